Source: an optimization exercise on an open RTL-to-GDS flow (aim: small area and few clock cycles). Production flows keep margins and buffers that such runs may drop.
RTL that was checked went through simulation tests only; none was proved equivalent to the original.
The runs stand in the order in which they began. Some may have run side by side, so a run need not build on the results above it, and the first need not be the original design.
The series may have gaps, and a smaller design here may also do less where the tests do not look.
Only the layout flow was run in runs 6 and 7; the RTL was not checked for function there.
Power is estimated from default activity; no workload was simulated.

`config.mk`:
```
export PLATFORM = sky130hd
export DESIGN_NAME = vlc_device_association_fsm
export DESIGN_NICKNAME = vlc_device_association_fsm
export VERILOG_FILES = /design/flow/design.v
export SDC_FILE = /design/flow/constraint.sdc
export NUM_CORES = 4
export LEC_CHECK = 0
export CAP_MARGIN = 20
export CORE_MARGIN = 2
export CORE_UTILIZATION = 40
export SLEW_MARGIN = 20
```
`constraint.sdc`:
```
create_clock -name core_clock -period 6.0 [get_ports {i_clk}]
set_input_delay 1.2000 -clock core_clock [delete_from_list [all_inputs] [get_ports {i_clk}]]
set_output_delay 1.2000 -clock core_clock [all_outputs]
set_load 0.01 [all_outputs]
```
`design.v`:
```
`default_nettype none
package vda_pkg;
    localparam logic [2:0] CMD_START     = 3'd0;
    localparam logic [2:0] CMD_TX_RESULT = 3'd1;
    localparam logic [2:0] CMD_BEACON    = 3'd2;
    localparam logic [2:0] CMD_GRANT     = 3'd3;
    localparam logic [2:0] CMD_RESP      = 3'd4;
    localparam logic [2:0] CMD_TICK      = 3'd5;
    localparam logic [2:0] ACT_NONE       = 3'd0;
    localparam logic [2:0] ACT_ASSOC_REQ  = 3'd1;
    localparam logic [2:0] ACT_DATA_REQ   = 3'd2;
    localparam logic [2:0] ACT_RX_SLOT    = 3'd3;
    localparam logic [2:0] ACT_ACK_SLOT   = 3'd4;
    localparam logic [2:0] ACT_SEND_ACK   = 3'd5;
    localparam logic [2:0] ACT_CONFIRM    = 3'd6;
    localparam logic [2:0] ST_SUCCESS     = 3'd0;
    localparam logic [2:0] ST_ACCESS_FAIL = 3'd1;
    localparam logic [2:0] ST_NO_ACK      = 3'd2;
    localparam logic [2:0] ST_NO_DATA     = 3'd3;
    localparam logic [2:0] ST_DENIED      = 3'd4;
    localparam logic [1:0] TX_SUCCESS     = 2'd0;
    localparam logic [1:0] TX_ACCESS_FAIL = 2'd1;
    localparam logic [1:0] RESP_SUCCESS   = 2'd0;
    localparam logic [3:0] PH_IDLE      = 4'd0;
    localparam logic [3:0] PH_TX_REQ    = 4'd1;
    localparam logic [3:0] PH_BEACON    = 4'd2;
    localparam logic [3:0] PH_POLL      = 4'd3;
    localparam logic [3:0] PH_TX_DATA   = 4'd4;
    localparam logic [3:0] PH_RX_GRANT  = 4'd5;
    localparam logic [3:0] PH_RESP      = 4'd6;
    localparam logic [3:0] PH_ACK_GRANT = 4'd7;
    localparam logic [3:0] PH_TX_ACK    = 4'd8;
    localparam logic [1:0] CFG_TRACK_BEACON = 2'd0;
    localparam logic [1:0] CFG_BEACON_WAIT  = 2'd1;
    localparam logic [1:0] CFG_POLL_WAIT    = 2'd2;
    localparam logic [23:0] BEACON_WAIT_RST = 24'd32;
    localparam logic [23:0] POLL_WAIT_RST   = 24'd30720;
    localparam logic [15:0] NO_ADDR         = 16'hffff;
    localparam logic [7:0]  NO_CHANNEL      = 8'hff;
    localparam logic [15:0] NO_NET_ID       = 16'h00ff;
    typedef struct packed {
        logic [2:0]  cmd;
        logic [7:0]  channel;
        logic [15:0] net_id;
        logic [63:0] coord_addr;
        logic [1:0]  coord_addr_mode;
        logic [1:0]  tx_status;
        logic        ack_pending;
        logic        listed_in_beacon;
        logic [1:0]  resp_status;
        logic [15:0] resp_short_addr;
        logic [63:0] resp_coord_ext;
    } t_in_word;
    typedef struct packed {
        logic [2:0]  action;
        logic [63:0] dest_addr;
        logic [15:0] dest_net_id;
        logic [7:0]  use_channel;
        logic [2:0]  confirm_status;
        logic [15:0] short_addr;
        logic [63:0] coord_ext_addr;
        logic        busy_res;
    } t_out_word;
    typedef struct packed {
        logic [3:0]  phase;
        logic [7:0]  saved_channel;
        logic [15:0] saved_net_id;
        logic [63:0] saved_coord;
        logic [23:0] wait_count;
        logic [15:0] given_addr;
        logic        resp_denied;
        logic [63:0] learned_ext;
    } t_state;
    typedef struct packed {
        logic        track_beacon;
        logic [23:0] beacon_wait_ticks;
        logic [23:0] poll_wait_ticks;
    } t_cfg;
endpackage
`default_nettype wire
`default_nettype none
module vda_step (
    input  vda_pkg::t_state    i_state,
    input  vda_pkg::t_cfg      i_cfg,
    input  vda_pkg::t_in_word  i_word,
    output vda_pkg::t_state    o_state,
    output vda_pkg::t_out_word o_res
);
    logic [23:0] w_cnt_inc;
    logic [23:0] w_limit;
    logic        w_timer_hit;
    logic [2:0]  w_fail_code;
    logic        w_fin;
    logic [2:0]  w_fin_status;
    logic        w_fill;
    vda_pkg::t_state    n_state;
    vda_pkg::t_out_word n_res;
    assign w_cnt_inc   = i_state.wait_count + 24'd1;
    assign w_limit     = (i_state.phase == vda_pkg::PH_BEACON) ? i_cfg.beacon_wait_ticks
                                                               : i_cfg.poll_wait_ticks;
    assign w_timer_hit = (w_cnt_inc >= w_limit);
    assign w_fail_code = (i_word.tx_status == vda_pkg::TX_ACCESS_FAIL) ? vda_pkg::ST_ACCESS_FAIL
                                                                       : vda_pkg::ST_NO_ACK;
    always_comb begin
        n_state      = i_state;
        w_fin        = 1'b0;
        w_fin_status = vda_pkg::ST_SUCCESS;
        w_fill       = 1'b0;
        n_res                = '0;
        n_res.action         = vda_pkg::ACT_NONE;
        n_res.short_addr     = vda_pkg::NO_ADDR;
        case (i_word.cmd)
            vda_pkg::CMD_START: begin
                if (i_state.phase == vda_pkg::PH_IDLE) begin
                    n_state.saved_channel = i_word.channel;
                    n_state.saved_net_id  = i_word.net_id;
                    n_state.saved_coord   = i_word.coord_addr;
                    n_state.phase         = vda_pkg::PH_TX_REQ;
                    n_res.action          = vda_pkg::ACT_ASSOC_REQ;
                    w_fill                = 1'b1;
                end
            end
            vda_pkg::CMD_TX_RESULT: begin
                case (i_state.phase)
                    vda_pkg::PH_TX_REQ: begin
                        if (i_word.tx_status == vda_pkg::TX_SUCCESS) begin
                            n_state.wait_count = '0;
                            n_state.phase      = i_cfg.track_beacon ? vda_pkg::PH_BEACON
                                                                    : vda_pkg::PH_POLL;
                        end else begin
                            w_fin        = 1'b1;
                            w_fin_status = w_fail_code;
                        end
                    end
                    vda_pkg::PH_TX_DATA: begin
                        if (i_word.tx_status != vda_pkg::TX_SUCCESS) begin
                            w_fin        = 1'b1;
                            w_fin_status = w_fail_code;
                        end else if (i_word.ack_pending) begin
                            n_state.phase = vda_pkg::PH_RX_GRANT;
                            n_res.action  = vda_pkg::ACT_RX_SLOT;
                            w_fill        = 1'b1;
                        end else begin
                            w_fin        = 1'b1;
                            w_fin_status = vda_pkg::ST_NO_DATA;
                        end
                    end
                    vda_pkg::PH_TX_ACK: begin
                        w_fin        = 1'b1;
                        w_fin_status = i_state.resp_denied ? vda_pkg::ST_DENIED
                                                           : vda_pkg::ST_SUCCESS;
                    end
                    default: ;
                endcase
            end
            vda_pkg::CMD_BEACON: begin
                if (i_state.phase == vda_pkg::PH_BEACON && i_word.listed_in_beacon) begin
                    n_state.wait_count = '0;
                    n_state.phase      = vda_pkg::PH_TX_DATA;
                    n_res.action       = vda_pkg::ACT_DATA_REQ;
                    w_fill             = 1'b1;
                end
            end
            vda_pkg::CMD_GRANT: begin
                if (i_state.phase == vda_pkg::PH_RX_GRANT) begin
                    n_state.phase = vda_pkg::PH_RESP;
                end else if (i_state.phase == vda_pkg::PH_ACK_GRANT) begin
                    n_state.phase = vda_pkg::PH_TX_ACK;
                    n_res.action  = vda_pkg::ACT_SEND_ACK;
                    w_fill        = 1'b1;
                end
            end
            vda_pkg::CMD_RESP: begin
                if (i_state.phase == vda_pkg::PH_RESP) begin
                    if (i_word.resp_status == vda_pkg::RESP_SUCCESS) begin
                        n_state.given_addr  = i_word.resp_short_addr;
                        n_state.learned_ext = i_word.resp_coord_ext;
                        n_state.resp_denied = 1'b0;
                    end else begin
                        n_state.given_addr  = vda_pkg::NO_ADDR;
                        n_state.resp_denied = 1'b1;
                    end
                    n_state.phase = vda_pkg::PH_ACK_GRANT;
                    n_res.action  = vda_pkg::ACT_ACK_SLOT;
                    w_fill        = 1'b1;
                end
            end
            vda_pkg::CMD_TICK: begin
                if (i_state.phase == vda_pkg::PH_BEACON) begin
                    n_state.wait_count = w_cnt_inc;
                    if (w_timer_hit) begin
                        w_fin        = 1'b1;
                        w_fin_status = vda_pkg::ST_NO_DATA;
                    end
                end else if (i_state.phase == vda_pkg::PH_POLL) begin
                    n_state.wait_count = w_cnt_inc;
                    if (w_timer_hit) begin
                        n_state.wait_count = '0;
                        n_state.phase      = vda_pkg::PH_TX_DATA;
                        n_res.action       = vda_pkg::ACT_DATA_REQ;
                        w_fill             = 1'b1;
                    end
                end
            end
            default: ;
        endcase
        if (w_fin) begin
            n_res.action         = vda_pkg::ACT_CONFIRM;
            n_res.confirm_status = w_fin_status;
            if (w_fin_status == vda_pkg::ST_SUCCESS) begin
                w_fill           = 1'b1;
                n_res.short_addr = i_state.given_addr;
            end
            n_state.phase         = vda_pkg::PH_IDLE;
            n_state.saved_channel = vda_pkg::NO_CHANNEL;
            n_state.saved_net_id  = vda_pkg::NO_NET_ID;
            n_state.wait_count    = '0;
            n_state.given_addr    = vda_pkg::NO_ADDR;
            n_state.resp_denied   = 1'b0;
        end
        if (w_fill) begin
            if (i_word.cmd == vda_pkg::CMD_START) begin
                n_res.dest_addr   = i_word.coord_addr;
                n_res.dest_net_id = i_word.net_id;
                n_res.use_channel = i_word.channel;
            end else begin
                n_res.dest_addr   = i_state.saved_coord;
                n_res.dest_net_id = i_state.saved_net_id;
                n_res.use_channel = i_state.saved_channel;
            end
        end
        n_res.coord_ext_addr = n_state.learned_ext;
        n_res.busy_res       = (n_state.phase != vda_pkg::PH_IDLE);
    end
    assign o_state = n_state;
    assign o_res   = n_res;
endmodule
`default_nettype wire
`default_nettype none
module vlc_device_association_fsm (
    input  wire logic         i_clk,
    input  wire logic         i_rst_n,
    input  wire logic         i_in_valid,
    output wire logic         i_in_ready,
    input  wire logic [178:0] i_in_data,
    output wire logic         o_out_valid,
    input  wire logic         o_out_ready,
    output wire logic [174:0] o_out_data,
    input  wire logic         i_cfg_we,
    input  wire logic [1:0]   i_cfg_idx,
    input  wire logic [23:0]  i_cfg_data
);
    vda_pkg::t_cfg      r_cfg;
    vda_pkg::t_state    r_st;
    vda_pkg::t_state    n_st;
    vda_pkg::t_in_word  r_s1_word;
    logic               r_s1_valid;
    vda_pkg::t_out_word r_out_word;
    vda_pkg::t_out_word n_out_word;
    logic               r_out_valid;
    logic               w_adv;
    logic               w_accept;
    assign w_adv      = r_s1_valid && (!r_out_valid || o_out_ready);
    assign i_in_ready = !r_s1_valid || w_adv;
    assign w_accept   = i_in_valid && i_in_ready;
    vda_step u_step (
        .i_state (r_st),
        .i_cfg   (r_cfg),
        .i_word  (r_s1_word),
        .o_state (n_st),
        .o_res   (n_out_word)
    );
    always_ff @(posedge i_clk) begin
        if (!i_rst_n) begin
            r_cfg.track_beacon      <= 1'b0;
            r_cfg.beacon_wait_ticks <= vda_pkg::BEACON_WAIT_RST;
            r_cfg.poll_wait_ticks   <= vda_pkg::POLL_WAIT_RST;
        end else if (i_cfg_we) begin
            case (i_cfg_idx)
                vda_pkg::CFG_TRACK_BEACON: r_cfg.track_beacon      <= i_cfg_data[0];
                vda_pkg::CFG_BEACON_WAIT:  r_cfg.beacon_wait_ticks <= i_cfg_data;
                vda_pkg::CFG_POLL_WAIT:    r_cfg.poll_wait_ticks   <= i_cfg_data;
                default: ;
            endcase
        end
    end
    always_ff @(posedge i_clk) begin
        if (!i_rst_n) begin
            r_st.phase         <= vda_pkg::PH_IDLE;
            r_st.saved_channel <= vda_pkg::NO_CHANNEL;
            r_st.saved_net_id  <= vda_pkg::NO_NET_ID;
            r_st.saved_coord   <= '0;
            r_st.wait_count    <= '0;
            r_st.given_addr    <= vda_pkg::NO_ADDR;
            r_st.resp_denied   <= 1'b0;
            r_st.learned_ext   <= '0;
        end else if (w_adv) begin
            r_st <= n_st;
        end
    end
    always_ff @(posedge i_clk) begin
        if (!i_rst_n) begin
            r_s1_valid <= 1'b0;
        end else if (w_accept) begin
            r_s1_valid <= 1'b1;
        end else if (w_adv) begin
            r_s1_valid <= 1'b0;
        end
    end
    always_ff @(posedge i_clk) begin
        if (w_accept) begin
            r_s1_word <= i_in_data;
        end
    end
    always_ff @(posedge i_clk) begin
        if (!i_rst_n) begin
            r_out_valid <= 1'b0;
        end else if (w_adv) begin
            r_out_valid <= 1'b1;
        end else if (o_out_ready) begin
            r_out_valid <= 1'b0;
        end
    end
    always_ff @(posedge i_clk) begin
        if (w_adv) begin
            r_out_word <= n_out_word;
        end
    end
    assign o_out_valid = r_out_valid;
    assign o_out_data  = r_out_word;
endmodule
`default_nettype wire
```
`run.sh`:
```
#!/bin/bash
# synth_recipe.tcl (not shown) runs the flow's synth.tcl, then flattens the netlist and writes it again
# the make line also repeats each setting of config.mk as NAME=value (left out here)
make -C /OpenROAD-flow-scripts/flow DESIGN_CONFIG=/design/flow/config.mk WORK_HOME=/design/flow/orfs CLKGATE_MAP_FILE= SYNTH_SCRIPT=/design/flow/synth_recipe.tcl finish
```
==> metrics.csv, run 1 <==
stage,metric,value,unit
die,Initial Utilization,40.3,%
worst_hold_path,Worst Hold Launch,r_st[122],
die,std cell rows,89,
power,total power,9210,uW
power,VDD IR max,0.237,mV
final_layout,Area growth syn-to-layout,28.1,%
synth,Synth area leaders,"edfxtp_1 (45%), dfxtp_1 (21%), nand2_1 (6.9%), a21boi_0 (3.7%), mux2_2 (3.1%)",
clock_network,PostCTS Resize Cnt,0,
routing,drt wl/cell,18.8,um
setup_path,CP endpoint kind,flop,
clock_network,CTS tree,built,
sta,relative slew slack,25.5,%
power,Pleak,0.0103,uW
power,pwr dens,303,mW/mm^2
routing,Vias/cell,5.13,
global_route,grt ovf,0,
routing,DRC,0,
synth,Post-synth EDFFs,352,
global_route,initial antenna violation count,9,
routing,Pre-Repair DR Iteration Count,5,
sta,Worst-Margin Slew,1110,ps
place,DP Wirelength,37600,um
synth,Yosys warning count,2,
final_layout,# fillers,5086,
routing,routed wire length,60900,um
sta,setup clock skew after layout,18.2,ps
setup_path,required time worst endpoint,6340,ps
synth,Mean Syn Cell Area,11.5,um^2
place,Port Buf Inserts,384,
synth,leading area contributor after synthesis,edfxtp_1,
setup_path,Crit Path Category,reg2reg,
clock_network,CTS H-Tree Depth,3,
final_layout,"Net count, final",2640,
global_route,global-route wire length before repair,91900,um
worst_hold_path,Hold Path Class,reg2reg,
routing,vias,16600,
run_status,status,timing/DRC/antenna clean,
clock_network,Worst-path clk slew,60,ps
clock_network,Clock Latency Late Sink,600,ps
sta,setup TNS,0,ps
place,Placer Congestion,0.814,
clock_network,clk sinks,600,
clock_network,clock tree buffer depth,3,
synth,post-synthesis async set-or-reset flop share,0,%
sta,"Hold Violations, Final",0,
clock_network,CTS buffer count,67,
setup_path,reg2reg start,r_st[81],
synth,top-area cell type share of the netlist area,44.6,%
clock_network,root buffer cell,clkbuf_16,
synth,post-synth net total,2303,
global_route,GRT Util Overall,19.4,%
global_route,vias in the first global route,16300,
routing,Final ANT Viol Nets,0,
sta,final setup fails,0,
run,number of max-cap violations,0,
sta,fin crit share,87.0,%
synth,Synth cell types,62,
sta,fin crit period,5220,ps
setup_path,crit path launch,r_st[81],
final_layout,share of cells above drive strength 1,9.89,%
die,Die ar.,0.0612,mm^2
die,Die X,247,um
synth,Mapped Cells,2068,
setup_path,Critical Path Fanout Max,33,
clock_network,cts-stage hold buffer count,0,
global_route,largest net degree at the start of global routing,194,
die,IO Pins,387,
sta,fmax,192,MHz
setup_path,CP arrival,5560,ps
synth,Syn Std Cell Area,0.0237,mm^2
die,die height,247,um
clock_network,setup bufs post-CTS,0,
synth,"Primary FF master, synth",edfxtp_1,
sta,unrepaired setup endpoints after global routing,false,
setup_path,CP startpoint kind,flop,
synth,"Seq/Total Area, Yosys",65.5,%
die,Core Region,0.0588,mm^2
synth,register bit total from synthesis,600,
sta,Max Slew Vio Count,0,
routing,initial DRC count,986,
==> worst max-delay path: stages, from the launching register on <==
cell      delay [ps]
dfxtp_1          420
ha_1             330
nand3_1          130
nor2_1           400
nand4_1          300
nor2_1           210
xor2_1           100
ha_1             320
nand4_2          140
nor4_4           460
a221oi_2         120
o21ai_2          130
a31oi_4          110
o211ai_2         630
and4bb_4         760
buf_4            330
a21oi_2           50
==> kinds of logic (layout without fill, tap and decap cells) <==
kind of cell | Yosys count | in the layout | share of synthesized area [%]
and+or+nand+nor | 839 | 839 | 15.9
DFF | 600 | 600 | 65.5
AOI/OAI and AO/OA | 352 | 352 | 9.85
buffers and inverters | 140 | 530 | 2.43
muxes | 90 | 90 | 4.14
adders and majority gates | 25 | 25 | 1.32
xor gates and xnor gates | 22 | 22 | 0.813
other | 0 | 6 | 0
==> state kept, by name, summed over array words and instances (netlist names) <==
register     count
r_s1_valid       1
r_out_valid      1
r_out_word     175
r_s1_word      177
r_cfg           49
r_st           197
==> final cells by class <==
| type | count | area (um^2) | share of cell area (%) |
|---|---|---|---|
| Timing Repair Buffer | 402 | 4070 | 13.4 |
| Sequential cell | 600 | 15500 | 51.2 |
| Clock buffer | 98 | 1920 | 6.31 |
| Clock inverter | 24 | 173 | 0.569 |
| Antenna cell | 6 | 15.0 | 0.0495 |
| Inverter | 6 | 30.0 | 0.0989 |
| Multi-Input combinational cell | 1328 | 7650 | 25.2 |
| Tap cell | 773 | 967 | 3.19 |
==> worst paths after layout <==
| check | endpoint | slack (ps) | cells after the start |
|---|---|---|---|
| max | r_out_word[162] | 780 | 16 |
| max reg2reg | r_out_word[162] | 780 | 16 |
| min reg2reg | r_st[122] | 460 | 2 |
| min | r_st[122] | 460 | 2 |
==> through the flow <==
step	instances	util (%)	hold slack, ps	worst slack (ps)	instance area, um^2
CTS	3231	51.6	465	757	30300
detailed placement	3109	48.1	456	786	28300
floorplan	2068	-	440	1090	23700
global route	3235	51.6	487	374	30400
finish	3237	51.6	462	779	30400
global placement	3107	48.0	450	828	28200
==> Yosys cell counts, types with 3 or more instances <==
cell type	n
mux2i_1	25
a31oi_1	4
buf_6	4
nor2_1	177
xor2_1	10
nor3b_1	68
nand2b_1	7
o22ai_1	25
nor3_1	39
clkbuf_1	107
and4_1	4
a21oi_2	20
inv_1	5
ha_1	25
a21boi_0	117
o21ai_1	3
edfxtp_1	352
nand3_1	36
a21o_1	4
and2_1	4
buf_1	7
a21oi_1	91
mux2_2	65
nand3b_1	5
or3b_2	4
dfxtp_1	248
nand2_1	436
o21ai_0	51
nand4_1	5
or2_2	18
nor2b_1	19
and3_1	4
o21a_1	4
a22oi_1	13
or3_1	3
buf_2	16
xnor2_1	12
==> power breakdown <==
part / internal [uW] / switching [uW]
Combinational: 323 / 327
Clock: 2270 / 1660
Sequential: 4560 / 78.4
Total: 7150 / 2060
==> layout by cell type, fill, tap and decap left out, types with 6 or more instances in the layout <==
master	netlist	routed
nand2_1	436	435
clkdlybuf4s50_1	0	383
edfxtp_1	352	352
dfxtp_1	248	248
nor2_1	177	174
a21boi_0	117	117
a21oi_1	91	91
clkbuf_16	0	70
nor3b_1	68	68
mux2_2	65	65
o21ai_0	51	51
nor3_1	39	37
nand3_1	36	36
mux2i_1	25	25
o22ai_1	25	25
ha_1	25	25
clkbuf_1	107	22
a21oi_2	20	20
nor2b_1	19	19
or2_2	18	18
a22oi_1	13	13
xnor2_1	12	12
clkinv_2	0	11
buf_4	0	11
xor2_1	10	10
clkinv_1	1	7
buf_12	0	7
diode_2	0	6
nand2b_1	7	6
clkbuf_8	0	6
==> layer usage <==
| metal | vias up | part of all wire, % | track usage (%) |
|---|---|---|---|
| li1 | 7942 | - | - |
| met1 | 8039 | 41 | 24.0 |
| met2 | 489 | 48 | 31.6 |
| met3 | 112 | 8.4 | 6.63 |
| met4 | 10 | 2.7 | 7.08 |
| met5 | - | 0.13 | 0 |
Testbench counts, summed over its fixed seeds: cycles 28,299.
==> run 2, diff against run 1 <==
==> design.v (replaced) <==
`default_nettype none
package vda_pkg;
    localparam logic [2:0] CMD_START     = 3'd0;
    localparam logic [2:0] CMD_TX_RESULT = 3'd1;
    localparam logic [2:0] CMD_BEACON    = 3'd2;
    localparam logic [2:0] CMD_GRANT     = 3'd3;
    localparam logic [2:0] CMD_RESP      = 3'd4;
    localparam logic [2:0] CMD_TICK      = 3'd5;
    localparam logic [2:0] ACT_NONE       = 3'd0;
    localparam logic [2:0] ACT_ASSOC_REQ  = 3'd1;
    localparam logic [2:0] ACT_DATA_REQ   = 3'd2;
    localparam logic [2:0] ACT_RX_SLOT    = 3'd3;
    localparam logic [2:0] ACT_ACK_SLOT   = 3'd4;
    localparam logic [2:0] ACT_SEND_ACK   = 3'd5;
    localparam logic [2:0] ACT_CONFIRM    = 3'd6;
    localparam logic [2:0] ST_SUCCESS     = 3'd0;
    localparam logic [2:0] ST_ACCESS_FAIL = 3'd1;
    localparam logic [2:0] ST_NO_ACK      = 3'd2;
    localparam logic [2:0] ST_NO_DATA     = 3'd3;
    localparam logic [2:0] ST_DENIED      = 3'd4;
    localparam logic [1:0] TX_SUCCESS     = 2'd0;
    localparam logic [1:0] TX_ACCESS_FAIL = 2'd1;
    localparam logic [1:0] RESP_SUCCESS   = 2'd0;
    localparam logic [3:0] PH_IDLE      = 4'd0;
    localparam logic [3:0] PH_TX_REQ    = 4'd1;
    localparam logic [3:0] PH_BEACON    = 4'd2;
    localparam logic [3:0] PH_POLL      = 4'd3;
    localparam logic [3:0] PH_TX_DATA   = 4'd4;
    localparam logic [3:0] PH_RX_GRANT  = 4'd5;
    localparam logic [3:0] PH_RESP      = 4'd6;
    localparam logic [3:0] PH_ACK_GRANT = 4'd7;
    localparam logic [3:0] PH_TX_ACK    = 4'd8;
    localparam logic [1:0] CFG_TRACK_BEACON = 2'd0;
    localparam logic [1:0] CFG_BEACON_WAIT  = 2'd1;
    localparam logic [1:0] CFG_POLL_WAIT    = 2'd2;
    localparam logic [23:0] BEACON_WAIT_RST = 24'd32;
    localparam logic [23:0] POLL_WAIT_RST   = 24'd30720;
    localparam logic [15:0] NO_ADDR         = 16'hffff;
    localparam logic [7:0]  NO_CHANNEL      = 8'hff;
    localparam logic [15:0] NO_NET_ID       = 16'h00ff;
    typedef struct packed {
        logic [2:0]  cmd;
        logic [7:0]  channel;
        logic [15:0] net_id;
        logic [63:0] coord_addr;
        logic [1:0]  coord_addr_mode;
        logic [1:0]  tx_status;
        logic        ack_pending;
        logic        listed_in_beacon;
        logic [1:0]  resp_status;
        logic [15:0] resp_short_addr;
        logic [63:0] resp_coord_ext;
    } t_in_word;
    typedef struct packed {
        logic [2:0]  action;
        logic [63:0] dest_addr;
        logic [15:0] dest_net_id;
        logic [7:0]  use_channel;
        logic [2:0]  confirm_status;
        logic [15:0] short_addr;
        logic [63:0] coord_ext_addr;
        logic        busy_res;
    } t_out_word;
    typedef struct packed {
        logic [3:0]  phase;
        logic [7:0]  saved_channel;
        logic [15:0] saved_net_id;
        logic [63:0] saved_coord;
        logic [23:0] wait_count;
        logic [15:0] given_addr;
        logic        resp_denied;
        logic [63:0] learned_ext;
    } t_state;
    typedef struct packed {
        logic        track_beacon;
        logic [23:0] beacon_wait_ticks;
        logic [23:0] poll_wait_ticks;
    } t_cfg;
endpackage
`default_nettype wire
`default_nettype none
module vlc_device_association_fsm (
    input  wire logic         i_clk,
    input  wire logic         i_rst_n,
    input  wire logic         i_in_valid,
    output wire logic         i_in_ready,
    input  wire logic [178:0] i_in_data,
    output wire logic         o_out_valid,
    input  wire logic         o_out_ready,
    output wire logic [174:0] o_out_data,
    input  wire logic         i_cfg_we,
    input  wire logic [1:0]   i_cfg_idx,
    input  wire logic [23:0]  i_cfg_data
);
    wire [2:0]  w_cmd     = i_in_data[178:176];
    wire [7:0]  w_channel = i_in_data[175:168];
    wire [15:0] w_net_id  = i_in_data[167:152];
    wire [63:0] w_coord   = i_in_data[151:88];
    wire [1:0]  w_tx      = i_in_data[85:84];
    wire        w_ackp    = i_in_data[83];
    wire        w_listed  = i_in_data[82];
    wire [1:0]  w_rs      = i_in_data[81:80];
    wire [15:0] w_rsa     = i_in_data[79:64];
    wire [63:0] w_rce     = i_in_data[63:0];
    localparam logic [3:0] PH_IDLE      = 4'd0;
    localparam logic [3:0] PH_TX_REQ    = 4'd1;
    localparam logic [3:0] PH_BEACON    = 4'd2;
    localparam logic [3:0] PH_POLL      = 4'd3;
    localparam logic [3:0] PH_TX_DATA   = 4'd4;
    localparam logic [3:0] PH_RX_GRANT  = 4'd5;
    localparam logic [3:0] PH_RESP      = 4'd6;
    localparam logic [3:0] PH_ACK_GRANT = 4'd7;
    localparam logic [3:0] PH_TX_ACK    = 4'd8;
    logic [3:0]  r_phase;
    logic [7:0]  r_channel;    
    logic [15:0] r_net_id;     
    logic [63:0] r_coord;      
    logic [23:0] r_remain;     
    logic [15:0] r_given;      
    logic        r_denied;     
    logic [63:0] r_ext;        
    logic        r_track;
    logic [23:0] r_bwait;
    logic [23:0] r_pwait;
    wire w_acc = i_in_valid & o_out_ready;
    assign i_in_ready  = o_out_ready;
    assign o_out_valid = i_in_valid;
    wire p_idle  = (r_phase == PH_IDLE);
    wire p_txreq = (r_phase == PH_TX_REQ);
    wire p_bcn   = (r_phase == PH_BEACON);
    wire p_poll  = (r_phase == PH_POLL);
    wire p_txdat = (r_phase == PH_TX_DATA);
    wire p_rxg   = (r_phase == PH_RX_GRANT);
    wire p_resp  = (r_phase == PH_RESP);
    wire p_ackg  = (r_phase == PH_ACK_GRANT);
    wire p_txack = (r_phase == PH_TX_ACK);
    wire w_hit   = ~|r_remain[23:1];
    wire w_succ  = (w_tx == 2'd0);
    wire [2:0] w_failc = (w_tx == 2'd1) ? 3'd1 : 3'd2;
    wire w_resp_ok = (w_rs == 2'd0);
    logic [3:0] n_phase;
    logic [2:0] n_action;
    logic       fin;
    logic [2:0] fin_st;
    logic       fill;
    always_comb begin
        n_phase  = r_phase;
        n_action = 3'd0;
        fin      = 1'b0;
        fin_st   = 3'd0;
        fill     = 1'b0;
        case (w_cmd)
            3'd0: if (p_idle) begin
                n_phase = PH_TX_REQ; n_action = 3'd1; fill = 1'b1;
            end
            3'd1: begin
                if (p_txreq) begin
                    if (w_succ) n_phase = r_track ? PH_BEACON : PH_POLL;
                    else begin fin = 1'b1; fin_st = w_failc; end
                end else if (p_txdat) begin
                    if (!w_succ) begin fin = 1'b1; fin_st = w_failc; end
                    else if (w_ackp) begin n_phase = PH_RX_GRANT; n_action = 3'd3; fill = 1'b1; end
                    else begin fin = 1'b1; fin_st = 3'd3; end
                end else if (p_txack) begin
                    fin = 1'b1; fin_st = r_denied ? 3'd4 : 3'd0;
                end
            end
            3'd2: if (p_bcn && w_listed) begin
                n_phase = PH_TX_DATA; n_action = 3'd2; fill = 1'b1;
            end
            3'd3: begin
                if (p_rxg) n_phase = PH_RESP;
                else if (p_ackg) begin n_phase = PH_TX_ACK; n_action = 3'd5; fill = 1'b1; end
            end
            3'd4: if (p_resp) begin
                n_phase = PH_ACK_GRANT; n_action = 3'd4; fill = 1'b1;
            end
            3'd5: begin
                if (p_bcn) begin
                    if (w_hit) begin fin = 1'b1; fin_st = 3'd3; end
                end else if (p_poll) begin
                    if (w_hit) begin n_phase = PH_TX_DATA; n_action = 3'd2; fill = 1'b1; end
                end
            end
            default: ;
        endcase
        if (fin) begin
            n_action = 3'd6;
            n_phase  = PH_IDLE;
            if (fin_st == 3'd0) fill = 1'b1;
        end
    end
    wire w_fin_ok = fin & (fin_st == 3'd0);
    wire w_ext_upd = i_in_valid & p_resp & (w_cmd == 3'd4) & w_resp_ok;
    wire [7:0]  d_channel = p_idle ? w_channel : r_channel;
    wire [15:0] d_net_id  = p_idle ? w_net_id  : r_net_id;
    wire [63:0] d_coord   = p_idle ? w_coord   : r_coord;
    wire [63:0] d_ext     = w_ext_upd ? w_rce : r_ext;
    assign o_out_data = {n_action,
                         fill ? d_coord   : 64'd0,
                         fill ? d_net_id  : 16'd0,
                         fill ? d_channel : 8'd0,
                         fin ? fin_st : 3'd0,
                         w_fin_ok ? r_given : 16'hffff,
                         d_ext,
                         (n_phase != PH_IDLE)};
    always_ff @(posedge i_clk) begin
        r_channel <= d_channel;
        r_net_id  <= d_net_id;
        r_coord   <= d_coord;
        if (p_resp) begin
            r_given  <= w_rsa;
            r_denied <= ~w_resp_ok;
        end
    end
    always_ff @(posedge i_clk) begin
        if (!i_rst_n) r_ext <= 64'd0;
        else          r_ext <= d_ext;
    end
    always_ff @(posedge i_clk) begin
        if (!i_rst_n) begin
            r_phase <= PH_IDLE;
        end else if (w_acc) begin
            r_phase <= n_phase;
        end
    end
    always_ff @(posedge i_clk) begin
        if (p_txreq) r_remain <= r_track ? r_bwait : r_pwait;
        else if (w_acc && w_cmd == 3'd5) r_remain <= r_remain - 24'd1;
    end
    always_ff @(posedge i_clk) begin
        if (!i_rst_n) begin
            r_track <= 1'b0;
            r_bwait <= 24'd32;
            r_pwait <= 24'd30720;
        end else if (i_cfg_we) begin
            case (i_cfg_idx)
                2'd0: r_track <= i_cfg_data[0];
                2'd1: r_bwait <= i_cfg_data;
                2'd2: r_pwait <= i_cfg_data;
                default: ;
            endcase
        end
    end
endmodule
`default_nettype wire
==> run 2 against run 1 <==
Count of clock-buffer cells in the layout down 52. Largest cell class unchanged. Power is 57% lower. Combinational power fell by about 30%. Die area fell by 54%. Final cell count down 46%. Core utilization is 7.8 points higher.
==> metrics.csv, run 2 <==
stage,metric,value,unit
die,IO Pins,387,
synth,"Seq/Total Area, Yosys",49.3,%
global_route,grt ovf,0,
die,Core Region,0.0267,mm^2
power,Psw,886,uW
sta,Worst-Margin Slew,1060,ps
routing,Vias/cell,4.86,
setup_path,Crit Path Category,in2out,
sta,fin crit share,92.9,%
clock_network,cts-stage hold buffer count,0,
final_layout,"commonest non-fill, non-tap cell in the layout",clkdlybuf4s50_1,
synth,Synth area leaders,"dfxtp_1 (38%), mux2_2 (16%), edfxtp_1 (11%), nand2_1 (4.1%), nor2b_1 (4.0%)",
synth,post-synthesis async set-or-reset flop share,0,%
clock_network,CTS tree,built,
sta,fin crit period,5570,ps
clock_network,clk sinks,246,
synth,Yosys warning count,1,
final_layout,"Net count, final",1603,
clock_network,PostCTS Resize Cnt,0,
final_layout,Area growth syn-to-layout,46.8,%
sta,Max Slew Vio Count,0,
power,Sw Share,22.4,%
die,die height,169,um
routing,routed wire length,31900,um
clock_network,clock tree buffer depth,3,
die,std cell rows,60,
die,Die X,169,um
setup_path,CP peak stage delay,590,ps
place,DP Wirelength,23600,um
setup_path,CP arrival,4370,ps
setup_path,CP max-delay cell,clkdlybuf4s50_1,
die,Initial Utilization,40.5,%
sta,Hold WS,457,ps
worst_hold_path,Worst Hold Launch,r_pwait[21],
sta,unrepaired setup endpoints after global routing,false,
sta,relative slew slack,29.4,%
place,Port Buf Inserts,384,
synth,Mapped Cells,1029,
power,pwr dens,248,mW/mm^2
synth,register bit total from synthesis,246,
clock_network,CTS buffer count,28,
run_status,status,timing/DRC/antenna clean,
final_layout,share of cells above drive strength 1,19.5,%
final_layout,Final Util,59.5,%
clock_network,CTS H-Tree Depth,1,
setup_path,reg2reg start,r_phase[2],
sta,"Hold Violations, Final",0,
setup_path,r2r setup slk,2980,ps
setup_path,RR Endpoint,r_ext[7],
setup_path,crit path launch,i_in_data[176],
routing,Final ANT Viol Nets,0,
die,Die ar.,0.0284,mm^2
synth,Synth cell types,56,
synth,top-area cell type share of the netlist area,37.9,%
clock_network,root buffer cell,clkbuf_16,
worst_hold_path,Min-Delay Endpoint,r_pwait[21],
synth,Syn Std Cell Area,0.0108,mm^2
sta,setup TNS,0,ps
routing,Pre-Repair DR Iteration Count,4,
global_route,GRT Util Overall,21.6,%
global_route,vias in the first global route,8538,
place,Placer Congestion,0.832,
final_layout,Largest regs,"r_coord (64), r_ext (64)",
setup_path,CP most frequent cell,clkdlybuf4s50_1,
sta,setup clock skew after layout,15.9,ps
synth,Mean Syn Cell Area,10.5,um^2
global_route,initial antenna violation count,2,
setup_path,required time worst endpoint,4800,ps
setup_path,Critical Path Fanout Max,34,
routing,vias,8542,
power,Pleak,0.00597,uW
setup_path,CP endpoint kind,output port,
clock_network,setup bufs post-CTS,0,
routing,initial DRC count,418,
power,register share of total power,45.2,%
power,clock share of power,43.2,%
power,Internal,3060,uW
global_route,global-route wire length before repair,48300,um
synth,post-synth net total,1240,
power,total power,3950,uW
routing,DRC,0,
run,number of max-cap violations,0,
sta,fmax,179,MHz
synth,leading area contributor after synthesis,dfxtp_1,
clock_network,Worst-path clk slew,60,ps
final_layout,"commonest non-fill, non-tap cells in the layout","clkdlybuf4s50_1 (383), dfxtp_1 (205), mux2_2 (152)",
synth,Post-synth EDFFs,41,
clock_network,Clock Latency Late Sink,540,ps
worst_hold_path,WHS Path Cells,2,
worst_hold_path,Hold Path Class,reg2reg,
synth,most frequent cell after synthesis,dfxtp_1,
power,proportion of power drawn by combinational gates,11.6,%
global_route,largest net degree at the start of global routing,66,
setup_path,CP startpoint kind,input port,
setup_path,crit-path cells,clkdlybuf4s50_1 -> or3b_2 -> a211o_1 -> or4b_1 -> and3_4 -> buf_4 -> nor2b_1 -> clkdlybuf4s50_1,
power,VDD IR max,0.202,mV
setup_path,path depth of the worst reg2reg path,8,
sta,final setup fails,0,
synth,synth cell count leaders,"dfxtp_1 (205), mux2_2 (152), nand2_1 (119)",
synth,"Primary FF master, synth",dfxtp_1,
routing,drt wl/cell,18.2,um
[run 2: changes by cell type in the layout (fill, tap and decap cells not counted), moves of 25 or more]
cell,before,now
a21boi_0,117,43
a21oi_1,91,23
and2_1,3,67
clkbuf_16,70,29
dfxtp_1,248,205
edfxtp_1,352,41
mux2_2,65,152
nand2_1,435,119
nor2_1,174,28
nor2b_1,19,69
nor3_1,37,11
nor3b_1,68,2
o21ai_0,51,13
o22ai_1,25,0
[run 2: power by group through the flow]
stage                     Combinational [uW]  Clock [uW]  Sequential [uW]
after floorplan                          225           0             1810
after global placement                   455           0             1820
after detailed placement                 460           0             1820
after CTS                                463        1750             1790
after global routing                     496        1820             1790
final                                    458        1710             1790
[run 2: area by class of cell]
class,instances,area (um^2)
Timing Repair Buffer,403,4000
Multi-Input combinational cell,705,5160
Tap cell,341,427
Sequential cell,246,5340
Inverter,8,30.0
Antenna cell,2,5.00
Clock inverter,5,25.0
Clock buffer,46,910
Fill cell,2340,10800
[run 2: through the flow]
step	instance area, um^2	worst slack [ps]	cells
floorplan	10800	1540	1029
global route	15900	270	1756
CTS	15900	406	1753
detailed placement	14900	434	1702
global placement	14900	446	1702
finish	15900	425	1756
[run 2: logic make-up (layout without fill, tap and decap cells)]
kind of cell,count (synthesis),count (layout),share of synthesized area [%]
AO/OA/AOI/OAI,112,112,7.03
XOR/XNOR,22,22,1.78
adder cells (fa/ha/maj),1,1,0.116
buffers and inverters,78,462,3.22
flip-flops,246,246,49.3
multiplexers,168,168,17.3
other,0,2,0
AND/OR/NAND/NOR,402,402,21.3
[run 2: worst max path at each step]
stage | end | slack, ps | depth (start not counted)
2_1_floorplan | o_out_data[150] | 1540 | 9
3_3_place_gp | o_out_data[87] | 450 | 8
3_5_place_dp | o_out_data[111] | 430 | 8
4_1_cts | o_out_data[110] | 410 | 8
5_1_grt | o_out_data[111] | 270 | 8
6_report | o_out_data[110] | 430 | 8
[run 2: per-layer routing]
layer  routed length (um)  up-vias  GRT usage, %
met5                    0        -             0
met4                  832        0          5.96
met3                 2440       46          6.17
met2                15200      312          37.8
met1                13400     3939          26.0
li1                     -     4245             -
[run 2: critical path: cells and delay by family]
family          cells  cell delay, ps
buf+inv             3            1350
compound gates      1             250
simple gates        4            1540
Testbench counts for the RTL of run 2, summed over its fixed seeds: cycles 28,281.
==> run 3, diff against run 2 <==
==> flow/run.sh (new file) <==
#!/bin/bash
set -euo pipefail
export BUFFER_PORTS_ARGS="-buffer_cell sky130_fd_sc_hd__buf_1"
bash standard.sh > standard.log 2>&1
==> standard.sh (new file) <==
#!/bin/bash
# synth_recipe.tcl (not shown) runs the flow's synth.tcl, then flattens the netlist and writes it again
# the make line also repeats each setting of config.mk as NAME=value (left out here)
make -C /OpenROAD-flow-scripts/flow DESIGN_CONFIG=/design/flow/config.mk WORK_HOME=/design/flow/orfs CLKGATE_MAP_FILE= SYNTH_SCRIPT=/design/flow/synth_recipe.tcl "${@:-finish}"
--- a/config.mk
+++ b/config.mk
@@ -9,3 +9,5 @@
 export CORE_MARGIN = 2
 export CORE_UTILIZATION = 40
+export CTS_BUF_LIST = sky130_fd_sc_hd__clkbuf_4
+export CTS_CLUSTER_SIZE = 30
 export SLEW_MARGIN = 20
removed: run.sh
==> run 3 against run 2 <==
Still clean. Cell area shrank 15%. Global-route usage fell by 2.1 points. Core utilization decreased by 9.2 points. Count of clock-buffer cells in the layout grew 59. Sequential power barely moved. Area after synthesis did not move. Clock skew is 29 ps higher. Setup slack gained 220 ps. Die area is the same. Register-to-register slack worse by 140 ps. Routed wire length decreased by 11%. Critical endpoint is now o_out_data[136]. Largest cell class unchanged.
==> metrics.csv, run 3 <==
stage,metric,value,unit
power,total power,3680,uW
setup_path,crit path launch,r_phase[1],
sta,setup TNS,0,ps
synth,post-synthesis async set-or-reset flop share,0,%
synth,Post-synth EDFFs,41,
global_route,GRT Util Overall,19.5,%
setup_path,Setup crit end,o_out_data[136],
setup_path,CP arrival,4160,ps
synth,Syn Std Cell Area,0.0108,mm^2
worst_hold_path,Hold Path Class,reg2reg,
synth,"Seq/Total Area, Yosys",49.3,%
synth,Synth area leaders,"dfxtp_1 (38%), mux2_2 (16%), edfxtp_1 (11%), nand2_1 (4.1%), nor2b_1 (4.0%)",
setup_path,CP startpoint kind,flop,
synth,"Primary FF master, synth",dfxtp_1,
sta,relative slew slack,34.0,%
routing,initial DRC count,364,
routing,drt wl/cell,15.5,um
sta,"Hold Violations, Final",0,
routing,DRC,0,
clock_network,CTS tree,built,
global_route,met2 usage,31.9,%
synth,register bit total from synthesis,246,
clock_network,setup bufs post-CTS,0,
sta,setup clock skew after layout,44.6,ps
final_layout,share of cells above drive strength 1,23.0,%
run_status,status,timing/DRC/antenna clean,
final_layout,Largest regs,"r_coord (64), r_ext (64)",
clock_network,clock tree buffer depth,3,
global_route,global-route wire length before repair,44500,um
global_route,grt ovf,0,
synth,leading area contributor after synthesis,dfxtp_1,
die,IO Pins,387,
setup_path,CP endpoint kind,output port,
synth,Yosys warning count,1,
die,std cell rows,60,
run,number of max-cap violations,0,
synth,synth cell count leaders,"dfxtp_1 (205), mux2_2 (152), nand2_1 (119)",
place,Port Buf Inserts,384,
clock_network,cts-stage hold buffer count,0,
global_route,largest net degree at the start of global routing,72,
sta,Worst-Margin Slew,990,ps
routing,routed wire length,28400,um
clock_network,PostCTS Resize Cnt,0,
synth,most frequent cell after synthesis,dfxtp_1,
sta,unrepaired setup endpoints after global routing,false,
synth,top-area cell type share of the netlist area,37.9,%
sta,Hold WS,463,ps
clock_network,Clock Latency Late Sink,650,ps
routing,vias,8739,
synth,Mean Syn Cell Area,10.5,um^2
routing,Final ANT Viol Nets,0,
sta,fmax,187,MHz
power,VDD IR max,0.179,mV
power,Pleak,0.00505,uW
sta,fin crit period,5360,ps
clock_network,CTS H-Tree Depth,3,
die,Die ar.,0.0284,mm^2
place,DP Wirelength,20500,um
global_route,GRT met1 Usage,23.4,%
place,Placer Congestion,0.824,
setup_path,Critical Path Fanout Max,55,
power,pwr dens,273,mW/mm^2
routing,Vias/cell,4.78,
clock_network,clk sinks,246,
setup_path,Crit Path Category,reg2out,
global_route,vias in the first global route,8664,
sta,Max Slew Vio Count,0,
die,die height,169,um
synth,Synth cell types,56,
final_layout,"Net count, final",1645,
setup_path,RR Endpoint,r_ext[21],
synth,post-synth net total,1240,
final_layout,Final Util,50.3,%
global_route,M3 GR Usage,6.43,%
die,Core Region,0.0267,mm^2
routing,Pre-Repair DR Iteration Count,5,
sta,fin crit share,89.3,%
global_route,initial antenna violation count,2,
clock_network,CTS buffer count,72,
sta,final setup fails,0,
final_layout,"commonest non-fill, non-tap cells in the layout","buf_1 (383), dfxtp_1 (205), mux2_2 (152)",
final_layout,Area growth syn-to-layout,24.2,%
setup_path,r2r setup slk,2840,ps
die,Initial Utilization,40.5,%
global_route,Top Usage Layer GRT,met2,
setup_path,path depth of the worst reg2reg path,8,
final_layout,"commonest non-fill, non-tap cell in the layout",buf_1,
place,placed cell count,1700,
setup_path,required time worst endpoint,4800,ps
clock_network,Worst-path clk slew,60,ps
synth,Mapped Cells,1029,
final_layout,"Cell Count, Final, Fillers Out",1828,
clock_network,root buffer cell,clkbuf_4,
die,Die X,169,um
setup_path,reg2reg start,r_phase[2],
==> run 3: worst min path at each step <==
stage                      start      endpoint  cells past startpoint
floorplan            r_pwait[17]   r_pwait[17]                      2
global route        r_net_id[12]  r_net_id[12]                      1
detailed placement   r_pwait[12]   r_pwait[12]                      2
global placement     r_pwait[23]   r_pwait[23]                      2
CTS                   r_pwait[1]    r_pwait[1]                      2
finish               r_bwait[19]   r_bwait[19]                      2
==> run 3: where the power goes <==
group | switching (uW) | leakage, uW | internal (uW) | total, uW
sequential | 28.2 | 0.00206 | 1760 | 1790
clock | 703 | 0.000537 | 848 | 1550
combinational | 177 | 0.00245 | 161 | 338
total | 908 | 0.00505 | 2770 | 3680
==> run 3: cells by family (layout without fill, tap and decap cells) <==
logic type	after synthesis	count (layout)	synth area share (%)
mux	168	168	17.3
buf+inv	78	534	3.22
xor+xnor	22	22	1.78
compound gates	112	112	7.03
other cells	0	2	0
flops	246	246	49.3
simple gates	402	402	21.3
fa+ha+maj	1	1	0.116
==> run 3: worst max-delay path: stages, from the launching register on <==
cell     delay, ps
dfxtp_1        670
nor4b_1        710
nand3_1        220
o32ai_1        340
or4b_1         200
and3_4         750
buf_4          380
nor2b_1         80
buf_1          140
==> run 3: area by class of cell <==
cell class,instances,area [um^2]
fill,2604,13300
sequential,246,5340
multi-input combinational,705,5160
timing repair buffer,401,1570
clock buffer,105,788
tap,341,427
clock inverter,20,121
inverter,8,30.0
antenna,2,5.00
==> run 3: metrics by stage <==
stage	setup WS, ps	area [um^2]
2_1_floorplan	1540	10800
3_3_place_gp	764	12500
3_5_place_dp	764	12500
4_1_cts	580	13400
5_1_grt	269	13400
6_report	643	13400
==> run 3: layer usage <==
metal,wire (um),up-vias
li1,-,4365
met1,11900,3948
met2,13200,366
met3,2470,60
met4,843,0
met5,0,-
==> run 4, diff against run 3 <==
--- a/config.mk
+++ b/config.mk
@@ -9,5 +9,3 @@
 export CORE_MARGIN = 2
 export CORE_UTILIZATION = 40
-export CTS_BUF_LIST = sky130_fd_sc_hd__clkbuf_4
-export CTS_CLUSTER_SIZE = 30
 export SLEW_MARGIN = 20
==> run 4 against run 3 <==
Still clean. Register-to-register slack worse by 40 ps. Power grew 2.4%. Clock skew fell by 38 ps. Final cell count is 4.2% lower. Global-route usage is 0.66 points lower. Synthesized cell count unchanged.
==> metrics.csv, run 4 <==
stage,metric,value,unit
sta,Max Slew Vio Count,0,
synth,Synth cell types,56,
synth,register bit total from synthesis,246,
die,die height,169,um
power,Pleak,0.00495,uW
die,Die ar.,0.0284,mm^2
place,Placer Congestion,0.824,
sta,final setup fails,0,
routing,vias,8491,
synth,"Primary FF master, synth",dfxtp_1,
global_route,global-route wire length before repair,43400,um
setup_path,reg2reg start,r_phase[2],
sta,setup TNS,0,ps
final_layout,"commonest non-fill, non-tap cell in the layout",buf_1,
synth,most frequent cell after synthesis,dfxtp_1,
power,VDD IR max,0.244,mV
clock_network,CTS buffer count,28,
clock_network,CTS tree,built,
final_layout,Final Util,50.3,%
setup_path,Crit Path Category,reg2out,
setup_path,Critical Path Fanout Max,55,
clock_network,clk sinks,246,
sta,fin crit share,87.9,%
clock_network,Worst-path clk slew,60,ps
final_layout,final instance area,0.0134,mm^2
routing,initial DRC count,314,
final_layout,Area growth syn-to-layout,24.1,%
synth,Mean Syn Cell Area,10.5,um^2
clock_network,clock tree buffer depth,3,
sta,"Hold Violations, Final",0,
clock_network,root buffer cell,clkbuf_16,
setup_path,RR Endpoint,r_ext[57],
synth,Mapped Cells,1029,
clock_network,CTS H-Tree Depth,1,
clock_network,Clock Latency Late Sink,540,ps
run,number of max-cap violations,0,
clock_network,setup bufs post-CTS,0,
power,total power,3760,uW
synth,Yosys warning count,1,
power,pwr dens,280,mW/mm^2
worst_hold_path,Hold Path Class,reg2reg,
setup_path,path depth of the worst reg2reg path,8,
setup_path,r2r setup slk,2800,ps
place,Port Buf Inserts,384,
global_route,grt ovf,0,
routing,Pre-Repair DR Iteration Count,4,
sta,Worst-Margin Slew,1000,ps
synth,leading area contributor after synthesis,dfxtp_1,
sta,fmax,190,MHz
setup_path,CP endpoint kind,output port,
synth,post-synthesis async set-or-reset flop share,0,%
routing,Final ANT Viol Nets,0,
place,Post-DP Area,0.0125,mm^2
final_layout,Largest regs,"r_coord (64), r_ext (64)",
die,IO Pins,387,
sta,unrepaired setup endpoints after global routing,false,
die,Die X,169,um
routing,routed wire length,28000,um
setup_path,required time worst endpoint,4800,ps
clock_network,PostCTS Resize Cnt,0,
final_layout,# fillers,2567,
die,std cell rows,60,
clock_network,cts-stage hold buffer count,0,
synth,"Seq/Total Area, Yosys",49.3,%
sta,relative slew slack,33.3,%
die,Core Region,0.0267,mm^2
synth,Post-synth EDFFs,41,
final_layout,"commonest non-fill, non-tap cells in the layout","buf_1 (383), dfxtp_1 (205), mux2_2 (152)",
worst_hold_path,Min-Delay Endpoint,r_bwait[23],
routing,Vias/cell,4.85,
final_layout,"Net count, final",1601,
die,Initial Utilization,40.5,%
setup_path,CP arrival,4080,ps
worst_hold_path,WHS Path Cells,2,
synth,Synth area leaders,"dfxtp_1 (38%), mux2_2 (16%), edfxtp_1 (11%), nand2_1 (4.1%), nor2b_1 (4.0%)",
global_route,initial antenna violation count,1,
global_route,largest net degree at the start of global routing,72,
sta,setup clock skew after layout,6.72,ps
synth,synth cell count leaders,"dfxtp_1 (205), mux2_2 (152), nand2_1 (119)",
routing,DRC,0,
run_status,status,timing/DRC/antenna clean,
synth,post-synth net total,1240,
global_route,GRT Util Overall,18.8,%
routing,drt wl/cell,16.0,um
synth,Syn Std Cell Area,0.0108,mm^2
setup_path,CP startpoint kind,flop,
sta,fin crit period,5280,ps
worst_hold_path,Worst Hold Launch,r_bwait[23],
sta,Hold WS,462,ps
place,DP Wirelength,20500,um
final_layout,share of cells above drive strength 1,19.2,%
global_route,vias in the first global route,8178,
synth,top-area cell type share of the netlist area,37.9,%
[run 4: metal layers]
metal / wire (um) / up-vias / global-route usage [%]
met2: 13000 / 310 / 31.9
met4: 705 / 0 / 5.06
met5: 0 / - / 0
met3: 2230 / 45 / 5.28
li1: - / 4234 / -
met1: 12100 / 3902 / 23.7
[run 4: worst max-delay path by stage]
stage,from,end,slack [ps],depth (start not counted)
after CTS,r_phase[1],o_out_data[135],690,8
final,r_phase[1],o_out_data[128],720,8
after detailed placement,i_in_data[178],o_out_data[135],760,8
after floorplan,i_in_data[178],o_out_data[150],1540,9
after global routing,r_phase[1],o_out_data[138],380,8
after global placement,i_in_data[178],o_out_data[115],760,8
[run 4: through the flow]
stage / setup WS, ps / std cells
2_1_floorplan: 1540 / 1029
3_3_place_gp: 764 / 1700
3_5_place_dp: 764 / 1700
4_1_cts: 691 / 1749
5_1_grt: 381 / 1751
6_report: 725 / 1751
[run 4: kinds of logic after synthesis]
kind of cell	share of synthesized area [%]
AND/OR/NAND/NOR	21.3
XOR/XNOR	1.78
AO/OA/AOI/OAI	7.03
buffers and inverters	3.22
flip-flops	49.3
multiplexers	17.3
adder cells (fa/ha/maj)	0.116
[run 4: report_power, final]
part	switching [uW]	total (uW)	internal (uW)	leakage [uW]
registers	28.0	1790	1760	0.00206
clock network	676	1640	962	0.000442
logic	177	338	161	0.00245
[run 4: area by class of cell]
cell class                 instances  area, um^2  share of cell area, %
sequential                       246        5340                   39.7
multi-input combinational        705        5160                   38.4
timing repair buffer             401        1570                   11.7
clock buffer                      41         832                   6.19
tap                              341         427                   3.18
clock inverter                     8        71.3                  0.531
inverter                           8        30.0                  0.224
antenna                            1        2.50                 0.0186
[run 4: worst max-delay path, cell delays in order, from the launching register on]
cell and delay (ps):
dfxtp_1 680, nor4b_1 700, nand3_1 220, o32ai_1 340, or4b_1 210, and3_4 750
buf_4 380, nor2b_1 80, buf_1 140
==> run 5, diff against run 4 <==
==> flow/run.sh (replaced) <==
#!/bin/bash
set -euo pipefail
export BUFFER_PORTS_ARGS="-buffer_cell sky130_fd_sc_hd__buf_1"
export CTS_ARGS="-sink_clustering_enable -repair_clock_nets -dont_use_dummy_load"
bash standard.sh > standard.log 2>&1
==> run 5 against run 4 <==
Maximum frequency grew 0.60%. Via count shrank 0.80%. First-iteration DRC count grew 8.3%. Critical path depth is the same. Cell area shrank 1.5%. Non-clock buffer count is the same. Core utilization shrank 0.76 points. Setup slack gained 31 ps. Power shrank 6.2%. Sequential cell count is the same. Critical path type is now in2out. Critical endpoint is now o_out_data[108].
==> metrics.csv, run 5 <==
stage,metric,value,unit
worst_hold_path,Hold Path Class,reg2reg,
global_route,initial antenna violation count,1,
die,std cell rows,60,
clock_network,setup bufs post-CTS,0,
synth,Mean Syn Cell Area,10.5,um^2
sta,fin crit period,5240,ps
routing,routed wire length,27800,um
run,number of max-cap violations,0,
final_layout,Area growth syn-to-layout,22.2,%
final_layout,share of cells above drive strength 1,18.4,%
synth,Synth area leaders,"dfxtp_1 (38%), mux2_2 (16%), edfxtp_1 (11%), nand2_1 (4.1%), nor2b_1 (4.0%)",
synth,post-synth net total,1240,
sta,relative slew slack,34.6,%
global_route,grt ovf,0,
die,Initial Utilization,40.5,%
power,pwr dens,267,mW/mm^2
clock_network,root buffer cell,clkbuf_16,
routing,DRC,0,
routing,Pre-Repair DR Iteration Count,5,
final_layout,Largest regs,"r_coord (64), r_ext (64)",
routing,Final ANT Viol Nets,0,
power,VDD IR max,0.221,mV
global_route,vias in the first global route,8104,
final_layout,"commonest non-fill, non-tap cell in the layout",buf_1,
synth,most frequent cell after synthesis,dfxtp_1,
final_layout,Final Util,49.5,%
die,Die X,169,um
sta,Max Slew Vio Count,0,
synth,top-area cell type share of the netlist area,37.9,%
synth,"Primary FF master, synth",dfxtp_1,
place,placed cell count,1700,
power,clock share of power,39.8,%
synth,Yosys warning count,1,
sta,fmax,191,MHz
clock_network,CTS tree,built,
clock_network,PostCTS Resize Cnt,0,
sta,setup clock skew after layout,49.9,ps
power,Pleak,0.00485,uW
global_route,global-route wire length before repair,43200,um
routing,vias,8423,
synth,synth cell count leaders,"dfxtp_1 (205), mux2_2 (152), nand2_1 (119)",
power,Internal,2730,uW
run_status,status,timing/DRC/antenna clean,
setup_path,CP arrival,4040,ps
die,IO Pins,387,
synth,leading area contributor after synthesis,dfxtp_1,
sta,setup TNS,0,ps
clock_network,clk sinks,246,
synth,Synth cell types,56,
synth,"Seq/Total Area, Yosys",49.3,%
final_layout,"commonest non-fill, non-tap cells in the layout","buf_1 (383), dfxtp_1 (205), mux2_2 (152)",
sta,Hold WS,462,ps
routing,drt wl/cell,16.1,um
clock_network,Clock Latency Late Sink,540,ps
clock_network,CTS buffer count,28,
routing,Vias/cell,4.87,
die,Core Region,0.0267,mm^2
setup_path,CP endpoint kind,output port,
global_route,met2 usage,31.6,%
place,DP Wirelength,20500,um
synth,Post-synth EDFFs,41,
sta,unrepaired setup endpoints after global routing,false,
sta,"Hold Violations, Final",0,
final_layout,"Net count, final",1601,
clock_network,clock tree buffer depth,3,
setup_path,Critical Path Fanout Max,55,
synth,register bit total from synthesis,246,
synth,Mapped Cells,1029,
global_route,M3 GR Usage,5.31,%
global_route,GRT met1 Usage,23.8,%
place,Placer Congestion,0.824,
sta,Worst-Margin Slew,981,ps
die,die height,169,um
die,Die ar.,0.0284,mm^2
sta,fin crit share,87.4,%
place,Port Buf Inserts,384,
routing,initial DRC count,340,
sta,final setup fails,0,
power,Sw Share,22.7,%
final_layout,"Cell Count, Final, Fillers Out",1730,
setup_path,Crit Path Category,in2out,
global_route,Top Usage Layer GRT,met2,
synth,post-synthesis async set-or-reset flop share,0,%
power,register share of total power,50.6,%
global_route,GRT Util Overall,18.8,%
setup_path,r2r setup slk,2850,ps
setup_path,CP startpoint kind,input port,
synth,Syn Std Cell Area,0.0108,mm^2
clock_network,cts-stage hold buffer count,0,
setup_path,required time worst endpoint,4800,ps
power,Psw,800,uW
clock_network,CTS H-Tree Depth,1,
power,total power,3530,uW
power,proportion of power drawn by combinational gates,9.5,%
clock_network,Worst-path clk slew,60,ps
global_route,largest net degree at the start of global routing,72,
## run 5: cell counts after synthesis
No cell type changed its count.
## run 5: through the flow
stage / setup WS [ps] / cell area (um^2)
floorplan: 1540 / 10800
global placement: 764 / 12500
detailed placement: 764 / 12500
CTS: 741 / 13200
global route: 435 / 13200
finish: 756 / 13200
## run 5: area by class of cell
type / instances / area (um^2)
Antenna cell: 1 / 2.50
Clock buffer: 28 / 701
Fill cell: 2576 / 13500
Inverter: 8 / 30.0
Multi-Input combinational cell: 705 / 5160
Sequential cell: 246 / 5340
Tap cell: 341 / 427
Timing Repair Buffer: 401 / 1570
## run 5: routing by layer
metal / vias up / part of all wire (%)
li1: 4210 / -
met1: 3859 / 43
met2: 317 / 46
met3: 37 / 8.0
met4: 0 / 2.2
met5: - / 0
## run 5: kinds of logic after synthesis
group | after synthesis | synth area share (%)
simple gates | 402 | 21.3
flops | 246 | 49.3
mux | 168 | 17.3
compound gates | 112 | 7.03
buf+inv | 78 | 3.22
xor+xnor | 22 | 1.78
fa+ha+maj | 1 | 0.116
## run 5: power by group through the flow
stage	logic (uW)	registers (uW)	clock network, uW
after floorplan	225	1810	0
after global placement	334	1820	0
after detailed placement	340	1820	0
after CTS	341	1790	1460
after global routing	373	1800	1520
final	337	1790	1410
## run 5: worst paths after layout
check | end | cells past startpoint | startpoint
max reg2reg | r_ext[10] | 8 | r_phase[2]
min | r_bwait[18] | 2 | r_bwait[18]
max | o_out_data[108] | 8 | i_in_data[178]
min reg2reg | r_bwait[18] | 2 | r_bwait[18]
## run 5: critical path, cell delays in order
cell and delay, ps:
buf_1 270, or3b_2 580, a211o_1 270, or4b_1 580, and3_4 450, buf_4 330
nor2b_1 150, buf_1 170
==> run 6, diff against run 5 <==
--- a/design.v
+++ b/design.v
@@ -116,7 +116,8 @@
     logic [15:0] r_net_id;     
     logic [63:0] r_coord;      
-    logic [23:0] r_remain;     
-    logic [15:0] r_given;      
-    logic        r_denied;     
+    logic [23:0] r_share;
+    wire  [23:0] r_remain = r_share;
+    wire  [15:0] r_given  = r_share[15:0];
+    wire         r_denied = r_share[16];
     logic [63:0] r_ext;        
     logic        r_track;
@@ -209,8 +210,4 @@
         r_net_id  <= d_net_id;
         r_coord   <= d_coord;
-        if (p_resp) begin
-            r_given  <= w_rsa;
-            r_denied <= ~w_resp_ok;
-        end
     end
     always_ff @(posedge i_clk) begin
@@ -226,6 +223,7 @@
     end
     always_ff @(posedge i_clk) begin
-        if (p_txreq) r_remain <= r_track ? r_bwait : r_pwait;
-        else if (w_acc && w_cmd == 3'd5) r_remain <= r_remain - 24'd1;
+        if (p_txreq) r_share <= r_track ? r_bwait : r_pwait;
+        else if (p_resp) r_share[16:0] <= {~w_resp_ok, w_rsa};
+        else if (w_acc && w_cmd == 3'd5 && (p_bcn || p_poll)) r_share <= r_share - 24'd1;
     end
     always_ff @(posedge i_clk) begin
==> flow/run.sh (replaced) <==
#!/bin/bash
set -euo pipefail
export BUFFER_PORTS_ARGS="-buffer_cell sky130_fd_sc_hd__buf_1"
export CTS_ARGS="-sink_clustering_enable -repair_clock_nets -dont_use_dummy_load -buf_list sky130_fd_sc_hd__clkbuf_8 -root_buf sky130_fd_sc_hd__clkbuf_8 -sink_clustering_size 16 -sink_clustering_max_diameter 60"
bash standard.sh > standard.log 2>&1
==> run 6 against run 5 <==
Clock skew increased by 7.1 ps. Via count increased by 1.5%. Synthesized cell count about the same. Area after synthesis decreased by 2.6%. Largest cell class is now multi-input gates.
==> metrics.csv, run 6 <==
stage,metric,value,unit
die,die height,166,um
synth,Synth cell types,61,
die,Die ar.,0.0277,mm^2
synth,Syn Std Cell Area,0.0105,mm^2
clock_network,CTS buffer count,23,
sta,Max Slew Vio Count,0,
clock_network,clock tree buffer depth,3,
sta,final setup fails,0,
power,VDD IR max,0.154,mV
sta,Hold WS,459,ps
setup_path,Crit Path Category,in2out,
run_status,status,timing/DRC/antenna clean,
routing,initial DRC count,499,
synth,"Primary FF master, synth",dfxtp_1,
final_layout,Largest regs,"r_coord (64), r_ext (64)",
setup_path,CP max-delay cell,or4_1,
routing,DRC,0,
setup_path,path depth of the worst reg2reg path,6,
synth,"Seq/Total Area, Yosys",45.8,%
setup_path,CP most frequent cell,buf_1,
global_route,grt ovf,0,
die,Die X,166,um
setup_path,CP arrival,4190,ps
routing,Pre-Repair DR Iteration Count,4,
global_route,global-route wire length before repair,44300,um
sta,setup clock skew after layout,56.9,ps
synth,Mean Syn Cell Area,10.2,um^2
setup_path,CP peak stage delay,690,ps
clock_network,CTS H-Tree Depth,1,
routing,drt wl/cell,16.5,um
power,pwr dens,225,mW/mm^2
synth,post-synthesis async set-or-reset flop share,0,%
sta,"Hold Violations, Final",0,
synth,Mapped Cells,1030,
global_route,initial antenna violation count,4,
sta,fin crit period,5390,ps
sta,fmax,186,MHz
clock_network,CTS tree,built,
sta,unrepaired setup endpoints after global routing,false,
final_layout,share of cells above drive strength 1,14.6,%
die,Initial Utilization,40.6,%
final_layout,Final Util,48.2,%
die,IO Pins,387,
routing,vias,8551,
die,std cell rows,59,
clock_network,cts-stage hold buffer count,0,
synth,most frequent cell after synthesis,dfxtp_1,
routing,Vias/cell,5.01,
synth,register bit total from synthesis,229,
final_layout,"Net count, final",1583,
clock_network,root buffer cell,clkbuf_8,
routing,routed wire length,28100,um
final_layout,"commonest non-fill, non-tap cell in the layout",buf_1,
setup_path,crit-path cells,buf_1 -> nand2b_1 -> or3_1 -> or4_1 -> nand4b_4 -> buf_4 -> a21boi_0 -> buf_1,
clock_network,setup bufs post-CTS,0,
die,Core Region,0.0260,mm^2
run,number of max-cap violations,0,
routing,Final ANT Viol Nets,0,
sta,setup TNS,0,ps
global_route,largest net degree at the start of global routing,101,
setup_path,CP endpoint kind,output port,
worst_hold_path,WHS Path Cells,2,
clock_network,PostCTS Resize Cnt,0,
synth,Post-synth EDFFs,24,
sta,Worst-Margin Slew,1030,ps
sta,fin crit share,89.8,%
final_layout,"Cell Count, Final, Fillers Out",1706,
worst_hold_path,Hold Path Class,reg2reg,
place,Port Buf Inserts,384,
synth,Yosys warning count,1,
place,DP Wirelength,19800,um
final_layout,"commonest non-fill, non-tap cells in the layout","buf_1 (383), dfxtp_1 (205), mux2_2 (142)",
place,Placer Congestion,0.780,
clock_network,Clock Latency Late Sink,570,ps
synth,top-area cell type share of the netlist area,38.9,%
clock_network,Worst-path clk slew,60,ps
synth,Synth area leaders,"dfxtp_1 (39%), mux2_2 (15%), a21boi_0 (8.9%), edfxtp_1 (6.8%), nand2_1 (4.5%)",
power,Pleak,0.00444,uW
setup_path,CP startpoint kind,input port,
synth,leading area contributor after synthesis,dfxtp_1,
synth,post-synth net total,1241,
setup_path,required time worst endpoint,4800,ps
global_route,GRT Util Overall,19.4,%
final_layout,Area growth syn-to-layout,18.7,%
place,placed cell count,1681,
sta,relative slew slack,30.8,%
clock_network,clk sinks,229,
global_route,vias in the first global route,8398,
final_layout,# fillers,2623,
synth,synth cell count leaders,"dfxtp_1 (205), mux2_2 (142), nand2_1 (127)",
setup_path,Critical Path Fanout Max,47,
run 6: cell count changes after synthesis, sizes merged, moves of 10 or more:
cell,previous run,this run
a21boi,43,133
buf,11,25
edfxtp,41,24
nor2,28,16
nor2b,99,9
o221ai,0,17
xnor2,7,18
xor2,15,5
run 6: layout make-up:
| type | count | area [um^2] | area share (%) |
|---|---|---|---|
| repair buffers | 401 | 1600 | 12.8 |
| flip-flops and latches | 229 | 4820 | 38.6 |
| clock buffers | 23 | 317 | 2.53 |
| inverters | 5 | 18.8 | 0.150 |
| well taps | 335 | 419 | 3.35 |
| diodes | 1 | 2.50 | 0.0200 |
| multi-input cells | 712 | 5330 | 42.6 |
run 6: critical path, delay by kind of cell:
family                 cells  cell delay (ps)
AO/OA/AOI/OAI              1              120
buffers and inverters      3              920
AND/OR/NAND/NOR            4             1930
run 6: cell families (layout without fill, tap and decap cells):
| kind of cell | count (synthesis) | after routing | synth area share (%) |
|---|---|---|---|
| and+or+nand+nor | 315 | 315 | 16.0 |
| DFF | 229 | 229 | 45.8 |
| AOI/OAI and AO/OA | 203 | 203 | 14.4 |
| muxes | 170 | 170 | 18.0 |
| buffers and inverters | 89 | 429 | 3.88 |
| xor gates and xnor gates | 23 | 23 | 1.91 |
| adders and majority gates | 1 | 1 | 0.119 |
| other | 0 | 1 | 0 |
run 6: final timing paths:
kind / from / end / slack [ps]
max: i_in_data[178] / o_out_data[114] / 610
min: r_pwait[22] / r_pwait[22] / 460
max reg2reg: r_phase[2] / r_ext[19] / 3000
min reg2reg: r_pwait[22] / r_pwait[22] / 460
run 6: power by group:
part | leakage [uW] | switching [uW] | internal, uW | total [uW]
registers | 0.00191 | 22.0 | 1620 | 1640
logic | 0.00237 | 167 | 155 | 322
clock network | 0.000165 | 504 | 341 | 846
run 6: through the flow:
stage / cell area, um^2 / power (uW) / worst slack [ps]
CTS: 12500 / 2860 / 586
detailed placement: 12200 / 2000 / 585
finish: 12500 / 2810 / 610
global route: 12500 / 2950 / 325
global placement: 12200 / 2000 / 604
floorplan: 10500 / 1880 / 1480
run 6: layer usage:
metal	track usage [%]	part of all wire (%)	vias to the layer above
met5	0	0.16	-
met4	4.50	2.5	6
met3	5.43	7.7	54
met2	33.7	47	290
met1	24.0	43	3910
li1	-	-	4291
==> run 7, diff against run 6 <==
==> flow/run.sh (replaced) <==
#!/bin/bash
set -euo pipefail
export BUFFER_PORTS_ARGS="-buffer_cell sky130_fd_sc_hd__buf_1"
export CTS_ARGS="-sink_clustering_enable -repair_clock_nets -dont_use_dummy_load -buf_list sky130_fd_sc_hd__clkbuf_16 -root_buf sky130_fd_sc_hd__clkbuf_16 -sink_clustering_size 30 -sink_clustering_max_diameter 100"
bash standard.sh > standard.log 2>&1
==> run 7 against run 6 <==
Via count decreased by 0.44%. Critical endpoint unchanged. Cell area decreased by 0.33%. Hold slack better by 8.9 ps. Global-route usage is 0.15 points lower. Synthesized cell count did not move. Core utilization down 0.16 points. Critical path type unchanged. Combinational power is essentially flat. Largest power group unchanged. Still clean. Sequential power hardly changed. Count of clock-buffer cells in the layout shrank 12. Clock skew decreased by 27 ps. Routed wire length decreased by 1.1%. Register-to-register slack about the same.
==> metrics.csv, run 7 <==
stage,metric,value,unit
run_status,status,timing/DRC/antenna clean,
global_route,GRT met1 Usage,24.3,%
power,Sw Share,23.9,%
sta,relative slew slack,29.1,%
global_route,global-route wire length before repair,44000,um
clock_network,root buffer cell,clkbuf_16,
power,Psw,663,uW
final_layout,"Net count, final",1571,
synth,leading area contributor after synthesis,dfxtp_1,
setup_path,CP startpoint kind,input port,
routing,routed wire length,27800,um
synth,"Seq/Total Area, Yosys",45.8,%
sta,"Hold Violations, Final",0,
clock_network,Worst-path clk slew,110,ps
worst_hold_path,Hold Path Class,reg2reg,
power,register share of total power,59.3,%
final_layout,"commonest non-fill, non-tap cells in the layout","buf_1 (383), dfxtp_1 (205), mux2_2 (142)",
setup_path,Crit Path Category,in2out,
routing,initial DRC count,472,
synth,Syn Std Cell Area,0.0105,mm^2
synth,Mapped Cells,1030,
routing,Vias/cell,5.03,
synth,most frequent cell after synthesis,dfxtp_1,
power,Pleak,0.00441,uW
routing,Pre-Repair DR Iteration Count,5,
synth,top-area cell type share of the netlist area,38.9,%
power,Internal,2110,uW
power,clock share of power,29.1,%
final_layout,Area growth syn-to-layout,18.3,%
sta,unrepaired setup endpoints after global routing,false,
global_route,met2 usage,33.1,%
synth,"Primary FF master, synth",dfxtp_1,
sta,Worst-Margin Slew,1060,ps
routing,Final ANT Viol Nets,0,
clock_network,CTS buffer count,11,
clock_network,clock tree buffer depth,3,
synth,Synth cell types,61,
setup_path,required time worst endpoint,4800,ps
die,Die X,166,um
clock_network,CTS tree,built,
sta,fin crit share,89.7,%
synth,post-synth net total,1241,
synth,synth cell count leaders,"dfxtp_1 (205), mux2_2 (142), nand2_1 (127)",
setup_path,CP endpoint kind,output port,
run,number of max-cap violations,0,
power,VDD IR max,0.218,mV
sta,fmax,186,MHz
power,proportion of power drawn by combinational gates,11.6,%
global_route,grt ovf,0,
place,Port Buf Inserts,384,
sta,setup TNS,0,ps
place,DP Worst Slack,585,ps
routing,vias,8513,
final_layout,# fillers,2618,
global_route,vias in the first global route,8292,
sta,final setup fails,0,
global_route,initial antenna violation count,4,
die,std cell rows,59,
global_route,largest net degree at the start of global routing,101,
place,Placer Congestion,0.780,
global_route,GRT Util Overall,19.3,%
synth,Mean Syn Cell Area,10.2,um^2
final_layout,share of cells above drive strength 1,13.8,%
place,DP Wirelength,19800,um
global_route,Top Usage Layer GRT,met2,
die,IO Pins,387,
synth,Post-synth EDFFs,24,
die,Core Region,0.0260,mm^2
die,die height,166,um
synth,register bit total from synthesis,229,
final_layout,Largest regs,"r_coord (64), r_ext (64)",
sta,final setup margin,618,ps
setup_path,CP arrival,4180,ps
sta,fin crit period,5380,ps
synth,Yosys warning count,1,
synth,post-synthesis async set-or-reset flop share,0,%
clock_network,PostCTS Resize Cnt,0,
sta,setup clock skew after layout,30.4,ps
synth,Synth area leaders,"dfxtp_1 (39%), mux2_2 (15%), a21boi_0 (8.9%), edfxtp_1 (6.8%), nand2_1 (4.5%)",
global_route,M3 GR Usage,5.10,%
clock_network,Clock Latency Late Sink,480,ps
die,Die ar.,0.0277,mm^2
setup_path,Critical Path Fanout Max,47,
sta,Max Slew Vio Count,0,
die,Initial Utilization,40.6,%
routing,DRC,0,
final_layout,"commonest non-fill, non-tap cell in the layout",buf_1,
clock_network,CTS H-Tree Depth,1,
clock_network,setup bufs post-CTS,0,
routing,drt wl/cell,16.4,um
clock_network,cts-stage hold buffer count,0,
power,pwr dens,222,mW/mm^2
clock_network,clk sinks,229,
-- run 7: cell families (layout without fill, tap and decap cells) --
kind of cell / after synthesis / after routing / share of synthesized area (%)
flip-flops: 229 / 229 / 45.8
AO/OA/AOI/OAI: 203 / 203 / 14.4
buffers and inverters: 89 / 417 / 3.88
adder cells (fa/ha/maj): 1 / 1 / 0.119
multiplexers: 170 / 170 / 18.0
AND/OR/NAND/NOR: 315 / 315 / 16.0
XOR/XNOR: 23 / 23 / 1.91
other: 0 / 1 / 0
-- run 7: power by group through the flow --
stage	Clock, uW	Combinational (uW)	Sequential (uW)
global placement	0	319	1680
detailed placement	0	324	1680
global route	902	357	1650
floorplan	0	208	1670
finish	807	322	1640
CTS	850	326	1640
-- run 7: worst paths after layout --
path | endpoint | startpoint | cells past startpoint | slack, ps
max | o_out_data[114] | i_in_data[178] | 8 | 620
min | r_pwait[22] | r_pwait[22] | 2 | 470
max reg2reg | r_ext[57] | r_phase[2] | 6 | 2990
min reg2reg | r_pwait[22] | r_pwait[22] | 2 | 470
-- run 7: per-stage QoR --
step / hold slack, ps / utilization, % / instance area (um^2) / power (uW) / instances
3_3_place_gp: 451 / 46.9 / 12200 / 2000 / 1681
4_1_cts: 471 / 47.9 / 12500 / 2820 / 1692
5_1_grt: 493 / 48.0 / 12500 / 2910 / 1693
6_report: 468 / 48.0 / 12500 / 2770 / 1694
2_1_floorplan: 439 / - / 10500 / 1880 / 1030
3_5_place_dp: 454 / 46.9 / 12200 / 2000 / 1681
-- run 7: layout make-up --
class | count | area, um^2 | share of cell area, %
Antenna cell | 1 | 2.50 | 0.0201
Clock buffer | 11 | 275 | 2.21
Inverter | 5 | 18.8 | 0.150
Multi-Input combinational cell | 712 | 5330 | 42.7
Sequential cell | 229 | 4820 | 38.7
Tap cell | 335 | 419 | 3.36
Timing Repair Buffer | 401 | 1600 | 12.8
-- run 7: critical path: stages --
cell,delay [ps]
buf_1,430
nand2b_1,270
or3_1,470
or4_1,690
nand4b_4,490
buf_4,320
a21boi_0,120
buf_1,170
-- run 7: routing by layer --
metal | vias up | routed length (um)
li1 | 4260 | -
met5 | - | 44
met1 | 3923 | 12000
met3 | 40 | 2080
met4 | 6 | 643
met2 | 284 | 13100
==> run 8, diff against run 7 <==
--- a/design.v
+++ b/design.v
@@ -121,4 +121,5 @@
     wire         r_denied = r_share[16];
     logic [63:0] r_ext;        
+    logic        r_ext_ok;
     logic        r_track;
     logic [23:0] r_bwait;
@@ -197,5 +198,6 @@
     wire [15:0] d_net_id  = p_idle ? w_net_id  : r_net_id;
     wire [63:0] d_coord   = p_idle ? w_coord   : r_coord;
-    wire [63:0] d_ext     = w_ext_upd ? w_rce : r_ext;
+    wire        w_ext_hold = ~w_ext_upd & r_ext_ok;
+    wire [63:0] d_ext     = ({64{w_ext_upd}} & w_rce) | ({64{w_ext_hold}} & r_ext);
     assign o_out_data = {n_action,
                          fill ? d_coord   : 64'd0,
@@ -212,6 +214,6 @@
     end
     always_ff @(posedge i_clk) begin
-        if (!i_rst_n) r_ext <= 64'd0;
-        else          r_ext <= d_ext;
+        r_ext_ok <= i_rst_n;
+        r_ext    <= d_ext;
     end
     always_ff @(posedge i_clk) begin
@@ -227,17 +229,13 @@
         else if (w_acc && w_cmd == 3'd5 && (p_bcn || p_poll)) r_share <= r_share - 24'd1;
     end
-    always_ff @(posedge i_clk) begin
-        if (!i_rst_n) begin
-            r_track <= 1'b0;
-            r_bwait <= 24'd32;
-            r_pwait <= 24'd30720;
-        end else if (i_cfg_we) begin
-            case (i_cfg_idx)
-                2'd0: r_track <= i_cfg_data[0];
-                2'd1: r_bwait <= i_cfg_data;
-                2'd2: r_pwait <= i_cfg_data;
-                default: ;
-            endcase
-        end
+    wire        w_cfg_rst = ~i_rst_n;
+    wire [23:0] w_cfg_d   = i_cfg_data & {24{i_rst_n}};
+    wire        w_we_trk  = w_cfg_rst | (i_cfg_we && i_cfg_idx == 2'd0);
+    wire        w_we_bw   = w_cfg_rst | (i_cfg_we && i_cfg_idx == 2'd1);
+    wire        w_we_pw   = w_cfg_rst | (i_cfg_we && i_cfg_idx == 2'd2);
+    always_ff @(posedge i_clk) begin
+        if (w_we_trk) r_track <= w_cfg_d[0];
+        if (w_we_bw)  r_bwait <= w_cfg_d | (w_cfg_rst ? 24'd32 : 24'd0);
+        if (w_we_pw)  r_pwait <= w_cfg_d | (w_cfg_rst ? 24'd30720 : 24'd0);
     end
 endmodule
==> flow/run.sh (replaced) <==
#!/bin/bash
set -euo pipefail
export BUFFER_PORTS_ARGS="-buffer_cell sky130_fd_sc_hd__buf_1"
export CTS_ARGS="-sink_clustering_enable -repair_clock_nets -dont_use_dummy_load -buf_list sky130_fd_sc_hd__clkbuf_8 -root_buf sky130_fd_sc_hd__clkbuf_8 -sink_clustering_size 16 -sink_clustering_max_diameter 60"
bash standard.sh > standard.log 2>&1
==> run 8 against run 7 <==
Power is 9.3% higher. Count of clock-buffer cells in the layout is 13 higher. Final cell count is 2.8% lower. Cell area is 4.1% lower. Sequential share of layout area is 5.9 points higher. Sequential cell count is 1 higher. Critical path type unchanged. Critical endpoint is now o_out_data[110].
==> metrics.csv, run 8 <==
stage,metric,value,unit
synth,"Primary FF master, synth",dfxtp_1,
die,Die ar.,0.0262,mm^2
synth,top-area cell type share of the netlist area,31.6,%
synth,Post-synth EDFFs,73,
clock_network,cts-stage hold buffer count,0,
clock_network,clock tree buffer depth,3,
setup_path,Critical Path Fanout Max,63,
setup_path,CP endpoint kind,output port,
synth,Yosys warning count,1,
worst_hold_path,Worst Hold Launch,r_coord[51],
global_route,grt ovf,0,
die,die height,162,um
global_route,largest net degree at the start of global routing,90,
global_route,vias in the first global route,7730,
clock_network,CTS H-Tree Depth,1,
die,Die X,162,um
setup_path,required time worst endpoint,4800,ps
sta,Worst-Margin Slew,988,ps
setup_path,reg2reg start,r_phase[0],
synth,"Seq/Total Area, Yosys",53.6,%
routing,initial DRC count,446,
final_layout,final instance area,0.0120,mm^2
clock_network,PostCTS Resize Cnt,0,
clock_network,root buffer cell,clkbuf_8,
power,pwr dens,253,mW/mm^2
synth,Mean Syn Cell Area,10.3,um^2
synth,Syn Std Cell Area,0.00995,mm^2
final_layout,"Net count, final",1534,
setup_path,Crit Path Category,in2out,
final_layout,Final Util,49.1,%
clock_network,Worst-path clk slew,60,ps
final_layout,share of cells above drive strength 1,10.9,%
sta,fin crit share,81.6,%
routing,vias,8107,
final_layout,Area growth syn-to-layout,20.2,%
global_route,global-route wire length before repair,41000,um
routing,DRC,0,
worst_hold_path,Hold Path Class,reg2reg,
synth,most frequent cell after synthesis,nand2_1,
global_route,initial antenna violation count,1,
power,VDD IR max,0.176,mV
routing,Final ANT Viol Nets,0,
clock_network,Clock Latency Late Sink,560,ps
sta,final setup fails,0,
place,DP Worst Slack,1090,ps
sta,setup clock skew after layout,55.0,ps
die,Initial Utilization,40.8,%
sta,setup TNS,0,ps
synth,Mapped Cells,965,
final_layout,"commonest non-fill, non-tap cell in the layout",buf_1,
routing,Vias/cell,4.93,
run,number of max-cap violations,0,
routing,drt wl/cell,16.4,um
place,Port Buf Inserts,384,
synth,Synth area leaders,"dfxtp_1 (32%), edfxtp_1 (22%), mux2_2 (10%), nand2_1 (6.5%), nor2b_1 (6.0%)",
die,Core Region,0.0244,mm^2
sta,unrepaired setup endpoints after global routing,false,
sta,"Hold Violations, Final",0,
global_route,M3 GR Usage,5.18,%
global_route,GRT Util Overall,19.6,%
clock_network,setup bufs post-CTS,0,
synth,register bit total from synthesis,230,
routing,routed wire length,27000,um
die,std cell rows,57,
setup_path,CP startpoint kind,input port,
final_layout,"commonest non-fill, non-tap cells in the layout","buf_1 (384), nand2_1 (171), dfxtp_1 (156)",
global_route,GRT met1 Usage,24.1,%
die,IO Pins,387,
final_layout,# fillers,2431,
clock_network,clk sinks,230,
sta,Max Slew Vio Count,0,
place,Post-DP Area,0.0116,mm^2
clock_network,CTS tree,built,
global_route,met2 usage,34.1,%
power,Pleak,0.00439,uW
place,DP Wirelength,19200,um
setup_path,crit path launch,i_in_data[176],
place,Placer Congestion,0.803,
sta,final setup margin,1110,ps
clock_network,CTS buffer count,24,
setup_path,CP arrival,3690,ps
sta,relative slew slack,34.1,%
synth,post-synthesis async set-or-reset flop share,0,%
synth,synth cell count leaders,"nand2_1 (172), dfxtp_1 (157), nor2b_1 (96)",
synth,leading area contributor after synthesis,dfxtp_1,
sta,fin crit period,4890,ps
routing,Pre-Repair DR Iteration Count,5,
synth,Synth cell types,59,
final_layout,Largest regs,"r_coord (64), r_ext (64)",
run_status,status,timing/DRC/antenna clean,
synth,post-synth net total,1176,
global_route,Top Usage Layer GRT,met2,
sta,fmax,204,MHz
==> run 8: path summary, 6_finish.rpt <==
kind                            cells after the start              end  slack [ps]
worst min-delay path                                1      r_coord[51]         470
worst max register to register                      5      r_share[16]        2800
worst max-delay path                                8  o_out_data[110]        1110
worst min register to register                      1      r_coord[51]         470
==> run 8: report_power, final <==
| part | internal (uW) | switching, uW | total [uW] |
|---|---|---|---|
| sequential | 1730 | 44.0 | 1780 |
| combinational | 196 | 195 | 391 |
| clock | 356 | 508 | 864 |
==> run 8: cells by family after synthesis <==
family / share of synthesized area [%]
AOI/OAI and AO/OA: 4.45
xor gates and xnor gates: 1.85
and+or+nand+nor: 24.9
DFF: 53.6
muxes: 11.9
buffers and inverters: 3.18
adders and majority gates: 0.126
==> run 8: metal layers <==
layer | part of all wire [%] | routed length [um]
met5 | 0 | 0
met4 | 2.3 | 617
met3 | 8.0 | 2170
met2 | 49 | 13200
met1 | 41 | 11000
==> run 8: stage by stage <==
stage                     cells  power, uW  hold WS, ps
after floorplan             965       2070          445
after global placement     1621       2190          450
after detailed placement   1621       2210          456
after CTS                  1645       3070          471
after global routing       1645       3180          480
final                      1646       3030          466
==> run 8: worst max-delay path: stages <==
cell and delay (ps):
buf_1 370, or3b_1 520, or3b_1 500, nor3_4 270, nor3b_4 70, buf_4 320
nor2b_1 210, buf_1 200
==> run 8: layout make-up <==
class | count | area [um^2] | share of cell area, %
Sequential cell | 230 | 5340 | 44.6
Tap cell | 324 | 405 | 3.39
Clock buffer | 24 | 330 | 2.76
Inverter | 7 | 26.3 | 0.220
Timing Repair Buffer | 396 | 1540 | 12.8
Antenna cell | 1 | 2.50 | 0.0209
Multi-Input combinational cell | 664 | 4330 | 36.2
Testbench counts for the RTL of run 8, summed over its fixed seeds: cycles 28,281.
==> run 9, diff against run 8 <==
==> flow/run.sh (replaced) <==
#!/bin/bash
# The standard layout with three changes:
#  - synthesis maps the logic with an area-recovering ABC script
#    (flow/abc_map.script in place of ORFS's abc_speed.script; everything
#    else in synthesis, registers included, is the standard synthesis);
#  - plain buf_1 cells as the port buffers;
#  - a clock tree of clkbuf_8 cells without dummy loads.
set -euo pipefail
export BUFFER_PORTS_ARGS="-buffer_cell sky130_fd_sc_hd__buf_1"
export CTS_ARGS="-sink_clustering_enable -repair_clock_nets -dont_use_dummy_load -buf_list sky130_fd_sc_hd__clkbuf_8 -root_buf sky130_fd_sc_hd__clkbuf_8 -sink_clustering_size 16 -sink_clustering_max_diameter 60"
rm -rf scripts_abc
cp -r "$FLOW_HOME/scripts" scripts_abc
cp flow/abc_map.script scripts_abc/abc_speed.script
SCRIPTS_DIR="$PWD/scripts_abc" bash standard.sh synth > synth.log 2>&1
bash standard.sh > standard.log 2>&1
==> flow/abc_map.script (new file) <==
&get -n
&st
&dch
&nf -a
&st
&dch
&nf -a
&st
&dch
&nf -a
&st
&dch
&nf -a
&put
topo
stime -c
dnsize -c
==> run 9 against run 8 <==
Via count down 9.0%. Power up 2.1%. Area after synthesis down 6.8%. Cell area down 3.7%. Sequential share of layout area up 1.7 points. Maximum frequency down 3.5%. Sequential cell count unchanged. Combinational power up 16%. Routed wire length down 7.1%.
==> metrics.csv, run 9 <==
stage,metric,value,unit
setup_path,path depth of the worst reg2reg path,6,
setup_path,r2r setup slk,3200,ps
clock_network,Clock Latency Late Sink,560,ps
global_route,GRT Util Overall,19.5,%
die,Core Region,0.0227,mm^2
place,Placer Congestion,0.841,
die,die height,156,um
die,Die X,156,um
global_route,grt ovf,0,
clock_network,CTS buffer count,22,
synth,Synth area leaders,"dfxtp_1 (34%), edfxtp_1 (24%), mux2_1 (12%), nor2b_1 (6.1%), a22o_1 (6.0%)",
run,number of max-cap violations,0,
sta,fin crit share,84.5,%
final_layout,Largest regs,"r_coord (64), r_ext (64)",
synth,Syn Std Cell Area,0.00927,mm^2
synth,Mean Syn Cell Area,12.2,um^2
synth,Synth cell types,49,
setup_path,CP arrival,3870,ps
power,Pleak,0.00400,uW
synth,post-synthesis async set-or-reset flop share,0,%
synth,leading area contributor after synthesis,dfxtp_1,
setup_path,CP endpoint kind,output port,
routing,initial DRC count,360,
worst_hold_path,Hold Path Class,reg2reg,
routing,drt wl/cell,17.2,um
global_route,global-route wire length before repair,37800,um
die,std cell rows,55,
final_layout,share of cells above drive strength 1,3.32,%
routing,vias,7379,
sta,fmax,197,MHz
global_route,vias in the first global route,7170,
die,Die ar.,0.0244,mm^2
sta,fin crit period,5070,ps
global_route,largest net degree at the start of global routing,89,
clock_network,CTS tree,built,
final_layout,"Net count, final",1386,
clock_network,clk sinks,230,
final_layout,Area growth syn-to-layout,24.3,%
final_layout,Register Area,0.00534,mm^2
sta,setup clock skew after layout,70.6,ps
worst_hold_path,WHS Path Cells,1,
clock_network,CTS H-Tree Depth,1,
place,DP Worst Slack,978,ps
worst_hold_path,Worst Hold Launch,r_coord[39],
sta,Worst-Margin Slew,832,ps
synth,register bit total from synthesis,230,
setup_path,reg2reg start,r_phase[0],
setup_path,Critical Path Fanout Max,17,
synth,Yosys warning count,1,
sta,final setup fails,0,
final_layout,n_diodes,0,
clock_network,clock tree buffer depth,3,
worst_hold_path,Min-Delay Endpoint,r_coord[39],
die,Initial Utilization,40.8,%
final_layout,"commonest non-fill, non-tap cell in the layout",buf_1,
synth,"Seq/Total Area, Yosys",57.5,%
setup_path,required time worst endpoint,4800,ps
setup_path,CP startpoint kind,flop,
synth,most frequent cell after synthesis,dfxtp_1,
routing,Pre-Repair DR Iteration Count,5,
routing,DRC,0,
setup_path,RR Endpoint,r_phase[0],
run_status,status,timing/DRC/antenna clean,
synth,post-synth net total,970,
final_layout,Multi-input gate area,0.00396,mm^2
clock_network,PostCTS Resize Cnt,0,
routing,Final ANT Viol Nets,0,
sta,unrepaired setup endpoints after global routing,false,
place,Port Buf Inserts,384,
synth,top-area cell type share of the netlist area,33.9,%
clock_network,cts-stage hold buffer count,0,
sta,"Hold Violations, Final",0,
routing,Vias/cell,5.06,
final_layout,"commonest non-fill, non-tap cells in the layout","buf_1 (384), dfxtp_1 (157), mux2_1 (97)",
setup_path,Crit Path Category,reg2out,
synth,Mapped Cells,759,
synth,Post-synth EDFFs,73,
synth,synth cell count leaders,"dfxtp_1 (157), mux2_1 (97), nor2b_1 (90)",
sta,setup TNS,0,ps
final_layout,# fillers,2184,
clock_network,Worst-path clk slew,70,ps
sta,relative slew slack,44.5,%
power,VDD IR max,0.166,mV
power,pwr dens,268,mW/mm^2
sta,final setup margin,931,ps
sta,Max Slew Vio Count,0,
die,IO Pins,387,
clock_network,setup bufs post-CTS,0,
clock_network,root buffer cell,clkbuf_8,
synth,"Primary FF master, synth",dfxtp_1,
global_route,initial antenna violation count,0,
place,DP Wirelength,18200,um
routing,routed wire length,25100,um
-- run 9: area by class of cell --
class | count | share of cell area (%)
multi-input combinational | 519 | 34.3
timing repair buffer | 394 | 13.4
tap | 285 | 3.09
clock buffer | 22 | 2.63
sequential | 230 | 46.3
inverter | 8 | 0.261
-- run 9: cell families (layout without fill, tap and decap cells) --
| logic type | count (synthesis) | in the layout | synth area share (%) |
|---|---|---|---|
| adder cells (fa/ha/maj) | 1 | 1 | 0.135 |
| XOR/XNOR | 8 | 8 | 0.756 |
| flip-flops | 230 | 230 | 57.5 |
| buffers and inverters | 10 | 424 | 0.486 |
| multiplexers | 109 | 109 | 13.1 |
| AND/OR/NAND/NOR | 243 | 243 | 15.6 |
| AO/OA/AOI/OAI | 158 | 158 | 12.4 |
-- run 9: power breakdown --
group	internal [uW]	switching, uW	total, uW
Sequential	1770	46.8	1820
Clock	328	493	820
Combinational	216	238	454
Total	2320	777	3090
-- run 9: how the worst max path moves through the flow --
stage	to	startpoint	slack, ps	cells past startpoint
3_3_place_gp	o_out_data[120]	i_in_data[176]	980	8
4_1_cts	o_out_data[79]	r_phase[1]	840	7
2_1_floorplan	o_out_data[100]	r_phase[2]	2	5
3_5_place_dp	o_out_data[120]	i_in_data[176]	980	8
5_1_grt	o_out_data[67]	r_phase[1]	660	7
6_report	o_out_data[79]	r_phase[1]	930	7
-- run 9: through the flow --
stage	instance area, um^2	total power, uW	hold slack, ps	utilization (%)	instances
6_report	11500	3090	447	50.7	1458
5_1_grt	11500	3250	465	50.7	1458
4_1_cts	11500	3140	451	50.7	1458
3_5_place_dp	11200	2310	437	49.4	1436
3_3_place_gp	11200	2300	432	49.4	1436
2_1_floorplan	9320	2150	424	-	759
-- run 9: routing by layer --
layer / GRT usage, % / wire length (um) / up-vias / share of wire [%]
met5: 0 / 0 / - / 0
met4: 6.12 / 741 / 0 / 3.0
met3: 4.54 / 1760 / 41 / 7.0
met2: 34.2 / 12300 / 281 / 49
met1: 23.9 / 10200 / 3401 / 41
li1: - / - / 3656 / -
-- run 9: worst max-delay path: stages (launching register included) --
cell and delay, ps:
dfxtp_1 700, or4b_1 660, nor3_1 150, a211oi_1 310
nor3b_1 610, nand2_1 430, or2_0 350, buf_1 150
==> run 10, diff against run 9 <==
--- a/design.v
+++ b/design.v
@@ -224,8 +224,14 @@
         end
     end
-    always_ff @(posedge i_clk) begin
-        if (p_txreq) r_share <= r_track ? r_bwait : r_pwait;
-        else if (p_resp) r_share[16:0] <= {~w_resp_ok, w_rsa};
-        else if (w_acc && w_cmd == 3'd5 && (p_bcn || p_poll)) r_share <= r_share - 24'd1;
+    wire        s_bw  = p_txreq & r_track;
+    wire        s_pw  = p_txreq & ~r_track;
+    wire        s_dec = ~p_txreq & ~p_resp;
+    wire        w_share_en = p_txreq | p_resp | (w_acc && w_cmd == 3'd5 && (p_bcn || p_poll));
+    wire [23:0] w_dec = r_share - 24'd1;
+    wire [23:0] d_share = ({24{s_bw}} & r_bwait) | ({24{s_pw}} & r_pwait)
+                        | ({24{s_dec}} & w_dec)
+                        | {7'd0, {17{p_resp}} & {~w_resp_ok, w_rsa}};
+    always_ff @(posedge i_clk) begin
+        if (w_share_en) r_share <= d_share;
     end
     wire        w_cfg_rst = ~i_rst_n;
==> run 10 against run 9 <==
Still clean. Global-route usage up 3.3 points. Routed wire length up 12%. Power up 0.72%. Critical path type unchanged. Critical endpoint is now o_out_data[61]. Largest cell class unchanged.
==> metrics.csv, run 10 <==
stage,metric,value,unit
clock_network,CTS H-Tree Depth,1,
routing,routed wire length,28000,um
global_route,vias in the first global route,7952,
clock_network,Worst-path clk slew,100,ps
clock_network,clk sinks,230,
setup_path,path depth of the worst reg2reg path,8,
final_layout,Final Util,51.4,%
place,placed cell count,1592,
global_route,largest net degree at the start of global routing,89,
clock_network,setup bufs post-CTS,0,
clock_network,CTS buffer count,22,
final_layout,share of cells above drive strength 1,3.67,%
synth,register bit total from synthesis,230,
final_layout,Largest regs,"r_coord (64), r_ext (64)",
power,VDD IR max,0.216,mV
sta,Worst-Margin Slew,963,ps
synth,Yosys warning count,1,
clock_network,CTS tree,built,
routing,Vias/cell,5.26,
final_layout,"commonest non-fill, non-tap cells in the layout","buf_1 (384), nor2_1 (283), dfxtp_1 (157)",
synth,post-synthesis async set-or-reset flop share,0,%
die,IO Pins,387,
synth,Mapped Cells,913,
final_layout,"Cell Count, Final, Fillers Out",1616,
final_layout,"commonest non-fill, non-tap cell in the layout",buf_1,
clock_network,root buffer cell,clkbuf_8,
worst_hold_path,Hold Path Class,reg2reg,
routing,Pre-Repair DR Iteration Count,7,
die,die height,154,um
setup_path,CP peak stage delay,630,ps
run,number of max-cap violations,0,
sta,setup TNS,0,ps
sta,setup clock skew after layout,51.2,ps
setup_path,CP startpoint kind,flop,
routing,initial DRC count,527,
global_route,grt ovf,0,
setup_path,CP arrival,3790,ps
worst_hold_path,WHS Path Cells,2,
setup_path,Crit Path Category,reg2out,
clock_network,clock tree buffer depth,3,
die,std cell rows,54,
setup_path,CP most frequent cell,buf_4,
place,Placer Congestion,0.909,
global_route,global-route wire length before repair,43000,um
sta,relative slew slack,35.8,%
setup_path,CP endpoint kind,output port,
clock_network,PostCTS Resize Cnt,0,
synth,Mean Syn Cell Area,9.84,um^2
place,DP Wirelength,20000,um
synth,Syn Std Cell Area,0.00899,mm^2
synth,post-synth net total,1124,
routing,DRC,0,
routing,drt wl/cell,17.3,um
synth,Synth cell types,45,
die,Core Region,0.0220,mm^2
clock_network,cts-stage hold buffer count,0,
sta,fmax,200,MHz
synth,synth cell count leaders,"nor2_1 (283), dfxtp_1 (157), nor3_1 (100)",
global_route,GRT Util Overall,22.9,%
power,pwr dens,276,mW/mm^2
final_layout,Area growth syn-to-layout,25.6,%
die,Die ar.,0.0237,mm^2
sta,unrepaired setup endpoints after global routing,false,
power,Pleak,0.00395,uW
synth,top-area cell type share of the netlist area,35.0,%
run_status,status,timing/DRC/antenna clean,
routing,Final ANT Viol Nets,0,
sta,fin crit period,4990,ps
place,Port Buf Inserts,384,
global_route,initial antenna violation count,2,
clock_network,Clock Latency Late Sink,550,ps
setup_path,required time worst endpoint,4800,ps
place,DP Worst Slack,1160,ps
sta,fin crit share,83.2,%
synth,leading area contributor after synthesis,dfxtp_1,
sta,"Hold Violations, Final",0,
synth,"Primary FF master, synth",dfxtp_1,
sta,Max Slew Vio Count,0,
setup_path,crit-path cells,nor4bb_4 -> buf_4 -> nor4b_2 -> buf_4 -> nand2_1 -> nor3_4 -> buf_4 -> a22o_1 -> buf_1,
routing,vias,8493,
setup_path,Critical Path Fanout Max,64,
final_layout,"Net count, final",1547,
synth,Synth area leaders,"dfxtp_1 (35%), edfxtp_1 (24%), nor2_1 (12%), a22o_1 (6.2%), nor3_1 (5.6%)",
sta,final setup fails,0,
synth,most frequent cell after synthesis,nor2_1,
setup_path,CP max-delay cell,dfxtp_1,
sta,final setup margin,1010,ps
synth,"Seq/Total Area, Yosys",59.4,%
synth,Post-synth EDFFs,73,
die,Initial Utilization,40.9,%
die,Die X,154,um
run 10: area by class of cell:
| type | instances | area (um^2) |
|---|---|---|
| inverters | 7 | 26.3 |
| repair buffers | 401 | 1570 |
| multi-input cells | 674 | 3700 |
| well taps | 280 | 350 |
| clock buffers | 22 | 303 |
| diodes | 2 | 5.00 |
| flip-flops and latches | 230 | 5340 |
| fillers | 2197 | 10700 |
run 10: kinds of logic after synthesis:
family	Yosys count	share of synthesized area, %
and+or+nand+nor	510	25.9
adders and majority gates	1	0.139
buffers and inverters	9	0.459
AOI/OAI and AO/OA	146	12.5
xor gates and xnor gates	17	1.66
DFF	230	59.4
run 10: through the flow:
stage	total power [uW]	hold WS, ps	area (um^2)
finish	3120	469	11300
global placement	2310	450	11000
CTS	3150	474	11300
detailed placement	2320	454	11000
floorplan	2150	442	9040
global route	3270	493	11300
run 10: final timing paths:
kind | end | startpoint | slack (ps)
hold / removal | r_coord[54] | r_coord[54] | 470
hold reg to reg | r_coord[54] | r_coord[54] | 470
setup / recovery | o_out_data[61] | r_phase[2] | 1010
setup reg to reg | r_share[20] | r_share[0] | 2650
run 10: metal layers:
metal / vias up / wire [um] / GRT usage [%] / part of all wire, %
met3: 56 / 2250 / 6.76 / 8.0
met4: 2 / 1090 / 8.46 / 3.9
li1: 4171 / - / - / -
met5: - / 13 / 0 / 0.046
met2: 297 / 13200 / 38.5 / 47
met1: 3967 / 11400 / 27.9 / 41
run 10: where the power goes:
| part | switching [uW] | internal (uW) |
|---|---|---|
| clock | 505 | 328 |
| combinational | 294 | 157 |
| sequential | 55.6 | 1780 |
| total | 855 | 2260 |
run 10: critical path: cells and delay by family (launching register included):
kind | cells | cell delay, ps
and+or+nand+nor | 4 | 1010
DFF | 1 | 630
buffers and inverters | 4 | 1330
AOI/OAI and AO/OA | 1 | 270
Testbench counts for the RTL of run 10, summed over its fixed seeds: cycles 28,281.
==> run 11, diff against run 10 <==
--- a/flow/run.sh
+++ b/flow/run.sh
@@ -8,5 +8,5 @@
 set -euo pipefail
 export BUFFER_PORTS_ARGS="-buffer_cell sky130_fd_sc_hd__buf_1"
-export CTS_ARGS="-sink_clustering_enable -repair_clock_nets -dont_use_dummy_load -buf_list sky130_fd_sc_hd__clkbuf_8 -root_buf sky130_fd_sc_hd__clkbuf_8 -sink_clustering_size 16 -sink_clustering_max_diameter 60"
+export CTS_ARGS="-sink_clustering_enable -repair_clock_nets -dont_use_dummy_load -buf_list sky130_fd_sc_hd__clkbuf_4 -root_buf sky130_fd_sc_hd__clkbuf_8 -sink_clustering_size 10 -sink_clustering_max_diameter 50"
 rm -rf scripts_abc
 cp -r "$FLOW_HOME/scripts" scripts_abc
==> run 11 against run 10 <==
Routed wire length is 0.74% higher. Largest power group unchanged. Power is 0.54% lower. Via count is 1.1% higher. Cell area is 0.17% lower. Sequential cell count stayed put. First-iteration DRC count is 1.1% lower. Still clean on timing, DRC and antenna. Critical path type unchanged. Register-to-register slack better by 20 ps. Synthesized cell count stayed put. Setup slack worse by 18 ps. Hold slack better by 6.1 ps. Critical path depth is 1 lower.
==> metrics.csv, run 11 <==
stage,metric,value,unit
synth,Mean Syn Cell Area,9.84,um^2
sta,Max Slew Vio Count,0,
setup_path,path depth of the worst reg2reg path,8,
power,Internal,2230,uW
global_route,GRT Util Overall,23.3,%
power,pwr dens,275,mW/mm^2
power,total power,3100,uW
routing,Pre-Repair DR Iteration Count,5,
setup_path,Crit Path Category,reg2out,
sta,unrepaired setup endpoints after global routing,false,
final_layout,"Net count, final",1559,
power,register share of total power,59.1,%
place,Port Buf Inserts,384,
clock_network,clock tree buffer depth,3,
synth,Yosys warning count,1,
power,clock share of power,26.3,%
global_route,global-route wire length before repair,43700,um
setup_path,CP arrival,3810,ps
clock_network,Clock Latency Late Sink,520,ps
routing,drt wl/cell,17.4,um
routing,Final ANT Viol Nets,0,
setup_path,Critical Path Fanout Max,53,
synth,Synth area leaders,"dfxtp_1 (35%), edfxtp_1 (24%), nor2_1 (12%), a22o_1 (6.2%), nor3_1 (5.6%)",
die,Initial Utilization,40.9,%
sta,fin crit period,5010,ps
run,number of max-cap violations,0,
synth,register bit total from synthesis,230,
synth,top-area cell type share of the netlist area,35.0,%
power,VDD IR max,0.152,mV
die,Die X,154,um
routing,DRC,0,
setup_path,required time worst endpoint,4800,ps
synth,Syn Std Cell Area,0.00899,mm^2
clock_network,PostCTS Resize Cnt,0,
clock_network,CTS buffer count,34,
synth,most frequent cell after synthesis,nor2_1,
power,Psw,866,uW
power,Pleak,0.00396,uW
sta,fin crit share,83.5,%
place,DP Wirelength,20000,um
routing,initial DRC count,521,
clock_network,root buffer cell,clkbuf_8,
sta,setup TNS,0,ps
synth,Synth cell types,45,
setup_path,CP startpoint kind,flop,
sta,"Hold Violations, Final",0,
die,IO Pins,387,
sta,Worst-Margin Slew,967,ps
final_layout,Largest regs,"r_coord (64), r_ext (64)",
sta,setup clock skew after layout,64.5,ps
die,die height,154,um
final_layout,Area growth syn-to-layout,25.4,%
die,Die ar.,0.0237,mm^2
final_layout,"commonest non-fill, non-tap cell in the layout",buf_1,
synth,post-synthesis async set-or-reset flop share,0,%
final_layout,"commonest non-fill, non-tap cells in the layout","buf_1 (384), nor2_1 (283), dfxtp_1 (157)",
clock_network,CTS H-Tree Depth,2,
synth,Post-synth EDFFs,73,
die,Core Region,0.0220,mm^2
sta,final setup fails,0,
clock_network,clk sinks,230,
synth,post-synth net total,1124,
clock_network,setup bufs post-CTS,0,
global_route,vias in the first global route,8079,
sta,fmax,200,MHz
synth,"Primary FF master, synth",dfxtp_1,
global_route,initial antenna violation count,2,
worst_hold_path,Hold Path Class,reg2reg,
synth,leading area contributor after synthesis,dfxtp_1,
routing,routed wire length,28200,um
power,Sw Share,27.9,%
setup_path,CP endpoint kind,output port,
routing,Vias/cell,5.28,
sta,relative slew slack,35.5,%
routing,vias,8586,
synth,synth cell count leaders,"nor2_1 (283), dfxtp_1 (157), nor3_1 (100)",
worst_hold_path,WHS Path Cells,2,
place,Placer Congestion,0.909,
die,std cell rows,54,
run_status,status,timing/DRC/antenna clean,
synth,Mapped Cells,913,
clock_network,cts-stage hold buffer count,0,
global_route,largest net degree at the start of global routing,89,
clock_network,Worst-path clk slew,80,ps
synth,"Seq/Total Area, Yosys",59.4,%
final_layout,# fillers,2228,
power,proportion of power drawn by combinational gates,14.6,%
final_layout,share of cells above drive strength 1,4.53,%
global_route,grt ovf,0,
clock_network,CTS tree,built,
[run 11: cell type report]
type                            instances  area [um^2]  area share (%)
Timing Repair Buffer                  401         1570            13.9
Antenna cell                            1         2.50          0.0222
Multi-Input combinational cell        674         3700            32.8
Tap cell                              280          350            3.11
Inverter                                7         26.3           0.233
Clock buffer                           34          287            2.54
Sequential cell                       230         5340            47.4
[run 11: power by group through the flow]
stage,combinational (uW),sequential [uW],clock (uW)
6_report,452,1830,816
5_1_grt,516,1850,907
4_1_cts,455,1830,852
3_5_place_dp,453,1870,0
3_3_place_gp,446,1860,0
2_1_floorplan,295,1850,0
[run 11: worst max-delay path: stages, from the launching register on]
cell	delay (ps)
edfxtp_1	490
nor4_1	680
nand4_1	340
nor3_1	540
a21o_1	240
nor4_4	60
buf_4	290
nor3_1	400
buf_1	220
[run 11: kinds of logic after synthesis]
kind of cell    Yosys count  share of synthesized area, %
buf+inv                   9                         0.459
simple gates            510                          25.9
fa+ha+maj                 1                         0.139
compound gates          146                          12.5
xor+xnor                 17                          1.66
flops                   230                          59.4
[run 11: worst paths after layout]
| path | startpoint | to | slack [ps] |
|---|---|---|---|
| setup reg to reg | r_share[1] | r_share[20] | 2670 |
| hold reg to reg | r_coord[29] | r_coord[29] | 470 |
| hold / removal | r_coord[29] | r_coord[29] | 470 |
| setup / recovery | r_share[14] | o_out_data[154] | 990 |
[run 11: through the flow]
step | area, um^2 | utilization, % | std cells | hold WS [ps] | setup slack (ps)
6_report | 11300 | 51.3 | 1627 | 475 | 989
5_1_grt | 11300 | 51.3 | 1626 | 495 | 722
4_1_cts | 11300 | 51.3 | 1626 | 479 | 952
3_5_place_dp | 11000 | 49.9 | 1592 | 454 | 1160
3_3_place_gp | 11000 | 49.9 | 1592 | 450 | 1180
2_1_floorplan | 9040 | - | 913 | 442 | 22.0
[run 11: layer usage]
| metal | global-route usage [%] | up-vias | wire, um |
|---|---|---|---|
| met3 | 7.16 | 49 | 2160 |
| met1 | 28.4 | 4020 | 11500 |
| met4 | 7.57 | 2 | 746 |
| li1 | - | 4205 | - |
| met2 | 39.7 | 310 | 13800 |
| met5 | 0 | - | 15 |
==> run 12, diff against run 11 <==
--- a/design.v
+++ b/design.v
@@ -104,12 +104,12 @@
     wire [63:0] w_rce     = i_in_data[63:0];
     localparam logic [3:0] PH_IDLE      = 4'd0;
-    localparam logic [3:0] PH_TX_REQ    = 4'd1;
-    localparam logic [3:0] PH_BEACON    = 4'd2;
-    localparam logic [3:0] PH_POLL      = 4'd3;
-    localparam logic [3:0] PH_TX_DATA   = 4'd4;
-    localparam logic [3:0] PH_RX_GRANT  = 4'd5;
-    localparam logic [3:0] PH_RESP      = 4'd6;
-    localparam logic [3:0] PH_ACK_GRANT = 4'd7;
-    localparam logic [3:0] PH_TX_ACK    = 4'd8;
+    localparam logic [3:0] PH_TX_REQ    = 4'd2;
+    localparam logic [3:0] PH_BEACON    = 4'd3;
+    localparam logic [3:0] PH_POLL      = 4'd1;
+    localparam logic [3:0] PH_TX_DATA   = 4'd6;
+    localparam logic [3:0] PH_RX_GRANT  = 4'd7;
+    localparam logic [3:0] PH_RESP      = 4'd5;
+    localparam logic [3:0] PH_ACK_GRANT = 4'd4;
+    localparam logic [3:0] PH_TX_ACK    = 4'd12;
     logic [3:0]  r_phase;
     logic [7:0]  r_channel;    
==> run 12 against run 11 <==
Register-to-register slack better by 400 ps. Setup slack worse by 130 ps. Hold slack worse by 8.9 ps. Sequential power about the same. Power down 3.1%. Critical path depth unchanged. Clock power down about 10%. Clock skew down 15 ps. First-iteration DRC count up 11%. Critical path type unchanged. Largest cell class unchanged. Highest routed layer unchanged.
==> metrics.csv, run 12 <==
stage,metric,value,unit
final_layout,Area growth syn-to-layout,24.6,%
place,Post-DP Area,0.0109,mm^2
clock_network,root buffer cell,clkbuf_8,
clock_network,setup bufs post-CTS,0,
clock_network,clk sinks,230,
power,Pleak,0.00395,uW
die,std cell rows,54,
synth,Mean Syn Cell Area,9.84,um^2
synth,Synth area leaders,"dfxtp_1 (35%), edfxtp_1 (25%), nor2_1 (12%), a22o_1 (6.5%), nor3_1 (5.0%)",
clock_network,CTS H-Tree Depth,1,
final_layout,final instance area,0.0111,mm^2
synth,most frequent cell after synthesis,nor2_1,
synth,register bit total from synthesis,230,
global_route,vias in the first global route,7910,
clock_network,CTS buffer count,29,
final_layout,share of cells above drive strength 1,3.83,%
synth,Yosys warning count,1,
clock_network,clock tree buffer depth,3,
run_status,status,timing/DRC/antenna clean,
synth,post-synthesis async set-or-reset flop share,0,%
sta,setup clock skew after layout,49.4,ps
die,Die X,153,um
routing,vias,8299,
die,IO Pins,387,
global_route,global-route wire length before repair,43100,um
global_route,initial antenna violation count,1,
setup_path,CP endpoint kind,output port,
setup_path,Critical Path Fanout Max,88,
global_route,met2 usage,37.6,%
final_layout,Largest regs,"r_coord (64), r_ext (64)",
global_route,grt ovf,0,
place,Port Buf Inserts,384,
die,Core Region,0.0218,mm^2
routing,Vias/cell,5.15,
synth,post-synth net total,1117,
sta,relative slew slack,29.1,%
clock_network,CTS tree,built,
sta,"Hold Violations, Final",0,
setup_path,path depth of the worst reg2reg path,8,
final_layout,"commonest non-fill, non-tap cells in the layout","buf_1 (384), nor2_1 (284), dfxtp_1 (157)",
clock_network,PostCTS Resize Cnt,0,
synth,top-area cell type share of the netlist area,35.3,%
sta,fmax,194,MHz
clock_network,Worst-path clk slew,100,ps
routing,Pre-Repair DR Iteration Count,7,
synth,Mapped Cells,906,
setup_path,required time worst endpoint,4800,ps
routing,routed wire length,27800,um
worst_hold_path,WHS Path Cells,2,
synth,"Primary FF master, synth",dfxtp_1,
power,pwr dens,270,mW/mm^2
die,die height,153,um
routing,initial DRC count,576,
setup_path,Crit Path Category,reg2out,
setup_path,CP arrival,3950,ps
final_layout,"Net count, final",1543,
place,DP Wirelength,19900,um
power,VDD IR max,0.179,mV
sta,setup TNS,0,ps
final_layout,"commonest non-fill, non-tap cell in the layout",buf_1,
sta,unrepaired setup endpoints after global routing,false,
sta,Max Slew Vio Count,0,
routing,drt wl/cell,17.3,um
routing,DRC,0,
place,Placer Congestion,0.876,
global_route,GRT Util Overall,22.8,%
global_route,GRT met1 Usage,28.8,%
global_route,Top Usage Layer GRT,met2,
routing,Final ANT Viol Nets,0,
worst_hold_path,Hold Path Class,reg2reg,
sta,fin crit period,5150,ps
setup_path,CP startpoint kind,flop,
global_route,M3 GR Usage,7.12,%
synth,"Seq/Total Area, Yosys",59.9,%
global_route,largest net degree at the start of global routing,89,
die,Initial Utilization,40.8,%
run,number of max-cap violations,0,
final_layout,n_diodes,0,
synth,synth cell count leaders,"nor2_1 (284), dfxtp_1 (157), nor3_1 (89)",
synth,Syn Std Cell Area,0.00891,mm^2
synth,Synth cell types,44,
sta,Worst-Margin Slew,1060,ps
synth,leading area contributor after synthesis,dfxtp_1,
sta,fin crit share,85.8,%
sta,final setup fails,0,
die,Die ar.,0.0235,mm^2
synth,Post-synth EDFFs,73,
clock_network,Clock Latency Late Sink,530,ps
clock_network,cts-stage hold buffer count,0,
==> run 12: cells by family after synthesis <==
kind of cell | synth area share [%]
and+or+nand+nor | 25.9
DFF | 59.9
AOI/OAI and AO/OA | 12.5
xor gates and xnor gates | 1.18
buffers and inverters | 0.463
adders and majority gates | 0.140
==> run 12: area by class of cell <==
class / count / area (um^2)
Multi-Input combinational cell: 667 / 3610
Inverter: 7 / 26.3
Timing Repair Buffer: 397 / 1540
Clock buffer: 29 / 236
Fill cell: 2240 / 10700
Tap cell: 280 / 350
Sequential cell: 230 / 5340
==> run 12: report_power, final <==
part	internal, uW	switching, uW	total, uW
Combinational	155	286	440
Clock	246	487	733
Sequential	1770	55.0	1830
==> run 12: per-stage QoR <==
stage	power (uW)	util (%)	hold slack, ps	worst slack (ps)	cells
3_5_place_dp	2310	49.8	453	1100	1581
2_1_floorplan	2140	-	442	11.8	906
5_1_grt	3180	50.9	494	593	1610
3_3_place_gp	2300	49.8	448	1110	1581
6_report	3000	50.9	466	855	1610
4_1_cts	3040	50.8	473	808	1610
==> run 12: per-layer routing <==
metal,up-vias,part of all wire (%),routed length (um)
li1,4110,-,-
met1,3834,41,11400
met2,304,48,13300
met3,49,8.6,2380
met4,2,2.6,716
met5,-,0.047,13
==> run 12: path summary, 6_finish.rpt <==
path                                   from         endpoint  slack, ps
worst max register to register   r_share[1]      r_share[22]       3070
worst max-delay path            r_share[13]  o_out_data[166]        850
worst min-delay path            r_net_id[5]      r_net_id[5]        470
worst min register to register  r_net_id[5]      r_net_id[5]        470
==> run 12: worst max-delay path, stage by stage, from the launching register on <==
cell and delay (ps):
edfxtp_1 500, nor4_1 730, nand2_1 230, nor4_1 580, or2_0 300, nor4_4 70, buf_4 370, nor3_1 280
buf_1 260
Testbench counts for the RTL of run 12, summed over its fixed seeds: cycles 28,281.
==> run 13, diff against run 12 <==
--- a/config.mk
+++ b/config.mk
@@ -8,4 +8,4 @@
 export CAP_MARGIN = 20
 export CORE_MARGIN = 2
-export CORE_UTILIZATION = 40
+export CORE_UTILIZATION = 65
 export SLEW_MARGIN = 20
==> run 13 against run 12 <==
Die area is 38% lower. Hold slack better by 1.2 ps. Cell area is 1.3% lower. Critical path type unchanged. Critical endpoint is now o_out_data[162].
==> metrics.csv, run 13 <==
stage,metric,value,unit
place,DP Wirelength,19900,um
synth,Synth cell types,44,
setup_path,r2r setup slk,2840,ps
routing,routed wire length,27400,um
synth,"Primary FF master, synth",dfxtp_1,
sta,fin crit period,5270,ps
setup_path,Setup crit end,o_out_data[162],
clock_network,cts-stage hold buffer count,0,
die,IO Pins,387,
routing,initial DRC count,963,
synth,Synth area leaders,"dfxtp_1 (35%), edfxtp_1 (25%), nor2_1 (12%), a22o_1 (6.5%), nor3_1 (5.0%)",
die,die height,121,um
sta,fmax,190,MHz
setup_path,reg2reg start,r_share[13],
clock_network,root buffer cell,clkbuf_8,
synth,synth cell count leaders,"nor2_1 (284), dfxtp_1 (157), nor3_1 (89)",
sta,"Hold Violations, Final",0,
setup_path,RR Endpoint,r_share[22],
sta,final setup margin,732,ps
power,pwr dens,272,mW/mm^2
final_layout,"commonest non-fill, non-tap cell in the layout",buf_1,
global_route,initial antenna violation count,0,
clock_network,clock tree buffer depth,3,
setup_path,CP arrival,4070,ps
sta,Max Slew Vio Count,0,
synth,post-synthesis async set-or-reset flop share,0,%
die,Initial Utilization,67.0,%
global_route,vias in the first global route,7876,
sta,final setup fails,0,
setup_path,path depth of the worst reg2reg path,5,
synth,top-area cell type share of the netlist area,35.3,%
setup_path,CP endpoint kind,output port,
setup_path,CP startpoint kind,flop,
clock_network,Worst-path clk slew,110,ps
power,Pleak,0.00394,uW
synth,Mean Syn Cell Area,9.84,um^2
setup_path,Crit Path Category,reg2out,
sta,relative slew slack,27.8,%
setup_path,crit path launch,r_share[13],
run_status,status,timing/DRC/antenna clean,
final_layout,n_diodes,0,
sta,setup TNS,0,ps
routing,Pre-Repair DR Iteration Count,5,
die,Die X,121,um
setup_path,Critical Path Fanout Max,42,
synth,Syn Std Cell Area,0.00891,mm^2
synth,most frequent cell after synthesis,nor2_1,
die,std cell rows,42,
routing,DRC,0,
final_layout,# fillers,905,
run,number of max-cap violations,0,
place,Port Buf Inserts,384,
routing,drt wl/cell,18.2,um
synth,post-synth net total,1117,
clock_network,CTS buffer count,27,
clock_network,PostCTS Resize Cnt,0,
synth,register bit total from synthesis,230,
global_route,largest net degree at the start of global routing,89,
setup_path,required time worst endpoint,4800,ps
synth,Post-synth EDFFs,73,
routing,vias,8754,
synth,leading area contributor after synthesis,dfxtp_1,
place,DP Worst Slack,1300,ps
die,Core Region,0.0133,mm^2
routing,Vias/cell,5.81,
global_route,grt ovf,0,
sta,unrepaired setup endpoints after global routing,false,
final_layout,share of cells above drive strength 1,3.83,%
global_route,global-route wire length before repair,41000,um
clock_network,setup bufs post-CTS,0,
sta,fin crit share,87.8,%
final_layout,Largest regs,"r_coord (64), r_ext (64)",
synth,Yosys warning count,1,
global_route,GRT Util Overall,35.9,%
clock_network,CTS tree,built,
final_layout,"commonest non-fill, non-tap cells in the layout","buf_1 (384), nor2_1 (284), dfxtp_1 (157)",
clock_network,Clock Latency Late Sink,540,ps
final_layout,Area growth syn-to-layout,22.9,%
synth,"Seq/Total Area, Yosys",59.9,%
final_layout,final instance area,0.0110,mm^2
place,Post-DP Area,0.0107,mm^2
place,Placer Congestion,0.945,
synth,Mapped Cells,906,
clock_network,clk sinks,230,
final_layout,"Net count, final",1543,
die,Die ar.,0.0147,mm^2
power,VDD IR max,0.207,mV
routing,Final ANT Viol Nets,0,
worst_hold_path,Hold Path Class,reg2reg,
sta,Worst-Margin Slew,1070,ps
sta,setup clock skew after layout,36.5,ps
clock_network,CTS H-Tree Depth,1,
==> run 13: worst min-delay path by stage <==
stage,end,from,cells after the start,slack [ps]
floorplan,r_channel[0],r_channel[0],2,440
global placement,r_coord[58],r_coord[58],2,450
detailed placement,r_ext[35],r_ext[35],1,450
CTS,r_coord[38],r_coord[38],2,470
global route,r_ext[43],r_ext[43],1,490
finish,r_coord[41],r_coord[41],2,470
==> run 13: cell families after synthesis <==
group | share of synthesized area [%]
and+or+nand+nor | 25.9
DFF | 59.9
buffers and inverters | 0.463
xor gates and xnor gates | 1.18
adders and majority gates | 0.140
AOI/OAI and AO/OA | 12.5
==> run 13: stage by stage <==
stage / hold WS, ps / std cells / utilization (%) / power (uW)
after floorplan: 442 / 906 / - / 2140
after global placement: 448 / 1479 / 80.7 / 2290
after detailed placement: 454 / 1479 / 80.7 / 2310
after CTS: 465 / 1506 / 82.4 / 2990
after global routing: 495 / 1506 / 82.4 / 3120
final: 467 / 1506 / 82.4 / 2980
==> run 13: per-layer routing <==
layer | vias to the layer above | global-route usage, % | wire [um]
met5 | - | 0 | 0
met1 | 4088 | 46.0 | 10300
met3 | 63 | 9.68 | 3010
li1 | 4113 | - | -
met4 | 0 | 11.2 | 841
met2 | 490 | 59.4 | 13200
==> run 13: area by class of cell <==
cell class / count / area (um^2) / share of cell area [%]
inverter: 7 / 26.3 / 0.240
clock buffer: 27 / 221 / 2.02
sequential: 230 / 5340 / 48.7
tap: 176 / 220 / 2.01
timing repair buffer: 399 / 1550 / 14.2
multi-input combinational: 667 / 3600 / 32.9
==> run 13: power by group <==
part / leakage, uW / total [uW] / switching [uW] / internal, uW
clock network: 0.000132 / 699 / 468 / 231
logic: 0.00181 / 450 / 296 / 154
registers: 0.00200 / 1830 / 57.9 / 1770
total: 0.00394 / 2980 / 821 / 2160
==> run 13: critical path, cell delays in order, from the launching register on <==
cell and delay (ps):
edfxtp_1 490, nor4_1 940, nand2_1 250, nor4_1 550, or2_0 300, nor4_4 90
buf_4 280, nor3_1 250, buf_1 360
==> run 14, diff against run 13 <==
==> flow/abc_map.script (replaced) <==
&get -n
&st
&dch
&nf -a -R 1000
&st
&dch
&nf -a -R 1000
&st
&dch
&nf -a -R 1000
&st
&dch
&nf -a -R 1000
&put
topo
stime -c
dnsize -c
--- a/config.mk
+++ b/config.mk
@@ -8,4 +8,4 @@
 export CAP_MARGIN = 20
 export CORE_MARGIN = 2
-export CORE_UTILIZATION = 65
+export CORE_UTILIZATION = 40
 export SLEW_MARGIN = 20
==> run 14 against run 13 <==
Still clean. Global-route usage decreased by 14 points. First-iteration DRC count decreased by 44%. Register-to-register slack improved by 290 ps. Routed wire length decreased by 1.7%. Critical path type unchanged. Critical endpoint is now o_out_data[160]. Largest cell class unchanged. Highest routed layer unchanged.
==> metrics.csv, run 14 <==
stage,metric,value,unit
setup_path,CP peak stage delay,630,ps
global_route,vias in the first global route,7865,
synth,register bit total from synthesis,230,
synth,post-synth net total,1117,
global_route,initial antenna violation count,0,
clock_network,CTS H-Tree Depth,1,
sta,setup clock skew after layout,34.2,ps
synth,synth cell count leaders,"nor2_1 (286), dfxtp_1 (157), nor3_1 (97)",
sta,unrepaired setup endpoints after global routing,false,
die,die height,153,um
final_layout,Largest regs,"r_coord (64), r_ext (64)",
synth,"Primary FF master, synth",dfxtp_1,
setup_path,required time worst endpoint,4800,ps
run,number of max-cap violations,0,
setup_path,CP max-delay cell,nor4_1,
global_route,largest net degree at the start of global routing,89,
die,std cell rows,54,
setup_path,CP endpoint kind,output port,
final_layout,final instance area,0.0110,mm^2
clock_network,root buffer cell,clkbuf_8,
synth,leading area contributor after synthesis,dfxtp_1,
routing,met1 WL,11200,um
synth,top-area cell type share of the netlist area,35.5,%
sta,"Hold Violations, Final",0,
die,Die X,153,um
synth,Mapped Cells,906,
setup_path,CP startpoint kind,flop,
die,Core Region,0.0218,mm^2
power,VDD IR max,0.156,mV
sta,setup TNS,0,ps
routing,routed wire length,27000,um
place,Post-DP Area,0.0108,mm^2
synth,Synth cell types,36,
final_layout,"commonest non-fill, non-tap cells in the layout","buf_1 (384), nor2_1 (286), dfxtp_1 (157)",
clock_network,setup bufs post-CTS,0,
final_layout,"commonest non-fill, non-tap cell in the layout",buf_1,
clock_network,CTS tree,built,
die,IO Pins,387,
power,total power,3010,uW
place,Placer Congestion,0.858,
global_route,GRT Util Overall,22.1,%
synth,Syn Std Cell Area,0.00885,mm^2
sta,fin crit period,5130,ps
synth,Yosys warning count,1,
setup_path,Critical Path Fanout Max,88,
synth,most frequent cell after synthesis,nor2_1,
global_route,grt ovf,0,
final_layout,Final Util,50.7,%
power,pwr dens,273,mW/mm^2
setup_path,Top delay family on crit path,simple AND/OR/NAND/NOR gates,
final_layout,Area growth syn-to-layout,24.7,%
die,Die ar.,0.0233,mm^2
synth,Post-synth EDFFs,73,
synth,post-synthesis async set-or-reset flop share,0,%
clock_network,Clock Latency Late Sink,540,ps
setup_path,crit-path cells,nor4_1 -> nand3_1 -> nor3_1 -> and3_1 -> nand3_1 -> nand2b_1 -> nor4_4 -> buf_4 -> nor3_1 -> buf_1,
sta,Max Slew Vio Count,0,
routing,drt wl/cell,16.7,um
sta,relative slew slack,29.4,%
sta,final setup fails,0,
clock_network,PostCTS Resize Cnt,0,
sta,fin crit share,85.6,%
final_layout,"Net count, final",1545,
clock_network,CTS buffer count,30,
synth,Synth area leaders,"dfxtp_1 (36%), edfxtp_1 (25%), nor2_1 (12%), a22o_1 (6.4%), nor3_1 (5.5%)",
setup_path,"Buf+Inv Stages, Crit Path",2,
worst_hold_path,Hold Path Class,reg2reg,
final_layout,share of cells above drive strength 1,3.83,%
synth,"Seq/Total Area, Yosys",60.3,%
routing,Met3 Wirelength,2310,um
sta,Worst-Margin Slew,1060,ps
final_layout,n_diodes,0,
clock_network,cts-stage hold buffer count,0,
routing,met2 WL post-DR,12800,um
routing,Pre-Repair DR Iteration Count,5,
setup_path,Crit Path Category,reg2out,
sta,fmax,195,MHz
clock_network,clk sinks,230,
routing,DRC,0,
clock_network,clock tree buffer depth,3,
routing,initial DRC count,538,
run_status,status,timing/DRC/antenna clean,
routing,Vias/cell,5.15,
place,Port Buf Inserts,384,
power,Pleak,0.00394,uW
setup_path,CP arrival,3930,ps
place,DP Wirelength,19300,um
global_route,global-route wire length before repair,41900,um
clock_network,Worst-path clk slew,100,ps
synth,Mean Syn Cell Area,9.77,um^2
routing,top routing layer in use,met4,
routing,vias,8304,
die,Initial Utilization,40.7,%
routing,Final ANT Viol Nets,0,
-- run 14: metal layers --
layer / vias up / GRT usage, %
met1: 3844 / 28.3
met3: 45 / 6.31
met4: 0 / 5.86
li1: 4099 / -
met5: - / 0
met2: 316 / 37.0
-- run 14: cell families after synthesis --
logic type | Yosys count | share of synthesized area [%]
simple gates | 514 | 25.9
flops | 230 | 60.3
compound gates | 139 | 11.8
xor+xnor | 14 | 1.39
buf+inv | 8 | 0.424
fa+ha+maj | 1 | 0.141
-- run 14: path summary, 6_finish.rpt --
path,slack (ps),depth (start not counted),end,start
worst max-delay path,870,10,o_out_data[160],r_share[5]
worst max register to register,3130,8,r_share[21],r_share[2]
worst min register to register,470,2,r_channel[4],r_channel[4]
worst min-delay path,470,2,r_channel[4],r_channel[4]
-- run 14: tightest hold or removal path: cells and delay by family, from the launching register on --
family / cells / cell delay, ps
simple gates: 2 / 130
flops: 1 / 310
-- run 14: area by class of cell --
type | instances | area (um^2)
flip-flops and latches | 230 | 5340
multi-input cells | 668 | 3540
inverters | 6 | 22.5
clock buffers | 30 | 244
fillers | 2184 | 10700
well taps | 280 | 350
repair buffers | 398 | 1550
-- run 14: stage by stage --
step	hold WS, ps	setup slack (ps)	std cells
after global routing	489	537	1612
after floorplan	442	201	906
final	470	867	1612
after detailed placement	455	1040	1582
after global placement	448	1040	1582
after CTS	476	778	1612
-- run 14: report_power, final --
group	internal, uW	switching, uW
Sequential	1780	54.2
Combinational	153	289
Clock	254	483
==> run 15, diff against run 14 <==
--- a/flow/run.sh
+++ b/flow/run.sh
@@ -5,5 +5,5 @@
 #    else in synthesis, registers included, is the standard synthesis);
 #  - plain buf_1 cells as the port buffers;
-#  - a clock tree of clkbuf_8 cells without dummy loads.
+#  - a clock tree of clkbuf_4 cells (clkbuf_8 root) without dummy loads.
 set -euo pipefail
 export BUFFER_PORTS_ARGS="-buffer_cell sky130_fd_sc_hd__buf_1"
--- a/config.mk
+++ b/config.mk
@@ -6,6 +6,6 @@
 export NUM_CORES = 4
 export LEC_CHECK = 0
-export CAP_MARGIN = 20
+export CAP_MARGIN = 0
 export CORE_MARGIN = 2
 export CORE_UTILIZATION = 40
-export SLEW_MARGIN = 20
+export SLEW_MARGIN = 0
==> run 15 against run 14 <==
Combinational power about the same. Clock skew unchanged. Sequential power about the same. Largest cell class unchanged. Sequential cell count unchanged. First-iteration DRC count unchanged. Cell area unchanged. Critical endpoint unchanged. Hold slack unchanged. Sequential share of layout area unchanged.
==> metrics.csv, run 15 <==
stage,metric,value,unit
final_layout,Multi-input gate area,0.00354,mm^2
synth,most frequent cell after synthesis,nor2_1,
power,VDD IR max,0.156,mV
synth,synth cell count leaders,"nor2_1 (286), dfxtp_1 (157), nor3_1 (97)",
global_route,global-route wire length before repair,41900,um
synth,"Primary FF master, synth",dfxtp_1,
final_layout,"Net count, final",1545,
setup_path,"Buf+Inv Stages, Crit Path",2,
sta,final setup fails,0,
die,Core Region,0.0218,mm^2
die,std cell rows,54,
synth,post-synthesis async set-or-reset flop share,0,%
global_route,Top Usage Layer GRT,met2,
sta,final setup margin,867,ps
routing,drt wl/cell,16.7,um
global_route,initial antenna violation count,0,
routing,Vias/cell,5.15,
global_route,vias in the first global route,7865,
die,die height,153,um
global_route,largest net degree at the start of global routing,89,
sta,setup TNS,0,ps
clock_network,PostCTS Resize Cnt,0,
clock_network,clock tree buffer depth,3,
setup_path,required time worst endpoint,4800,ps
routing,initial DRC count,538,
sta,Max Slew Vio Count,0,
routing,vias,8304,
global_route,met2 usage,37.0,%
place,DP Wirelength,19300,um
synth,top-area cell type share of the netlist area,35.5,%
routing,routed wire length,27000,um
setup_path,CP arrival,3930,ps
setup_path,Top delay family on crit path,simple AND/OR/NAND/NOR gates,
place,Port Buf Inserts,384,
sta,"Hold Violations, Final",0,
setup_path,crit-path cells,nor4_1 -> nand3_1 -> nor3_1 -> and3_1 -> nand3_1 -> nand2b_1 -> nor4_4 -> buf_4 -> nor3_1 -> buf_1,
sta,Worst-Margin Slew,1060,ps
die,Die ar.,0.0233,mm^2
global_route,grt ovf,0,
clock_network,cts-stage hold buffer count,0,
run,number of max-cap violations,0,
final_layout,share of cells above drive strength 1,3.83,%
worst_hold_path,Hold Path Class,reg2reg,
final_layout,Area growth syn-to-layout,24.7,%
clock_network,Clock Latency Late Sink,540,ps
clock_network,CTS buffer count,30,
synth,Mean Syn Cell Area,9.77,um^2
setup_path,CP startpoint kind,flop,
die,Initial Utilization,40.7,%
clock_network,setup bufs post-CTS,0,
die,IO Pins,387,
final_layout,Largest regs,"r_coord (64), r_ext (64)",
sta,unrepaired setup endpoints after global routing,false,
setup_path,Crit Path Category,reg2out,
synth,Synth cell types,36,
routing,DRC,0,
die,Die X,153,um
sta,fin crit share,85.6,%
clock_network,CTS H-Tree Depth,1,
synth,Syn Std Cell Area,0.00885,mm^2
final_layout,"commonest non-fill, non-tap cell in the layout",buf_1,
setup_path,Critical Path Fanout Max,88,
final_layout,n_diodes,0,
place,Placer Congestion,0.858,
final_layout,"commonest non-fill, non-tap cells in the layout","buf_1 (384), nor2_1 (286), dfxtp_1 (157)",
run_status,status,timing/DRC/antenna clean,
final_layout,Register Area,0.00534,mm^2
synth,register bit total from synthesis,230,
place,DP Worst Slack,1040,ps
sta,Hold WS,470,ps
setup_path,CP peak stage delay,630,ps
synth,Yosys warning count,1,
synth,Mapped Cells,906,
routing,Pre-Repair DR Iteration Count,5,
global_route,GRT Util Overall,22.1,%
global_route,GRT met1 Usage,28.3,%
global_route,M3 GR Usage,6.31,%
sta,setup clock skew after layout,34.2,ps
synth,Synth area leaders,"dfxtp_1 (36%), edfxtp_1 (25%), nor2_1 (12%), a22o_1 (6.4%), nor3_1 (5.5%)",
clock_network,Worst-path clk slew,100,ps
sta,fmax,195,MHz
sta,relative slew slack,29.4,%
power,pwr dens,273,mW/mm^2
setup_path,CP endpoint kind,output port,
clock_network,CTS tree,built,
setup_path,CP max-delay cell,nor4_1,
synth,leading area contributor after synthesis,dfxtp_1,
clock_network,root buffer cell,clkbuf_8,
synth,"Seq/Total Area, Yosys",60.3,%
sta,fin crit period,5130,ps
synth,Post-synth EDFFs,73,
routing,Final ANT Viol Nets,0,
clock_network,clk sinks,230,
final_layout,# fillers,2184,
synth,post-synth net total,1117,
power,Pleak,0.00394,uW
-- run 15: cell counts in the layout (fill, tap and decap cells not counted) --
No cell type changed its count.
-- run 15: layout make-up --
| cell class | count | share of cell area, % |
|---|---|---|
| Tap cell | 280 | 3.17 |
| Inverter | 6 | 0.204 |
| Clock buffer | 30 | 2.21 |
| Timing Repair Buffer | 398 | 14.0 |
| Multi-Input combinational cell | 668 | 32.1 |
| Sequential cell | 230 | 48.3 |
-- run 15: final timing paths --
kind	startpoint	endpoint	slack (ps)	cells after the start
hold / removal	r_channel[4]	r_channel[4]	470	2
setup reg to reg	r_share[2]	r_share[21]	3130	8
hold reg to reg	r_channel[4]	r_channel[4]	470	2
setup / recovery	r_share[5]	o_out_data[160]	870	10
-- run 15: per-stage QoR --
stage	cell area, um^2	total power, uW	utilization (%)	instances
3_3_place_gp	10800	2300	49.6	1582
5_1_grt	11000	3190	50.7	1612
2_1_floorplan	8890	2140	-	906
3_5_place_dp	10800	2310	49.6	1582
6_report	11000	3010	50.7	1612
4_1_cts	11000	3050	50.7	1612
-- run 15: layer usage --
metal	wire [um]	up-vias
met5	0	-
met4	622	0
li1	-	4099
met3	2310	45
met2	12800	316
met1	11200	3844
-- run 15: cell families after synthesis --
logic type / count (synthesis) / synth area share, %
simple gates: 514 / 25.9
flops: 230 / 60.3
compound gates: 139 / 11.8
xor+xnor: 14 / 1.39
buf+inv: 8 / 0.424
fa+ha+maj: 1 / 0.141
-- run 15: report_power, final --
| part | switching, uW | total, uW | internal [uW] |
|---|---|---|---|
| combinational | 289 | 442 | 153 |
| clock | 483 | 736 | 254 |
| sequential | 54.2 | 1830 | 1780 |
-- run 15: worst reg2reg max path: cells and delay by family, from the launching register on --
family / cells / cell delay, ps
flip-flops: 1 / 470
XOR/XNOR: 1 / 120
AO/OA/AOI/OAI: 1 / 80
AND/OR/NAND/NOR: 6 / 1930
==> run 16, diff against run 15 <==
--- a/design.v
+++ b/design.v
@@ -226,12 +226,13 @@
     wire        s_bw  = p_txreq & r_track;
     wire        s_pw  = p_txreq & ~r_track;
-    wire        s_dec = ~p_txreq & ~p_resp;
-    wire        w_share_en = p_txreq | p_resp | (w_acc && w_cmd == 3'd5 && (p_bcn || p_poll));
+    wire        w_tick_cnt = w_acc && w_cmd == 3'd5 && (p_bcn || p_poll);
+    wire        s_dec  = w_tick_cnt;
+    wire        s_hold = ~p_txreq & ~p_resp & ~w_tick_cnt;
     wire [23:0] w_dec = r_share - 24'd1;
     wire [23:0] d_share = ({24{s_bw}} & r_bwait) | ({24{s_pw}} & r_pwait)
-                        | ({24{s_dec}} & w_dec)
+                        | ({24{s_dec}} & w_dec) | ({24{s_hold}} & r_share)
                         | {7'd0, {17{p_resp}} & {~w_resp_ok, w_rsa}};
     always_ff @(posedge i_clk) begin
-        if (w_share_en) r_share <= d_share;
+        r_share <= d_share;
     end
     wire        w_cfg_rst = ~i_rst_n;
--- a/config.mk
+++ b/config.mk
@@ -6,6 +6,6 @@
 export NUM_CORES = 4
 export LEC_CHECK = 0
-export CAP_MARGIN = 0
+export CAP_MARGIN = 20
 export CORE_MARGIN = 2
 export CORE_UTILIZATION = 40
-export SLEW_MARGIN = 0
+export SLEW_MARGIN = 20
==> run 16 against run 15 <==
Cell area decreased by 0.70%. Highest routed layer unchanged. Power increased by 7.8%. Largest power group unchanged. Die area decreased by 0.97%. Clock skew increased by 6.4 ps. Critical path depth increased by 2. Register-to-register slack got worse by 180 ps. Core utilization decreased by 0.20 points. First-iteration DRC count decreased by 14%. Routed wire length about the same. Final cell count increased by 1.6%. Non-clock buffer count decreased by 1. Via count increased by 0.14%. Critical endpoint is now o_out_data[148].
==> metrics.csv, run 16 <==
stage,metric,value,unit
clock_network,PostCTS Resize Cnt,0,
routing,top routing layer in use,met4,
power,total power,3240,uW
power,pwr dens,296,mW/mm^2
routing,Met3 Wirelength,2290,um
routing,met1 WL,11400,um
sta,fin crit share,93.0,%
synth,post-synth net total,1145,
setup_path,path depth of the worst reg2reg path,8,
final_layout,"commonest non-fill, non-tap cells in the layout","buf_1 (384), nor2_1 (300), dfxtp_1 (181)",
synth,most frequent cell after synthesis,nor2_1,
global_route,global-route wire length before repair,41100,um
place,Port Buf Inserts,384,
synth,Yosys warning count,1,
synth,Syn Std Cell Area,0.00876,mm^2
clock_network,root buffer cell,clkbuf_8,
sta,setup clock skew after layout,40.7,ps
synth,"Primary FF master, synth",dfxtp_1,
routing,routed wire length,27000,um
final_layout,# fillers,2140,
power,Pleak,0.00403,uW
clock_network,CTS buffer count,29,
sta,fin crit period,5580,ps
synth,synth cell count leaders,"nor2_1 (300), dfxtp_1 (181), nor3_1 (99)",
routing,Final ANT Viol Nets,0,
die,die height,152,um
power,VDD IR max,0.143,mV
routing,initial DRC count,461,
synth,top-area cell type share of the netlist area,41.3,%
sta,setup TNS,0,ps
die,std cell rows,54,
synth,Post-synth EDFFs,49,
clock_network,setup bufs post-CTS,0,
setup_path,Critical Path Fanout Max,88,
die,Die X,152,um
clock_network,Worst-path clk slew,100,ps
worst_hold_path,WHS Path Cells,2,
final_layout,"commonest non-fill, non-tap cell in the layout",buf_1,
sta,Worst-Margin Slew,1140,ps
final_layout,n_diodes,0,
synth,Mapped Cells,934,
setup_path,r2r setup slk,2950,ps
routing,Vias/cell,5.08,
setup_path,CP arrival,4380,ps
setup_path,required time worst endpoint,4800,ps
sta,final setup fails,0,
clock_network,CTS H-Tree Depth,1,
sta,fmax,179,MHz
synth,Mean Syn Cell Area,9.38,um^2
worst_hold_path,Min-Delay Endpoint,r_share[18],
synth,leading area contributor after synthesis,dfxtp_1,
synth,register bit total from synthesis,230,
routing,Pre-Repair DR Iteration Count,6,
synth,Synth cell types,39,
routing,vias,8316,
die,Core Region,0.0217,mm^2
global_route,grt ovf,0,
final_layout,share of cells above drive strength 1,3.76,%
clock_network,clk sinks,230,
setup_path,CP endpoint kind,output port,
sta,unrepaired setup endpoints after global routing,false,
setup_path,CP startpoint kind,flop,
clock_network,cts-stage hold buffer count,0,
synth,post-synthesis async set-or-reset flop share,0,%
global_route,initial antenna violation count,0,
global_route,GRT Util Overall,21.8,%
clock_network,clock tree buffer depth,3,
worst_hold_path,Hold Path Class,reg2reg,
sta,"Hold Violations, Final",0,
setup_path,Crit Path Category,reg2out,
final_layout,Area growth syn-to-layout,25.0,%
sta,Max Slew Vio Count,0,
routing,drt wl/cell,16.5,um
clock_network,Clock Latency Late Sink,530,ps
synth,Synth area leaders,"dfxtp_1 (41%), edfxtp_1 (17%), nor2_1 (13%), a22o_1 (6.5%), nor3_1 (5.7%)",
setup_path,RR Endpoint,r_share[14],
final_layout,Largest regs,"r_coord (64), r_ext (64)",
global_route,vias in the first global route,7742,
setup_path,crit path launch,r_share[18],
routing,DRC,0,
global_route,largest net degree at the start of global routing,89,
die,IO Pins,387,
die,Initial Utilization,40.4,%
place,Post-DP Area,0.0107,mm^2
place,Placer Congestion,0.831,
final_layout,Final Util,50.5,%
worst_hold_path,Worst Hold Launch,r_bwait[18],
clock_network,CTS tree,built,
final_layout,"Net count, final",1571,
synth,"Seq/Total Area, Yosys",58.1,%
routing,met2 WL post-DR,12600,um
final_layout,final instance area,0.0110,mm^2
die,Die ar.,0.0231,mm^2
run_status,status,timing/DRC/antenna clean,
run,number of max-cap violations,0,
place,DP Wirelength,19000,um
sta,relative slew slack,23.7,%
setup_path,reg2reg start,r_phase[3],
sta,Hold WS,447,ps
==> run 16: cell types whose count changed after synthesis, moves of 7 or more <==
| cell | change |
|---|---|
| o211ai_1 | +9 |
| edfxtp_1 | -24 |
| dfxtp_1 | +24 |
| nor2_1 | +14 |
| nand3_1 | +7 |
| or3_1 | -7 |
| o21ai_0 | -10 |
| nand2b_1 | +16 |
==> run 16: metrics by stage <==
step	setup WS, ps	cells
global route	81.9	1638
detailed placement	1010	1609
floorplan	-150	934
finish	419	1638
global placement	1020	1609
CTS	405	1638
==> run 16: power breakdown <==
part           switching (uW)  internal [uW]  leakage, uW
combinational             364            232      0.00191
clock                     485            246     0.000141
sequential                116           1800      0.00198
total                     965           2280      0.00403
==> run 16: worst max-delay path, cell delays in order (launching register included) <==
cell and delay [ps]:
dfxtp_1 370, or3_1 390, or3_1 300, or3_1 380, nor3_1 330, nor3b_1 350, clkinv_1 130, o21ai_0 330
nand2b_1 220, nor4_4 60, buf_4 380, nor3_1 330, buf_1 190
==> run 16: area by class of cell <==
type | instances | area, um^2 | share of cell area [%]
flip-flops and latches | 230 | 5090 | 46.5
clock buffers | 29 | 236 | 2.16
well taps | 280 | 350 | 3.20
inverters | 9 | 33.8 | 0.308
repair buffers | 397 | 1540 | 14.0
multi-input cells | 693 | 3700 | 33.8
==> run 16: layer usage <==
metal / up-vias / GRT usage (%)
li1: 4172 / -
met1: 3795 / 27.4
met2: 300 / 36.1
met3: 49 / 6.50
met4: 0 / 6.81
met5: - / 0
==> run 16: cells by family after synthesis <==
kind of cell | Yosys count | share of synthesized area, %
AO/OA/AOI/OAI | 143 | 12.8
flip-flops | 230 | 58.1
AND/OR/NAND/NOR | 539 | 27.4
XOR/XNOR | 10 | 0.999
buffers and inverters | 11 | 0.557
adder cells (fa/ha/maj) | 1 | 0.143
==> run 16: worst max path at each step <==
stage,end,slack (ps),depth (start not counted)
2_1_floorplan,o_out_data[11],-150,5
3_3_place_gp,o_out_data[164],1020,12
3_5_place_dp,o_out_data[164],1010,11
4_1_cts,o_out_data[164],410,12
5_1_grt,o_out_data[131],80,12
6_report,o_out_data[148],420,12
Testbench counts for the RTL of run 16, summed over its fixed seeds: cycles 28,281.
==> run 17, diff against run 16 <==
--- a/design.v
+++ b/design.v
@@ -241,8 +241,15 @@
     wire        w_we_bw   = w_cfg_rst | (i_cfg_we && i_cfg_idx == 2'd1);
     wire        w_we_pw   = w_cfg_rst | (i_cfg_we && i_cfg_idx == 2'd2);
+    wire        w_keep    = i_rst_n & ~i_cfg_we;
+    wire        w_keep_bw = w_keep | (i_rst_n & (i_cfg_idx != 2'd1));
+    wire        w_keep_pw = w_keep | (i_rst_n & (i_cfg_idx != 2'd2));
+    wire [23:0] d_bwait = ({24{w_we_bw}} & (w_cfg_d | (w_cfg_rst ? 24'd32 : 24'd0)))
+                        | ({24{w_keep_bw}} & r_bwait);
+    wire [23:0] d_pwait = ({24{w_we_pw}} & (w_cfg_d | (w_cfg_rst ? 24'd30720 : 24'd0)))
+                        | ({24{w_keep_pw}} & r_pwait);
     always_ff @(posedge i_clk) begin
         if (w_we_trk) r_track <= w_cfg_d[0];
-        if (w_we_bw)  r_bwait <= w_cfg_d | (w_cfg_rst ? 24'd32 : 24'd0);
-        if (w_we_pw)  r_pwait <= w_cfg_d | (w_cfg_rst ? 24'd30720 : 24'd0);
+        r_bwait <= d_bwait;
+        r_pwait <= d_pwait;
     end
 endmodule
==> run 17 against run 16 <==
Critical path depth is 1 lower. Still clean on timing, DRC and antenna. Setup slack better by 470 ps. Area after synthesis is 1.8% lower. Highest routed layer unchanged. First-iteration DRC count is 10% higher. Combinational power is 4.7% lower.
==> metrics.csv, run 17 <==
stage,metric,value,unit
synth,Mean Syn Cell Area,8.40,um^2
clock_network,root buffer cell,clkbuf_8,
synth,Post-synth EDFFs,1,
synth,Yosys warning count,1,
die,die height,151,um
routing,initial DRC count,508,
final_layout,"commonest non-fill, non-tap cells in the layout","buf_1 (384), nor2_1 (311), dfxtp_1 (229)",
setup_path,CP startpoint kind,flop,
clock_network,Clock Latency Late Sink,570,ps
setup_path,crit path launch,r_share[9],
setup_path,cell depth of the worst setup path,11,
sta,unrepaired setup endpoints after global routing,false,
sta,final setup fails,0,
place,Placer Congestion,0.857,
clock_network,CTS tree,built,
setup_path,required time worst endpoint,4800,ps
setup_path,CP max-delay cell,or4_1,
sta,setup TNS,0,ps
final_layout,# fillers,2250,
setup_path,RR Endpoint,r_phase[2],
setup_path,"Buf+Inv Stages, Crit Path",3,
clock_network,CTS buffer count,31,
synth,Syn Std Cell Area,0.00861,mm^2
sta,fmax,196,MHz
run_status,status,timing/DRC/antenna clean,
clock_network,Worst-path clk slew,100,ps
synth,Synth cell types,41,
sta,Worst-Margin Slew,944,ps
setup_path,CP peak stage delay,530,ps
setup_path,reg2reg start,r_share[9],
synth,Synth area leaders,"dfxtp_1 (53%), nor2_1 (14%), a22o_1 (6.8%), nor3_1 (5.8%), nand2_1 (4.8%)",
sta,fin crit share,85.1,%
global_route,initial antenna violation count,0,
clock_network,setup bufs post-CTS,0,
final_layout,Area growth syn-to-layout,25.6,%
routing,Pre-Repair DR Iteration Count,6,
synth,top-area cell type share of the netlist area,53.3,%
global_route,grt ovf,0,
synth,post-synthesis async set-or-reset flop share,0,%
setup_path,Setup crit end,o_out_data[138],
global_route,global-route wire length before repair,42500,um
final_layout,final instance area,0.0108,mm^2
sta,relative slew slack,37.1,%
synth,leading area contributor after synthesis,dfxtp_1,
clock_network,clk sinks,230,
final_layout,share of cells above drive strength 1,3.65,%
global_route,largest net degree at the start of global routing,89,
synth,post-synth net total,1236,
setup_path,Crit Path Category,reg2out,
setup_path,Critical Path Fanout Max,88,
power,pwr dens,288,mW/mm^2
final_layout,"commonest non-fill, non-tap cell in the layout",buf_1,
clock_network,cts-stage hold buffer count,0,
die,std cell rows,53,
synth,register bit total from synthesis,230,
setup_path,Top delay family on crit path,simple AND/OR/NAND/NOR gates,
routing,drt wl/cell,16.4,um
die,Core Region,0.0211,mm^2
final_layout,Final Util,51.3,%
setup_path,CP arrival,3910,ps
setup_path,path depth of the worst reg2reg path,10,
place,Post-DP Area,0.0106,mm^2
die,Die ar.,0.0227,mm^2
routing,vias,8893,
place,Port Buf Inserts,384,
routing,routed wire length,28400,um
place,DP Wirelength,20400,um
final_layout,Largest regs,"r_coord (64), r_ext (64)",
global_route,GRT Util Overall,23.5,%
power,VDD IR max,0.161,mV
sta,setup clock skew after layout,48.4,ps
routing,Vias/cell,5.14,
die,Initial Utilization,40.8,%
global_route,vias in the first global route,7844,
clock_network,PostCTS Resize Cnt,0,
clock_network,clock tree buffer depth,3,
synth,"Seq/Total Area, Yosys",53.6,%
die,Die X,151,um
power,Pleak,0.00405,uW
final_layout,"Net count, final",1667,
sta,"Hold Violations, Final",0,
die,IO Pins,387,
worst_hold_path,Hold Path Class,reg2reg,
synth,"Primary FF master, synth",dfxtp_1,
synth,synth cell count leaders,"nor2_1 (311), dfxtp_1 (229), nand2_1 (109)",
sta,Max Slew Vio Count,0,
clock_network,CTS H-Tree Depth,1,
setup_path,crit-path cells,or3_1 -> nor2_1 -> nand3_1 -> or4_1 -> nor4_1 -> clkinv_1 -> nand2_1 -> nor4_4 -> buf_12 -> nor3_1 -> buf_1,
setup_path,CP endpoint kind,output port,
routing,DRC,0,
run,number of max-cap violations,0,
synth,Mapped Cells,1025,
sta,fin crit period,5110,ps
setup_path,r2r setup slk,3270,ps
synth,most frequent cell after synthesis,nor2_1,
routing,Final ANT Viol Nets,0,
## run 17: final cells by class
cell class	count	area, um^2	area share (%)
diodes	1	2.50	0.0231
clock buffers	31	251	2.33
inverters	9	33.8	0.312
multi-input cells	784	3990	36.9
flip-flops and latches	230	4610	42.7
well taps	275	344	3.18
repair buffers	400	1570	14.6
## run 17: per-stage QoR
step	std cells	total power, uW	hold WS, ps	setup WS [ps]
3_3_place_gp	1698	2370	435	1060
5_1_grt	1729	3320	488	722
4_1_cts	1729	3150	465	931
6_report	1730	3110	460	893
3_5_place_dp	1698	2390	444	1040
2_1_floorplan	1025	2180	424	197
## run 17: how the worst min path moves through the flow
stage	start	end	depth (start not counted)
after CTS	r_bwait[3]	r_bwait[3]	2
after floorplan	r_pwait[10]	r_pwait[10]	2
after global routing	r_ext[1]	r_ext[1]	1
after global placement	r_pwait[9]	r_pwait[9]	2
final	r_bwait[3]	r_bwait[3]	2
after detailed placement	r_pwait[22]	r_pwait[22]	2
## run 17: metal layers
layer	part of all wire (%)	up-vias	GRT usage [%]
li1	-	4496	-
met5	0	-	0
met1	42	4060	29.7
met4	2.7	0	7.85
met3	6.9	56	4.94
met2	48	281	39.8
## run 17: cells by family (layout without fill, tap and decap cells)
family,Yosys count,after routing,synth area share [%]
adder cells (fa/ha/maj),1,1,0.145
flip-flops,230,230,53.6
other,0,1,0
XOR/XNOR,8,8,0.814
buffers and inverters,11,440,0.567
AND/OR/NAND/NOR,595,595,29.4
AO/OA/AOI/OAI,180,180,15.4
## run 17: worst min-delay path: cells and delay by family (launching register included)
family          cells  cell delay [ps]
flops               1              330
simple gates        1               50
compound gates      1               50
## run 17: report_power, final
group | total [uW] | internal, uW | switching [uW]
logic | 568 | 211 | 356
clock network | 766 | 261 | 504
registers | 1780 | 1690 | 86.7
Testbench counts for the RTL of run 17, summed over its fixed seeds: cycles 28,281.
==> run 18, diff against run 17 <==
--- a/design.v
+++ b/design.v
@@ -227,9 +227,8 @@
     wire        s_pw  = p_txreq & ~r_track;
     wire        w_tick_cnt = w_acc && w_cmd == 3'd5 && (p_bcn || p_poll);
-    wire        s_dec  = w_tick_cnt;
-    wire        s_hold = ~p_txreq & ~p_resp & ~w_tick_cnt;
-    wire [23:0] w_dec = r_share - 24'd1;
+    wire        s_cnt  = ~p_txreq & ~p_resp;
+    wire [23:0] w_cnt  = r_share - {23'd0, w_tick_cnt};
     wire [23:0] d_share = ({24{s_bw}} & r_bwait) | ({24{s_pw}} & r_pwait)
-                        | ({24{s_dec}} & w_dec) | ({24{s_hold}} & r_share)
+                        | ({24{s_cnt}} & w_cnt)
                         | {7'd0, {17{p_resp}} & {~w_resp_ok, w_rsa}};
     always_ff @(posedge i_clk) begin
==> run 18 against run 17 <==
First-iteration DRC count down 26%. Highest routed layer is now met5. Core utilization increased by 0.096 points. Critical path depth stayed put. Largest power group unchanged. Non-clock buffer count shrank 2. Via count is 3.4% lower.
==> metrics.csv, run 18 <==
stage,metric,value,unit
run_status,status,timing/DRC/antenna clean,
routing,initial DRC count,378,
sta,setup clock skew after layout,58.6,ps
clock_network,cts-stage hold buffer count,0,
die,Core Region,0.0210,mm^2
setup_path,CP endpoint kind,output port,
power,VDD IR max,0.140,mV
clock_network,root buffer cell,clkbuf_8,
clock_network,CTS buffer count,30,
routing,routed wire length,27500,um
setup_path,RR Endpoint,r_share[20],
run,number of max-cap violations,0,
sta,Max Slew Vio Count,0,
die,die height,150,um
power,clock share of power,24.4,%
setup_path,path depth of the worst reg2reg path,15,
routing,vias,8595,
global_route,global-route wire length before repair,41000,um
global_route,vias in the first global route,7686,
routing,Final ANT Viol Nets,0,
sta,Worst-Margin Slew,1040,ps
place,Port Buf Inserts,384,
final_layout,"commonest non-fill, non-tap cell in the layout",buf_1,
setup_path,CP most frequent cell,buf_1,
global_route,initial antenna violation count,3,
synth,"Primary FF master, synth",dfxtp_1,
setup_path,CP max-delay cell,or4b_4,
sta,relative slew slack,30.3,%
clock_network,CTS H-Tree Depth,1,
power,Internal,2140,uW
setup_path,required time worst endpoint,4800,ps
final_layout,"Net count, final",1645,
global_route,largest net degree at the start of global routing,89,
power,Pleak,0.00401,uW
place,DP Wirelength,19900,um
synth,top-area cell type share of the netlist area,53.5,%
power,proportion of power drawn by combinational gates,16.9,%
synth,post-synthesis async set-or-reset flop share,0,%
setup_path,crit-path cells,buf_1 -> nor2b_1 -> nand2b_1 -> nor2_1 -> o21ai_0 -> and2_0 -> or4b_4 -> nor4bb_4 -> buf_12 -> nor3_1 -> buf_1,
die,Die ar.,0.0226,mm^2
synth,Mapped Cells,1005,
setup_path,Critical Path Fanout Max,88,
worst_hold_path,Hold Path Class,reg2reg,
power,total power,3030,uW
clock_network,clk sinks,230,
final_layout,n_diodes,0,
final_layout,Largest regs,"r_coord (64), r_ext (64)",
synth,post-synth net total,1217,
synth,synth cell count leaders,"nor2_1 (297), dfxtp_1 (229), nor3_1 (99)",
clock_network,setup bufs post-CTS,0,
worst_hold_path,Min-Delay Endpoint,r_share[2],
power,Psw,892,uW
global_route,GRT Util Overall,22.7,%
setup_path,CP arrival,4170,ps
synth,leading area contributor after synthesis,dfxtp_1,
worst_hold_path,Worst Hold Launch,r_bwait[2],
final_layout,Area growth syn-to-layout,26.1,%
worst_hold_path,WHS Path Cells,2,
final_layout,# fillers,2184,
global_route,grt ovf,0,
setup_path,Crit Path Category,in2out,
power,register share of total power,58.7,%
synth,"Seq/Total Area, Yosys",53.9,%
synth,Synth cell types,40,
die,IO Pins,387,
synth,Mean Syn Cell Area,8.52,um^2
synth,most frequent cell after synthesis,nor2_1,
routing,drt wl/cell,16.1,um
sta,unrepaired setup endpoints after global routing,false,
power,Sw Share,29.5,%
synth,Yosys warning count,1,
routing,Vias/cell,5.04,
final_layout,share of cells above drive strength 1,3.84,%
synth,Syn Std Cell Area,0.00856,mm^2
setup_path,"Buf+Inv Stages, Crit Path",3,
synth,Post-synth EDFFs,1,
synth,Synth area leaders,"dfxtp_1 (54%), nor2_1 (13%), a22o_1 (6.9%), nor3_1 (5.8%), o21ai_0 (4.3%)",
final_layout,"Cell Count, Final, Fillers Out",1706,
synth,register bit total from synthesis,230,
place,placed cell count,1676,
die,Die X,150,um
sta,fin crit period,5370,ps
clock_network,clock tree buffer depth,3,
sta,final setup fails,0,
die,Initial Utilization,40.7,%
setup_path,Top delay family on crit path,simple AND/OR/NAND/NOR gates,
sta,"Hold Violations, Final",0,
die,std cell rows,53,
clock_network,PostCTS Resize Cnt,0,
setup_path,CP startpoint kind,input port,
clock_network,Worst-path clk slew,100,ps
routing,DRC,0,
final_layout,"commonest non-fill, non-tap cells in the layout","buf_1 (384), nor2_1 (296), dfxtp_1 (229)",
sta,fmax,186,MHz
sta,fin crit share,89.4,%
clock_network,CTS tree,built,
routing,Pre-Repair DR Iteration Count,5,
setup_path,CP peak stage delay,680,ps
clock_network,Clock Latency Late Sink,540,ps
place,Placer Congestion,0.819,
power,pwr dens,280,mW/mm^2
setup_path,r2r setup slk,2030,ps
setup_path,reg2reg start,r_phase[2],
-- run 18: cell families after synthesis --
logic type	count (synthesis)	synth area share (%)
adders and majority gates	2	0.292
and+or+nand+nor	568	28.9
DFF	230	53.9
xor gates and xnor gates	18	1.84
buffers and inverters	7	0.395
AOI/OAI and AO/OA	180	14.7
-- run 18: worst max path at each step --
stage	start	end	slack [ps]	depth (start not counted)
6_report	i_in_data[176]	o_out_data[97]	630	11
5_1_grt	i_in_data[176]	o_out_data[126]	410	11
4_1_cts	i_in_data[176]	o_out_data[97]	650	11
3_5_place_dp	i_in_data[176]	o_out_data[97]	660	11
3_3_place_gp	i_in_data[176]	o_out_data[97]	680	11
2_1_floorplan	i_in_data[176]	o_out_data[11]	-360	4
-- run 18: through the flow --
step / hold WS (ps) / setup slack, ps / setup TNS, ps / area [um^2] / utilization (%)
after global routing: 458 / 407 / 0 / 10800 / 51.4
after detailed placement: 442 / 661 / 0 / 10600 / 50.2
after global placement: 434 / 681 / 0 / 10600 / 50.2
after floorplan: 415 / -363 / -22150 / 8650 / -
final: 433 / 633 / 0 / 10800 / 51.4
after CTS: 439 / 651 / 0 / 10800 / 51.4
-- run 18: final cells by class --
| cell class | instances | area, um^2 | area share, % |
|---|---|---|---|
| Sequential cell | 230 | 4610 | 42.7 |
| Multi-Input combinational cell | 768 | 4020 | 37.2 |
| Timing Repair Buffer | 398 | 1560 | 14.4 |
| Tap cell | 275 | 344 | 3.19 |
| Clock buffer | 30 | 244 | 2.26 |
| Inverter | 5 | 18.8 | 0.174 |
-- run 18: power groups by stage --
stage	registers [uW]	clock network [uW]	logic, uW
after detailed placement	1810	0	516
after global placement	1810	0	507
after floorplan	1790	0	343
after CTS	1780	772	518
after global routing	1800	838	586
final	1780	740	512
-- run 18: tightest hold or removal path: cells and delay by family (launching register included) --
| kind | cells | cell delay [ps] |
|---|---|---|
| DFF | 1 | 330 |
| AOI/OAI and AO/OA | 1 | 70 |
| and+or+nand+nor | 1 | 60 |
-- run 18: routing by layer --
layer  vias up  routed length (um)  global-route usage (%)
met5         -                  37                       0
met4         6                 825                    7.55
met3        60                2160                    5.88
met2       269               12600                    37.7
met1      3886               11800                    28.7
li1       4374                   -                       -
Testbench counts for the RTL of run 18, summed over its fixed seeds: cycles 28,281.

## afterwards: timing with drivers on the ports
The flow's constraints put no driver on any port. The routed layouts listed below were extracted and timed again, unchanged, in two steps.
Step 1, drivers: a clkbuf_16 drives i_clk and a buf_2 each remaining input, both assumed.
Step 2 also shifts input and output timing later by t, the mid clock arrival at the registers, as if the neighbouring blocks saw the same clock.
Slacks: ideal / step 1 / step 2; pairs: ideal / step 1.
run | shift t [ns] | slack for setup (ns) | pins driven straight from the clock port
run 1 | 0.653 | 0.779 / 0.779 / 0.779 | 1
run 2 | 0.582 | 0.425 / 0.377 / 0.377 | 1
run 3 | 0.671 | 0.643 / 0.599 / 0.720 | 1
run 4 | 0.589 | 0.725 / 0.677 / 0.705 | 1
run 5 | 0.560 | 0.756 / 0.716 / 0.716 | 1
run 6 | 0.577 | 0.610 / 0.525 / 0.525 | 1
run 7 | 0.510 | 0.618 / 0.534 / 0.534 | 1
run 8 | 0.573 | 1.106 / 1.045 / 1.045 | 1
run 9 | 0.564 | 0.931 / 0.889 / 0.905 | 1
run 10 | 0.561 | 1.008 / 0.965 / 1.115 | 1
run 11 | 0.538 | 0.989 / 0.944 / 1.114 | 1
run 12 | 0.557 | 0.855 / 0.814 / 1.007 | 1
run 13 | 0.547 | 0.732 / 0.692 / 1.157 | 1
run 14 | 0.569 | 0.867 / 0.825 / 1.003 | 1
run 15 | 0.569 | 0.867 / 0.825 / 1.003 | 1
run 16 | 0.559 | 0.419 / 0.378 / 0.937 | 1
run 17 | 0.587 | 0.893 / 0.847 / 0.983 | 1
run 18 | 0.550 | 0.633 / 0.533 / 0.533 | 1
After both steps every run listed still meets setup and hold. For run 18, which loses most, drivers alone change the setup slack by -0.100 ns; drivers and shift together by -0.100 ns.
